This is an optimization exercise on Yosys and OpenROAD, whose aim is small area, a short achievable clock period and few clock cycles per item, not a production implementation. Where RTL was checked, it was by simulation tests only, not by an equivalence proof against the original. Runs are listed by start time; runs that overlapped did not see each other's results, and the first one shown may already differ from the original design. Not every run is shown, and edits may drop behaviour that the tests do not exercise. For run 8, only the layout was checked, not whether the RTL still works. Power figures rest on the tool's default switching activity, not on a simulated workload.

**flow/config.mk**
```make
export PLATFORM = sky130hd
export DESIGN_NAME = adaptive_threshold_heart_rate
export DESIGN_NICKNAME = adaptive_threshold_heart_rate
export VERILOG_FILES = /design/flow/design.v
export SDC_FILE = /design/flow/constraint.sdc
export NUM_CORES = 4
export LEC_CHECK = 0
export CAP_MARGIN = 20
export CORE_MARGIN = 2
export CORE_UTILIZATION = 40
export SLEW_MARGIN = 20
```
**flow/constraint.sdc**
```tcl
create_clock -name core_clock -period 10.0 [get_ports {clk}]
set_input_delay 2.0000 -clock core_clock [delete_from_list [all_inputs] [get_ports {clk}]]
set_output_delay 2.0000 -clock core_clock [all_outputs]
set_load 0.01 [all_outputs]
```
**flow/design.v**
```verilog
package atr_pkg;
	localparam int SMP_W  = 18;
	localparam int TIME_W = 32;
	localparam int BPM_W  = 16;
	localparam int MEAN_W = 8;
	localparam int WIN_INIT    = 7000;
	localparam int MS_PER_MIN  = 60000;
	localparam int RATE_LOW    = 20;
	localparam int RATE_HIGH   = 255;
	localparam int DELTA_MIN = MS_PER_MIN / RATE_HIGH + 1;
	localparam int DELTA_MAX = (MS_PER_MIN - 1) / RATE_LOW;
	localparam logic [BPM_W-1:0] BPM_SAT = '1;
	localparam int DIV_W     = 32;
	localparam int DIV_CNT_W = $clog2(DIV_W + 1);
	typedef enum logic [1:0] {
		NOTE_NONE  = 2'd0,
		NOTE_MEAN  = 2'd1,
		NOTE_WRIST = 2'd2
	} note_t;
	typedef struct packed {
		logic     capture;
		logic     win_upd;
		logic     take_avg;
		logic     take_thr;
		logic     div_start;
		logic     wrist;
		logic     sat_bpm;
		logic     beat_time;
		logic     take_bpm;
		logic     ring_wr;
		logic     take_mean;
		logic     emit;
	} cmd_t;
	typedef struct packed {
		logic div_done;
		logic above;
		logic beat;
		logic delta_zero;
		logic rate_ok;
		logic out_free;
	} stat_t;
endpackage
import atr_pkg::*;
module atr_ctrl (
	input  logic          clk,
	input  logic          arst_n,
	input  logic          in_valid,
	output logic          in_ready,
	input  atr_pkg::stat_t stat,
	output atr_pkg::cmd_t  cmd
);
	typedef enum logic [2:0] {
		S_IDLE,
		S_UPD,
		S_AVG,
		S_THR,
		S_EVAL,
		S_BPM_W,
		S_MEAN,
		S_OUT
	} state_t;
	state_t state_q, state_d;
	logic   in_ready_q;
	assign in_ready = in_ready_q;
	always_comb begin
		cmd     = '0;
		state_d = state_q;
		case (state_q)
			S_IDLE: begin
				if (in_valid && in_ready_q) begin
					cmd.capture = 1'b1;
					state_d     = S_UPD;
				end
			end
			S_UPD: begin
				cmd.win_upd = 1'b1;
				state_d     = S_AVG;
			end
			S_AVG: begin
				cmd.take_avg = 1'b1;
				state_d      = S_THR;
			end
			S_THR: begin
				cmd.take_thr = 1'b1;
				state_d      = S_EVAL;
			end
			S_EVAL: begin
				if (!stat.above) begin
					cmd.wrist = 1'b1;
					state_d   = S_OUT;
				end else if (!stat.beat) begin
					state_d = S_OUT;
				end else if (stat.delta_zero) begin
					cmd.sat_bpm   = 1'b1;
					cmd.beat_time = 1'b1;
					state_d       = S_OUT;
				end else begin
					cmd.beat_time = 1'b1;
					cmd.div_start = 1'b1;
					state_d       = S_BPM_W;
				end
			end
			S_BPM_W: begin
				if (stat.div_done) begin
					cmd.take_bpm = 1'b1;
					if (stat.rate_ok) begin
						cmd.ring_wr = 1'b1;
						state_d     = S_MEAN;
					end else begin
						state_d = S_OUT;
					end
				end
			end
			S_MEAN: begin
				cmd.take_mean = 1'b1;
				state_d       = S_OUT;
			end
			S_OUT: begin
				if (stat.out_free) begin
					cmd.emit = 1'b1;
					state_d  = S_IDLE;
				end
			end
			default: begin
				state_d = S_IDLE;
			end
		endcase
	end
	always_ff @(posedge clk or negedge arst_n) begin
		if (!arst_n) begin
			state_q    <= S_IDLE;
			in_ready_q <= 1'b1;
		end else begin
			state_q    <= state_d;
			in_ready_q <= (state_d == S_IDLE);
		end
	end
endmodule
import atr_pkg::*;
module atr_dp #(
	parameter int WINDOW_DEPTH = 100,
	parameter int RATE_DEPTH   = 4
) (
	input  logic                         clk,
	input  logic                         arst_n,
	input  logic [atr_pkg::SMP_W-1:0]    ir_sample,
	input  logic [atr_pkg::TIME_W-1:0]   time_ms,
	input  logic                         beat_detected,
	input  atr_pkg::cmd_t                cmd,
	output atr_pkg::stat_t               stat,
	input  logic                         out_ready,
	output logic                         out_valid,
	output logic [atr_pkg::SMP_W-1:0]    threshold,
	output logic                         above_threshold,
	output logic [atr_pkg::BPM_W-1:0]    instant_bpm,
	output logic [atr_pkg::MEAN_W-1:0]   average_bpm,
	output atr_pkg::note_t               notify
);
	localparam int SUM_W  = SMP_W + $clog2(WINDOW_DEPTH);
	localparam int POS_W  = $clog2(WINDOW_DEPTH);
	localparam int RPOS_W = (RATE_DEPTH > 1) ? $clog2(RATE_DEPTH) : 1;
	localparam int TOT_W  = MEAN_W + $clog2(RATE_DEPTH);
	localparam logic [SUM_W-1:0] SUM_INIT = SUM_W'(WIN_INIT * WINDOW_DEPTH);
	localparam logic [POS_W-1:0] POS_LAST = POS_W'(WINDOW_DEPTH - 1);
	localparam logic [RPOS_W-1:0] RPOS_LAST = RPOS_W'(RATE_DEPTH - 1);
	localparam int THR_DEN = 5;
	localparam int     AVG_SH  = SUM_W + POS_W;
	localparam int     AVG_M_W = SUM_W + 1;
	localparam int     AVG_P_W = SUM_W + AVG_M_W;
	localparam longint AVG_M_L = ((longint'(1) << AVG_SH) + longint'(WINDOW_DEPTH) - 1) /
		longint'(WINDOW_DEPTH);
	localparam logic [AVG_M_W-1:0] AVG_M = AVG_M_W'(AVG_M_L);
	localparam int     THR_N_W = SMP_W + 2;
	localparam int     THR_SH  = THR_N_W + $clog2(THR_DEN);
	localparam int     THR_M_W = THR_N_W + 1;
	localparam int     THR_P_W = THR_N_W + THR_M_W;
	localparam longint THR_M_L = ((longint'(1) << THR_SH) + longint'(THR_DEN) - 1) /
		longint'(THR_DEN);
	localparam logic [THR_M_W-1:0] THR_M = THR_M_W'(THR_M_L);
	localparam int     MEAN_SH  = TOT_W + $clog2(RATE_DEPTH);
	localparam int     MEAN_M_W = TOT_W + 1;
	localparam int     MEAN_P_W = TOT_W + MEAN_M_W;
	localparam longint MEAN_M_L = ((longint'(1) << MEAN_SH) + longint'(RATE_DEPTH) - 1) /
		longint'(RATE_DEPTH);
	localparam logic [MEAN_M_W-1:0] MEAN_M = MEAN_M_W'(MEAN_M_L);
	logic [SMP_W-1:0]  smp_q;
	logic [TIME_W-1:0] time_q;
	logic              beat_q;
	logic [SMP_W-1:0] win_mem [WINDOW_DEPTH];
	logic [SMP_W-1:0] win_rd_q;
	logic [SMP_W-1:0] win_old;
	logic [POS_W-1:0] pos_q;
	logic             filled_q;
	logic [SUM_W-1:0] sum_q;
	logic [AVG_P_W-1:0]  avg_prod;
	logic [SMP_W-1:0]    avg_q;
	logic [THR_P_W-1:0]  thr_prod;
	logic [SMP_W-1:0]    thr_w;
	logic [MEAN_P_W-1:0] mean_prod;
	logic [MEAN_W-1:0] ring_q [RATE_DEPTH];
	logic [RPOS_W-1:0] rpos_q;
	logic [TOT_W-1:0]  tot_q;
	logic [TIME_W-1:0] last_q;
	logic [TIME_W-1:0] delta_w;
	logic              rate_ok_q;
	logic [BPM_W-1:0]  bpm_now_q;
	logic [MEAN_W-1:0] mean_q;
	logic              armed_q;
	logic [SMP_W-1:0]  thr_q;
	logic              above_q;
	atr_pkg::note_t             note_q;
	logic [DIV_W-1:0]     div_rem_q;
	logic [DIV_W-1:0]     div_quo_q;
	logic [DIV_W-1:0]     div_dsr_q;
	logic [DIV_CNT_W-1:0] div_cnt_q;
	logic [DIV_W:0]       div_sh;
	logic                 div_ge;
	logic [DIV_W:0]       div_sub;
	logic                 div_done_w;
	logic              out_valid_q;
	logic [SMP_W-1:0]  out_thr_q;
	logic              out_above_q;
	logic [BPM_W-1:0]  out_bpm_q;
	logic [MEAN_W-1:0] out_mean_q;
	atr_pkg::note_t             out_note_q;
	assign win_old    = filled_q ? win_rd_q : SMP_W'(WIN_INIT);
	assign delta_w    = time_q - last_q;
	assign div_done_w = (div_cnt_q == '0);
	assign stat.div_done   = div_done_w;
	assign stat.above      = above_q;
	assign stat.beat       = beat_q;
	assign stat.delta_zero = (delta_w == '0);
	assign stat.rate_ok    = rate_ok_q;
	assign stat.out_free   = !out_valid_q || out_ready;
	assign avg_prod  = AVG_P_W'(sum_q) * AVG_P_W'(AVG_M);
	assign thr_prod  = THR_P_W'({avg_q, 2'b00}) * THR_P_W'(THR_M);
	assign thr_w     = thr_prod[THR_SH +: SMP_W];
	assign mean_prod = MEAN_P_W'(tot_q) * MEAN_P_W'(MEAN_M);
	always_ff @(posedge clk) begin
		if (cmd.capture) begin
			smp_q  <= ir_sample;
			time_q <= time_ms;
			beat_q <= beat_detected;
		end
		if (cmd.win_upd) begin
			win_mem[pos_q] <= smp_q;
		end
		win_rd_q <= win_mem[pos_q];
	end
	assign div_sh  = {div_rem_q, div_quo_q[DIV_W-1]};
	assign div_ge  = (div_sh >= {1'b0, div_dsr_q});
	assign div_sub = div_sh - {1'b0, div_dsr_q};
	always_ff @(posedge clk or negedge arst_n) begin
		if (!arst_n) begin
			div_cnt_q <= '0;
		end else if (cmd.div_start) begin
			div_cnt_q <= DIV_CNT_W'(BPM_W);
		end else if (!div_done_w) begin
			div_cnt_q <= div_cnt_q - 1'b1;
		end
	end
	always_ff @(posedge clk) begin
		if (cmd.div_start) begin
			div_rem_q <= '0;
			div_quo_q <= {BPM_W'(MS_PER_MIN), {(DIV_W - BPM_W){1'b0}}};
			div_dsr_q <= delta_w;
		end else if (!div_done_w) begin
			div_rem_q <= div_ge ? div_sub[DIV_W-1:0] : div_sh[DIV_W-1:0];
			div_quo_q <= {div_quo_q[DIV_W-2:0], div_ge};
		end
	end
	always_ff @(posedge clk or negedge arst_n) begin
		if (!arst_n) begin
			pos_q     <= '0;
			filled_q  <= 1'b0;
			sum_q     <= SUM_INIT;
			avg_q     <= '0;
			rpos_q    <= '0;
			tot_q     <= '0;
			last_q    <= '0;
			rate_ok_q <= 1'b0;
			bpm_now_q <= '0;
			mean_q    <= '0;
			armed_q   <= 1'b1;
			thr_q     <= '0;
			above_q   <= 1'b0;
			note_q    <= NOTE_NONE;
			for (int i = 0; i < RATE_DEPTH; i++) begin
				ring_q[i] <= '0;
			end
		end else begin
			if (cmd.capture) begin
				note_q <= NOTE_NONE;
			end
			if (cmd.win_upd) begin
				sum_q <= sum_q - SUM_W'(win_old) + SUM_W'(smp_q);
				if (pos_q == POS_LAST) begin
					pos_q    <= '0;
					filled_q <= 1'b1;
				end else begin
					pos_q <= pos_q + 1'b1;
				end
			end
			if (cmd.take_avg) begin
				avg_q <= avg_prod[AVG_SH +: SMP_W];
			end
			if (cmd.take_thr) begin
				thr_q   <= thr_w;
				above_q <= (smp_q > thr_w);
			end
			if (cmd.wrist) begin
				bpm_now_q <= '0;
				mean_q    <= '0;
				if (armed_q) begin
					note_q  <= NOTE_WRIST;
					armed_q <= 1'b0;
				end
			end
			if (cmd.beat_time) begin
				last_q    <= time_q;
				rate_ok_q <= (delta_w >= TIME_W'(DELTA_MIN)) &&
					(delta_w <= TIME_W'(DELTA_MAX));
			end
			if (cmd.sat_bpm) begin
				bpm_now_q <= BPM_SAT;
			end
			if (cmd.take_bpm) begin
				bpm_now_q <= div_quo_q[BPM_W-1:0];
			end
			if (cmd.ring_wr) begin
				ring_q[rpos_q] <= div_quo_q[MEAN_W-1:0];
				tot_q <= tot_q - TOT_W'(ring_q[rpos_q]) + TOT_W'(div_quo_q[MEAN_W-1:0]);
				rpos_q <= (rpos_q == RPOS_LAST) ? '0 : rpos_q + 1'b1;
			end
			if (cmd.take_mean) begin
				mean_q <= mean_prod[MEAN_SH +: MEAN_W];
				note_q <= NOTE_MEAN;
			end
		end
	end
	always_ff @(posedge clk or negedge arst_n) begin
		if (!arst_n) begin
			out_valid_q <= 1'b0;
		end else if (cmd.emit) begin
			out_valid_q <= 1'b1;
		end else if (out_ready) begin
			out_valid_q <= 1'b0;
		end
	end
	always_ff @(posedge clk) begin
		if (cmd.emit) begin
			out_thr_q   <= thr_q;
			out_above_q <= above_q;
			out_bpm_q   <= bpm_now_q;
			out_mean_q  <= mean_q;
			out_note_q  <= note_q;
		end
	end
	assign out_valid       = out_valid_q;
	assign threshold       = out_thr_q;
	assign above_threshold = out_above_q;
	assign instant_bpm     = out_bpm_q;
	assign average_bpm     = out_mean_q;
	assign notify          = out_note_q;
endmodule
import atr_pkg::*;
module adaptive_threshold_heart_rate #(
	parameter int WINDOW_DEPTH = 100,
	parameter int RATE_DEPTH   = 4
) (
	input  logic                         clk,
	input  logic                         arst_n,
	input  logic                         in_valid,
	output logic                         in_ready,
	input  logic [atr_pkg::SMP_W-1:0]    ir_sample,
	input  logic [atr_pkg::TIME_W-1:0]   time_ms,
	input  logic                         beat_detected,
	output logic                         out_valid,
	input  logic                         out_ready,
	output logic [atr_pkg::SMP_W-1:0]    threshold,
	output logic                         above_threshold,
	output logic [atr_pkg::BPM_W-1:0]    instant_bpm,
	output logic [atr_pkg::MEAN_W-1:0]   average_bpm,
	output logic [1:0]                   notify
);
	atr_pkg::cmd_t  cmd;
	atr_pkg::stat_t stat;
	atr_pkg::note_t note_w;
	atr_ctrl u_ctrl (
		.clk      (clk),
		.arst_n   (arst_n),
		.in_valid (in_valid),
		.in_ready (in_ready),
		.stat     (stat),
		.cmd      (cmd)
	);
	atr_dp #(
		.WINDOW_DEPTH (WINDOW_DEPTH),
		.RATE_DEPTH   (RATE_DEPTH)
	) u_dp (
		.clk             (clk),
		.arst_n          (arst_n),
		.ir_sample       (ir_sample),
		.time_ms         (time_ms),
		.beat_detected   (beat_detected),
		.cmd             (cmd),
		.stat            (stat),
		.out_ready       (out_ready),
		.out_valid       (out_valid),
		.threshold       (threshold),
		.above_threshold (above_threshold),
		.instant_bpm     (instant_bpm),
		.average_bpm     (average_bpm),
		.notify          (note_w)
	);
	assign notify = note_w;
endmodule
```
**flow/run.sh**
```bash
#!/bin/bash
# synth_recipe.tcl (not shown) runs the flow's synth.tcl, then flattens the netlist and writes it again
# the make line also repeats each setting of config.mk as NAME=value (left out here)
make -C /OpenROAD-flow-scripts/flow DESIGN_CONFIG=/design/flow/config.mk WORK_HOME=/design/flow/orfs CLKGATE_MAP_FILE= SYNTH_SCRIPT=/design/flow/synth_recipe.tcl finish
```
==> results of run 1 <==
==> cells by family after synthesis <==
logic type	Yosys count
fa+ha+maj	848
buf+inv	1020
mux	88
xor+xnor	118
flops	2195
compound gates	1698
simple gates	956
==> per-stage QoR <==
| step | utilization | hold slack [ns] |
|---|---|---|
| 2_1_floorplan | - | 0.419 |
| 3_3_place_gp | 0.427 | 0.433 |
| 5_1_grt | 0.458 | 0.451 |
| 6_report | 0.458 | 0.444 |
| 3_5_place_dp | 0.427 | 0.433 |
| 4_1_cts | 0.458 | 0.441 |
==> state kept, by name (all words and copies together) (netlist names), 18 cells and up <==
register	cells
u_dp.div_dsr_q	32
u_dp.time_q	32
u_dp.thr_q	18
u_dp.sum_q	25
u_dp.win_mem	1800
u_dp.last_q	32
u_dp.div_quo_q	32
u_dp.ring_q	32
u_dp.out_thr_q	18
u_dp.smp_q	18
u_dp.win_rd_q	18
u_dp.avg_q	18
u_dp.div_rem_q	32
==> routing by layer <==
metal / track usage / wire (um) / vias to the layer above
met5: 0 / 69 / -
met4: 0.0615 / 7870 / 12
met3: 0.0337 / 21500 / 346
met2: 0.357 / 135000 / 2478
met1: 0.298 / 117000 / 31100
li1: - / - / 26700
==> critical path: stages (launching register included) <==
cell	delay, ns
dfstp_2	0.72
fa_1	0.53
fa_1	0.52
inv_1	0.06
fa_1	0.54
inv_1	0.06
fa_1	0.50
inv_1	0.06
fa_1	0.44
fa_1	0.51
inv_1	0.05
fa_1	0.43
ha_1	0.33
a211oi_1	0.30
nand2_1	0.10
a211oi_1	0.26
nand4_1	0.13
o21ai_0	0.41
a31oi_1	0.28
a221oi_1	0.53
o2111ai_1	0.24
a21oi_1	0.21
xnor2_1	0.13
o21ai_0	0.09
==> cell usage in the layout, fill, tap and decap left out, types with 25 or more instances in the layout <==
cell	count
edfxtp_1	1928
inv_1	703
a22oi_1	671
ha_1	515
fa_1	333
nand2_1	273
clkbuf_16	227
a21oi_1	218
buf_4	194
o21ai_0	179
nor2_1	172
dfrtp_1	171
a221oi_1	104
a22o_1	102
clkdlybuf4s50_1	100
nor2_2	92
nand4_1	84
dfxtp_1	82
a41oi_1	80
a31oi_1	75
xnor2_1	73
nand3_1	72
mux2_2	65
nor3_1	55
a21o_1	51
clkinv_2	49
xor2_1	45
clkinv_1	38
clkbuf_1	36
a211oi_1	34
nor2b_1	28
and2_1	28
o211ai_1	28
nor4_1	27
bufinv_16	26
nand2b_1	25
o21a_1	25
==> cell type report <==
class	count	area (sq um)
tap	3330	4170
multi-input combinational	3708	32500
inverter	704	2640
sequential	2195	64200
fill	21700	135000
timing repair buffer	314	2850
antenna	6	15.0
clock inverter	154	1780
clock buffer	267	5870
==> path summary, 6_finish.rpt <==
path                                 endpoint      startpoint  slack [ns]  depth (start not counted)
setup reg to reg               u_dp.avg_q[17]   u_dp.sum_q[6]        2.46                         23
hold reg to reg            u_dp.out_mean_q[5]  u_dp.mean_q[5]        0.44                          0
setup / recovery               u_dp.avg_q[17]   u_dp.sum_q[6]        2.46                         23
min in group asynchronous     u_dp.last_q[11]          arst_n        1.14                          1
max in group asynchronous       u_dp.avg_q[2]          arst_n        7.54                          2
hold / removal             u_dp.out_mean_q[5]  u_dp.mean_q[5]        0.44                          0
==> reports/metrics.csv, run 1 <==
stage;metric;value;unit
run_status;outcome;no timing/DRC/antenna violations;
critical_path;critPathCaptureType;flip-flop;
grt;grt_pass1_vias;60200;
yosys;synth_comb_area_leader;adder cells;
routing;drtIter0Drc;6655;
grt;grt.overflow.total;0;
timing;rsz0062_at_grt;false;
yosys;yosys_warnings;3;
place;placed_area;106000;sq um
yosys;synth_top_flop_cell;edfxtp_1;
timing;skew;0.111;ns
grt;grt_usage;0.217;
final_layout;drive_gt1_frac;0.112;
timing;fmax;133;MHz
routing;wl;281;mm
critical_path;worstSetupStartpointType;flip-flop;
clocking;path_clk_slew;0.06;ns
yosys;yosys.area_share.xor_xnor;0.0103;
yosys;ys_seq_area_frac;0.640;
yosys;async_reset_ff_frac;0.0843;
routing;num_vias;60700;
place;dp_slack;2.40;ns
yosys;synth_mux_area_frac;0.0120;
routing;drt-vias-per-instance;5.68;
timing;fin_crit_sh;0.754;
timing;fin_crit;7.54;ns
critical_path;critPathKind;flip-flop to flip-flop;
critical_path;cp.arrival;8.25;ns
yosys;netlist_top_cells_area;edfxtp_1 (58%), fa_1 (6.7%), ha_1 (6.4%);
clocking;cts_hold_buf;0;
yosys;synth.distinct_cells;94;
yosys;yosysTopAreaCellShare;0.578;
floorplan;start_util;0.403;
floorplan;core;249000;sq um
yosys;synthAdderAreaFrac;0.131;
routing;ant_nets;0;
floorplan;die_width;505;um
yosys;synth_compound_area_frac;0.122;
yosys;synth_cells;6923;
clocking;cts_root_buf;clkbuf_16;
job;drv_cap;0;
floorplan;die_area;255000;sq um
timing;relSlewSlack;0.202;
routing;route.detailed.drc;0;
grt;antenna_found_initial;17;
final_layout;final_area;114000;sq um
timing;final_max_slew_viol_count;0;
floorplan;die_h;505;um
final_layout;final_nets;8048;
final_layout;area_growth;13.8;%
clocking;insertion_delay;0.91;ns
yosys;syn_area;100000;sq um
yosys;ys_ff_latch;2195;
yosys;syn_area_per_cell;14.5;sq um
yosys;yosys.area_share.simple;0.0457;
floorplan;num_rows;183;
clocking;cts_buffer_depth;3;
clocking;ctsHtreeMaxLevel;4;
routing;wl_per_cell;26.3;um
timing;worstMarginPinSlew;1.18;ns
yosys;yosysMostFrequentCell;edfxtp_1;
worst_hold_path;holdCritPathClass;flip-flop to flip-flop;
floorplan;io_pins;102;
place;dp_hpwl;177;mm
timing;finalSetupViolCount;0;
clocking;cts_resized;0;
yosys;synth-edff-count;1928;
final_layout;instances_no_fill;10700;
critical_path;cp_max_fo;11;
yosys;synth_fp_nets;7826;
routing;dr.pass1.iters;6;
critical_path;worst-endpoint-required;10.71;ns
clocking;tritoncts;built;
place;portBuffers;101;
clocking;cts_buffers;222;
yosys;post-synth-top-area-cell;edfxtp_1;
place;gp_congestion;0.902;
clocking;cts.sinks;2195;
timing;fin_ws;2.46;ns
grt;grt_max_degree;124;
timing;setup_tns;0;ns
grt;grt_pass1_wl;413;mm
yosys;yosys-top-cells-count;edfxtp_1 (1928), inv_1 (704), a22oi_1 (671), ha_1 (515), fa_1 (333);
clocking;post_cts_buffers;0;
timing;hold_viol_final;0;
place;dpl.cell_count;10200;
Testbench counts, summed over its fixed seeds: cycles 31,828, items 4,800.
Power of run 1 is not shown: default switching activity piles up to over one toggle a cycle in this logic, so the estimate is an artifact.
==> run 2, diff against run 1 <==
==> flow/design.v (replaced) <==
package atr_pkg;
	localparam int SMP_W  = 18;
	localparam int TIME_W = 32;
	localparam int BPM_W  = 16;
	localparam int MEAN_W = 8;
	localparam int WIN_INIT   = 7000;
	localparam int MS_PER_MIN = 60000;
	localparam int DELTA_MIN = 236;
	localparam int DELTA_MAX = 2999;
endpackage
module atr_ctrl (
	input  logic        clk,
	input  logic        load,
	input  logic [15:0] d_in,
	input  logic        step,
	output logic [3:0]  pairs,
	output logic [15:0] quo
);
	logic [15:0] d_q, rem_q, dq_q;
	logic [2:0]  top;
	logic [15:0] rem_i, dq_i;
	always_comb begin
		top = 3'd0;
		for (int i = 0; i < 8; i++) begin
			if (d_in[2*i +: 2] != 2'b00) top = 3'(i);
		end
	end
	always_comb begin
		case (top)
			3'd7: begin rem_i = 16'(60000 >> 2);  dq_i = 16'(60000 << 14); end
			3'd6: begin rem_i = 16'(60000 >> 4);  dq_i = 16'(60000 << 12); end
			3'd5: begin rem_i = 16'(60000 >> 6);  dq_i = 16'(60000 << 10); end
			3'd4: begin rem_i = 16'(60000 >> 8);  dq_i = 16'(60000 << 8);  end
			3'd3: begin rem_i = 16'(60000 >> 10); dq_i = 16'(60000 << 6);  end
			3'd2: begin rem_i = 16'(60000 >> 12); dq_i = 16'(60000 << 4);  end
			3'd1: begin rem_i = 16'(60000 >> 14); dq_i = 16'(60000 << 2);  end
			default: begin rem_i = 16'd0;         dq_i = 16'(60000);       end
		endcase
	end
	assign pairs = 4'd8 - 4'(top);
	logic [16:0] r1, r2;
	logic        g1, g2;
	logic [15:0] m1, m2;
	assign r1 = {rem_q, dq_q[15]};
	assign g1 = r1 >= {1'b0, d_q};
	assign m1 = g1 ? 16'(r1 - {1'b0, d_q}) : r1[15:0];
	assign r2 = {m1, dq_q[14]};
	assign g2 = r2 >= {1'b0, d_q};
	assign m2 = g2 ? 16'(r2 - {1'b0, d_q}) : r2[15:0];
	always_ff @(posedge clk) begin
		if (load) begin
			d_q   <= d_in;
			rem_q <= rem_i;
			dq_q  <= dq_i;
		end else if (step) begin
			rem_q <= m2;
			dq_q  <= {dq_q[13:0], g1, g2};
		end
	end
	assign quo = dq_q;
endmodule
module atr_dp (
	input  logic [24:0] sum,
	output logic [17:0] m
);
	logic [50:0] p;
	assign p = 51'(sum[24:2]) * 51'd10737419;
	assign m = p[45:28];
endmodule
module atr_thr (
	input  logic [17:0] m,
	output logic [17:0] thr
);
	logic [41:0] p;
	assign p = 42'({m, 2'b00}) * 42'd1677722;
	assign thr = p[40:23];
endmodule
import atr_pkg::*;
module adaptive_threshold_heart_rate #(
	parameter int WINDOW_DEPTH = 100,
	parameter int RATE_DEPTH   = 4
) (
	input  logic                         clk,
	input  logic                         arst_n,
	input  logic                         in_valid,
	output logic                         in_ready,
	input  logic [atr_pkg::SMP_W-1:0]    ir_sample,
	input  logic [atr_pkg::TIME_W-1:0]   time_ms,
	input  logic                         beat_detected,
	output logic                         out_valid,
	input  logic                         out_ready,
	output logic [atr_pkg::SMP_W-1:0]    threshold,
	output logic                         above_threshold,
	output logic [atr_pkg::BPM_W-1:0]    instant_bpm,
	output logic [atr_pkg::MEAN_W-1:0]   average_bpm,
	output logic [1:0]                   notify
);
	localparam int WD = WINDOW_DEPTH;
	logic fadv_q, badv_q, in_ready_q;
	logic [17:0] s0;
	logic [31:0] t0;
	logic        b0, v0;
	logic [WD*18-1:0] win_q;
	logic [6:0]       fill_q;
	logic [24:0]      sum_q;
	logic [17:0]      old_w;
	logic             front_go;
	logic [24:0] u1;
	logic [31:0] t1;
	logic        b1, v1;
	logic        above1;
	logic        v2, a2, bt2, n2;
	logic [24:0] s2;
	logic        v3, a3, bt3, n3;
	logic [17:0] m3;
	logic        v4, a4, bt4, n4;
	logic [17:0] thr4;
	logic [17:0] m_w, thr_w;
	logic        kv, ka, kbt, kn;
	logic [17:0] kthr;
	logic        ov, o_above;
	logic [17:0] o_thr;
	logic [15:0] o_inst;
	logic [7:0]  o_mean;
	logic [1:0]  o_note;
	logic [31:0] last_q;
	logic        armed_q;
	logic [7:0]  ring0, ring1, ring2, ring3;
	logic [9:0]  tot_q;
	logic        busy_q, dz_q, big_q, rok_q;
	logic [3:0]  cnt_q;
	logic [31:0] delta_w;
	logic        div_start, div_load_ok;
	logic [3:0]  pairs_w;
	logic [15:0] quo_w;
	assign front_go  = fadv_q & v0;
	assign old_w     = (fill_q == 7'(WD)) ? win_q[WD*18-1 -: 18] : 18'(WIN_INIT);
	assign delta_w   = t0 - last_q;
	assign div_start = front_go & b0;
	atr_ctrl u_div (
		.clk   (clk),
		.load  (div_start),
		.d_in  (delta_w[15:0]),
		.step  (busy_q && cnt_q != 4'd0),
		.pairs (pairs_w),
		.quo   (quo_w)
	);
	assign above1 = sum_q < u1;
	atr_dp  u_m   (.sum (s2), .m (m_w));
	atr_thr u_thr (.m (m3), .thr (thr_w));
	logic        h_valid, h_a, h_bt, h_n, h_ready, o_free, load_o;
	logic [17:0] h_thr;
	always_comb begin
		if (kv) begin
			h_valid = 1'b1; h_a = ka; h_bt = kbt; h_n = kn; h_thr = kthr;
		end else begin
			h_valid = badv_q & v4; h_a = a4; h_bt = bt4; h_n = n4; h_thr = thr4;
		end
	end
	assign h_ready = !h_bt || cnt_q == 4'd0;
	assign o_free  = !ov || out_ready;
	assign load_o  = o_free && h_valid && h_ready;
	logic kv_next, busy_next, abort_w, consume_w, r0_beat_next, badv_d, fadv_d;
	assign kv_next      = kv ? !load_o : (badv_q && v4 && !load_o);
	assign abort_w      = badv_q && v1 && b1 && !above1;
	assign consume_w    = load_o && h_bt;
	assign busy_next    = div_start || (busy_q && !abort_w && !consume_w);
	assign r0_beat_next = fadv_q ? (in_valid && beat_detected) : (v0 && b0);
	assign badv_d       = !kv_next;
	assign fadv_d       = badv_d && !(r0_beat_next && busy_next);
	always_ff @(posedge clk or negedge arst_n) begin
		if (!arst_n) begin
			fadv_q     <= 1'b1;
			badv_q     <= 1'b1;
			in_ready_q <= 1'b1;
		end else begin
			fadv_q     <= fadv_d;
			badv_q     <= badv_d;
			in_ready_q <= fadv_d;
		end
	end
	always_ff @(posedge clk) begin
		if (fadv_q) begin
			s0 <= ir_sample;
			t0 <= time_ms;
			b0 <= beat_detected;
		end
	end
	always_ff @(posedge clk or negedge arst_n) begin
		if (!arst_n) v0 <= 1'b0;
		else if (fadv_q) v0 <= in_valid;
	end
	always_ff @(posedge clk) begin
		if (front_go) win_q <= {win_q[(WD-1)*18-1:0], s0};
	end
	always_ff @(posedge clk or negedge arst_n) begin
		if (!arst_n) begin
			fill_q <= '0;
			sum_q  <= 25'(WIN_INIT * WD);
		end else if (front_go) begin
			sum_q <= sum_q + 25'(s0) - 25'(old_w);
			if (fill_q != 7'(WD)) fill_q <= fill_q + 7'd1;
		end
	end
	logic [20:0] five_s;
	assign five_s = {1'b0, s0, 2'b00} + 21'(s0) + 21'd3;
	always_ff @(posedge clk) begin
		if (badv_q) begin
			u1 <= 25'(five_s[20:2]) * 25'd100;
			t1 <= t0;
			b1 <= b0;
		end
	end
	always_ff @(posedge clk) begin
		if (badv_q) begin
			a2 <= above1; bt2 <= v1 & b1 & above1; s2 <= sum_q;
			a3 <= a2;     bt3 <= bt2; n3 <= n2;    m3 <= m_w;
			a4 <= a3;     bt4 <= bt3; n4 <= n3;    thr4 <= thr_w;
		end
	end
	always_ff @(posedge clk or negedge arst_n) begin
		if (!arst_n) begin
			v1 <= 1'b0; v2 <= 1'b0; v3 <= 1'b0; v4 <= 1'b0;
			n2 <= 1'b0;
			armed_q <= 1'b1;
			last_q  <= '0;
		end else if (badv_q) begin
			v1 <= front_go;
			v2 <= v1; v3 <= v2; v4 <= v3;
			n2 <= 1'b0;
			if (v1 && !above1 && armed_q) begin
				n2      <= 1'b1;
				armed_q <= 1'b0;
			end
			if (v1 && b1 && above1) last_q <= t1;
		end
	end
	always_ff @(posedge clk or negedge arst_n) begin
		if (!arst_n) begin
			busy_q <= 1'b0;
			cnt_q  <= '0;
		end else begin
			busy_q <= busy_next;
			if (div_start) cnt_q <= (delta_w == '0 || delta_w[31:16] != '0) ? 4'd0 : pairs_w;
			else if (busy_q && cnt_q != 4'd0) cnt_q <= cnt_q - 4'd1;
		end
	end
	always_ff @(posedge clk) begin
		if (div_start) begin
			dz_q  <= delta_w == '0;
			big_q <= delta_w[31:16] != '0;
			rok_q <= delta_w >= 32'(DELTA_MIN) && delta_w <= 32'(DELTA_MAX);
		end
	end
	always_ff @(posedge clk or negedge arst_n) begin
		if (!arst_n) kv <= 1'b0;
		else kv <= kv_next;
	end
	always_ff @(posedge clk) begin
		if (!kv) begin
			ka <= a4; kbt <= bt4; kn <= n4; kthr <= thr4;
		end
	end
	logic [7:0] q8;
	logic [9:0] tot_new;
	assign q8      = quo_w[7:0];
	assign tot_new = tot_q - 10'(ring3) + 10'(q8);
	always_ff @(posedge clk or negedge arst_n) begin
		if (!arst_n) begin
			ov     <= 1'b0;
			o_inst <= '0;
			o_mean <= '0;
			ring0  <= '0; ring1 <= '0; ring2 <= '0; ring3 <= '0;
			tot_q  <= '0;
		end else begin
			ov <= load_o || (ov && !out_ready);
			if (load_o) begin
				if (!h_a) begin
					o_inst <= '0;
					o_mean <= '0;
				end else if (h_bt) begin
					o_inst <= dz_q ? 16'hffff : big_q ? 16'd0 : quo_w;
					if (rok_q) begin
						ring0 <= q8; ring1 <= ring0; ring2 <= ring1; ring3 <= ring2;
						tot_q  <= tot_new;
						o_mean <= tot_new[9:2];
					end
				end
			end
		end
	end
	always_ff @(posedge clk) begin
		if (load_o) begin
			o_thr   <= h_thr;
			o_above <= h_a;
			o_note  <= !h_a ? (h_n ? 2'd2 : 2'd0) : (h_bt && rok_q) ? 2'd1 : 2'd0;
		end
	end
	assign in_ready        = in_ready_q;
	assign out_valid       = ov;
	assign threshold       = o_thr;
	assign above_threshold = o_above;
	assign instant_bpm     = o_inst;
	assign average_bpm     = o_mean;
	assign notify          = o_note;
endmodule
==> run 2 against run 1 <==
Still clean on timing, DRC and antenna; die area decreased by 8.9%; global-route usage decreased by 8.2 points; setup slack improved by 0.32 ns; highest routed layer is now met4.
==> reports/metrics.csv, run 2 <==
stage;metric;value;unit;change
run_status;outcome;no timing/DRC/antenna violations;;
routing;drtIter0Drc;3106;;-53%
place;portBuffers;101;;unchanged
critical_path;cpMaxStageDelayCell;fa_1;;
yosys;yosysTopAreaCellShare;0.674;;+0.0961
yosys;synth_cells;5333;;-23%
floorplan;num_rows;175;;-4.4%
critical_path;cp_top_family;adder cells;;
timing;finalSetupViolCount;0;;unchanged
clocking;cts_hold_buf;0;;unchanged
floorplan;die_area;232000;sq um;-8.9%
yosys;yosys-top-cells-count;edfxtp_1 (2046), inv_1 (722), ha_1 (574), fa_1 (329), nand2_1 (227);;
final_layout;largest_register;win_q;;
grt;grt_usage;0.134;;-0.0825
timing;rsz0062_at_grt;false;;
floorplan;die_h;481;um;-4.6%
worst_hold_path;holdCritPathClass;flip-flop to flip-flop;;
critical_path;crit_buf_inv;6;;+2
routing;num_vias;41700;;-31%
clocking;insertion_delay;0.87;ns;-0.04 ns
job;drv_cap;0;;unchanged
yosys;async_reset_ff_frac;0.0660;;-0.0183
clocking;cts_buffers;218;;-1.8%
critical_path;worstSetupStartpointType;flip-flop;;
critical_path;critPathKind;flip-flop to flip-flop;;
yosys;yosys_warnings;2;;-1
yosys;yosysMostFrequentCell;edfxtp_1;;
yosys;post-synth-top-area-cell;edfxtp_1;;
place;gp_congestion;0.840;;-6.9%
grt;grt_pass1_vias;42500;;-29%
critical_path;worstPathCellList;inv_1, fa_1, inv_1, ha_1, inv_1, fa_1, inv_1, fa_1, fa_1, fa_1, inv_1, fa_1, inv_1, ha_1, a21oi_1, o2111ai_1, o31ai_1, o21ai_0, a31oi_1, o211ai_1, a21o_1, a211oi_1, xnor2_1;;
grt;grt.overflow.total;0;;unchanged
timing;fin_crit;7.21;ns;-0.322 ns
timing;fin_crit_sh;0.721;;-0.0322
timing;skew;0.102;ns;-0.00901 ns
critical_path;slowest_delay;0.61;ns;-0.11 ns
routing;wl_per_cell;17.6;um;-33%
critical_path;cp.arrival;7.77;ns;-0.48 ns
timing;fmax;139;MHz;+4.5%
yosys;netlist_top_cells_area;edfxtp_1 (67%), ha_1 (7.9%), fa_1 (7.2%);;
timing;hold_viol_final;0;;unchanged
yosys;synth.distinct_cells;92;;-2.1%
yosys;synth_fp_nets;6291;;-20%
critical_path;worst-endpoint-required;10.56;ns;-0.15 ns
grt;antenna_found_initial;7;;-10
final_layout;area_growth;13.3;%;
routing;wl;156;mm;-45%
grt;grt_max_degree;198;;+60%
clocking;path_clk_slew;0.06;ns;about the same
timing;relSlewSlack;0.303;;+0.102
clocking;cts.sinks;2213;;+0.82%
yosys;syn_area;91200;sq um;-9.0%
clocking;tritoncts;built;;
final_layout;drive_gt1_frac;0.0815;;-0.0305
clocking;ctsHtreeMaxLevel;4;;unchanged
timing;setup_tns;0;ns;unchanged
yosys;ys_seq_area_frac;0.718;;+0.0782
floorplan;io_pins;102;;unchanged
yosys;ys_ff_latch;2213;;+0.82%
critical_path;cp_max_fo;6;;-5
final_layout;final_common_cell;edfxtp_1;;
routing;drt-vias-per-instance;4.72;;-17%
floorplan;core;227000;sq um;-8.8%
routing;route.detailed.drc;0;;unchanged
yosys;synth_top_flop_cell;edfxtp_1;;
final_layout;final_cell_mix;edfxtp_1 (2046), inv_1 (721), ha_1 (574);;
floorplan;die_width;481;um;-4.6%
timing;worstMarginPinSlew;1.04;ns;-0.140 ns
routing;ant_nets;0;;unchanged
grt;grt_pass1_wl;244;mm;-41%
yosys;syn_area_per_cell;17.1;sq um;+18%
final_layout;largest_reg_flops;1800;;unchanged
critical_path;critPathCaptureType;flip-flop;;
routing;dr.pass1.iters;5;;-1
clocking;cts_buffer_depth;3;;unchanged
clocking;cts_resized;0;;unchanged
timing;final_max_slew_viol_count;0;;unchanged
clocking;post_cts_buffers;0;;unchanged
final_layout;final_nets;6589;;-18%
clocking;cts_root_buf;clkbuf_16;;
yosys;synth-edff-count;2046;;+6.1%
floorplan;start_util;0.402;;-0.00107
place;dp_hpwl;103;mm;-42%
-- run 2: cell types whose count changed after synthesis, moves of 49 or more --
| cell | previous run | this run |
|---|---|---|
| a221oi_1 | 104 | 3 |
| nor2_1 | 272 | 145 |
| a21oi_1 | 218 | 138 |
| a31oi_1 | 75 | 18 |
| nand4_1 | 84 | 26 |
| edfxtp_1 | 1928 | 2046 |
| nand2_1 | 276 | 227 |
| a41oi_1 | 80 | 1 |
| a22o_1 | 102 | 2 |
| dfxtp_1 | 82 | 21 |
| ha_1 | 515 | 574 |
| a22oi_1 | 671 | 1 |
| clkbuf_1 | 257 | 38 |
-- run 2: routing by layer --
layer,track usage,wire length [um]
met1,0.203,78100
met4,0.0393,3500
met3,0.0231,5460
met5,0,0
met2,0.200,68500
-- run 2: final timing paths --
path | start | endpoint | slack, ns | depth (start not counted)
setup / recovery | s2[16] | m3[16] | 2.79 | 23
hold / removal | win_q[1430] | win_q[1448] | 0.39 | 0
setup reg to reg | s2[16] | m3[16] | 2.79 | 23
hold reg to reg | win_q[1430] | win_q[1448] | 0.39 | 0
max in group asynchronous | arst_n | ring0[0] | 7.42 | 2
min in group asynchronous | arst_n | last_q[23] | 1.14 | 1
-- run 2: cell families after synthesis --
| group | synth area share |
|---|---|
| DFF | 0.718 |
| adders and majority gates | 0.151 |
| buffers and inverters | 0.0322 |
| and+or+nand+nor | 0.0340 |
| AOI/OAI and AO/OA | 0.0404 |
| xor gates and xnor gates | 0.0133 |
| muxes | 0.0106 |
-- run 2: worst reg2reg max path: stages, from the launching register on --
cell	delay [ns]
edfxtp_1	0.59
inv_1	0.18
fa_1	0.61
inv_1	0.07
ha_1	0.27
inv_1	0.04
fa_1	0.49
inv_1	0.06
fa_1	0.53
fa_1	0.52
fa_1	0.54
inv_1	0.05
fa_1	0.52
inv_1	0.05
ha_1	0.33
a21oi_1	0.25
o2111ai_1	0.15
o31ai_1	0.25
o21ai_0	0.24
a31oi_1	0.43
o211ai_1	0.21
a21o_1	0.26
a211oi_1	0.27
xnor2_1	0.09
-- run 2: through the flow --
stage / utilization / worst slack (ns) / area, sq um / hold WS [ns] / cells
2_1_floorplan: - / 2.98 / 91200 / 0.400 / 5333
5_1_grt: 0.455 / 2.31 / 103000 / 0.377 / 8829
3_3_place_gp: 0.423 / 2.75 / 96100 / 0.401 / 8419
6_report: 0.455 / 2.79 / 103000 / 0.387 / 8832
3_5_place_dp: 0.423 / 2.73 / 96100 / 0.405 / 8419
4_1_cts: 0.455 / 2.74 / 103000 / 0.367 / 8826
-- run 2: area by class of cell --
cell class / count / area [sq um]
clock inverter: 140 / 1550
tap: 3009 / 3760
timing repair buffer: 131 / 1310
multi-input combinational: 2344 / 22800
fill: 19400 / 124000
antenna: 5 / 12.5
sequential: 2213 / 65500
inverter: 723 / 2720
clock buffer: 267 / 5710
Testbench counts for the RTL of run 2, summed over its fixed seeds: cycles 5,036, items 4,800.
Power of run 2 is left out for the same reason.
==> run 3, diff against run 2 <==
--- a/flow/design.v
+++ b/flow/design.v
@@ -61,19 +61,27 @@
 endmodule
 module atr_dp (
 	input  logic [24:0] sum,
-	output logic [17:0] m
+	output logic [28:0] y
 );
-	logic [50:0] p;
-	assign p = 51'(sum[24:2]) * 51'd10737419;
-	assign m = p[45:28];
+	logic [22:0] x;
+	assign x = sum[24:2];
+	assign y = {1'b0, x, 5'b0} + {3'b0, x, 3'b0} + 29'(x);
 endmodule
-module atr_thr (
-	input  logic [17:0] m,
-	output logic [17:0] thr
+module atr_div1025 #(
+	parameter int YW = 29,
+	parameter int QW = 18
+) (
+	input  logic [YW-1:0] y,
+	output logic [QW-1:0] q
 );
-	logic [41:0] p;
-	assign p = 42'({m, 2'b00}) * 42'd1677722;
-	assign thr = p[40:23];
+	localparam int AW = YW - 10;
+	logic [AW-1:0] a, c, e;
+	logic [9:0]    f;
+	assign a = y[YW-1:10];
+	assign c = a - AW'(y[9:0]) + AW'(1024);
+	assign e = AW'(c[AW-1:10]);
+	assign f = c[9:0];
+	assign q = QW'(a - e + AW'(AW'(f) < e));
 endmodule
 import atr_pkg::*;
 module adaptive_threshold_heart_rate #(
@@ -98,23 +106,24 @@
 	localparam int WD = WINDOW_DEPTH;
 	logic fadv_q, badv_q, in_ready_q;
 	logic [17:0] s0;
+	logic [24:0] p0;
 	logic [31:0] t0;
 	logic        b0, v0;
 	logic [WD*18-1:0] win_q;
 	logic [6:0]       fill_q;
 	logic [24:0]      sum_q;
 	logic [17:0]      old_w;
-	logic             front_go;
-	logic [24:0] u1;
-	logic [31:0] t1;
-	logic        b1, v1;
-	logic        above1;
+	logic             front_go, above0, commit;
+	logic        v1, a1, bt1, n1;
 	logic        v2, a2, bt2, n2;
-	logic [24:0] s2;
+	logic [28:0] y2;
 	logic        v3, a3, bt3, n3;
 	logic [17:0] m3;
 	logic        v4, a4, bt4, n4;
-	logic [17:0] thr4;
+	logic [25:0] w4;
+	logic        v5, a5, bt5, n5;
+	logic [17:0] thr5;
+	logic [28:0] y_w;
 	logic [17:0] m_w, thr_w;
 	logic        kv, ka, kbt, kn;
 	logic [17:0] kthr;
@@ -130,41 +139,44 @@
 	logic        busy_q, dz_q, big_q, rok_q;
 	logic [3:0]  cnt_q;
 	logic [31:0] delta_w;
-	logic        div_start, div_load_ok;
 	logic [3:0]  pairs_w;
 	logic [15:0] quo_w;
-	assign front_go  = fadv_q & v0;
-	assign old_w     = (fill_q == 7'(WD)) ? win_q[WD*18-1 -: 18] : 18'(WIN_INIT);
-	assign delta_w   = t0 - last_q;
-	assign div_start = front_go & b0;
+	logic [1:0]  g_in;
+	logic [24:0] p_in;
+	assign g_in = 2'(-ir_sample[1:0]);
+	assign p_in = {ir_sample, 7'b0} - {5'b0, ir_sample, 2'b0} + 25'(5'd25 * g_in);
+	assign front_go = fadv_q & v0;
+	assign old_w    = (fill_q == 7'(WD)) ? win_q[WD*18-1 -: 18] : 18'(WIN_INIT);
+	assign above0   = {1'b0, sum_q} - {8'b0, old_w} < {1'b0, p0};
+	assign commit   = front_go & b0 & above0;
+	assign delta_w  = t0 - last_q;
 	atr_ctrl u_div (
 		.clk   (clk),
-		.load  (div_start),
+		.load  (commit),
 		.d_in  (delta_w[15:0]),
 		.step  (busy_q && cnt_q != 4'd0),
 		.pairs (pairs_w),
 		.quo   (quo_w)
 	);
-	assign above1 = sum_q < u1;
-	atr_dp  u_m   (.sum (s2), .m (m_w));
-	atr_thr u_thr (.m (m3), .thr (thr_w));
+	atr_dp u_y (.sum (sum_q), .y (y_w));
+	atr_div1025 #(.YW (29), .QW (18)) u_m (.y (y2), .q (m_w));
+	atr_div1025 #(.YW (28), .QW (18)) u_t (.y ({w4, 2'b00}), .q (thr_w));
 	logic        h_valid, h_a, h_bt, h_n, h_ready, o_free, load_o;
 	logic [17:0] h_thr;
 	always_comb begin
 		if (kv) begin
 			h_valid = 1'b1; h_a = ka; h_bt = kbt; h_n = kn; h_thr = kthr;
 		end else begin
-			h_valid = badv_q & v4; h_a = a4; h_bt = bt4; h_n = n4; h_thr = thr4;
+			h_valid = badv_q & v5; h_a = a5; h_bt = bt5; h_n = n5; h_thr = thr5;
 		end
 	end
 	assign h_ready = !h_bt || cnt_q == 4'd0;
 	assign o_free  = !ov || out_ready;
 	assign load_o  = o_free && h_valid && h_ready;
-	logic kv_next, busy_next, abort_w, consume_w, r0_beat_next, badv_d, fadv_d;
-	assign kv_next      = kv ? !load_o : (badv_q && v4 && !load_o);
-	assign abort_w      = badv_q && v1 && b1 && !above1;
+	logic kv_next, busy_next, consume_w, r0_beat_next, badv_d, fadv_d;
+	assign kv_next      = kv ? !load_o : (badv_q && v5 && !load_o);
 	assign consume_w    = load_o && h_bt;
-	assign busy_next    = div_start || (busy_q && !abort_w && !consume_w);
+	assign busy_next    = commit || (busy_q && !consume_w);
 	assign r0_beat_next = fadv_q ? (in_valid && beat_detected) : (v0 && b0);
 	assign badv_d       = !kv_next;
 	assign fadv_d       = badv_d && !(r0_beat_next && busy_next);
@@ -182,6 +194,7 @@
 	always_ff @(posedge clk) begin
 		if (fadv_q) begin
 			s0 <= ir_sample;
+			p0 <= p_in;
 			t0 <= time_ms;
 			b0 <= beat_detected;
 		end
@@ -195,44 +208,31 @@
 	end
 	always_ff @(posedge clk or negedge arst_n) begin
 		if (!arst_n) begin
-			fill_q <= '0;
-			sum_q  <= 25'(WIN_INIT * WD);
+			fill_q  <= '0;
+			sum_q   <= 25'(WIN_INIT * WD);
+			armed_q <= 1'b1;
+			last_q  <= '0;
 		end else if (front_go) begin
 			sum_q <= sum_q + 25'(s0) - 25'(old_w);
 			if (fill_q != 7'(WD)) fill_q <= fill_q + 7'd1;
+			if (!above0) armed_q <= 1'b0;
+			if (commit) last_q <= t0;
 		end
 	end
-	logic [20:0] five_s;
-	assign five_s = {1'b0, s0, 2'b00} + 21'(s0) + 21'd3;
 	always_ff @(posedge clk) begin
 		if (badv_q) begin
-			u1 <= 25'(five_s[20:2]) * 25'd100;
-			t1 <= t0;
-			b1 <= b0;
-		end
-	end
-	always_ff @(posedge clk) begin
-		if (badv_q) begin
-			a2 <= above1; bt2 <= v1 & b1 & above1; s2 <= sum_q;
-			a3 <= a2;     bt3 <= bt2; n3 <= n2;    m3 <= m_w;
-			a4 <= a3;     bt4 <= bt3; n4 <= n3;    thr4 <= thr_w;
+			a1 <= above0; bt1 <= b0 & above0; n1 <= !above0 & armed_q;
+			a2 <= a1; bt2 <= bt1; n2 <= n1; y2 <= y_w;
+			a3 <= a2; bt3 <= bt2; n3 <= n2; m3 <= m_w;
+			a4 <= a3; bt4 <= bt3; n4 <= n3; w4 <= 26'(m3) * 26'd205;
+			a5 <= a4; bt5 <= bt4; n5 <= n4; thr5 <= thr_w;
 		end
 	end
 	always_ff @(posedge clk or negedge arst_n) begin
 		if (!arst_n) begin
-			v1 <= 1'b0; v2 <= 1'b0; v3 <= 1'b0; v4 <= 1'b0;
-			n2 <= 1'b0;
-			armed_q <= 1'b1;
-			last_q  <= '0;
+			v1 <= 1'b0; v2 <= 1'b0; v3 <= 1'b0; v4 <= 1'b0; v5 <= 1'b0;
 		end else if (badv_q) begin
-			v1 <= front_go;
-			v2 <= v1; v3 <= v2; v4 <= v3;
-			n2 <= 1'b0;
-			if (v1 && !above1 && armed_q) begin
-				n2      <= 1'b1;
-				armed_q <= 1'b0;
-			end
-			if (v1 && b1 && above1) last_q <= t1;
+			v1 <= front_go; v2 <= v1; v3 <= v2; v4 <= v3; v5 <= v4;
 		end
 	end
 	always_ff @(posedge clk or negedge arst_n) begin
@@ -241,12 +241,12 @@
 			cnt_q  <= '0;
 		end else begin
 			busy_q <= busy_next;
-			if (div_start) cnt_q <= (delta_w == '0 || delta_w[31:16] != '0) ? 4'd0 : pairs_w;
+			if (commit) cnt_q <= (delta_w == '0 || delta_w[31:16] != '0) ? 4'd0 : pairs_w;
 			else if (busy_q && cnt_q != 4'd0) cnt_q <= cnt_q - 4'd1;
 		end
 	end
 	always_ff @(posedge clk) begin
-		if (div_start) begin
+		if (commit) begin
 			dz_q  <= delta_w == '0;
 			big_q <= delta_w[31:16] != '0;
 			rok_q <= delta_w >= 32'(DELTA_MIN) && delta_w <= 32'(DELTA_MAX);
@@ -258,7 +258,7 @@
 	end
 	always_ff @(posedge clk) begin
 		if (!kv) begin
-			ka <= a4; kbt <= bt4; kn <= n4; kthr <= thr4;
+			ka <= a5; kbt <= bt5; kn <= n5; kthr <= thr5;
 		end
 	end
 	logic [7:0] q8;
==> run 3 against run 2 <==
Setup slack got worse by 0.64 ns; hold slack got worse by 0.015 ns; sequential share of layout area increased by 4.0 points; area after synthesis shrank 6.6%; clock skew down 0.012 ns; clock-buffer cell count is 8 lower; wire length shrank 11%; non-clock buffer count shrank 1; critical endpoint is now u_div.dq_q[0].
==> reports/metrics.csv, run 3 <==
stage;metric;value;unit;change
yosys;yosys_warnings;2;;unchanged
floorplan;die_width;466;um;-3.3%
yosys;ys_ff_latch;2220;;+0.32%
floorplan;io_pins;102;;unchanged
critical_path;cp.arrival;8.36;ns;+0.59 ns
final_layout;seq_area;65700;sq um;+0.32%
routing;drtIter0Drc;3287;;+5.8%
yosys;synth_top_flop_cell;edfxtp_1;;
yosys;post-synth-top-area-cell;edfxtp_1;;
grt;grt_usage;0.127;;-0.00766
worst_hold_path;holdCritPathClass;flip-flop to flip-flop;;
routing;drt-vias-per-instance;4.78;;+1.3%
yosys;netlist_top_cells_area;edfxtp_1 (72%), ha_1 (6.0%), dfrtp_1 (3.9%);;
floorplan;die_h;466;um;-3.3%
critical_path;worst-endpoint-required;10.51;ns;-0.05 ns
clocking;cts.sinks;2220;;+0.32%
timing;final_max_slew_viol_count;0;;unchanged
yosys;synth.distinct_cells;99;;+7.6%
final_layout;largest_register;win_q;;
timing;rsz0062_at_grt;false;;
routing;num_vias;39200;;-5.9%
yosys;yosysMostFrequentCell;edfxtp_1;;
timing;finalSetupViolCount;0;;unchanged
yosys;synth-edff-count;2053;;+0.34%
clocking;post_cts_buffers;0;;unchanged
place;placed_area;89900;sq um;-6.5%
routing;dr.pass1.iters;7;;+2
yosys;ys_seq_area_frac;0.771;;+0.0529
final_layout;final_area;97500;sq um;-5.6%
yosys;yosysTopAreaCellShare;0.723;;+0.0498
final_layout;final_common_cell;edfxtp_1;;
final_layout;area_growth;14.5;%;
critical_path;cp_max_fo;21;;+15
yosys;syn_area;85200;sq um;-6.6%
clocking;path_clk_slew;0.06;ns;about the same
grt;antenna_found_initial;10;;+3
yosys;synth_cells;4893;;-8.3%
job;drv_cap;0;;unchanged
critical_path;worstSetupStartpointType;flip-flop;;
routing;wl_per_cell;16.9;um;-3.9%
run_status;outcome;no timing/DRC/antenna violations;;
grt;grt.overflow.total;0;;unchanged
timing;skew;0.0902;ns;-0.0116 ns
floorplan;die_area;217000;sq um;-6.5%
place;gp_congestion;0.827;;-1.5%
yosys;syn_area_per_cell;17.4;sq um;+1.8%
yosys;yosys-top-cells-count;edfxtp_1 (2053), ha_1 (407), inv_1 (394), nand2_1 (263), a21oi_1 (191);;
clocking;cts_buffer_depth;3;;unchanged
final_layout;multi_input_area;17800;sq um;-22%
timing;hold_viol_final;0;;unchanged
clocking;cts_buffers;217;;-0.46%
floorplan;start_util;0.402;;+0.000543
final_layout;largestRegisters;win_q (1800), last_q (32), t0 (32);;
clocking;tritoncts;built;;
place;portBuffers;101;;unchanged
clocking;insertion_delay;0.88;ns;about the same
final_layout;final_cell_mix;edfxtp_1 (2053), ha_1 (407), inv_1 (394);;
grt;grt_pass1_wl;218;mm;-10%
routing;route.detailed.drc;0;;unchanged
clocking;cts_root_buf;clkbuf_16;;
critical_path;critPathCaptureType;flip-flop;;
grt;grt_pass1_vias;38800;;-8.8%
timing;relSlewSlack;0.341;;+0.0380
timing;setup_tns;0;ns;unchanged
yosys;synth_fp_nets;5446;;-13%
timing;fin_crit;7.85;ns;+0.640 ns
clocking;ctsHtreeMaxLevel;4;;unchanged
routing;wl;139;mm;-11%
final_layout;n_fill_cell;18000;;-6.9%
routing;ant_nets;0;;unchanged
final_layout;largest_reg_flops;1800;;unchanged
yosys;async_reset_ff_frac;0.0658;;-0.000208
final_layout;final_nets;5740;;-13%
timing;fin_crit_sh;0.785;;+0.0640
critical_path;critPathKind;flip-flop to flip-flop;;
clocking;cts_resized;0;;unchanged
timing;fmax;127;MHz;-8.1%
place;dp_hpwl;87.3;mm;-15%
floorplan;num_rows;169;;-3.4%
clocking;cts_hold_buf;0;;unchanged
grt;grt_max_degree;239;;+21%
timing;worstMarginPinSlew;0.988;ns;-0.0570 ns
final_layout;drive_gt1_frac;0.0929;;+0.0114
floorplan;core;212000;sq um;-6.7%
run 3: changes by cell type after synthesis, sizes merged, moves of 9 or more:
cell	change
inv	-328
fa	-238
ha	-167
xnor2	+69
a21oi	+52
o21ai	+48
nand2	+36
o21bai	+28
nor2	+26
xor2	+12
a21o	+10
mux2i	+9
run 3: cell type report:
class                      count  area share
tap                         2821      0.0362
multi-input combinational   2221       0.182
clock inverter               155      0.0208
timing repair buffer         130      0.0137
clock buffer                 259      0.0576
sequential                  2220       0.674
antenna                        2   0.0000513
inverter                     397      0.0155
run 3: final timing paths:
kind                       slack (ns)  depth (start not counted)         from       endpoint
setup / recovery                 2.15                         24    fill_q[3]  u_div.dq_q[0]
hold / removal                   0.37                          0  win_q[1054]    win_q[1072]
setup reg to reg                 2.15                         24    fill_q[3]  u_div.dq_q[0]
hold reg to reg                  0.37                          0  win_q[1054]    win_q[1072]
max in group asynchronous        7.30                          2       arst_n       ring1[4]
min in group asynchronous        1.23                          1       arst_n     last_q[18]
run 3: worst max-delay path, stage by stage, from the launching register on:
cell	delay, ns
dfrtp_1	0.42
and4bb_2	0.33
and3_1	0.57
nand2_1	0.16
ha_1	0.29
nor2b_1	0.13
o21ai_0	0.30
a221oi_1	0.17
o311ai_1	0.45
a211o_1	0.23
a31oi_2	0.14
o2111ai_1	0.21
nand3b_1	0.18
a2111oi_1	0.55
and3_1	0.25
xnor2_1	0.13
ha_1	0.27
a211o_1	0.29
a211oi_1	0.24
o211ai_1	0.12
o21ai_0	0.24
nor4b_1	0.46
o21ai_4	0.33
nand2_1	0.65
buf_4	0.37
run 3: stage by stage:
stage | util | std cells | worst slack [ns] | hold slack (ns)
3_3_place_gp | 0.424 | 7788 | 2.38 | 0.400
3_5_place_dp | 0.424 | 7788 | 2.16 | 0.405
4_1_cts | 0.460 | 8202 | 2.11 | 0.366
2_1_floorplan | - | 4893 | 1.89 | 0.400
6_report | 0.460 | 8205 | 2.15 | 0.372
5_1_grt | 0.460 | 8204 | 1.47 | 0.368
run 3: kinds of logic (layout without fill, tap and decap cells):
kind of cell    count (synthesis)  in the layout  share of synthesized area
simple gates                  713            713                     0.0394
buf+inv                       452            941                     0.0206
other cells                     0              2                          0
mux                            99             99                     0.0127
flops                        2220           2220                      0.771
xor+xnor                      220            220                     0.0226
fa+ha+maj                     501            501                     0.0815
compound gates                688            688                     0.0518
run 3: metal layers:
metal	track usage	vias up	part of all wire
li1	-	18800	-
met1	0.198	19500	0.52
met2	0.176	669	0.41
met3	0.0246	238	0.044
met4	0.0427	4	0.026
met5	0	-	0.00019
Testbench counts for the RTL of run 3, summed over its fixed seeds: cycles 4,952, items 4,800.
Power of run 3 is left out for the same reason.
==> run 4, diff against run 3 <==
==> flow/design.v (replaced) <==
package atr_pkg;
	localparam int SMP_W  = 18;
	localparam int TIME_W = 32;
	localparam int BPM_W  = 16;
	localparam int MEAN_W = 8;
	localparam int WIN_INIT   = 7000;
	localparam int MS_PER_MIN = 60000;
	localparam int DELTA_MIN = 236;
	localparam int DELTA_MAX = 2999;
endpackage
module atr_ctrl (
	input  logic        clk,
	input  logic        load,
	input  logic [15:0] d_in,
	input  logic        step,
	output logic [3:0]  pairs,
	output logic [15:0] quo
);
	logic [15:0] d_q, rem_q, dq_q;
	logic [17:0] d3_q;
	logic [2:0]  top;
	logic [15:0] rem_i, dq_i;
	always_comb begin
		top = 3'd0;
		for (int i = 0; i < 8; i++) begin
			if (d_in[2*i +: 2] != 2'b00) top = 3'(i);
		end
	end
	always_comb begin
		case (top)
			3'd7: begin rem_i = 16'(60000 >> 2);  dq_i = 16'(60000 << 14); end
			3'd6: begin rem_i = 16'(60000 >> 4);  dq_i = 16'(60000 << 12); end
			3'd5: begin rem_i = 16'(60000 >> 6);  dq_i = 16'(60000 << 10); end
			3'd4: begin rem_i = 16'(60000 >> 8);  dq_i = 16'(60000 << 8);  end
			3'd3: begin rem_i = 16'(60000 >> 10); dq_i = 16'(60000 << 6);  end
			3'd2: begin rem_i = 16'(60000 >> 12); dq_i = 16'(60000 << 4);  end
			3'd1: begin rem_i = 16'(60000 >> 14); dq_i = 16'(60000 << 2);  end
			default: begin rem_i = 16'd0;         dq_i = 16'(60000);       end
		endcase
	end
	assign pairs = 4'd8 - 4'(top);
	logic [17:0] r4, s1, s2, s3;
	logic        g1, g2, g3;
	logic [1:0]  qd;
	logic [15:0] rn;
	assign r4 = {rem_q, dq_q[15:14]};
	assign s1 = r4 - {2'b0, d_q};
	assign s2 = r4 - {1'b0, d_q, 1'b0};
	assign s3 = r4 - d3_q;
	assign g1 = r4 >= {2'b0, d_q};
	assign g2 = r4 >= {1'b0, d_q, 1'b0};
	assign g3 = r4 >= d3_q;
	always_comb begin
		if (g3)      begin qd = 2'd3; rn = s3[15:0]; end
		else if (g2) begin qd = 2'd2; rn = s2[15:0]; end
		else if (g1) begin qd = 2'd1; rn = s1[15:0]; end
		else         begin qd = 2'd0; rn = r4[15:0]; end
	end
	always_ff @(posedge clk) begin
		if (load) begin
			d_q   <= d_in;
			d3_q  <= {2'b0, d_in} + {1'b0, d_in, 1'b0};
			rem_q <= rem_i;
			dq_q  <= dq_i;
		end else if (step) begin
			rem_q <= rn;
			dq_q  <= {dq_q[13:0], qd};
		end
	end
	assign quo = dq_q;
endmodule
module atr_dp (
	input  logic [24:0] s,
	output logic [15:0] sh,
	output logic [19:0] t
);
	assign sh = s[24:9];
	assign t  = {sh, 3'b0} + {1'b0, sh, 2'b0} + 20'(s[8:0]);
endmodule
module atr_dp2 (
	input  logic [15:0] sh,
	input  logic [19:0] t,
	output logic [15:0] a,
	output logic [13:0] u
);
	assign a = sh + 16'(t[19:9]);
	assign u = {t[19:9], 3'b0} + {1'b0, t[19:9], 2'b0} + 14'(t[8:0]);
endmodule
module atr_dp3 (
	input  logic [15:0] a,
	input  logic [13:0] u,
	output logic [15:0] b,
	output logic [9:0]  v
);
	assign b = a + 16'(u[13:9]);
	assign v = {u[13:9], 3'b0} + {1'b0, u[13:9], 2'b0} + 10'(u[8:0]);
endmodule
module atr_dp4 (
	input  logic [15:0] b,
	input  logic [9:0]  v,
	output logic [17:0] thr
);
	logic [1:0] g;
	always_comb begin
		if      (v >= 10'd800) g = 2'd2;
		else if (v >= 10'd700) g = 2'd1;
		else if (v >= 10'd500) g = 2'd0;
		else if (v >= 10'd400) g = 2'd3;
		else if (v >= 10'd300) g = 2'd2;
		else if (v >= 10'd200) g = 2'd1;
		else                   g = 2'd0;
	end
	assign thr = {b + 16'(v >= 10'd500), g};
endmodule
import atr_pkg::*;
module adaptive_threshold_heart_rate #(
	parameter int WINDOW_DEPTH = 100,
	parameter int RATE_DEPTH   = 4
) (
	input  logic                         clk,
	input  logic                         arst_n,
	input  logic                         in_valid,
	output logic                         in_ready,
	input  logic [atr_pkg::SMP_W-1:0]    ir_sample,
	input  logic [atr_pkg::TIME_W-1:0]   time_ms,
	input  logic                         beat_detected,
	output logic                         out_valid,
	input  logic                         out_ready,
	output logic [atr_pkg::SMP_W-1:0]    threshold,
	output logic                         above_threshold,
	output logic [atr_pkg::BPM_W-1:0]    instant_bpm,
	output logic [atr_pkg::MEAN_W-1:0]   average_bpm,
	output logic [1:0]                   notify
);
	localparam int WD = WINDOW_DEPTH;
	logic fadv_q, wen_q, badv_q;
	logic [17:0] s0;
	logic [31:0] t0;
	logic        b0, v0;
	logic [WD*18-1:0] win_q;
	logic [6:0]       fill_q;
	logic             full_q;
	logic [24:0]      sum_q;
	logic [17:0]      old_w;
	logic [24:0] u1;
	logic [31:0] t1;
	logic        b1, v1;
	logic        above1;
	logic        v2, a2, bt2, n2;
	logic [15:0] sh2;
	logic [19:0] tt2;
	logic        v3, a3, bt3, n3;
	logic [15:0] aa3;
	logic [13:0] uu3;
	logic        v4, a4, bt4, n4;
	logic [15:0] bb4;
	logic [9:0]  vv4;
	logic        v5, a5, bt5, n5;
	logic [17:0] thr5;
	logic        v6, a6, bt6, n6;
	logic [17:0] thr6;
	logic [15:0] sh_w, aa_w, bb_w;
	logic [19:0] tt_w;
	logic [13:0] uu_w;
	logic [9:0]  vv_w;
	logic [17:0] thr_w;
	logic        kv, ka, kbt, kn;
	logic [17:0] kthr;
	logic        ov, o_above;
	logic [17:0] o_thr;
	logic [15:0] o_inst;
	logic [7:0]  o_mean;
	logic [1:0]  o_note;
	logic [31:0] last_q;
	logic        armed_q;
	logic [7:0]  ring0, ring1, ring2, ring3;
	logic [9:0]  tot_q;
	logic        busy_q, ini_q;
	logic [15:0] dd_q;
	logic        ddz_q, ddbig_q;
	logic        dz_q, big_q, rok_q;
	logic [3:0]  cnt_q;
	logic [31:0] delta_w;
	logic [3:0]  pairs_w;
	logic [15:0] quo_w;
	logic        spec_start, abort_w, commit_w;
	assign old_w      = full_q ? win_q[WD*18-1 -: 18] : 18'(WIN_INIT);
	assign delta_w    = t0 - last_q;
	assign spec_start = wen_q & b0;
	logic [1:0]  g0;
	logic [24:0] u_w;
	assign g0  = 2'(-s0[1:0]);
	assign u_w = {s0, 7'b0} - {5'b0, s0, 2'b0} + 25'(s0) + 25'(5'd25 * g0);
	assign above1   = sum_q < u1;
	assign commit_w = badv_q && v1 && b1 && above1;
	assign abort_w  = badv_q && v1 && b1 && !above1;
	atr_ctrl u_div (
		.clk   (clk),
		.load  (ini_q),
		.d_in  (dd_q),
		.step  (busy_q && !ini_q && cnt_q != 4'd0),
		.pairs (pairs_w),
		.quo   (quo_w)
	);
	atr_dp  u_p1 (.s (sum_q), .sh (sh_w), .t (tt_w));
	atr_dp2 u_p2 (.sh (sh2), .t (tt2), .a (aa_w), .u (uu_w));
	atr_dp3 u_p3 (.a (aa3), .u (uu3), .b (bb_w), .v (vv_w));
	atr_dp4 u_p4 (.b (bb4), .v (vv4), .thr (thr_w));
	logic        h_valid, h_a, h_bt, h_n, h_ready, o_free, load_o;
	logic [17:0] h_thr;
	always_comb begin
		if (kv) begin
			h_valid = 1'b1; h_a = ka; h_bt = kbt; h_n = kn; h_thr = kthr;
		end else begin
			h_valid = badv_q & v6; h_a = a6; h_bt = bt6; h_n = n6; h_thr = thr6;
		end
	end
	assign h_ready = !h_bt || (!ini_q && cnt_q == 4'd0);
	assign o_free  = !ov || out_ready;
	assign load_o  = o_free && h_valid && h_ready;
	logic kv_next, busy_next, consume_w, r0_v_next, r0_beat_next, badv_d, fadv_d;
	assign kv_next      = kv ? !load_o : (badv_q && v6 && !load_o);
	assign consume_w    = load_o && h_bt;
	assign busy_next    = spec_start || (busy_q && !abort_w && !consume_w);
	assign r0_v_next    = fadv_q ? in_valid : v0;
	assign r0_beat_next = fadv_q ? (in_valid && beat_detected) : (v0 && b0);
	assign badv_d       = !kv_next;
	assign fadv_d       = badv_d && !(r0_beat_next && busy_next);
	always_ff @(posedge clk or negedge arst_n) begin
		if (!arst_n) begin
			fadv_q <= 1'b1;
			wen_q  <= 1'b0;
			badv_q <= 1'b1;
		end else begin
			fadv_q <= fadv_d;
			wen_q  <= fadv_d && r0_v_next;
			badv_q <= badv_d;
		end
	end
	always_ff @(posedge clk) begin
		if (fadv_q) begin
			s0 <= ir_sample;
			t0 <= time_ms;
			b0 <= beat_detected;
		end
	end
	always_ff @(posedge clk or negedge arst_n) begin
		if (!arst_n) v0 <= 1'b0;
		else if (fadv_q) v0 <= in_valid;
	end
	always_ff @(posedge clk) begin
		if (wen_q) win_q <= {win_q[(WD-1)*18-1:0], s0};
	end
	always_ff @(posedge clk or negedge arst_n) begin
		if (!arst_n) begin
			fill_q <= '0;
			full_q <= 1'b0;
			sum_q  <= 25'(WIN_INIT * WD);
		end else if (wen_q) begin
			sum_q <= sum_q + 25'(s0) - 25'(old_w);
			if (!full_q) fill_q <= fill_q + 7'd1;
			if (fill_q == 7'(WD - 1)) full_q <= 1'b1;
		end
	end
	always_ff @(posedge clk) begin
		if (badv_q) begin
			u1 <= u_w;
			t1 <= t0;
			b1 <= b0;
		end
	end
	always_ff @(posedge clk or negedge arst_n) begin
		if (!arst_n) begin
			armed_q <= 1'b1;
			last_q  <= '0;
		end else begin
			if (badv_q && v1 && !above1) armed_q <= 1'b0;
			if (commit_w) last_q <= t1;
		end
	end
	always_ff @(posedge clk) begin
		if (badv_q) begin
			a2 <= above1; bt2 <= b1 & above1; n2 <= !above1 & armed_q; sh2 <= sh_w; tt2 <= tt_w;
			a3 <= a2; bt3 <= bt2; n3 <= n2; aa3 <= aa_w; uu3 <= uu_w;
			a4 <= a3; bt4 <= bt3; n4 <= n3; bb4 <= bb_w; vv4 <= vv_w;
			a5 <= a4; bt5 <= bt4; n5 <= n4; thr5 <= thr_w;
			a6 <= a5; bt6 <= bt5; n6 <= n5; thr6 <= thr5;
		end
	end
	always_ff @(posedge clk or negedge arst_n) begin
		if (!arst_n) begin
			v1 <= 1'b0; v2 <= 1'b0; v3 <= 1'b0; v4 <= 1'b0; v5 <= 1'b0; v6 <= 1'b0;
		end else if (badv_q) begin
			v1 <= wen_q; v2 <= v1; v3 <= v2; v4 <= v3; v5 <= v4; v6 <= v5;
		end
	end
	always_ff @(posedge clk or negedge arst_n) begin
		if (!arst_n) begin
			busy_q <= 1'b0;
			ini_q  <= 1'b0;
			cnt_q  <= '0;
		end else begin
			busy_q <= busy_next;
			ini_q  <= spec_start;
			if (ini_q) cnt_q <= (ddz_q || ddbig_q) ? 4'd0 : pairs_w;
			else if (busy_q && cnt_q != 4'd0) cnt_q <= cnt_q - 4'd1;
		end
	end
	always_ff @(posedge clk) begin
		if (spec_start) begin
			dd_q    <= delta_w[15:0];
			ddz_q   <= t0 == last_q;
			ddbig_q <= delta_w[31:16] != '0;
		end
		if (ini_q) begin
			dz_q  <= ddz_q;
			big_q <= ddbig_q;
			rok_q <= !ddbig_q && dd_q >= 16'(DELTA_MIN) && dd_q <= 16'(DELTA_MAX);
		end
	end
	always_ff @(posedge clk or negedge arst_n) begin
		if (!arst_n) kv <= 1'b0;
		else kv <= kv_next;
	end
	always_ff @(posedge clk) begin
		if (!kv) begin
			ka <= a6; kbt <= bt6; kn <= n6; kthr <= thr6;
		end
	end
	logic [7:0] q8;
	logic [9:0] tot_new;
	assign q8      = quo_w[7:0];
	assign tot_new = tot_q - 10'(ring3) + 10'(q8);
	always_ff @(posedge clk or negedge arst_n) begin
		if (!arst_n) begin
			ov     <= 1'b0;
			o_inst <= '0;
			o_mean <= '0;
			ring0  <= '0; ring1 <= '0; ring2 <= '0; ring3 <= '0;
			tot_q  <= '0;
		end else begin
			ov <= load_o || (ov && !out_ready);
			if (load_o) begin
				if (!h_a) begin
					o_inst <= '0;
					o_mean <= '0;
				end else if (h_bt) begin
					o_inst <= dz_q ? 16'hffff : big_q ? 16'd0 : quo_w;
					if (rok_q) begin
						ring0 <= q8; ring1 <= ring0; ring2 <= ring1; ring3 <= ring2;
						tot_q  <= tot_new;
						o_mean <= tot_new[9:2];
					end
				end
			end
		end
	end
	always_ff @(posedge clk) begin
		if (load_o) begin
			o_thr   <= h_thr;
			o_above <= h_a;
			o_note  <= !h_a ? (h_n ? 2'd2 : 2'd0) : (h_bt && rok_q) ? 2'd1 : 2'd0;
		end
	end
	assign in_ready        = fadv_q;
	assign out_valid       = ov;
	assign threshold       = o_thr;
	assign above_threshold = o_above;
	assign instant_bpm     = o_inst;
	assign average_bpm     = o_mean;
	assign notify          = o_note;
endmodule
--- a/flow/config.mk
+++ b/flow/config.mk
@@ -8,4 +8,5 @@
 export CAP_MARGIN = 20
 export CORE_MARGIN = 2
 export CORE_UTILIZATION = 40
+export SETUP_SLACK_MARGIN = 5
 export SLEW_MARGIN = 20
==> run 4 against run 3 <==
Global-route usage shrank 0.37 points; wire length shrank 3.1%; register-to-register slack gained 3.3 ns; synthesized cell count shrank 5.6%; final cell count shrank 3.3%; critical path type is now flip-flop to primary output.
==> reports/metrics.csv, run 4 <==
stage;metric;value;unit;change
yosys;async_reset_ff_frac;0.0646;;-0.00119
clocking;tritoncts;built;;
floorplan;start_util;0.403;;+0.00110
run_status;outcome;no timing/DRC/antenna violations;;
timing;fin_crit;4.72;ns;-3.13 ns
critical_path;cp.arrival;2.72;ns;-5.64 ns
clocking;cts_buffer_depth;3;;unchanged
final_layout;final_nets;5341;;-7.0%
floorplan;die_h;464;um;-0.26%
place;dp_slack;5.46;ns;+3.30 ns
routing;drt-vias-per-instance;4.73;;-1.0%
grt;grt.overflow.total;0;;unchanged
clocking;path_clk_slew;0.06;ns;about the same
yosys;yosysMostFrequentCell;edfxtp_1;;
critical_path;r2r_setup_slack;5.47;ns;+3.32 ns
routing;route.detailed.drc;0;;unchanged
place;gp_congestion;0.839;;+1.5%
critical_path;critPathCaptureType;primary output;;
timing;worstMarginPinSlew;1.15;ns;+0.164 ns
grt;grt_max_degree;191;;-20%
clocking;cts.sinks;2323;;+4.6%
timing;relSlewSlack;0.232;;-0.109
routing;num_vias;37500;;-4.3%
yosys;synth_fp_nets;5033;;-7.6%
critical_path;cp_top_family;flip-flops;;
clocking;cts_buffers;223;;+2.8%
routing;ant_nets;0;;unchanged
final_layout;final_cell_mix;edfxtp_1 (2152), inv_1 (343), ha_1 (295);;
critical_path;cp_max_fo;55;;+160%
critical_path;cpMaxStageDelayCell;dfstp_4;;
clocking;cts_root_buf;clkbuf_16;;
final_layout;final_common_cell;edfxtp_1;;
clocking;ctsHtreeMaxLevel;4;;unchanged
floorplan;num_rows;168;;-0.59%
grt;antenna_found_initial;4;;-6
critical_path;critPathKind;flip-flop to primary output;;
timing;rsz0062_at_grt;false;;
routing;wl_per_cell;17.0;um;+0.21%
floorplan;io_pins;102;;unchanged
timing;hold_viol_final;0;;unchanged
clocking;post_cts_buffers;0;;unchanged
critical_path;slowest_delay;1.15;ns;+0.50 ns
timing;fmax;212;MHz;+66%
yosys;syn_area;84800;sq um;-0.52%
final_layout;largest_register;win_q;;
yosys;yosys-top-cells-count;edfxtp_1 (2152), inv_1 (343), ha_1 (295), nand2_1 (242), a21oi_1 (179);;
routing;wl;135;mm;-3.1%
critical_path;crit_buf_inv;1;;unchanged
yosys;synth-edff-count;2152;;+4.8%
critical_path;worst-endpoint-required;8.00;ns;-2.51 ns
grt;grt_pass1_vias;37200;;-4.1%
final_layout;drive_gt1_frac;0.0908;;-0.00208
timing;finalSetupViolCount;0;;unchanged
job;drv_cap;0;;unchanged
grt;grt_usage;0.123;;-0.00370
clocking;cts_resized;0;;unchanged
grt;grt_pass1_wl;211;mm;-3.1%
yosys;netlist_top_cells_area;edfxtp_1 (76%), ha_1 (4.4%), dfrtp_1 (4.1%);;
timing;fin_crit_sh;0.472;;-0.313
yosys;synth_cells;4620;;-5.6%
floorplan;core;210000;sq um;-0.79%
yosys;synth_top_flop_cell;edfxtp_1;;
routing;drtIter0Drc;3035;;-7.7%
floorplan;die_width;464;um;-0.26%
clocking;cts_hold_buf;0;;unchanged
timing;fin_ws;5.28;ns;+3.13 ns
yosys;post-synth-top-area-cell;edfxtp_1;;
worst_hold_path;holdCritPathClass;flip-flop to flip-flop;;
place;portBuffers;101;;unchanged
yosys;syn_area_per_cell;18.3;sq um;+5.4%
critical_path;worstSetupStartpointType;flip-flop;;
place;dp_hpwl;82.3;mm;-5.7%
final_layout;area_growth;14.4;%;about the same
routing;dr.pass1.iters;5;;-2
final_layout;largest_reg_flops;1800;;unchanged
yosys;yosysTopAreaCellShare;0.762;;+0.0388
yosys;ys_seq_area_frac;0.812;;+0.0403
timing;skew;0.0818;ns;-0.00841 ns
critical_path;worstPathCellList;clkdlybuf4s50_1;;
clocking;insertion_delay;0.86;ns;-0.02 ns
yosys;yosys_warnings;3;;+1
yosys;synth.distinct_cells;76;;-23%
floorplan;die_area;216000;sq um;-0.51%
timing;final_max_slew_viol_count;0;;unchanged
yosys;ys_ff_latch;2323;;+4.6%
==> run 4: metal layers <==
layer	global-route usage	vias to the layer above	routed length, um
met5	0	-	0
met4	0.0398	0	2890
met1	0.196	18700	70800
li1	-	18000	-
met3	0.0225	207	5250
met2	0.169	641	55600
==> run 4: final timing paths <==
kind,start,end,cells after the start
min,win_q[1617],win_q[1635],0
max reg2reg,s0[1],u1[24],17
min reg2reg,win_q[1617],win_q[1635],0
max in group asynchronous,arst_n,sum_q[7],3
max,fadv_q,in_ready,1
min in group asynchronous,arst_n,o_inst[0],1
==> run 4: cells by family (layout without fill, tap and decap cells) <==
logic type	after synthesis	count (layout)	synth area share
xor gates and xnor gates	185	185	0.0191
other	0	7	0
and+or+nand+nor	668	668	0.0368
AOI/OAI and AO/OA	608	608	0.0455
DFF	2323	2323	0.812
buffers and inverters	394	894	0.0176
muxes	84	84	0.0110
adders and majority gates	358	358	0.0584
==> run 4: metrics by stage <==
| stage | TNS (ns) | cell area (sq um) | utilization | instances | hold slack (ns) |
|---|---|---|---|---|---|
| final | 0 | 97000 | 0.461 | 7932 | 0.359 |
| after global routing | 0 | 97000 | 0.461 | 7930 | 0.370 |
| after CTS | 0 | 96900 | 0.461 | 7924 | 0.351 |
| after detailed placement | 0 | 89500 | 0.426 | 7507 | 0.405 |
| after global placement | 0 | 89500 | 0.426 | 7507 | 0.400 |
| after floorplan | -5395.00 | 84800 | - | 4620 | 0.400 |
==> run 4: area by class of cell <==
class | count | area [sq um]
Antenna cell | 7 | 17.5
Clock buffer | 296 | 6060
Clock inverter | 121 | 1420
Fill cell | 17800 | 113000
Inverter | 344 | 1290
Multi-Input combinational cell | 1903 | 14500
Sequential cell | 2323 | 68800
Tap cell | 2805 | 3510
Timing Repair Buffer | 133 | 1330
Testbench counts for the RTL of run 4, summed over its fixed seeds: cycles 5,003, items 4,800.
Power of run 4 is not shown: the default activity estimate is doubtful for this run.
==> run 5, diff against run 4 <==
--- a/flow/config.mk
+++ b/flow/config.mk
@@ -8,5 +8,4 @@
 export CAP_MARGIN = 20
 export CORE_MARGIN = 2
 export CORE_UTILIZATION = 40
-export SETUP_SLACK_MARGIN = 5
 export SLEW_MARGIN = 20
==> run 5 against run 4 <==
Sequential cell count stayed put; clock skew unchanged; setup slack stayed put; critical endpoint unchanged; first-iteration DRC count unchanged; register-to-register slack hardly changed; synthesized cell count unchanged; sequential share of layout area stayed put.
==> reports/metrics.csv, run 5 <==
stage;metric;value;unit;change
final_layout;seq_area;68800;sq um;unchanged
place;dp_hpwl;82.3;mm;unchanged
critical_path;cp.arrival;2.72;ns;about the same
floorplan;die_h;464;um;unchanged
final_layout;final_cell_mix;edfxtp_1 (2152), inv_1 (343), ha_1 (295);;
yosys;post-synth-top-area-cell;edfxtp_1;;
yosys;syn_area_per_cell;18.3;sq um;unchanged
timing;finalSetupViolCount;0;;unchanged
yosys;syn_area;84800;sq um;unchanged
yosys;yosys_warnings;3;;unchanged
final_layout;largest_reg_flops;1800;;unchanged
grt;antenna_found_initial;4;;unchanged
critical_path;worstPathCellList;clkdlybuf4s50_1;;
critical_path;cp_max_fo;55;;unchanged
critical_path;worstSetupStartpointType;flip-flop;;
timing;timing.hold.ws;0.359;ns;unchanged
grt;grt_pass1_wl;211;mm;unchanged
job;drv_cap;0;;unchanged
routing;wl_per_cell;17.0;um;unchanged
floorplan;core;210000;sq um;unchanged
yosys;yosys-top-cells-count;edfxtp_1 (2152), inv_1 (343), ha_1 (295), nand2_1 (242), a21oi_1 (179);;
timing;setup_tns;0;ns;unchanged
timing;skew;0.0818;ns;unchanged
final_layout;n_fill_cell;17800;;unchanged
run_status;outcome;no timing/DRC/antenna violations;;
yosys;synth_compound_area_frac;0.0455;;unchanged
clocking;cts_resized;0;;unchanged
final_layout;final_common_cell;edfxtp_1;;
yosys;async_reset_ff_frac;0.0646;;unchanged
routing;dr.pass1.iters;5;;unchanged
yosys;synth_fp_nets;5033;;unchanged
timing;fin_crit;4.72;ns;unchanged
clocking;post_cts_buffers;0;;unchanged
grt;grt_usage;0.123;;unchanged
routing;drtIter0Drc;3035;;unchanged
yosys;yosysMostFrequentCell;edfxtp_1;;
critical_path;crit_buf_inv;1;;unchanged
grt;grt.overflow.total;0;;unchanged
yosys;ys_seq_area_frac;0.812;;unchanged
yosys;synth.distinct_cells;76;;unchanged
clocking;cts_hold_buf;0;;unchanged
clocking;cts_buffers;223;;unchanged
yosys;synth-edff-count;2152;;unchanged
critical_path;cpMaxStageDelayCell;dfstp_4;;
final_layout;instances_no_fill;7932;;unchanged
routing;route.detailed.drc;0;;unchanged
yosys;synth_cells;4620;;unchanged
floorplan;io_pins;102;;unchanged
grt;grt_pass1_vias;37200;;unchanged
yosys;synth_top_flop_cell;edfxtp_1;;
final_layout;final_nets;5341;;unchanged
timing;final_max_slew_viol_count;0;;unchanged
final_layout;largest_register;win_q;;
floorplan;num_rows;168;;unchanged
critical_path;cp_top_family;flip-flops;;
critical_path;critPathCaptureType;primary output;;
final_layout;area_growth;14.4;%;unchanged
clocking;ctsHtreeMaxLevel;4;;unchanged
yosys;synth_comb_area_leader;adder cells;;
clocking;cts.sinks;2323;;unchanged
timing;worstMarginPinSlew;1.15;ns;unchanged
yosys;yosys.area_share.xor_xnor;0.0191;;unchanged
routing;ant_nets;0;;unchanged
floorplan;die_area;216000;sq um;unchanged
final_layout;multi_input_area;14500;sq um;unchanged
place;dpl.cell_count;7507;;unchanged
yosys;netlist_top_cells_area;edfxtp_1 (76%), ha_1 (4.4%), dfrtp_1 (4.1%);;
floorplan;start_util;0.403;;unchanged
yosys;synthAdderAreaFrac;0.0584;;unchanged
yosys;ys_ff_latch;2323;;unchanged
routing;num_vias;37500;;unchanged
floorplan;die_width;464;um;unchanged
worst_hold_path;holdCritPathClass;flip-flop to flip-flop;;
critical_path;critPathKind;flip-flop to primary output;;
timing;fin_crit_sh;0.472;;unchanged
timing;hold_viol_final;0;;unchanged
clocking;path_clk_slew;0.06;ns;about the same
critical_path;slowest_delay;1.15;ns;about the same
routing;drt-vias-per-instance;4.73;;unchanged
yosys;yosys.area_share.simple;0.0368;;unchanged
yosys;synth_mux_area_frac;0.0110;;unchanged
timing;rsz0062_at_grt;false;;
critical_path;worst-endpoint-required;8.00;ns;about the same
grt;grt_max_degree;191;;unchanged
clocking;insertion_delay;0.86;ns;about the same
routing;wl;135;mm;unchanged
yosys;yosysTopAreaCellShare;0.762;;unchanged
clocking;tritoncts;built;;
timing;fmax;212;MHz;unchanged
timing;relSlewSlack;0.232;;unchanged
clocking;cts_buffer_depth;3;;unchanged
final_layout;drive_gt1_frac;0.0908;;unchanged
clocking;cts_root_buf;clkbuf_16;;
place;gp_congestion;0.839;;unchanged
place;portBuffers;101;;unchanged
run 5: kinds of logic (layout without fill, tap and decap cells):
group / after synthesis / count (layout)
compound gates: 608 / 608
xor+xnor: 185 / 185
fa+ha+maj: 358 / 358
buf+inv: 394 / 894
flops: 2323 / 2323
mux: 84 / 84
other cells: 0 / 7
simple gates: 668 / 668
run 5: routing by layer:
| metal | track usage | routed length, um | up-vias |
|---|---|---|---|
| met5 | 0 | 0 | - |
| met4 | 0.0398 | 2890 | 0 |
| li1 | - | - | 18000 |
| met3 | 0.0225 | 5250 | 207 |
| met1 | 0.196 | 70800 | 18700 |
| met2 | 0.169 | 55600 | 641 |
run 5: path summary, 6_finish.rpt:
| kind | to | depth (start not counted) | slack (ns) | from |
|---|---|---|---|---|
| worst max register to register | u1[24] | 17 | 5.47 | s0[1] |
| min in group asynchronous | o_inst[0] | 1 | 1.13 | arst_n |
| worst min-delay path | win_q[1635] | 0 | 0.36 | win_q[1617] |
| worst min register to register | win_q[1635] | 0 | 0.36 | win_q[1617] |
| max in group asynchronous | sum_q[7] | 3 | 6.97 | arst_n |
| worst max-delay path | in_ready | 1 | 5.28 | fadv_q |
run 5: final cells by class:
type | count | share of cell area
flip-flops and latches | 2323 | 0.710
diodes | 7 | 0.000181
well taps | 2805 | 0.0362
repair buffers | 133 | 0.0137
multi-input cells | 1903 | 0.150
clock buffers | 296 | 0.0625
clock inverters | 121 | 0.0147
inverters | 344 | 0.0133
run 5: through the flow:
step,cell area [sq um],setup slack [ns],util
CTS,96900,5.16,0.461
global placement,89500,5.17,0.426
finish,97000,5.28,0.461
floorplan,84800,-5.51,-
global route,97000,5.14,0.461
detailed placement,89500,5.46,0.426
Power of run 5 is not shown: the default activity estimate is doubtful for this run.
==> run 6, diff against run 5 <==
--- a/flow/design.v
+++ b/flow/design.v
@@ -135,17 +135,16 @@
 	localparam int WD = WINDOW_DEPTH;
 	logic fadv_q, wen_q, badv_q;
 	logic [17:0] s0;
+	logic [18:0] d0;
 	logic [31:0] t0;
 	logic        b0, v0;
 	logic [WD*18-1:0] win_q;
 	logic [6:0]       fill_q;
 	logic             full_q;
 	logic [24:0]      sum_q;
-	logic [17:0]      old_w;
-	logic [24:0] u1;
 	logic [31:0] t1;
-	logic        b1, v1;
-	logic        above1;
+	logic        b1, v1, a1;
+	logic        above0;
 	logic        v2, a2, bt2, n2;
 	logic [15:0] sh2;
 	logic [19:0] tt2;
@@ -184,16 +183,24 @@
 	logic [3:0]  pairs_w;
 	logic [15:0] quo_w;
 	logic        spec_start, abort_w, commit_w;
-	assign old_w      = full_q ? win_q[WD*18-1 -: 18] : 18'(WIN_INIT);
+	logic        full_next;
+	logic [17:0] old_next;
+	assign full_next  = full_q || (wen_q && fill_q == 7'(WD - 1));
+	assign old_next   = !full_next ? 18'(WIN_INIT) :
+		wen_q ? win_q[(WD-1)*18-1 -: 18] : win_q[WD*18-1 -: 18];
 	assign delta_w    = t0 - last_q;
+	logic dlo_borrow, ddbig_w;
+	assign dlo_borrow = t0[15:0] < last_q[15:0];
+	assign ddbig_w    = dlo_borrow ? (t0[31:16] - 16'd1 != last_q[31:16]) : (t0[31:16] != last_q[31:16]);
 	assign spec_start = wen_q & b0;
 	logic [1:0]  g0;
-	logic [24:0] u_w;
-	assign g0  = 2'(-s0[1:0]);
-	assign u_w = {s0, 7'b0} - {5'b0, s0, 2'b0} + 25'(s0) + 25'(5'd25 * g0);
-	assign above1   = sum_q < u1;
-	assign commit_w = badv_q && v1 && b1 && above1;
-	assign abort_w  = badv_q && v1 && b1 && !above1;
+	logic [26:0] above_sum;
+	assign g0        = 2'(-s0[1:0]);
+	assign above_sum = {2'b0, sum_q} + {{8{d0[18]}}, d0} + 27'({s0, 1'b0}) + 27'(s0)
+		- {2'b0, s0, 7'(7'd25 * 7'(g0))};
+	assign above0    = above_sum[26];
+	assign commit_w = badv_q && v1 && b1 && a1;
+	assign abort_w  = badv_q && v1 && b1 && !a1;
 	atr_ctrl u_div (
 		.clk   (clk),
 		.load  (ini_q),
@@ -238,8 +245,9 @@
 		end
 	end
 	always_ff @(posedge clk) begin
-		if (fadv_q) begin
+		if (fadv_q && in_valid) begin
 			s0 <= ir_sample;
+			d0 <= {1'b0, ir_sample} - {1'b0, old_next};
 			t0 <= time_ms;
 			b0 <= beat_detected;
 		end
@@ -257,14 +265,14 @@
 			full_q <= 1'b0;
 			sum_q  <= 25'(WIN_INIT * WD);
 		end else if (wen_q) begin
-			sum_q <= sum_q + 25'(s0) - 25'(old_w);
+			sum_q <= sum_q + {{6{d0[18]}}, d0};
 			if (!full_q) fill_q <= fill_q + 7'd1;
 			if (fill_q == 7'(WD - 1)) full_q <= 1'b1;
 		end
 	end
 	always_ff @(posedge clk) begin
 		if (badv_q) begin
-			u1 <= u_w;
+			a1 <= above0;
 			t1 <= t0;
 			b1 <= b0;
 		end
@@ -274,13 +282,13 @@
 			armed_q <= 1'b1;
 			last_q  <= '0;
 		end else begin
-			if (badv_q && v1 && !above1) armed_q <= 1'b0;
+			if (badv_q && v1 && !a1) armed_q <= 1'b0;
 			if (commit_w) last_q <= t1;
 		end
 	end
 	always_ff @(posedge clk) begin
 		if (badv_q) begin
-			a2 <= above1; bt2 <= b1 & above1; n2 <= !above1 & armed_q; sh2 <= sh_w; tt2 <= tt_w;
+			a2 <= a1; bt2 <= b1 & a1; n2 <= !a1 & armed_q; sh2 <= sh_w; tt2 <= tt_w;
 			a3 <= a2; bt3 <= bt2; n3 <= n2; aa3 <= aa_w; uu3 <= uu_w;
 			a4 <= a3; bt4 <= bt3; n4 <= n3; bb4 <= bb_w; vv4 <= vv_w;
 			a5 <= a4; bt5 <= bt4; n5 <= n4; thr5 <= thr_w;
@@ -310,7 +318,7 @@
 		if (spec_start) begin
 			dd_q    <= delta_w[15:0];
 			ddz_q   <= t0 == last_q;
-			ddbig_q <= delta_w[31:16] != '0;
+			ddbig_q <= ddbig_w;
 		end
 		if (ini_q) begin
 			dz_q  <= ddz_q;
==> flow/flow/run.sh (new file) <==
#!/bin/bash
# Standard ORFS layout, with the timing repair steps aiming at a 3.7 ns period instead of the
# 10 ns clock (setup margin 6.3 ns). The clock, constraints and every other step are the standard ones.
set -euo pipefail
bash standard.sh SETUP_SLACK_MARGIN=6.3 finish > make_finish.log 2>&1
==> flow/standard.sh (new file) <==
#!/bin/bash
# synth_recipe.tcl (not shown) runs the flow's synth.tcl, then flattens the netlist and writes it again
# the make line also repeats each setting of config.mk as NAME=value (left out here)
make -C /OpenROAD-flow-scripts/flow DESIGN_CONFIG=/design/flow/config.mk WORK_HOME=/design/flow/orfs CLKGATE_MAP_FILE= SYNTH_SCRIPT=/design/flow/synth_recipe.tcl "${@:-finish}"
removed: flow/run.sh
==> run 6 against run 5 <==
Final cell count is 1.0% lower; still clean on timing, DRC and antenna; area after synthesis is 0.39% lower; synthesized cell count is 2.6% lower; die area is 0.39% lower; register-to-register slack better by 0.61 ns; fmax is 20% higher; clock-buffer cell count is 21 lower; design area is 0.13% higher; first-iteration DRC count is 2.1% higher; largest cell class unchanged; critical endpoint is now a1.
==> reports/metrics.csv, run 6 <==
stage;metric;value;unit;change
final_layout;final_nets;5269;;-1.3%
routing;wl_per_cell;17.6;um;+4.0%
routing;num_vias;37600;;+0.21%
final_layout;fin_util;0.463;;+0.00151
critical_path;critPathKind;flip-flop to flip-flop;;
floorplan;start_util;0.403;;-0.000760
timing;finalSetupViolCount;0;;unchanged
critical_path;cp_max_fo;3;;-95%
routing;wl;139;mm;+3.0%
clocking;tritoncts;built;;
final_layout;largest_register;win_q;;
timing;fin_crit_sh;0.392;;-0.0804
floorplan;die_h;463;um;-0.19%
clocking;cts.sinks;2319;;-0.17%
timing;rsz0062_at_grt;true;;
clocking;ctsHtreeMaxLevel;4;;unchanged
run_status;outcome;no timing/DRC/antenna violations;;
critical_path;worst-endpoint-required;10.56;ns;+2.56 ns
grt;grt_pass1_vias;36700;;-1.3%
clocking;insertion_delay;0.83;ns;-0.03 ns
final_layout;n_fill_cell;17700;;-0.64%
timing;timing.hold.ws;0.399;ns;+0.0400 ns
clocking;cts_buffers;221;;-0.90%
yosys;ys_ff_latch;2319;;-0.17%
job;drv_cap;0;;unchanged
yosys;async_reset_ff_frac;0.0647;;+0.000111
grt;grt_pass1_wl;213;mm;+0.72%
final_layout;area_growth;15.0;%;
timing;fin_crit;3.92;ns;-0.804 ns
final_layout;final_cell_mix;edfxtp_1 (2148), inv_1 (276), ha_1 (263);;
yosys;synth-edff-count;2148;;-0.19%
yosys;syn_area;84400;sq um;-0.39%
yosys;synth_cells;4500;;-2.6%
yosys;synth_top_flop_cell;edfxtp_1;;
final_layout;instances_no_fill;7852;;-1.0%
critical_path;worstPathCellList;ha_4, xnor2_4, fa_1, inv_1, fa_1, fa_1, ha_1, a21oi_1, nor2b_1, o21ai_1, nand3_1, a221oi_2, o31ai_2, xor2_1;;
timing;worstMarginPinSlew;1.01;ns;-0.141 ns
yosys;yosysTopAreaCellShare;0.764;;+0.00155
floorplan;io_pins;102;;unchanged
routing;route.detailed.drc;0;;unchanged
timing;relSlewSlack;0.319;;+0.0868
routing;drtIter0Drc;3100;;+2.1%
yosys;post-synth-top-area-cell;edfxtp_1;;
yosys;synth_fp_nets;4912;;-2.4%
critical_path;cpMaxStageDelayCell;edfxtp_1;;
routing;drt-vias-per-instance;4.79;;+1.2%
yosys;syn_area_per_cell;18.8;sq um;+2.3%
yosys;ys_seq_area_frac;0.813;;+0.00174
critical_path;critPathCaptureType;flip-flop;;
power;power.density;329;nW/um^2;
final_layout;drive_gt1_frac;0.114;;+0.0232
critical_path;r2r_setup_slack;6.08;ns;+0.61 ns
final_layout;final_common_cell;edfxtp_1;;
critical_path;slowest_delay;0.49;ns;-0.66 ns
place;portBuffers;101;;unchanged
power;cellLeakagePower;31.8;nW;
timing;hold_viol_final;0;;unchanged
final_layout;multi_input_area;14800;sq um;+1.7%
timing;fmax;255;MHz;+20%
timing;skew;0.0484;ns;-0.0334 ns
clocking;cts_hold_buf;0;;unchanged
critical_path;worstSetupStartpointType;flip-flop;;
yosys;yosys-top-cells-count;edfxtp_1 (2148), inv_1 (283), ha_1 (268), nand2_1 (243), a21oi_1 (161);;
floorplan;core;210000;sq um;-0.20%
critical_path;cp.arrival;4.48;ns;+1.76 ns
floorplan;die_width;463;um;-0.19%
final_layout;largest_reg_flops;1800;;unchanged
grt;grt.overflow.total;0;;unchanged
yosys;yosys_warnings;3;;unchanged
floorplan;num_rows;168;;unchanged
yosys;synth.distinct_cells;80;;+5.3%
clocking;path_clk_slew;0.06;ns;about the same
routing;ant_nets;0;;unchanged
place;gp_congestion;0.858;;+2.3%
timing;final_max_slew_viol_count;0;;unchanged
critical_path;path_common_cell;fa_1;;
grt;grt_max_degree;207;;+8.4%
yosys;yosysMostFrequentCell;edfxtp_1;;
worst_hold_path;holdCritPathClass;flip-flop to flip-flop;;
grt;grt_usage;0.126;;+0.00296
power;worst_ir_drop_vdd;200;uV;
grt;antenna_found_initial;7;;+3
clocking;cts_root_buf;clkbuf_16;;
place;dp_hpwl;82.4;mm;+0.12%
yosys;netlist_top_cells_area;edfxtp_1 (76%), dfrtp_1 (4.1%), ha_1 (4.0%);;
clocking;cts_buffer_depth;3;;unchanged
floorplan;die_area;215000;sq um;-0.39%
place;dpl.cell_count;7394;;-1.5%
final_layout;seq_area;68700;sq um;-0.18%
routing;dr.pass1.iters;5;;unchanged
==> run 6: changes by cell type after synthesis, moves of 10 or more <==
cell / delta
nor2_1: -15
a21o_1: -10
ha_1: -27
xnor2_1: -12
mux2_2: +10
inv_1: -60
a21oi_1: -18
fa_1: +26
xor2_1: +16
==> run 6: layout make-up <==
cell class              instances  share of cell area
flip-flops and latches       2319               0.708
multi-input cells            1853               0.152
clock buffers                 275              0.0600
well taps                    2805              0.0361
repair buffers                179              0.0179
clock inverters               136              0.0152
inverters                     283              0.0110
diodes                          2           0.0000515
==> run 6: where the power goes <==
part | total, mW | switching (mW) | internal, mW
clock | 8.24 | 3.52 | 4.72
combinational | 8.56 | 5.20 | 3.36
sequential | 15.1 | 1.09 | 14.0
total | 31.9 | 9.81 | 22.1
==> run 6: path summary, 6_finish.rpt <==
path / from / endpoint / depth (start not counted)
setup / recovery: s0[0] / a1 / 14
hold / removal: win_q[1720] / win_q[1738] / 0
setup reg to reg: s0[0] / a1 / 14
hold reg to reg: win_q[1720] / win_q[1738] / 0
max in group asynchronous: arst_n / wen_q / 2
min in group asynchronous: arst_n / last_q[12] / 1
==> run 6: stage by stage <==
stage          setup TNS [ns]  setup WS, ns  area [sq um]  total power [mW]
2_1_floorplan        -5439.43         -5.00         84500              22.4
3_3_place_gp                0          5.32         89200              23.5
3_5_place_dp                0          5.15         89200              23.7
4_1_cts                     0          6.01         96800              32.3
5_1_grt                     0          5.90         97100              34.0
6_report                    0          6.08         97100              31.9
==> run 6: worst max-delay path, delay by kind of cell, from the launching register on <==
family,cells,cell delay [ns]
adder cells (fa/ha/maj),5,2.00
AO/OA/AOI/OAI,4,0.69
flip-flops,1,0.49
XOR/XNOR,2,0.23
AND/OR/NAND/NOR,2,0.21
buffers and inverters,1,0.05
==> run 6: logic make-up (layout without fill, tap and decap cells) <==
kind of cell | after synthesis | count (layout) | share of synthesized area
DFF | 2319 | 2319 | 0.813
muxes | 93 | 93 | 0.0122
adders and majority gates | 357 | 357 | 0.0608
other | 0 | 2 | 0
xor gates and xnor gates | 189 | 189 | 0.0196
AOI/OAI and AO/OA | 567 | 567 | 0.0431
buffers and inverters | 328 | 873 | 0.0148
and+or+nand+nor | 647 | 647 | 0.0361
==> run 6: layer usage <==
| layer | up-vias | part of all wire | global-route usage |
|---|---|---|---|
| li1 | 17700 | - | - |
| met1 | 18900 | 0.52 | 0.200 |
| met2 | 705 | 0.41 | 0.172 |
| met3 | 234 | 0.048 | 0.0271 |
| met4 | 0 | 0.022 | 0.0378 |
| met5 | - | 0 | 0 |
==> run 6: what timing repair did <==
| item | 4_1_cts | 5_1_grt |
|---|---|---|
| cloned | 2 | 1 |
| pin swaps | 36 | 12 |
| setup buffers | 30 | 9 |
| endpoints found under the hold margin | 0 | 0 |
| gates resized for setup | 127 | 22 |
| endpoints found under the setup margin | 395 | 28 |
Testbench counts for the RTL of run 6, summed over its fixed seeds: cycles 5,003, items 4,800.
==> run 7, diff against run 6 <==
==> flow/design.v: back to that of run 4 <==
==> run 7 against run 6 <==
Clock skew grew 0.033 ns; wire length is 1.5% lower; critical endpoint is now u1[24]; critical path type unchanged; global-route usage decreased by 0.11 points; non-clock buffer count decreased by 4; sequential cell count up 4.
==> reports/metrics.csv, run 7 <==
stage;metric;value;unit;change
yosys;yosys-top-cells-count;edfxtp_1 (2152), inv_1 (343), ha_1 (295), nand2_1 (242), a21oi_1 (179);;
routing;drtIter0Drc;2994;;-3.4%
clocking;cts.sinks;2323;;+0.17%
yosys;yosys_warnings;3;;unchanged
floorplan;start_util;0.403;;+0.000760
floorplan;io_pins;102;;unchanged
final_layout;largest_register;win_q;;
final_layout;largest_reg_flops;1800;;unchanged
final_layout;drive_gt1_frac;0.112;;-0.00202
yosys;synth_mux_area_frac;0.0110;;-0.00124
clocking;cts_root_buf;clkbuf_16;;
routing;drt-vias-per-instance;4.73;;-1.2%
grt;grt_pass1_wl;214;mm;+0.58%
critical_path;cp_max_fo;4;;+1
grt;grt_max_degree;191;;-7.7%
yosys;yosys.area_share.xor_xnor;0.0191;;-0.000489
yosys;syn_area_per_cell;18.3;sq um;-2.2%
critical_path;critPathKind;flip-flop to flip-flop;;
yosys;synth-edff-count;2152;;+0.19%
floorplan;core;210000;sq um;+0.20%
timing;rsz0062_at_grt;true;;
critical_path;cp.arrival;4.40;ns;-0.08 ns
yosys;synth_compound_area_frac;0.0455;;+0.00237
clocking;tritoncts;built;;
yosys;synth_top_flop_cell;edfxtp_1;;
clocking;ctsHtreeMaxLevel;4;;unchanged
yosys;yosys.area_share.simple;0.0368;;+0.000687
floorplan;die_area;216000;sq um;+0.39%
timing;final_max_slew_viol_count;0;;unchanged
yosys;post-synth-top-area-cell;edfxtp_1;;
critical_path;cp_top_family;adder cells;;
yosys;ys_seq_area_frac;0.812;;-0.00174
run_status;outcome;no timing/DRC/antenna violations;;
timing;worstMarginPinSlew;1.12;ns;+0.105 ns
timing;fin_crit_sh;0.382;;-0.0105
critical_path;cpMaxStageDelayCell;fa_2;;
final_layout;final_nets;5384;;+2.2%
floorplan;num_rows;168;;unchanged
routing;ant_nets;0;;unchanged
worst_hold_path;holdCritPathClass;flip-flop to flip-flop;;
final_layout;area_growth;15.3;%;
final_layout;final_cell_mix;edfxtp_1 (2152), inv_1 (340), ha_1 (281);;
yosys;synth.distinct_cells;76;;-5.0%
critical_path;path_common_cell;ha_4;;
job;drv_cap;0;;unchanged
floorplan;die_h;464;um;+0.19%
grt;grt_pass1_vias;37500;;+2.1%
critical_path;worst-endpoint-required;10.59;ns;+0.03 ns
yosys;synth_comb_area_leader;adder cells;;
timing;finalSetupViolCount;0;;unchanged
yosys;synth_fp_nets;5033;;+2.5%
yosys;netlist_top_cells_area;edfxtp_1 (76%), ha_1 (4.4%), dfrtp_1 (4.1%);;
yosys;async_reset_ff_frac;0.0646;;-0.000111
routing;num_vias;37800;;+0.39%
routing;route.detailed.drc;0;;unchanged
clocking;cts_buffer_depth;3;;unchanged
yosys;ys_ff_latch;2323;;+0.17%
grt;grt_usage;0.125;;-0.00109
critical_path;worstSetupStartpointType;flip-flop;;
timing;fmax;262;MHz;+2.8%
critical_path;slowest_delay;0.54;ns;+0.05 ns
critical_path;critPathCaptureType;flip-flop;;
routing;wl_per_cell;17.1;um;-3.0%
timing;hold_viol_final;0;;unchanged
place;dpl.cell_count;7507;;+1.5%
critical_path;crit_buf_inv;2;;+1
final_layout;final_common_cell;edfxtp_1;;
clocking;path_clk_slew;0.07;ns;about the same
grt;grt.overflow.total;0;;unchanged
clocking;cts_buffers;223;;+0.90%
routing;dr.pass1.iters;5;;unchanged
timing;relSlewSlack;0.256;;-0.0632
yosys;synth_cells;4620;;+2.7%
yosys;yosysMostFrequentCell;edfxtp_1;;
yosys;synthAdderAreaFrac;0.0584;;-0.00239
place;dp_hpwl;82.3;mm;-0.12%
yosys;syn_area;84800;sq um;+0.39%
clocking;insertion_delay;0.86;ns;+0.03 ns
yosys;yosysTopAreaCellShare;0.762;;-0.00155
grt;antenna_found_initial;5;;-2
critical_path;worstPathCellList;ha_4, inv_4, ha_4, fa_2, ha_4, ha_4, a21o_1, a21o_1, buf_6, nor3_2, a21o_1, o211a_1, or2_4, o21ai_2, o21ai_1, nand2b_1, xor2_1;;
place;gp_congestion;0.839;;-2.2%
final_layout;instances_no_fill;7975;;+1.6%
timing;skew;0.0817;ns;+0.0333 ns
routing;wl;137;mm;-1.5%
place;portBuffers;101;;unchanged
timing;fin_crit;3.82;ns;-0.105 ns
floorplan;die_width;464;um;+0.19%
-- run 7: changes by cell type after synthesis, moves of 15 or more --
cell / delta
a21oi_1: +18
xor2_1: -16
inv_1: +60
fa_1: -26
ha_1: +27
nor2_1: +15
-- run 7: per-stage QoR --
step	setup TNS [ns]	hold WS (ns)	instance area (sq um)	utilization	worst slack, ns
2_1_floorplan	-5395.00	0.400	84800	-	-5.51
3_3_place_gp	0	0.400	89500	0.426	5.17
3_5_place_dp	0	0.405	89500	0.426	5.46
4_1_cts	0	0.351	97400	0.464	6.10
5_1_grt	0	0.370	97800	0.465	6.09
6_report	0	0.360	97800	0.465	6.18
-- run 7: cells by family after synthesis --
kind of cell,after synthesis
flops,2323
simple gates,668
compound gates,608
buf+inv,394
fa+ha+maj,358
xor+xnor,185
mux,84
-- run 7: area by class of cell --
type	instances	area, sq um
fillers	17800	112000
inverters	344	1290
clock inverters	121	1420
flip-flops and latches	2323	68800
well taps	2805	3510
repair buffers	175	1640
clock buffers	296	6060
multi-input cells	1904	15000
diodes	7	17.5
-- run 7: final timing paths --
kind / depth (start not counted) / slack, ns / from / to
setup / recovery: 17 / 6.18 / s0[0] / u1[24]
hold / removal: 0 / 0.36 / win_q[1617] / win_q[1635]
setup reg to reg: 17 / 6.18 / s0[0] / u1[24]
hold reg to reg: 0 / 0.36 / win_q[1617] / win_q[1635]
max in group asynchronous: 3 / 6.97 / arst_n / full_q
min in group asynchronous: 1 / 1.13 / arst_n / o_inst[0]
-- run 7: routing by layer --
| layer | up-vias | routed length (um) | GRT usage |
|---|---|---|---|
| met3 | 208 | 5140 | 0.0225 |
| met4 | 0 | 3030 | 0.0402 |
| met5 | - | 0 | 0 |
| met2 | 581 | 56800 | 0.172 |
| met1 | 18900 | 71500 | 0.199 |
| li1 | 18100 | - | - |
-- run 7: timing repair --
action | in CTS | in global routing
cloned | 1 | 0
hold buffers | 0 | 0
setup buffers | 26 | 17
endpoints found under the setup margin | 118 | 97
pin swaps | 35 | 31
gates resized for setup | 115 | 47
Testbench counts for the RTL of run 7, summed over its fixed seeds: cycles 5,003, items 4,800.
Power of run 7 is not shown: the default activity estimate is doubtful for this run.
==> run 8, diff against run 7 <==
--- a/flow/design.v
+++ b/flow/design.v
@@ -135,17 +135,17 @@
 	localparam int WD = WINDOW_DEPTH;
 	logic fadv_q, wen_q, badv_q;
 	logic [17:0] s0;
+	logic [18:0] d0;
+	logic [19:0] m3s0;
 	logic [31:0] t0;
 	logic        b0, v0;
 	logic [WD*18-1:0] win_q;
 	logic [6:0]       fill_q;
 	logic             full_q;
 	logic [24:0]      sum_q;
-	logic [17:0]      old_w;
-	logic [24:0] u1;
 	logic [31:0] t1;
-	logic        b1, v1;
-	logic        above1;
+	logic        b1, v1, a1;
+	logic        above0;
 	logic        v2, a2, bt2, n2;
 	logic [15:0] sh2;
 	logic [19:0] tt2;
@@ -184,16 +184,24 @@
 	logic [3:0]  pairs_w;
 	logic [15:0] quo_w;
 	logic        spec_start, abort_w, commit_w;
-	assign old_w      = full_q ? win_q[WD*18-1 -: 18] : 18'(WIN_INIT);
+	logic        full_next;
+	logic [17:0] old_next;
+	assign full_next  = full_q || (wen_q && fill_q == 7'(WD - 1));
+	assign old_next   = !full_next ? 18'(WIN_INIT) :
+		wen_q ? win_q[(WD-1)*18-1 -: 18] : win_q[WD*18-1 -: 18];
 	assign delta_w    = t0 - last_q;
+	logic dlo_borrow, ddbig_w;
+	assign dlo_borrow = t0[15:0] < last_q[15:0];
+	assign ddbig_w    = dlo_borrow ? (t0[31:16] - 16'd1 != last_q[31:16]) : (t0[31:16] != last_q[31:16]);
 	assign spec_start = wen_q & b0;
 	logic [1:0]  g0;
-	logic [24:0] u_w;
-	assign g0  = 2'(-s0[1:0]);
-	assign u_w = {s0, 7'b0} - {5'b0, s0, 2'b0} + 25'(s0) + 25'(5'd25 * g0);
-	assign above1   = sum_q < u1;
-	assign commit_w = badv_q && v1 && b1 && above1;
-	assign abort_w  = badv_q && v1 && b1 && !above1;
+	logic [26:0] above_sum;
+	assign g0        = 2'(-s0[1:0]);
+	assign above_sum = {2'b0, sum_q} + {{8{d0[18]}}, d0} + 27'(m3s0)
+		- {2'b0, s0, 7'(7'd25 * 7'(g0))};
+	assign above0    = above_sum[26];
+	assign commit_w = badv_q && v1 && b1 && a1;
+	assign abort_w  = badv_q && v1 && b1 && !a1;
 	atr_ctrl u_div (
 		.clk   (clk),
 		.load  (ini_q),
@@ -238,8 +246,10 @@
 		end
 	end
 	always_ff @(posedge clk) begin
-		if (fadv_q) begin
+		if (fadv_q && in_valid) begin
 			s0 <= ir_sample;
+			d0 <= {1'b0, ir_sample} - {1'b0, old_next};
+			m3s0 <= {1'b0, ir_sample, 1'b0} + {2'b0, ir_sample};
 			t0 <= time_ms;
 			b0 <= beat_detected;
 		end
@@ -257,14 +267,14 @@
 			full_q <= 1'b0;
 			sum_q  <= 25'(WIN_INIT * WD);
 		end else if (wen_q) begin
-			sum_q <= sum_q + 25'(s0) - 25'(old_w);
+			sum_q <= sum_q + {{6{d0[18]}}, d0};
 			if (!full_q) fill_q <= fill_q + 7'd1;
 			if (fill_q == 7'(WD - 1)) full_q <= 1'b1;
 		end
 	end
 	always_ff @(posedge clk) begin
 		if (badv_q) begin
-			u1 <= u_w;
+			a1 <= above0;
 			t1 <= t0;
 			b1 <= b0;
 		end
@@ -274,13 +284,13 @@
 			armed_q <= 1'b1;
 			last_q  <= '0;
 		end else begin
-			if (badv_q && v1 && !above1) armed_q <= 1'b0;
+			if (badv_q && v1 && !a1) armed_q <= 1'b0;
 			if (commit_w) last_q <= t1;
 		end
 	end
 	always_ff @(posedge clk) begin
 		if (badv_q) begin
-			a2 <= above1; bt2 <= b1 & above1; n2 <= !above1 & armed_q; sh2 <= sh_w; tt2 <= tt_w;
+			a2 <= a1; bt2 <= b1 & a1; n2 <= !a1 & armed_q; sh2 <= sh_w; tt2 <= tt_w;
 			a3 <= a2; bt3 <= bt2; n3 <= n2; aa3 <= aa_w; uu3 <= uu_w;
 			a4 <= a3; bt4 <= bt3; n4 <= n3; bb4 <= bb_w; vv4 <= vv_w;
 			a5 <= a4; bt5 <= bt4; n5 <= n4; thr5 <= thr_w;
@@ -310,7 +320,7 @@
 		if (spec_start) begin
 			dd_q    <= delta_w[15:0];
 			ddz_q   <= t0 == last_q;
-			ddbig_q <= delta_w[31:16] != '0;
+			ddbig_q <= ddbig_w;
 		end
 		if (ini_q) begin
 			dz_q  <= ddz_q;
--- a/flow/config.mk
+++ b/flow/config.mk
@@ -8,4 +8,6 @@
 export CAP_MARGIN = 20
 export CORE_MARGIN = 2
 export CORE_UTILIZATION = 40
+export CTS_BUF_LIST = sky130_fd_sc_hd__clkbuf_8
+export CTS_CLUSTER_SIZE = 20
 export SLEW_MARGIN = 20
==> run 8 against run 7 <==
Register-to-register slack gained 0.16 ns; die area up 0.62%; via count grew 3.6%; clock-buffer cell count increased by 96; critical path type is now flip-flop to primary output; critical endpoint is now threshold[15].
==> reports/metrics.csv, run 8 <==
stage;metric;value;unit;change
run_status;outcome;no timing/DRC/antenna violations;;
clocking;tritoncts;built;;
yosys;ys_seq_area_frac;0.812;;about the same
floorplan;core;212000;sq um;+0.90%
power;pwr-share-comb;0.269;;
critical_path;cp_top_family;flip-flops;;
critical_path;critPathKind;flip-flop to primary output;;
critical_path;slowest_delay;0.52;ns;-0.02 ns
yosys;yosysTopAreaCellShare;0.763;;about the same
final_layout;largest_reg_flops;1800;;unchanged
yosys;synth.distinct_cells;82;;+7.9%
timing;final_max_slew_viol_count;0;;unchanged
timing;timing.hold.ws;0.350;ns;-0.00967 ns
critical_path;worst-endpoint-required;8.00;ns;-2.59 ns
power;power.switching;9.62;mW;
place;dp_hpwl;84.9;mm;+3.1%
yosys;yosys_warnings;3;;unchanged
floorplan;num_rows;169;;+0.60%
critical_path;cp_max_fo;1;;-3
critical_path;crit_buf_inv;1;;-1
final_layout;largest_register;win_q;;
critical_path;crit_start;o_thr[15];;
final_layout;final_cell_mix;edfxtp_1 (2167), inv_1 (422), clkbuf_8 (392);;
timing;worstMarginPinSlew;1.05;ns;-0.0627 ns
power;cellLeakagePower;32.4;nW;
grt;grt_pass1_wl;222;mm;+3.7%
power;worst_ir_drop_vdd;178;uV;
power;power.share.sequential;0.495;;
critical_path;worstPathCellList;buf_6;;
timing;hold_viol_final;0;;unchanged
yosys;synth_top_flop_cell;edfxtp_1;;
yosys;yosys-top-cells-count;edfxtp_1 (2167), inv_1 (303), ha_1 (278), nand2_1 (234), a21oi_1 (169);;
job;drv_cap;0;;unchanged
yosys;syn_area;85300;sq um;+0.63%
worst_hold_path;min_from;win_q[1194];;
power;power;30.8;mW;
routing;ant_nets;0;;unchanged
timing;fin_crit;3.72;ns;-0.100 ns
timing;relSlewSlack;0.297;;+0.0418
critical_path;rr_endpoint;d0[17];;
clocking;path_clk_slew;0.06;ns;about the same
yosys;synth_cells;4583;;-0.80%
worst_hold_path;holdCritPathClass;flip-flop to flip-flop;;
timing;rsz0062_at_grt;true;;
floorplan;die_area;217000;sq um;+0.62%
power;sw_frac_of_total;0.313;;
yosys;synth_fp_nets;4991;;-0.83%
final_layout;final_nets;5490;;+2.0%
floorplan;io_pins;102;;unchanged
grt;grt_max_degree;219;;+15%
floorplan;die_h;466;um;+0.31%
timing;fmax;269;MHz;+2.7%
yosys;synth-edff-count;2167;;+0.70%
final_layout;seq_area;69300;sq um;+0.65%
yosys;ys_ff_latch;2338;;+0.65%
routing;wl_per_cell;17.6;um;+2.5%
grt;antenna_found_initial;10;;+5
floorplan;start_util;0.402;;-0.00108
critical_path;r2r_setup_slack;6.34;ns;+0.16 ns
critical_path;cp-endpoint;threshold[15];;
yosys;syn_area_per_cell;18.6;sq um;+1.4%
routing;drtIter0Drc;3454;;+15%
clocking;cts_root_buf;clkbuf_8;;
grt;grt_pass1_vias;38900;;+3.6%
final_layout;multi_input_area;15000;sq um;about the same
routing;drt-vias-per-instance;4.78;;+0.96%
place;portBuffers;101;;unchanged
yosys;async_reset_ff_frac;0.0642;;-0.000414
critical_path;r2r-start;wen_q;;
critical_path;critPathCaptureType;primary output;;
final_layout;final_common_cell;edfxtp_1;;
yosys;post-synth-top-area-cell;edfxtp_1;;
power;power_frac_clock;0.235;;
critical_path;cp.arrival;1.72;ns;-2.68 ns
place;gp_congestion;0.845;;+0.73%
clocking;cts_buffers;371;;+66%
critical_path;ff2ff_path_depth;13;;-4
grt;grt_usage;0.130;;+0.00525
yosys;netlist_top_cells_area;edfxtp_1 (76%), ha_1 (4.1%), dfrtp_1 (4.0%);;
grt;grt.overflow.total;0;;unchanged
clocking;cts.sinks;2338;;+0.65%
final_layout;drive_gt1_frac;0.139;;+0.0269
routing;num_vias;39100;;+3.6%
worst_hold_path;holdPathStages;0;;unchanged
timing;finalSetupViolCount;0;;unchanged
power;power.density;317;nW/um^2;
critical_path;worstSetupStartpointType;flip-flop;;
timing;fin_crit_sh;0.372;;-0.0100
timing;skew;0.0954;ns;+0.0137 ns
routing;route.detailed.drc;0;;unchanged
floorplan;die_width;466;um;+0.31%
critical_path;cpMaxStageDelayCell;edfxtp_1;;
clocking;ctsHtreeMaxLevel;5;;+1
routing;dr.pass1.iters;19;;+14
power;p_int;21.1;mW;
yosys;yosysMostFrequentCell;edfxtp_1;;
critical_path;crit_cells;1;;-16
routing;wl;144;mm;+5.2%
clocking;insertion_delay;1.02;ns;+0.16 ns
clocking;cts_buffer_depth;4;;+1
final_layout;area_growth;13.9;%;
final_layout;n_fill_cell;18200;;+2.2%
## run 8: power by group through the flow
stage          sequential, mW  combinational, mW  clock [mW]
2_1_floorplan            17.1               5.22           0
5_1_grt                  15.5               9.44        7.99
3_5_place_dp             15.5               8.13           0
4_1_cts                  15.3               8.24        7.57
3_3_place_gp             15.4               7.95           0
6_report                 15.2               8.29        7.24
## run 8: worst min path at each step
stage                              to  slack (ns)
after detailed placement  win_q[1050]        0.40
after global routing      win_q[1212]        0.36
after CTS                 win_q[1080]        0.35
after global placement     win_q[727]        0.40
final                     win_q[1212]        0.35
after floorplan                    a3        0.40
## run 8: logic make-up (layout without fill, tap and decap cells)
| logic type | count (synthesis) | count (layout) | share of synthesized area |
|---|---|---|---|
| DFF | 2338 | 2338 | 0.812 |
| muxes | 95 | 95 | 0.0123 |
| adders and majority gates | 353 | 353 | 0.0584 |
| other | 0 | 6 | 0 |
| AOI/OAI and AO/OA | 596 | 596 | 0.0450 |
| and+or+nand+nor | 655 | 655 | 0.0367 |
| buffers and inverters | 348 | 1118 | 0.0153 |
| xor gates and xnor gates | 198 | 198 | 0.0203 |
## run 8: metrics by stage
stage	setup TNS [ns]	util	worst slack (ns)	std cells	cell area [sq um]
CTS	0	0.456	6.14	8152	96700
detailed placement	0	0.425	4.45	7492	90100
finish	0	0.458	6.28	8180	97100
global placement	0	0.425	4.47	7492	90100
floorplan	-5524.75	-	-7.70	4583	85400
global route	0	0.458	6.15	8179	97100
## run 8: area by class of cell
cell class,instances,area share
inverter,304,0.0118
clock inverter,252,0.0118
clock buffer,392,0.0555
sequential,2338,0.713
multi-input combinational,1897,0.154
tap,2821,0.0363
timing repair buffer,170,0.0168
antenna,6,0.000155
## run 8: layer usage
metal	vias to the layer above	global-route usage	share of wire	wire, um
met2	872	0.183	0.42	60800
met4	2	0.0430	0.025	3530
met1	19600	0.199	0.50	71800
met5	-	0	0.000091	13
met3	292	0.0294	0.051	7370
li1	18400	-	-	-
## run 8: timing repair
action / in CTS / in global routing
setup buffers: 15 / 16
pin swaps: 3 / 13
gates resized for setup: 238 / 33
cloned: 1 / 2
hold buffers: 0 / 0
endpoints found under the setup margin: 728 / 334
==> run 9, diff against run 8 <==
--- a/flow/design.v
+++ b/flow/design.v
@@ -175,7 +175,7 @@
 	logic        armed_q;
 	logic [7:0]  ring0, ring1, ring2, ring3;
 	logic [9:0]  tot_q;
-	logic        busy_q, ini_q;
+	logic        ddv_q, ddc_q, busy_q, divs_q;
 	logic [15:0] dd_q;
 	logic        ddz_q, ddbig_q;
 	logic        dz_q, big_q, rok_q;
@@ -183,7 +183,7 @@
 	logic [31:0] delta_w;
 	logic [3:0]  pairs_w;
 	logic [15:0] quo_w;
-	logic        spec_start, abort_w, commit_w;
+	logic        spec_start, abort_w, commit_w, ini_w;
 	logic        full_next;
 	logic [17:0] old_next;
 	assign full_next  = full_q || (wen_q && fill_q == 7'(WD - 1));
@@ -204,9 +204,9 @@
 	assign abort_w  = badv_q && v1 && b1 && !a1;
 	atr_ctrl u_div (
 		.clk   (clk),
-		.load  (ini_q),
+		.load  (ini_w),
 		.d_in  (dd_q),
-		.step  (busy_q && !ini_q && cnt_q != 4'd0),
+		.step  (busy_q && cnt_q != 4'd0),
 		.pairs (pairs_w),
 		.quo   (quo_w)
 	);
@@ -223,17 +223,21 @@
 			h_valid = badv_q & v6; h_a = a6; h_bt = bt6; h_n = n6; h_thr = thr6;
 		end
 	end
-	assign h_ready = !h_bt || (!ini_q && cnt_q == 4'd0);
+	assign h_ready = !h_bt || (busy_q && cnt_q == 4'd0);
 	assign o_free  = !ov || out_ready;
 	assign load_o  = o_free && h_valid && h_ready;
-	logic kv_next, busy_next, consume_w, r0_v_next, r0_beat_next, badv_d, fadv_d;
+	logic kv_next, busy_next, ddv_next, r1_beat_next, consume_w, r0_v_next, r0_beat_next;
+	logic badv_d, fadv_d;
 	assign kv_next      = kv ? !load_o : (badv_q && v6 && !load_o);
 	assign consume_w    = load_o && h_bt;
-	assign busy_next    = spec_start || (busy_q && !abort_w && !consume_w);
+	assign ini_w        = ddv_q && (!busy_q || consume_w);
+	assign busy_next    = (ini_w && !abort_w) || (busy_q && !consume_w && !(abort_w && divs_q));
+	assign ddv_next     = spec_start || (ddv_q && !ini_w && !(abort_w && !ddc_q));
+	assign r1_beat_next = wen_q ? b0 : (!badv_q && v1 && b1);
 	assign r0_v_next    = fadv_q ? in_valid : v0;
 	assign r0_beat_next = fadv_q ? (in_valid && beat_detected) : (v0 && b0);
 	assign badv_d       = !kv_next;
-	assign fadv_d       = badv_d && !(r0_beat_next && busy_next);
+	assign fadv_d       = badv_d && !(r0_beat_next && (ddv_next || r1_beat_next));
 	always_ff @(posedge clk or negedge arst_n) begin
 		if (!arst_n) begin
 			fadv_q <= 1'b1;
@@ -307,12 +311,18 @@
 	always_ff @(posedge clk or negedge arst_n) begin
 		if (!arst_n) begin
 			busy_q <= 1'b0;
-			ini_q  <= 1'b0;
+			divs_q <= 1'b0;
+			ddv_q  <= 1'b0;
+			ddc_q  <= 1'b0;
 			cnt_q  <= '0;
 		end else begin
 			busy_q <= busy_next;
-			ini_q  <= spec_start;
-			if (ini_q) cnt_q <= (ddz_q || ddbig_q) ? 4'd0 : pairs_w;
+			ddv_q  <= ddv_next;
+			if (spec_start) ddc_q <= 1'b0;
+			else if (commit_w) ddc_q <= 1'b1;
+			if (ini_w) divs_q <= !ddc_q && !commit_w;
+			else if (commit_w) divs_q <= 1'b0;
+			if (ini_w) cnt_q <= (ddz_q || ddbig_q) ? 4'd0 : pairs_w;
 			else if (busy_q && cnt_q != 4'd0) cnt_q <= cnt_q - 4'd1;
 		end
 	end
@@ -322,7 +332,7 @@
 			ddz_q   <= t0 == last_q;
 			ddbig_q <= ddbig_w;
 		end
-		if (ini_q) begin
+		if (ini_w) begin
 			dz_q  <= ddz_q;
 			big_q <= ddbig_q;
 			rok_q <= !ddbig_q && dd_q >= 16'(DELTA_MIN) && dd_q <= 16'(DELTA_MAX);
--- a/flow/config.mk
+++ b/flow/config.mk
@@ -8,6 +8,4 @@
 export CAP_MARGIN = 20
 export CORE_MARGIN = 2
 export CORE_UTILIZATION = 40
-export CTS_BUF_LIST = sky130_fd_sc_hd__clkbuf_8
-export CTS_CLUSTER_SIZE = 20
 export SLEW_MARGIN = 20
==> run 9 against run 8 <==
Area after synthesis increased by 0.27%; still clean; critical path depth increased by 13; setup slack improved by 0.043 ns; via count decreased by 1.8%; first-iteration DRC count shrank 13%; core utilization grew 0.73 points; fmax grew 1.2%.
==> reports/metrics.csv, run 9 <==
stage;metric;value;unit;change
place;gp_congestion;0.827;;-2.2%
final_layout;final_common_cell;edfxtp_1;;
yosys;async_reset_ff_frac;0.0650;;+0.000800
critical_path;cpMaxStageDelayCell;edfxtp_1;;
clocking;ctsHtreeMaxLevel;4;;-1
critical_path;worstSetupStartpointType;flip-flop;;
final_layout;seq_area;69300;sq um;about the same
final_layout;final_nets;5374;;-2.1%
power;power_frac_clock;0.279;;+0.044
place;placed_area;90200;sq um;+0.10%
final_layout;multi_input_area;15200;sq um;+1.3%
grt;grt_usage;0.126;;-0.00382
yosys;synth_cells;4614;;+0.68%
routing;wl;139;mm;-3.3%
power;p_int;22.4;mW;+5.8%
timing;finalSetupViolCount;0;;unchanged
final_layout;n_fill_cell;17900;;-1.7%
yosys;ys_seq_area_frac;0.810;;-0.00156
grt;grt_pass1_wl;217;mm;-2.1%
yosys;yosysTopAreaCellShare;0.761;;-0.00202
power;power.switching;9.47;mW;-1.6%
place;portBuffers;101;;unchanged
critical_path;critPathKind;flip-flop to flip-flop;;
clocking;cts_root_buf;clkbuf_16;;
final_layout;final_cell_mix;edfxtp_1 (2167), inv_1 (301), ha_1 (269);;
grt;grt_max_degree;207;;-5.5%
critical_path;worstPathCellList;ha_4, inv_4, fa_2, inv_2, fa_1, ha_1, a31o_2, a21oi_2, o21ai_2, a2111oi_4, o21bai_2, a21oi_2, o211ai_1, nor3b_2;;
final_layout;area_growth;15.5;%;
floorplan;die_area;218000;sq um;+0.26%
yosys;synth_fp_nets;5024;;+0.66%
yosys;yosys_warnings;3;;unchanged
final_layout;largest_register;win_q;;
grt;grt_pass1_vias;38100;;-1.9%
final_layout;largest_reg_flops;1800;;unchanged
grt;grt.overflow.total;0;;unchanged
critical_path;cp.arrival;4.22;ns;+2.50 ns
floorplan;die_width;466;um;+0.13%
critical_path;path_common_cell;a21oi_2;;
clocking;cts.sinks;2340;;+0.086%
critical_path;worst-endpoint-required;10.55;ns;+2.55 ns
power;cellLeakagePower;32.5;nW;+0.45%
floorplan;num_rows;169;;unchanged
timing;fin_crit_sh;0.367;;-0.00431
place;dp_hpwl;82.4;mm;-3.0%
timing;skew;0.0506;ns;-0.0448 ns
routing;num_vias;38400;;-1.8%
floorplan;die_h;466;um;+0.13%
worst_hold_path;holdCritPathClass;flip-flop to flip-flop;;
routing;route.detailed.drc;0;;unchanged
clocking;cts_buffer_depth;3;;-1
clocking;insertion_delay;0.85;ns;-0.17 ns
clocking;cts_buffers;229;;-38%
floorplan;start_util;0.403;;+0.000666
timing;final_max_slew_viol_count;0;;unchanged
yosys;syn_area;85500;sq um;+0.27%
timing;hold_viol_final;0;;unchanged
critical_path;crit_buf_inv;2;;+1
routing;dr.pass1.iters;5;;-14
yosys;ys_ff_latch;2340;;+0.086%
floorplan;io_pins;102;;unchanged
timing;fmax;272;MHz;+1.2%
critical_path;critPathCaptureType;flip-flop;;
yosys;synth-edff-count;2167;;unchanged
final_layout;drive_gt1_frac;0.119;;-0.0196
job;drv_cap;0;;unchanged
clocking;cts_hold_buf;0;;unchanged
critical_path;slowest_delay;0.47;ns;-0.05 ns
routing;drtIter0Drc;3006;;-13%
yosys;yosysMostFrequentCell;edfxtp_1;;
routing;ant_nets;0;;unchanged
power;power.share.sequential;0.472;;-0.023
yosys;post-synth-top-area-cell;edfxtp_1;;
clocking;path_clk_slew;0.06;ns;about the same
power;pwr-share-comb;0.249;;-0.020
power;power.density;322;nW/um^2;+1.7%
yosys;netlist_top_cells_area;edfxtp_1 (76%), dfrtp_1 (4.1%), ha_1 (4.1%);;
power;worst_ir_drop_vdd;259;uV;+46%
yosys;syn_area_per_cell;18.5;sq um;-0.41%
timing;fin_crit;3.67;ns;-0.0431 ns
final_layout;final_area;98800;sq um;+1.7%
power;sw_frac_of_total;0.297;;-0.0154
run_status;outcome;no timing/DRC/antenna violations;;
yosys;synth.distinct_cells;88;;+7.3%
timing;rsz0062_at_grt;true;;
critical_path;cp_max_fo;2;;+1
routing;drt-vias-per-instance;4.80;;+0.49%
timing;relSlewSlack;0.257;;-0.0406
timing;worstMarginPinSlew;1.11;ns;+0.0609 ns
timing;setup_tns;0;ns;unchanged
clocking;tritoncts;built;;
routing;wl_per_cell;17.4;um;-0.97%
critical_path;cp_top_family;adder cells;;
grt;antenna_found_initial;14;;+4
yosys;yosys-top-cells-count;edfxtp_1 (2167), inv_1 (307), ha_1 (280), nand2_1 (256), a21oi_1 (151);;
yosys;synth_top_flop_cell;edfxtp_1;;
floorplan;core;212000;sq um;about the same
## run 9: changes by cell type in the layout (fill, tap and decap cells not counted), moves of 36 or more
cell,before,now
clkinv_1,85,42
inv_1,422,301
clkbuf_1,0,39
dlygate4sd2_1,4,40
clkbuf_8,392,2
clkbuf_16,2,237
## run 9: timing repair
item	4_1_cts	5_1_grt
resized for setup	134	49
setup buffers	13	15
pin swaps	18	13
endpoints found under the setup margin	526	291
cloned	3	0
## run 9: path summary, 6_finish.rpt
| path | endpoint | slack (ns) | depth (start not counted) | from |
|---|---|---|---|---|
| worst max-delay path | a1 | 6.33 | 14 | s0[0] |
| worst max register to register | a1 | 6.33 | 14 | s0[0] |
| worst min register to register | win_q[1667] | 0.37 | 0 | win_q[1649] |
| max in group asynchronous | wen_q | 7.20 | 2 | arst_n |
| worst min-delay path | win_q[1667] | 0.37 | 0 | win_q[1649] |
| min in group asynchronous | o_inst[10] | 1.23 | 1 | arst_n |
## run 9: cells by family after synthesis
| logic type | share of synthesized area |
|---|---|
| flops | 0.810 |
| simple gates | 0.0398 |
| mux | 0.0119 |
| compound gates | 0.0432 |
| xor+xnor | 0.0205 |
| buf+inv | 0.0158 |
| fa+ha+maj | 0.0585 |
## run 9: cell type report
type	instances	share of cell area
clock buffer	278	0.0618
timing repair buffer	160	0.0163
antenna	2	0.0000507
inverter	308	0.0118
tap	2821	0.0357
sequential	2340	0.702
multi-input combinational	1925	0.154
clock inverter	156	0.0187
## run 9: per-layer routing
| layer | wire [um] | vias up | global-route usage |
|---|---|---|---|
| met4 | 3220 | 12 | 0.0400 |
| li1 | - | 18100 | - |
| met1 | 68600 | 19400 | 0.188 |
| met5 | 77 | - | 0 |
| met2 | 60500 | 601 | 0.184 |
| met3 | 6490 | 246 | 0.0285 |
## run 9: stage by stage
| stage | utilization | hold slack, ns | total power, mW | cells | worst slack, ns |
|---|---|---|---|---|---|
| floorplan | - | 0.400 | 21.8 | 4614 | -4.95 |
| global placement | 0.425 | 0.401 | 22.8 | 7521 | 4.56 |
| detailed placement | 0.425 | 0.405 | 23.0 | 7522 | 4.52 |
| CTS | 0.464 | 0.360 | 32.2 | 7972 | 6.27 |
| global route | 0.465 | 0.370 | 33.8 | 7989 | 6.18 |
| finish | 0.465 | 0.372 | 31.8 | 7990 | 6.33 |
## run 9: worst reg2reg max path, delay by kind of cell (launching register included)
kind                     cells  cell delay, ns
adder cells (fa/ha/maj)      4            1.38
AO/OA/AOI/OAI                7            1.27
flip-flops                   1            0.47
AND/OR/NAND/NOR              1            0.17
buffers and inverters        2            0.11
## run 9: power groups by stage
stage               Sequential, mW  Clock [mW]  Combinational, mW
global route                  15.2        9.56               9.02
detailed placement            15.3           0               7.70
global placement              15.2           0               7.55
CTS                           15.1        9.19               7.89
floorplan                     16.8           0               5.00
finish                        15.0        8.88               7.93
Testbench counts for the RTL of run 9, summed over its fixed seeds: cycles 4,953, items 4,800.
==> run 10, diff against run 9 <==
--- a/flow/config.mk
+++ b/flow/config.mk
@@ -8,4 +8,5 @@
 export CAP_MARGIN = 20
 export CORE_MARGIN = 2
 export CORE_UTILIZATION = 40
+export CTS_CLUSTER_SIZE = 25
 export SLEW_MARGIN = 20
==> run 10 against run 9 <==
Total power stayed put; synthesized cell count unchanged; clock-buffer cell count stayed put; first-iteration DRC count unchanged; sequential share of layout area unchanged; die area stayed put; final cell count unchanged; setup slack stayed put; area after synthesis unchanged; sequential cell count did not move; critical path type unchanged; highest routed layer unchanged.
==> reports/metrics.csv, run 10 <==
stage;metric;value;unit;change
grt;grt_usage;0.126;;unchanged
grt;grt_pass1_wl;217;mm;unchanged
yosys;yosys_warnings;3;;unchanged
grt;grt.overflow.total;0;;unchanged
critical_path;critPathKind;flip-flop to flip-flop;;
critical_path;cp_max_fo;2;;unchanged
clocking;cts.sinks;2340;;unchanged
place;gp_congestion;0.827;;unchanged
yosys;synth_cells;4614;;unchanged
floorplan;die_h;466;um;unchanged
critical_path;critPathCaptureType;flip-flop;;
place;dp_hpwl;82.4;mm;unchanged
timing;worstMarginPinSlew;1.11;ns;unchanged
timing;fin_ws;6.33;ns;unchanged
critical_path;cp.arrival;4.22;ns;about the same
routing;wl;139;mm;unchanged
yosys;syn_area;85500;sq um;unchanged
worst_hold_path;holdCritPathClass;flip-flop to flip-flop;;
grt;antenna_found_initial;14;;unchanged
power;power;31.8;mW;unchanged
final_layout;area_growth;15.5;%;unchanged
timing;fin_crit_sh;0.367;;unchanged
timing;relSlewSlack;0.257;;unchanged
final_layout;final_nets;5374;;unchanged
clocking;cts_buffers;229;;unchanged
job;drv_cap;0;;unchanged
final_layout;seq_area;69300;sq um;unchanged
critical_path;slowest_delay;0.47;ns;about the same
grt;grt_util_met3;0.0285;;unchanged
yosys;synth_fp_nets;5024;;unchanged
yosys;async_reset_ff_frac;0.0650;;unchanged
critical_path;worstSetupStartpointType;flip-flop;;
routing;num_vias;38400;;unchanged
yosys;post-synth-top-area-cell;edfxtp_1;;
yosys;yosysTopAreaCellShare;0.761;;unchanged
yosys;synth_top_flop_cell;edfxtp_1;;
yosys;ys_ff_latch;2340;;unchanged
power;worst_ir_drop_vdd;259;uV;unchanged
routing;drtIter0Drc;3006;;unchanged
timing;final_max_slew_viol_count;0;;unchanged
timing;hold_viol_final;0;;unchanged
floorplan;io_pins;102;;unchanged
floorplan;num_rows;169;;unchanged
grt;top_usage_layer;met1;;
clocking;tritoncts;built;;
critical_path;cpMaxStageDelayCell;edfxtp_1;;
critical_path;worstPathCellList;ha_4, inv_4, fa_2, inv_2, fa_1, ha_1, a31o_2, a21oi_2, o21ai_2, a2111oi_4, o21bai_2, a21oi_2, o211ai_1, nor3b_2;;
clocking;cts_root_buf;clkbuf_16;;
routing;wl_per_cell;17.4;um;unchanged
yosys;syn_area_per_cell;18.5;sq um;unchanged
yosys;yosys-top-cells-count;edfxtp_1 (2167), inv_1 (307), ha_1 (280), nand2_1 (256), a21oi_1 (151);;
floorplan;core;212000;sq um;unchanged
floorplan;start_util;0.403;;unchanged
clocking;path_clk_slew;0.06;ns;about the same
timing;rsz0062_at_grt;true;;
timing;finalSetupViolCount;0;;unchanged
grt;grt_pass1_vias;38100;;unchanged
clocking;ctsHtreeMaxLevel;4;;unchanged
timing;fin_crit;3.67;ns;unchanged
critical_path;path_common_cell;a21oi_2;;
routing;route.detailed.drc;0;;unchanged
routing;dr.pass1.iters;5;;unchanged
final_layout;fin_util;0.465;;unchanged
power;power.density;322;nW/um^2;unchanged
routing;ant_nets;0;;unchanged
final_layout;multi_input_area;15200;sq um;unchanged
final_layout;final_common_cell;edfxtp_1;;
final_layout;drive_gt1_frac;0.119;;unchanged
floorplan;die_width;466;um;unchanged
routing;drt-vias-per-instance;4.80;;unchanged
timing;setup_tns;0;ns;unchanged
final_layout;n_fill_cell;17900;;unchanged
final_layout;final_cell_mix;edfxtp_1 (2167), inv_1 (301), ha_1 (269);;
timing;skew;0.0506;ns;unchanged
run_status;outcome;no timing/DRC/antenna violations;;
final_layout;largest_register;win_q;;
yosys;yosysMostFrequentCell;edfxtp_1;;
power;cellLeakagePower;32.5;nW;unchanged
yosys;synth-edff-count;2167;;unchanged
timing;fmax;272;MHz;unchanged
clocking;cts_buffer_depth;3;;unchanged
floorplan;die_area;218000;sq um;unchanged
grt;gr-usage-met1;0.188;;unchanged
yosys;netlist_top_cells_area;edfxtp_1 (76%), dfrtp_1 (4.1%), ha_1 (4.1%);;
place;dp_slack;4.52;ns;unchanged
clocking;insertion_delay;0.85;ns;about the same
grt;grt_max_degree;207;;unchanged
grt;use_met2;0.184;;unchanged
place;portBuffers;101;;unchanged
critical_path;worst-endpoint-required;10.55;ns;about the same
final_layout;largest_reg_flops;1800;;unchanged
yosys;synth.distinct_cells;88;;unchanged
yosys;ys_seq_area_frac;0.810;;unchanged
run 10: what timing repair did:
| item | in CTS | in global routing |
|---|---|---|
| hold buffers | 0 | 0 |
| gates cloned | 3 | 0 |
| setup buffers | 13 | 15 |
| hold endpoints to repair | 0 | 0 |
| pin swaps | 18 | 13 |
| resized for setup | 134 | 49 |
| setup endpoints to repair | 526 | 291 |
run 10: stage by stage:
step	instances	area, sq um	hold slack [ns]
CTS	7972	98500	0.360
floorplan	4614	85600	0.400
global placement	7521	90200	0.401
global route	7989	98800	0.370
finish	7990	98800	0.372
detailed placement	7522	90200	0.405
run 10: final cells by class:
cell class                      count  share of cell area
Timing Repair Buffer              160              0.0163
Antenna cell                        2           0.0000507
Clock inverter                    156              0.0187
Tap cell                         2821              0.0357
Clock buffer                      278              0.0618
Sequential cell                  2340               0.702
Inverter                          308              0.0118
Multi-Input combinational cell   1925               0.154
run 10: routing by layer:
layer,vias to the layer above,wire length [um]
met4,12,3220
li1,18100,-
met5,-,77
met1,19400,68600
met3,246,6490
met2,601,60500
run 10: worst paths after layout:
check / from / endpoint / slack [ns] / depth (start not counted)
setup / recovery: s0[0] / a1 / 6.33 / 14
hold / removal: win_q[1649] / win_q[1667] / 0.37 / 0
setup reg to reg: s0[0] / a1 / 6.33 / 14
hold reg to reg: win_q[1649] / win_q[1667] / 0.37 / 0
max in group asynchronous: arst_n / wen_q / 7.20 / 2
min in group asynchronous: arst_n / o_inst[10] / 1.23 / 1
run 10: power by group:
| group | total (mW) | switching (mW) | leakage [nW] | internal (mW) |
|---|---|---|---|---|
| Clock | 8.88 | 3.64 | 3.81 | 5.24 |
| Sequential | 15.0 | 1.03 | 19.6 | 14.0 |
| Combinational | 7.93 | 4.80 | 9.14 | 3.12 |
run 10: worst max-delay path, delay by kind of cell (launching register included):
kind | cells | cell delay (ns)
AOI/OAI and AO/OA | 7 | 1.27
adders and majority gates | 4 | 1.38
buffers and inverters | 2 | 0.11
DFF | 1 | 0.47
and+or+nand+nor | 1 | 0.17
run 10: cell families after synthesis:
family | count (synthesis) | share of synthesized area
simple gates | 703 | 0.0398
flops | 2340 | 0.810
buf+inv | 351 | 0.0158
compound gates | 573 | 0.0432
fa+ha+maj | 355 | 0.0585
mux | 92 | 0.0119
xor+xnor | 200 | 0.0205
==> run 11, diff against run 10 <==
==> flow/flow/run.sh (replaced) <==
#!/bin/bash
# Standard ORFS layout, with the timing repair steps aiming at a 3.4 ns period instead of the
# 10 ns clock (setup margin 6.6 ns). The clock, constraints and every other step are the standard ones.
set -euo pipefail
bash standard.sh SETUP_SLACK_MARGIN=6.6 finish > make_finish.log 2>&1
--- a/flow/config.mk
+++ b/flow/config.mk
@@ -8,5 +8,4 @@
 export CAP_MARGIN = 20
 export CORE_MARGIN = 2
 export CORE_UTILIZATION = 40
-export CTS_CLUSTER_SIZE = 25
 export SLEW_MARGIN = 20
==> run 11 against run 10 <==
Via count up 1.1%; sequential cell count unchanged; sequential share of layout area down 0.68 points; largest power group unchanged; highest routed layer unchanged.
==> reports/metrics.csv, run 11 <==
stage;metric;value;unit;change
yosys;yosys-top-cells-count;edfxtp_1 (2167), inv_1 (307), ha_1 (280), nand2_1 (256), a21oi_1 (151);;
timing;relSlewSlack;0.286;;+0.0289
yosys;synth_comb_area_leader;adder cells;;
routing;drtIter0Drc;3033;;+0.90%
grt;top_usage_layer;met1;;
floorplan;io_pins;102;;unchanged
yosys;ys_ff_latch;2340;;unchanged
grt;grt_max_degree;207;;unchanged
clocking;cts_buffer_depth;3;;unchanged
critical_path;worstPathCellList;buf_6;;
floorplan;core;212000;sq um;unchanged
grt;grt_pass1_vias;38500;;+1.0%
place;placed_area;90200;sq um;unchanged
yosys;yosys_warnings;3;;unchanged
timing;finalSetupViolCount;0;;unchanged
timing;setup_tns;0;ns;unchanged
power;worst_ir_drop_vdd;236;uV;-8.9%
routing;wl;142;mm;+2.0%
yosys;async_reset_ff_frac;0.0650;;unchanged
place;portBuffers;101;;unchanged
clocking;cts.sinks;2340;;unchanged
clocking;ctsHtreeMaxLevel;4;;unchanged
yosys;synth_top_flop_cell;edfxtp_1;;
grt;gr-usage-met1;0.190;;+0.00156
timing;timing.hold.ws;0.372;ns;+0.000162 ns
critical_path;worst-endpoint-required;8.00;ns;-2.55 ns
place;dp_slack;4.52;ns;unchanged
critical_path;cp_top_family;flip-flops;;
critical_path;critPathKind;flip-flop to primary output;;
final_layout;fin_util;0.470;;+0.00456
yosys;syn_area_per_cell;18.5;sq um;unchanged
clocking;path_clk_slew;0.06;ns;about the same
floorplan;start_util;0.403;;unchanged
final_layout;largest_reg_flops;1800;;unchanged
place;dpl.cell_count;7522;;unchanged
clocking;cts_buffers;229;;unchanged
final_layout;final_area;99700;sq um;+0.98%
grt;use_met2;0.186;;+0.00240
clocking;tritoncts;built;;
timing;worstMarginPinSlew;1.07;ns;-0.0433 ns
floorplan;num_rows;169;;unchanged
yosys;synth_compound_area_frac;0.0432;;unchanged
yosys;synth.distinct_cells;88;;unchanged
timing;final_max_slew_viol_count;0;;unchanged
yosys;synth_cells;4614;;unchanged
yosys;synth_fp_nets;5024;;unchanged
final_layout;area_growth;16.6;%;
final_layout;instances_no_fill;8071;;+1.0%
yosys;synth-edff-count;2167;;unchanged
power;power.density;323;nW/um^2;+0.23%
power;cellLeakagePower;32.9;nW;+1.2%
grt;grt_pass1_wl;219;mm;+0.96%
routing;ant_nets;0;;unchanged
final_layout;final_nets;5452;;+1.5%
final_layout;drive_gt1_frac;0.152;;+0.0325
critical_path;cp_max_fo;7;;+5
clocking;insertion_delay;0.85;ns;about the same
final_layout;final_cell_mix;edfxtp_1 (2167), inv_1 (297), ha_1 (262);;
job;drv_cap;0;;unchanged
routing;drt-vias-per-instance;4.81;;+0.10%
grt;grt_util_met3;0.0282;;-0.000296
clocking;cts_hold_buf;0;;unchanged
power;power;32.2;mW;+1.2%
timing;fmax;270;MHz;-0.95%
critical_path;slowest_delay;0.70;ns;+0.23 ns
run_status;outcome;no timing/DRC/antenna violations;;
yosys;yosysMostFrequentCell;edfxtp_1;;
floorplan;die_area;218000;sq um;unchanged
routing;route.detailed.drc;0;;unchanged
timing;rsz0062_at_grt;true;;
timing;fin_crit;3.71;ns;+0.0352 ns
place;gp_congestion;0.827;;unchanged
yosys;post-synth-top-area-cell;edfxtp_1;;
clocking;cts_root_buf;clkbuf_16;;
yosys;ys_seq_area_frac;0.810;;unchanged
yosys;yosys.area_share.xor_xnor;0.0205;;unchanged
worst_hold_path;holdCritPathClass;flip-flop to flip-flop;;
place;dp_hpwl;82.4;mm;unchanged
yosys;synthAdderAreaFrac;0.0585;;unchanged
yosys;netlist_top_cells_area;edfxtp_1 (76%), dfrtp_1 (4.1%), ha_1 (4.1%);;
yosys;syn_area;85500;sq um;unchanged
yosys;yosysTopAreaCellShare;0.761;;unchanged
grt;antenna_found_initial;11;;-3
yosys;yosys.area_share.simple;0.0398;;unchanged
routing;dr.pass1.iters;6;;+1
floorplan;die_width;466;um;unchanged
critical_path;crit_buf_inv;1;;-1
yosys;synth_mux_area_frac;0.0119;;unchanged
grt;grt_usage;0.128;;+0.00123
routing;wl_per_cell;17.6;um;+0.97%
critical_path;cpMaxStageDelayCell;dfstp_2;;
timing;hold_viol_final;0;;unchanged
floorplan;die_h;466;um;unchanged
final_layout;largest_register;win_q;;
timing;fin_crit_sh;0.371;;+0.00352
grt;grt.overflow.total;0;;unchanged
routing;num_vias;38800;;+1.1%
critical_path;worstSetupStartpointType;flip-flop;;
critical_path;critPathCaptureType;primary output;;
timing;skew;0.0470;ns;-0.00360 ns
timing;fin_ws;6.29;ns;-0.0352 ns
critical_path;cp.arrival;1.71;ns;-2.51 ns
final_layout;final_common_cell;edfxtp_1;;
[run 11: cell counts after synthesis]
No cell type changed its count.
[run 11: worst register-to-register path, cell delays in order, from the launching register on]
cell,delay [ns]
edfxtp_1,0.43
inv_2,0.08
ha_4,0.29
inv_2,0.04
fa_2,0.35
inv_2,0.07
fa_1,0.42
ha_1,0.28
a31o_2,0.24
a21oi_2,0.15
o21ai_2,0.09
a2111oi_4,0.32
o21bai_2,0.14
a21oi_2,0.24
o211ai_1,0.10
nor3b_2,0.17
[run 11: logic make-up after synthesis]
kind of cell               count (synthesis)
DFF                                     2340
and+or+nand+nor                          703
AOI/OAI and AO/OA                        573
adders and majority gates                355
buffers and inverters                    351
xor gates and xnor gates                 200
muxes                                     92
[run 11: area by class of cell]
| cell class | instances | area, sq um |
|---|---|---|
| Sequential cell | 2340 | 69300 |
| Fill cell | 17800 | 113000 |
| Clock buffer | 278 | 6100 |
| Inverter | 308 | 1170 |
| Clock inverter | 156 | 1840 |
| Tap cell | 2821 | 3530 |
| Timing Repair Buffer | 237 | 2250 |
| Antenna cell | 5 | 12.5 |
| Multi-Input combinational cell | 1926 | 15500 |
[run 11: metal layers]
| layer | wire length (um) | vias to the layer above |
|---|---|---|
| met1 | 69800 | 19600 |
| met5 | 61 | - |
| li1 | - | 18300 |
| met2 | 62200 | 644 |
| met3 | 6460 | 232 |
| met4 | 3090 | 10 |
[run 11: path summary, 6_finish.rpt]
check                             from     endpoint  slack, ns  depth (start not counted)
max                             fadv_q     in_ready       6.29                          1
min                        win_q[1649]  win_q[1667]       0.37                          0
max reg2reg                      s0[1]           a1       6.33                         15
min reg2reg                win_q[1649]  win_q[1667]       0.37                          0
max in group asynchronous       arst_n        wen_q       7.19                          2
min in group asynchronous       arst_n   o_inst[12]       1.22                          1
[run 11: report_power, final]
part           total (mW)  internal (mW)  switching (mW)
clock                8.88           5.24            3.64
sequential           15.0           14.0            1.03
combinational        8.31           3.36            4.95
[run 11: what timing repair did]
item                                     CTS  global route
endpoints found under the setup margin  1092           255
cloned                                     4             4
setup buffers                             63            38
gates resized for setup                  349            88
pin swaps                                 43            51
==> run 12, diff against run 11 <==
==> flow/flow/run.sh (replaced) <==
#!/bin/bash
# Standard ORFS layout, with the timing repair steps aiming at a 3.7 ns period instead of the
# 10 ns clock (setup margin 6.3 ns). The clock, constraints and every other step are the standard ones.
set -euo pipefail
bash standard.sh SETUP_SLACK_MARGIN=6.3 finish > make_finish.log 2>&1
--- a/flow/config.mk
+++ b/flow/config.mk
@@ -8,4 +8,6 @@
 export CAP_MARGIN = 20
 export CORE_MARGIN = 2
 export CORE_UTILIZATION = 40
+export CTS_CLUSTER_DIAMETER = 70
+export CTS_CLUSTER_SIZE = 30
 export SLEW_MARGIN = 20
==> run 12 against run 11 <==
Setup slack improved by 0.0072 ns; via count fell by 3.1%; critical path type is now primary input to flip-flop; highest routed layer unchanged; clock power fell by 32%; clock-buffer cell count fell by 145; largest power group unchanged; sequential share of layout area rose by 3.1 points; die area did not move; still clean; area after synthesis stayed put; clock skew up 0.011 ns; hold slack gained 0.014 ns.
==> reports/metrics.csv, run 12 <==
stage;metric;value;unit;change
yosys;syn_area;85500;sq um;unchanged
yosys;synth_mux_area_frac;0.0119;;unchanged
final_layout;largest_reg_flops;1800;;unchanged
critical_path;worstSetupStartpointType;primary input;;
routing;drt-vias-per-instance;4.84;;+0.60%
place;gp_congestion;0.827;;unchanged
yosys;ys_seq_area_frac;0.810;;unchanged
critical_path;worst-endpoint-required;10.54;ns;+2.54 ns
clocking;path_clk_slew;0.10;ns;+0.04 ns
timing;hold_viol_final;0;;unchanged
clocking;cts_buffer_depth;3;;unchanged
yosys;yosys.area_share.simple;0.0398;;unchanged
critical_path;worstPathCellList;dlygate4sd2_1, ha_2, nand3_1, a31oi_4, o31ai_4, o21ai_2, o311a_1, o21ai_2, nand2b_1, a21o_1;;
critical_path;r2r_setup_slack;6.32;ns;about the same
place;dp_hpwl;82.4;mm;unchanged
grt;grt_pass1_vias;36900;;-4.3%
critical_path;path_common_cell;o21ai_2;;
final_layout;drive_gt1_frac;0.0941;;-0.0576
timing;relSlewSlack;0.281;;-0.00427
yosys;synth_fp_nets;5024;;unchanged
grt;antenna_found_initial;14;;+3
critical_path;r2r-start;s0[0];;
routing;dr.pass1.iters;5;;-1
clocking;ctsHtreeMaxLevel;3;;-1
yosys;yosysMostFrequentCell;edfxtp_1;;
critical_path;rr_endpoint;a1;;
clocking;insertion_delay;0.81;ns;-0.04 ns
floorplan;start_util;0.403;;unchanged
final_layout;final_common_cell;edfxtp_1;;
place;portBuffers;101;;unchanged
timing;fin_ws;6.30;ns;+0.00717 ns
worst_hold_path;holdPathEnd;win_q[183];;
final_layout;largest_register;win_q;;
routing;wl_per_cell;17.5;um;-0.40%
critical_path;critPathCaptureType;flip-flop;;
floorplan;io_pins;102;;unchanged
yosys;yosysTopAreaCellShare;0.761;;unchanged
yosys;yosys.area_share.xor_xnor;0.0205;;unchanged
critical_path;cp_max_fo;4;;-3
yosys;synth_cells;4614;;unchanged
power;worst_ir_drop_vdd;202;uV;-15%
timing;fin_crit_sh;0.370;;-0.000717
critical_path;cp.arrival;4.24;ns;+2.53 ns
floorplan;die_width;466;um;unchanged
routing;route.detailed.drc;0;;unchanged
yosys;syn_area_per_cell;18.5;sq um;unchanged
grt;grt_usage;0.123;;-0.00508
clocking;cts_root_buf;clkbuf_16;;
job;drv_cap;0;;unchanged
yosys;async_reset_ff_frac;0.0650;;unchanged
clocking;cts_buffers;121;;-47%
timing;setup_tns;0;ns;unchanged
power;cellLeakagePower;30.9;nW;-6.2%
timing;finalSetupViolCount;0;;unchanged
routing;wl;136;mm;-4.1%
timing;final_max_slew_viol_count;0;;unchanged
yosys;synth-edff-count;2167;;unchanged
critical_path;slowest_delay;0.39;ns;-0.31 ns
grt;grt_max_degree;207;;unchanged
routing;drtIter0Drc;3054;;+0.69%
run_status;outcome;no timing/DRC/antenna violations;;
final_layout;final_cell_mix;edfxtp_1 (2167), inv_1 (302), ha_1 (268);;
routing;ant_nets;0;;unchanged
worst_hold_path;holdPathStages;0;;unchanged
power;power.density;304;nW/um^2;-6.0%
timing;rsz0062_at_grt;true;;
yosys;yosys-top-cells-count;edfxtp_1 (2167), inv_1 (307), ha_1 (280), nand2_1 (256), a21oi_1 (151);;
yosys;yosys_warnings;3;;unchanged
yosys;ys_ff_latch;2340;;unchanged
clocking;tritoncts;built;;
yosys;synthAdderAreaFrac;0.0585;;unchanged
yosys;synth.distinct_cells;88;;unchanged
timing;fmax;270;MHz;+0.19%
critical_path;ff2ff_path_depth;14;;-1
floorplan;die_area;218000;sq um;unchanged
worst_hold_path;min_from;win_q[165];;
grt;grt_pass1_wl;211;mm;-3.7%
worst_hold_path;holdCritPathClass;flip-flop to flip-flop;;
final_layout;fin_util;0.450;;-0.0203
yosys;synth_compound_area_frac;0.0432;;unchanged
routing;num_vias;37600;;-3.1%
critical_path;critPathKind;primary input to flip-flop;;
floorplan;num_rows;169;;unchanged
floorplan;core;212000;sq um;unchanged
yosys;post-synth-top-area-cell;edfxtp_1;;
clocking;cts.sinks;2340;;unchanged
timing;fin_crit;3.70;ns;-0.00717 ns
final_layout;area_growth;11.6;%;
final_layout;final_nets;5266;;-3.4%
floorplan;die_h;466;um;unchanged
grt;grt.overflow.total;0;;unchanged
critical_path;cpMaxStageDelayCell;dlygate4sd2_1;;
yosys;synth_comb_area_leader;adder cells;;
yosys;netlist_top_cells_area;edfxtp_1 (76%), dfrtp_1 (4.1%), ha_1 (4.1%);;
timing;skew;0.0579;ns;+0.0110 ns
timing;worstMarginPinSlew;1.08;ns;+0.00640 ns
place;dp_slack;4.52;ns;unchanged
yosys;synth_top_flop_cell;edfxtp_1;;
-- run 12: cell counts after synthesis --
Identical to the previous run, type by type.
-- run 12: per-stage QoR --
step           total power, mW  cell area, sq um  hold slack, ns  cells
6_report                  29.0             95400           0.386   7775
2_1_floorplan             21.8             85600           0.400   4614
5_1_grt                   30.9             95400           0.387   7774
3_3_place_gp              22.8             90200           0.401   7521
4_1_cts                   29.3             95100           0.377   7757
3_5_place_dp              23.0             90200           0.405   7522
-- run 12: cells by family after synthesis --
kind of cell | Yosys count
AO/OA/AOI/OAI | 573
adder cells (fa/ha/maj) | 355
AND/OR/NAND/NOR | 703
multiplexers | 92
flip-flops | 2340
XOR/XNOR | 200
buffers and inverters | 351
-- run 12: final cells by class --
cell class	instances	area (sq um)
antenna	3	7.51
clock buffer	133	3080
clock inverter	85	1430
fill	18100	117000
inverter	308	1170
multi-input combinational	1925	15200
sequential	2340	69300
tap	2821	3530
timing repair buffer	160	1670
-- run 12: routing by layer --
layer / routed length [um] / GRT usage / part of all wire / up-vias
met1: 67400 / 0.184 / 0.50 / 19100
met4: 3210 / 0.0331 / 0.024 / 14
li1: - / - / - / 17800
met2: 59500 / 0.182 / 0.44 / 512
met3: 5700 / 0.0245 / 0.042 / 206
met5: 84 / 0 / 0.00062 / -
-- run 12: where the power goes --
group | switching (mW) | internal, mW | leakage, nW
logic | 4.81 | 3.14 | 9.16
registers | 1.03 | 14.0 | 19.6
clock network | 3.35 | 2.69 | 2.15
total | 9.19 | 19.8 | 30.9
-- run 12: critical path: cells and delay by family --
kind                     cells  cell delay [ns]
AND/OR/NAND/NOR              2             0.22
AO/OA/AOI/OAI                6             1.23
adder cells (fa/ha/maj)      1             0.39
buffers and inverters        1             0.39
-- run 12: how the worst max path moves through the flow --
stage	from	depth (start not counted)	endpoint
3_3_place_gp	ir_sample[1]	13	m3s0[19]
6_report	ir_sample[8]	10	m3s0[19]
4_1_cts	ir_sample[6]	11	m3s0[19]
2_1_floorplan	wen_q	16	d0[18]
5_1_grt	s0[0]	14	a1
3_5_place_dp	ir_sample[1]	13	m3s0[19]
-- run 12: what timing repair did --
action	4_1_cts	5_1_grt
pin swaps	20	13
gates cloned	3	2
gates resized for setup	130	50
hold buffers	0	0
setup buffers	14	12
endpoints found under the setup margin	610	338
==> run 13, diff against run 12 <==
--- a/flow/config.mk
+++ b/flow/config.mk
@@ -8,6 +8,6 @@
 export CAP_MARGIN = 20
 export CORE_MARGIN = 2
 export CORE_UTILIZATION = 40
-export CTS_CLUSTER_DIAMETER = 70
-export CTS_CLUSTER_SIZE = 30
+export CTS_CLUSTER_DIAMETER = 60
+export CTS_CLUSTER_SIZE = 40
 export SLEW_MARGIN = 20
==> run 13 against run 12 <==
Critical endpoint is now a1; sequential power about the same; core utilization grew 0.49 points; sequential share of layout area decreased by 0.78 points; synthesized cell count stayed put; total power is 3.0% higher; design area is 1.1% higher; register-to-register slack better by 0.02 ns.
==> reports/metrics.csv, run 13 <==
stage;metric;value;unit;change
yosys;synth_fp_nets;5024;;unchanged
yosys;syn_area;85500;sq um;unchanged
critical_path;critPathCaptureType;flip-flop;;
grt;grt_max_degree;207;;unchanged
critical_path;crit_buf_inv;2;;+1
timing;final_max_slew_viol_count;0;;unchanged
final_layout;drive_gt1_frac;0.105;;+0.0113
critical_path;worstSetupStartpointType;flip-flop;;
critical_path;worstPathCellList;ha_4, inv_4, fa_2, inv_2, fa_1, ha_1, a31o_2, a21oi_2, o21ai_2, a2111oi_4, o21bai_2, a21oi_2, o211ai_1, nor3b_2;;
timing;relSlewSlack;0.262;;-0.0190
critical_path;cp_top_family;adder cells;;
final_layout;instances_no_fill;7832;;+0.73%
yosys;ys_ff_latch;2340;;unchanged
final_layout;n_fill_cell;18000;;-0.47%
worst_hold_path;holdCritPathClass;flip-flop to flip-flop;;
clocking;cts_buffers;143;;+18%
floorplan;io_pins;102;;unchanged
critical_path;cpMaxStageDelayCell;edfxtp_1;;
grt;grt_pass1_wl;212;mm;+0.63%
final_layout;largest_register;win_q;;
place;placed_area;90200;sq um;unchanged
power;power.switching;9.57;mW;+4.1%
final_layout;area_growth;12.8;%;
power;worst_ir_drop_vdd;220;uV;+9.0%
final_layout;multi_input_area;15200;sq um;-0.21%
routing;drt-vias-per-instance;4.82;;-0.27%
routing;route.detailed.drc;0;;unchanged
power;power.density;309;nW/um^2;+1.9%
clocking;cts_hold_buf;0;;unchanged
routing;ant_nets;0;;unchanged
yosys;ys_seq_area_frac;0.810;;unchanged
place;dp_hpwl;82.4;mm;unchanged
clocking;cts.sinks;2340;;unchanged
yosys;async_reset_ff_frac;0.0650;;unchanged
floorplan;core;212000;sq um;unchanged
floorplan;num_rows;169;;unchanged
power;power;29.8;mW;+3.0%
yosys;netlist_top_cells_area;edfxtp_1 (76%), dfrtp_1 (4.1%), ha_1 (4.1%);;
critical_path;cp_max_fo;2;;-2
floorplan;die_h;466;um;unchanged
yosys;synth.distinct_cells;88;;unchanged
critical_path;critPathKind;flip-flop to flip-flop;;
grt;antenna_found_initial;13;;-1
power;sw_frac_of_total;0.321;;+0.00348
job;drv_cap;0;;unchanged
place;portBuffers;101;;unchanged
yosys;synth-edff-count;2167;;unchanged
yosys;yosysMostFrequentCell;edfxtp_1;;
timing;setup_tns;0;ns;unchanged
timing;skew;0.0581;ns;+0.000188 ns
critical_path;slowest_delay;0.48;ns;+0.09 ns
grt;grt_pass1_vias;37000;;+0.42%
place;gp_congestion;0.827;;unchanged
clocking;tritoncts;built;;
timing;worstMarginPinSlew;1.11;ns;+0.0284 ns
power;cellLeakagePower;31.4;nW;+1.7%
place;dpl.cell_count;7522;;unchanged
clocking;insertion_delay;0.85;ns;+0.04 ns
timing;hold_viol_final;0;;unchanged
power;power_frac_clock;0.231;;+0.023
timing;fin_ws;6.34;ns;+0.0446 ns
yosys;yosys-top-cells-count;edfxtp_1 (2167), inv_1 (307), ha_1 (280), nand2_1 (256), a21oi_1 (151);;
yosys;synth_cells;4614;;unchanged
grt;grt.overflow.total;0;;unchanged
yosys;post-synth-top-area-cell;edfxtp_1;;
final_layout;seq_area;69300;sq um;unchanged
final_layout;final_cell_mix;edfxtp_1 (2167), inv_1 (301), ha_1 (270);;
routing;num_vias;37800;;+0.46%
run_status;outcome;no timing/DRC/antenna violations;;
routing;drtIter0Drc;3040;;-0.46%
floorplan;die_area;218000;sq um;unchanged
yosys;synth_top_flop_cell;edfxtp_1;;
routing;wl;137;mm;+0.73%
final_layout;largest_reg_flops;1800;;unchanged
critical_path;cp.arrival;4.22;ns;-0.02 ns
timing;fin_crit;3.66;ns;-0.0446 ns
routing;wl_per_cell;17.5;um;about the same
critical_path;worst-endpoint-required;10.56;ns;+0.02 ns
power;power.share.sequential;0.503;;-0.014
clocking;path_clk_slew;0.12;ns;+0.02 ns
power;p_int;20.3;mW;+2.4%
floorplan;start_util;0.403;;unchanged
floorplan;die_width;466;um;unchanged
timing;rsz0062_at_grt;true;;
yosys;yosysTopAreaCellShare;0.761;;unchanged
power;pwr-share-comb;0.266;;-0.008
timing;fmax;274;MHz;+1.2%
yosys;yosys_warnings;3;;unchanged
clocking;ctsHtreeMaxLevel;4;;+1
final_layout;final_common_cell;edfxtp_1;;
place;dp_slack;4.52;ns;unchanged
critical_path;path_common_cell;a21oi_2;;
clocking;cts_root_buf;clkbuf_16;;
yosys;syn_area_per_cell;18.5;sq um;unchanged
timing;fin_crit_sh;0.366;;-0.00446
grt;grt_usage;0.124;;+0.00133
final_layout;final_area;96500;sq um;+1.1%
clocking;cts_buffer_depth;3;;unchanged
timing;finalSetupViolCount;0;;unchanged
final_layout;final_nets;5296;;+0.57%
routing;dr.pass1.iters;5;;unchanged
-- run 13: path summary, 6_finish.rpt --
check	startpoint	slack, ns	end	cells past startpoint
setup reg to reg	s0[0]	6.34	a1	14
setup / recovery	s0[0]	6.34	a1	14
hold reg to reg	win_q[913]	0.37	win_q[931]	0
min in group asynchronous	arst_n	1.26	o_inst[10]	1
hold / removal	win_q[913]	0.37	win_q[931]	0
max in group asynchronous	arst_n	7.19	wen_q	2
-- run 13: layer usage --
layer,wire (um),vias up,GRT usage
li1,-,17900,-
met1,68000,19100,0.185
met2,60000,521,0.183
met3,5710,213,0.0260
met4,3070,14,0.0366
met5,84,-,0
-- run 13: cell type report --
cell class	instances	share of cell area
Antenna cell	2	0.0000519
Multi-Input combinational cell	1925	0.158
Sequential cell	2340	0.719
Inverter	308	0.0121
Clock inverter	117	0.0198
Tap cell	2821	0.0366
Timing Repair Buffer	168	0.0176
Clock buffer	151	0.0377
-- run 13: kinds of logic after synthesis --
group                      after synthesis  synth area share
AOI/OAI and AO/OA                      573            0.0432
xor gates and xnor gates               200            0.0205
adders and majority gates              355            0.0585
buffers and inverters                  351            0.0158
DFF                                   2340             0.810
muxes                                   92            0.0119
and+or+nand+nor                        703            0.0398
-- run 13: per-stage QoR --
| step | util | hold slack [ns] |
|---|---|---|
| finish | 0.454 | 0.371 |
| global route | 0.454 | 0.371 |
| floorplan | - | 0.400 |
| CTS | 0.453 | 0.369 |
| detailed placement | 0.425 | 0.405 |
| global placement | 0.425 | 0.401 |
-- run 13: power by group through the flow --
stage | clock [mW] | sequential [mW] | combinational, mW
floorplan | 0 | 16.8 | 5.00
global placement | 0 | 15.2 | 7.55
detailed placement | 0 | 15.3 | 7.70
CTS | 7.17 | 15.1 | 7.89
global route | 7.50 | 15.2 | 9.05
finish | 6.89 | 15.0 | 7.95
-- run 13: worst reg2reg max path, delay by kind of cell (launching register included) --
family	cells	cell delay, ns
AND/OR/NAND/NOR	1	0.17
AO/OA/AOI/OAI	7	1.27
adder cells (fa/ha/maj)	4	1.38
buffers and inverters	2	0.11
flip-flops	1	0.48
-- run 13: repair_timing --
action,4_1_cts,5_1_grt
setup buffers,12,23
cloned,3,1
pin swaps,20,14
resized for setup,131,47
setup endpoints to repair,557,304
==> run 14, diff against run 13 <==
--- a/flow/config.mk
+++ b/flow/config.mk
@@ -7,7 +7,7 @@
 export LEC_CHECK = 0
 export CAP_MARGIN = 20
 export CORE_MARGIN = 2
-export CORE_UTILIZATION = 40
-export CTS_CLUSTER_DIAMETER = 60
-export CTS_CLUSTER_SIZE = 40
+export CORE_UTILIZATION = 50
+export CTS_CLUSTER_DIAMETER = 70
+export CTS_CLUSTER_SIZE = 30
 export SLEW_MARGIN = 20
==> run 14 against run 13 <==
Wire length is 2.5% lower; total power is 2.5% lower; hold slack better by 0.029 ns; critical endpoint unchanged; synthesized cell count unchanged; clock-buffer cell count is 3 lower; critical path depth up 1; final cell count is 7.9% lower.
==> reports/metrics.csv, run 14 <==
stage;metric;value;unit;change
run_status;outcome;no timing/DRC/antenna violations;;
routing;dr.pass1.iters;5;;unchanged
clocking;path_clk_slew;0.10;ns;-0.02 ns
worst_hold_path;holdPathEnd;win_q[1323];;
critical_path;worst-endpoint-required;10.55;ns;about the same
floorplan;io_pins;102;;unchanged
worst_hold_path;holdPathStages;0;;unchanged
floorplan;start_util;0.504;;+0.101
routing;highest_layer;met5;;
floorplan;die_area;174000;sq um;-20%
yosys;yosysTopAreaCellShare;0.761;;unchanged
yosys;syn_area;85500;sq um;unchanged
floorplan;die_width;418;um;-10%
timing;finalSetupViolCount;0;;unchanged
routing;num_vias;37500;;-0.60%
yosys;synth_fp_nets;5024;;unchanged
yosys;synth_cells;4614;;unchanged
critical_path;worstSetupStartpointType;flip-flop;;
routing;route.detailed.drc;0;;unchanged
clocking;cts_buffers;131;;-8.4%
clocking;tritoncts;built;;
clocking;ctsHtreeMaxLevel;4;;unchanged
worst_hold_path;holdCritPathClass;flip-flop to flip-flop;;
floorplan;die_h;418;um;-10%
place;dp_hpwl;80.8;mm;-1.8%
critical_path;cp.arrival;4.50;ns;+0.28 ns
yosys;yosysMostFrequentCell;edfxtp_1;;
clocking;cts_hold_buf;0;;unchanged
timing;fin_ws;6.05;ns;-0.295 ns
routing;wirelength_met1;64.5;mm;-5.2%
routing;wl;133;mm;-2.5%
final_layout;largest_reg_flops;1800;;unchanged
place;portBuffers;101;;unchanged
routing;drt-vias-per-instance;5.21;;+7.9%
final_layout;area_growth;11.0;%;
critical_path;r2r-start;s0[0];;
final_layout;n_fill_cell;12900;;-29%
routing;wl_per_cell;18.5;um;+5.9%
yosys;syn_area_per_cell;18.5;sq um;unchanged
timing;fmax;253;MHz;-7.5%
timing;skew;0.0441;ns;-0.0140 ns
final_layout;drive_gt1_frac;0.100;;-0.00527
grt;antenna_found_initial;2;;-11
routing;drtIter0Drc;3227;;+6.2%
critical_path;critPathCaptureType;flip-flop;;
yosys;yosys-top-cells-count;edfxtp_1 (2167), inv_1 (307), ha_1 (280), nand2_1 (256), a21oi_1 (151);;
yosys;ys_ff_latch;2340;;unchanged
timing;final_max_slew_viol_count;0;;unchanged
grt;grt_pass1_wl;206;mm;-2.8%
grt;grt.overflow.total;0;;unchanged
grt;grt_max_degree;177;;-14%
timing;fin_crit_sh;0.395;;+0.0295
clocking;cts.sinks;2340;;unchanged
power;power;29.1;mW;-2.5%
yosys;yosys_warnings;3;;unchanged
power;worst_ir_drop_vdd;183;uV;-17%
routing;ant_nets;0;;unchanged
power;power.density;306;nW/um^2;-0.92%
clocking;insertion_delay;0.78;ns;-0.07 ns
routing;met2WireLength;61.1;mm;+1.8%
place;dp_slack;4.73;ns;+0.209 ns
timing;hold_viol_final;0;;unchanged
yosys;ys_seq_area_frac;0.810;;unchanged
grt;grt_pass1_vias;36100;;-2.5%
yosys;synth_top_flop_cell;edfxtp_1;;
grt;grt_usage;0.151;;+0.0274
clocking;cts_buffer_depth;3;;unchanged
routing;dr_wl_met3;4.51;mm;-21%
worst_hold_path;min_from;win_q[1305];;
yosys;synth.distinct_cells;88;;unchanged
timing;relSlewSlack;0.361;;+0.0981
power;cellLeakagePower;31.1;nW;-1.2%
critical_path;critPathKind;flip-flop to flip-flop;;
place;gp_congestion;0.854;;+3.3%
floorplan;core;170000;sq um;-20%
clocking;cts_root_buf;clkbuf_16;;
yosys;netlist_top_cells_area;edfxtp_1 (76%), dfrtp_1 (4.1%), ha_1 (4.1%);;
yosys;synth-edff-count;2167;;unchanged
job;drv_cap;0;;unchanged
critical_path;ff2ff_path_depth;15;;+1
critical_path;r2r_setup_slack;6.05;ns;-0.29 ns
critical_path;cp_max_fo;3;;+1
yosys;post-synth-top-area-cell;edfxtp_1;;
critical_path;rr_endpoint;a1;;
final_layout;final_nets;5300;;+0.076%
timing;fin_crit;3.95;ns;+0.295 ns
final_layout;final_cell_mix;edfxtp_1 (2167), inv_1 (302), ha_1 (272);;
floorplan;num_rows;151;;-11%
final_layout;largest_register;win_q;;
timing;rsz0062_at_grt;true;;
yosys;async_reset_ff_frac;0.0650;;unchanged
timing;worstMarginPinSlew;0.959;ns;-0.147 ns
final_layout;final_common_cell;edfxtp_1;;
[run 14: cell counts after synthesis]
No cell type changed its count.
[run 14: cell type report]
type / instances / area, sq um / area share
inverter: 308 / 1160 / 0.0122
multi-input combinational: 1925 / 15200 / 0.160
clock inverter: 88 / 1160 / 0.0123
clock buffer: 148 / 3450 / 0.0363
antenna: 2 / 5.00 / 0.0000527
timing repair buffer: 184 / 1860 / 0.0196
sequential: 2340 / 69300 / 0.730
tap: 2218 / 2780 / 0.0292
[run 14: cell families after synthesis]
kind of cell / share of synthesized area
multiplexers: 0.0119
buffers and inverters: 0.0158
adder cells (fa/ha/maj): 0.0585
AO/OA/AOI/OAI: 0.0432
AND/OR/NAND/NOR: 0.0398
flip-flops: 0.810
XOR/XNOR: 0.0205
[run 14: worst max-delay path by stage]
stage | startpoint | endpoint | cells after the start
6_report | s0[0] | a1 | 15
5_1_grt | s0[1] | a1 | 15
4_1_cts | s0[0] | a1 | 15
3_5_place_dp | ir_sample[1] | m3s0[19] | 13
3_3_place_gp | ir_sample[1] | m3s0[19] | 13
2_1_floorplan | wen_q | d0[18] | 16
[run 14: through the flow]
step | std cells | TNS [ns] | util | hold slack [ns] | area (sq um)
detailed placement | 6922 | 0 | 0.527 | 0.405 | 89500
global placement | 6922 | 0 | 0.527 | 0.401 | 89500
finish | 7213 | 0 | 0.560 | 0.400 | 95000
CTS | 7171 | 0 | 0.557 | 0.399 | 94500
global route | 7211 | 0 | 0.560 | 0.403 | 95000
floorplan | 4614 | -5413.53 | - | 0.400 | 85600
[run 14: where the power goes]
| part | internal [mW] | total (mW) | switching [mW] |
|---|---|---|---|
| clock network | 2.85 | 6.13 | 3.28 |
| logic | 3.18 | 7.97 | 4.79 |
| registers | 14.0 | 15.0 | 1.04 |
| total | 20.0 | 29.1 | 9.11 |
[run 14: what timing repair did]
action                     CTS  global route
pin swaps                   16            26
cloned                       2             4
setup endpoints to repair  844           164
gates resized for setup    118            52
setup buffers               11            35
[run 14: routing by layer]
metal / global-route usage / up-vias
met4: 0.0453 / 2
met3: 0.0240 / 193
met1: 0.227 / 18900
met5: 0 / -
li1: - / 17900
met2: 0.231 / 518
[run 14: worst max-delay path, stage by stage, from the launching register on]
cell	delay, ns
edfxtp_1	0.50
ha_4	0.33
inv_1	0.05
fa_2	0.33
inv_2	0.06
fa_1	0.42
ha_1	0.28
a31o_2	0.24
a21oi_2	0.16
o21ai_2	0.09
a2111oi_4	0.36
o21bai_2	0.13
a21oi_2	0.24
buf_4	0.15
nor4_2	0.04
nor3b_4	0.34
==> run 15, diff against run 14 <==
--- a/flow/config.mk
+++ b/flow/config.mk
@@ -7,7 +7,8 @@
 export LEC_CHECK = 0
 export CAP_MARGIN = 20
 export CORE_MARGIN = 2
-export CORE_UTILIZATION = 50
+export CORE_UTILIZATION = 60
 export CTS_CLUSTER_DIAMETER = 70
 export CTS_CLUSTER_SIZE = 30
+export PLACE_DENSITY = 0.7
 export SLEW_MARGIN = 20
==> run 15 against run 14 <==
Critical path depth decreased by 4; clock skew fell by 0.017 ns; still clean; total power fell by 1.6%; design area decreased by 0.96%; first-iteration DRC count down 6.2%; clock-buffer cell count is 21 lower.
==> reports/metrics.csv, run 15 <==
stage;metric;value;unit;change
run_status;outcome;no timing/DRC/antenna violations;;
clocking;cts_buffers;116;;-11%
yosys;synth_fp_nets;5024;;unchanged
timing;worstMarginPinSlew;1.05;ns;+0.0881 ns
grt;grt_usage;0.180;;+0.0282
final_layout;largest_reg_flops;1800;;unchanged
yosys;yosysMostFrequentCell;edfxtp_1;;
yosys;syn_area;85500;sq um;unchanged
yosys;async_reset_ff_frac;0.0650;;unchanged
place;dpl.cell_count;6593;;-4.8%
power;power.density;304;nW/um^2;-0.65%
critical_path;r2r_setup_slack;6.33;ns;+0.28 ns
grt;grt_pass1_wl;204;mm;-1.1%
timing;fin_crit_sh;0.368;;-0.0272
power;power;28.6;mW;-1.6%
routing;route.detailed.drc;0;;unchanged
grt;grt.overflow.total;0;;unchanged
timing;fin_ws;6.32;ns;+0.272 ns
place;dp_hpwl;80.4;mm;-0.55%
routing;drtIter0Drc;3028;;-6.2%
timing;hold_viol_final;0;;unchanged
yosys;netlist_top_cells_area;edfxtp_1 (76%), dfrtp_1 (4.1%), ha_1 (4.1%);;
routing;wl;132;mm;-1.2%
final_layout;final_common_cell;edfxtp_1;;
final_layout;n_fill_cell;9358;;-27%
clocking;insertion_delay;0.75;ns;-0.03 ns
critical_path;critPathKind;primary input to flip-flop;;
yosys;synth-edff-count;2167;;unchanged
final_layout;final_cell_mix;edfxtp_1 (2167), inv_1 (302), ha_1 (271);;
yosys;synth_top_flop_cell;edfxtp_1;;
routing;dr.pass1.iters;8;;+3
place;portBuffers;101;;unchanged
final_layout;fin_util;0.664;;+0.105
yosys;yosys_warnings;3;;unchanged
place;dp_slack;4.66;ns;-0.0614 ns
clocking;ctsHtreeMaxLevel;3;;-1
grt;grt_pass1_vias;36300;;+0.57%
yosys;yosysTopAreaCellShare;0.761;;unchanged
yosys;ys_seq_area_frac;0.810;;unchanged
clocking;cts_root_buf;clkbuf_16;;
yosys;ys_ff_latch;2340;;unchanged
grt;antenna_found_initial;12;;+10
floorplan;start_util;0.604;;+0.100
timing;rsz0062_at_grt;true;;
clocking;cts_hold_buf;0;;unchanged
floorplan;die_area;146000;sq um;-17%
critical_path;cp_max_fo;4;;+1
power;worst_ir_drop_vdd;285;uV;+56%
critical_path;critPathCaptureType;flip-flop;;
yosys;synth.distinct_cells;88;;unchanged
routing;ant_nets;0;;unchanged
timing;skew;0.0271;ns;-0.0170 ns
timing;setup_tns;0;ns;unchanged
yosys;post-synth-top-area-cell;edfxtp_1;;
final_layout;area_growth;9.96;%;
floorplan;io_pins;102;;unchanged
timing;relSlewSlack;0.302;;-0.0588
routing;drt-vias-per-instance;5.51;;+5.9%
floorplan;num_rows;138;;-8.6%
floorplan;die_h;382;um;-8.6%
place;gp_congestion;0.877;;+2.7%
clocking;cts_buffer_depth;3;;unchanged
final_layout;largest_register;win_q;;
yosys;yosys-top-cells-count;edfxtp_1 (2167), inv_1 (307), ha_1 (280), nand2_1 (256), a21oi_1 (151);;
power;cellLeakagePower;30.9;nW;-0.60%
job;drv_cap;0;;unchanged
critical_path;worst-endpoint-required;10.54;ns;about the same
final_layout;instances_no_fill;6842;;-5.1%
yosys;synth_cells;4614;;unchanged
clocking;path_clk_slew;0.11;ns;about the same
worst_hold_path;holdCritPathClass;flip-flop to flip-flop;;
floorplan;die_width;382;um;-8.6%
final_layout;drive_gt1_frac;0.0945;;-0.00561
floorplan;core;142000;sq um;-17%
critical_path;cp.arrival;4.21;ns;-0.29 ns
critical_path;worstSetupStartpointType;primary input;;
routing;num_vias;37700;;+0.45%
timing;fmax;272;MHz;+7.4%
grt;grt_max_degree;200;;+13%
timing;fin_crit;3.68;ns;-0.272 ns
clocking;cts.sinks;2340;;unchanged
routing;wl_per_cell;19.3;um;+4.1%
timing;final_max_slew_viol_count;0;;unchanged
final_layout;final_nets;5271;;-0.55%
clocking;tritoncts;built;;
timing;finalSetupViolCount;0;;unchanged
yosys;syn_area_per_cell;18.5;sq um;unchanged
==> run 15: cell counts after synthesis <==
No cell type changed its count.
==> run 15: what timing repair did <==
action | 4_1_cts | 5_1_grt
pin swaps | 19 | 18
gates cloned | 3 | 1
setup buffers | 15 | 21
endpoints found under the setup margin | 536 | 413
gates resized for setup | 115 | 68
==> run 15: report_power, final <==
| group | internal, mW | switching [mW] |
|---|---|---|
| clock network | 2.49 | 3.21 |
| logic | 3.14 | 4.77 |
| registers | 14.0 | 1.05 |
==> run 15: stage by stage <==
| stage | hold WS, ns | instance area (sq um) |
|---|---|---|
| 6_report | 0.411 | 94100 |
| 3_3_place_gp | 0.400 | 89000 |
| 5_1_grt | 0.410 | 94100 |
| 4_1_cts | 0.412 | 93600 |
| 3_5_place_dp | 0.405 | 89000 |
| 2_1_floorplan | 0.400 | 85600 |
==> run 15: metal layers <==
metal | wire length (um) | up-vias | GRT usage
li1 | - | 17800 | -
met2 | 61700 | 609 | 0.281
met5 | 66 | - | 0
met3 | 4410 | 199 | 0.0257
met4 | 3840 | 10 | 0.0507
met1 | 61800 | 19100 | 0.269
==> run 15: final timing paths <==
path | from | end | cells past startpoint
worst max-delay path | ir_sample[5] | m3s0[19] | 11
worst min-delay path | win_q[739] | win_q[757] | 0
worst max register to register | s0[0] | a1 | 15
worst min register to register | win_q[739] | win_q[757] | 0
max in group asynchronous | arst_n | ring3[5] | 2
min in group asynchronous | arst_n | cnt_q[2] | 1
==> run 15: area by class of cell <==
type                       instances  area [sq um]  area share
antenna                            1          2.50   0.0000266
multi-input combinational       1924         15300       0.162
tap                             1890          2360      0.0251
timing repair buffer             171          1740      0.0185
sequential                      2340         69300       0.737
inverter                         308          1170      0.0124
clock inverter                    81          1220      0.0129
clock buffer                     127          2980      0.0316
==> run 15: cells by family (layout without fill, tap and decap cells) <==
logic type | Yosys count | count (layout) | synth area share
AOI/OAI and AO/OA | 573 | 574 | 0.0432
xor gates and xnor gates | 200 | 200 | 0.0205
adders and majority gates | 355 | 355 | 0.0585
buffers and inverters | 351 | 687 | 0.0158
DFF | 2340 | 2340 | 0.810
muxes | 92 | 92 | 0.0119
other | 0 | 1 | 0
and+or+nand+nor | 703 | 703 | 0.0398
==> run 15: worst max-delay path, cell delays in order <==
cell	delay [ns]
dlygate4sd2_1	0.30
ha_1	0.34
o21a_2	0.25
nand3_2	0.11
a31oi_4	0.06
o31ai_4	0.33
o21ai_2	0.09
o311a_1	0.32
o21ai_1	0.13
nand2b_1	0.10
a21o_1	0.19
==> run 16, diff against run 15 <==
--- a/flow/config.mk
+++ b/flow/config.mk
@@ -7,8 +7,8 @@
 export LEC_CHECK = 0
 export CAP_MARGIN = 20
 export CORE_MARGIN = 2
-export CORE_UTILIZATION = 60
+export CORE_UTILIZATION = 70
 export CTS_CLUSTER_DIAMETER = 70
 export CTS_CLUSTER_SIZE = 30
-export PLACE_DENSITY = 0.7
+export PLACE_DENSITY = 0.8
 export SLEW_MARGIN = 20
==> run 16 against run 15 <==
Clock-buffer cell count decreased by 7; critical endpoint is now a1; final cell count decreased by 3.8%; critical path type is now flip-flop to flip-flop; register-to-register slack got worse by 0.17 ns; still clean; critical path depth increased by 3; setup slack got worse by 0.16 ns; clock skew increased by 0.016 ns.
==> reports/metrics.csv, run 16 <==
stage;metric;value;unit;change
place;dpl.cell_count;6332;;-4.0%
clocking;cts_hold_buf;0;;unchanged
timing;fin_crit;3.84;ns;+0.158 ns
clocking;cts_buffer_depth;3;;unchanged
yosys;netlist_top_cells_area;edfxtp_1 (76%), dfrtp_1 (4.1%), ha_1 (4.1%);;
routing;ant_nets;0;;unchanged
yosys;yosysTopAreaCellShare;0.761;;unchanged
clocking;tritoncts;built;;
grt;grt_max_degree;195;;-2.5%
critical_path;critPathKind;flip-flop to flip-flop;;
critical_path;worst-endpoint-required;10.48;ns;-0.06 ns
routing;wirelength_met1;63.6;mm;+2.9%
power;p_int;19.4;mW;-0.88%
grt;antenna_found_initial;1;;-11
final_layout;final_cell_mix;edfxtp_1 (2167), inv_1 (300), ha_1 (265);;
timing;skew;0.0430;ns;+0.0159 ns
power;cellLeakagePower;30.7;nW;-0.53%
final_layout;drive_gt1_frac;0.0967;;+0.00214
routing;highest_layer;met4;;
final_layout;largest_register;win_q;;
clocking;insertion_delay;0.74;ns;about the same
floorplan;die_h;354;um;-7.3%
power;power.share.sequential;0.528;;+0.004
yosys;synth_top_flop_cell;edfxtp_1;;
clocking;cts_buffers;103;;-11%
routing;dr_wl_met3;6.33;mm;+43%
yosys;ys_seq_area_frac;0.810;;unchanged
critical_path;cp_max_fo;2;;-2
yosys;synth_cells;4614;;unchanged
clocking;path_clk_slew;0.11;ns;about the same
power;pwr-share-comb;0.287;;+0.011
final_layout;final_nets;5288;;+0.32%
timing;rsz0062_at_grt;true;;
yosys;synth-edff-count;2167;;unchanged
job;drv_cap;0;;unchanged
timing;finalSetupViolCount;0;;unchanged
routing;wl_per_cell;22.7;um;+18%
power;power_frac_clock;0.185;;-0.014
routing;route.detailed.drc;0;;unchanged
routing;dr.pass1.iters;8;;unchanged
yosys;synth.distinct_cells;88;;unchanged
routing;met2WireLength;75.6;mm;+23%
yosys;syn_area;85500;sq um;unchanged
yosys;yosysMostFrequentCell;edfxtp_1;;
grt;grt_pass1_vias;38200;;+5.3%
floorplan;die_area;125000;sq um;-14%
floorplan;num_rows;128;;-7.2%
power;power;28.6;mW;-0.13%
place;gp_congestion;0.852;;-2.8%
final_layout;seq_area;69300;sq um;about the same
yosys;syn_area_per_cell;18.5;sq um;unchanged
timing;hold_viol_final;0;;unchanged
power;worst_ir_drop_vdd;298;uV;+4.6%
place;placed_area;88700;sq um;-0.37%
clocking;cts_root_buf;clkbuf_16;;
yosys;ys_ff_latch;2340;;unchanged
yosys;post-synth-top-area-cell;edfxtp_1;;
final_layout;area_growth;9.16;%;
critical_path;critPathCaptureType;flip-flop;;
critical_path;worstSetupStartpointType;flip-flop;;
worst_hold_path;holdCritPathClass;flip-flop to flip-flop;;
floorplan;core;122000;sq um;-14%
place;dp_hpwl;85.7;mm;+6.6%
power;sw_frac_of_total;0.321;;+0.00508
grt;grt_pass1_wl;224;mm;+9.9%
floorplan;die_width;354;um;-7.3%
routing;num_vias;38700;;+2.7%
routing;wl;150;mm;+14%
timing;fmax;261;MHz;-4.1%
timing;relSlewSlack;0.253;;-0.0484
timing;timing.hold.ws;0.390;ns;-0.0212 ns
grt;grt_usage;0.237;;+0.0571
floorplan;io_pins;102;;unchanged
yosys;async_reset_ff_frac;0.0650;;unchanged
final_layout;multi_input_area;15300;sq um;+0.43%
routing;drtIter0Drc;3507;;+16%
grt;grt.overflow.total;0;;unchanged
run_status;outcome;no timing/DRC/antenna violations;;
final_layout;final_area;93400;sq um;-0.73%
timing;worstMarginPinSlew;1.12;ns;+0.0726 ns
power;power.density;306;nW/um^2;+0.60%
clocking;cts.sinks;2340;;unchanged
timing;fin_crit_sh;0.384;;+0.0158
place;portBuffers;101;;unchanged
yosys;synth_fp_nets;5024;;unchanged
final_layout;instances_no_fill;6581;;-3.8%
final_layout;n_fill_cell;6433;;-31%
routing;drt-vias-per-instance;5.88;;+6.8%
yosys;yosys-top-cells-count;edfxtp_1 (2167), inv_1 (307), ha_1 (280), nand2_1 (256), a21oi_1 (151);;
final_layout;largest_reg_flops;1800;;unchanged
floorplan;start_util;0.704;;+0.0995
timing;final_max_slew_viol_count;0;;unchanged
clocking;ctsHtreeMaxLevel;3;;unchanged
final_layout;final_common_cell;edfxtp_1;;
critical_path;cp.arrival;4.32;ns;+0.11 ns
power;power.switching;9.17;mW;+1.5%
yosys;yosys_warnings;3;;unchanged
## run 16: logic make-up (layout without fill, tap and decap cells)
| group | Yosys count | count (layout) | share of synthesized area |
|---|---|---|---|
| flops | 2340 | 2340 | 0.810 |
| simple gates | 703 | 703 | 0.0398 |
| compound gates | 573 | 574 | 0.0432 |
| fa+ha+maj | 355 | 355 | 0.0585 |
| buf+inv | 351 | 691 | 0.0158 |
| xor+xnor | 200 | 200 | 0.0205 |
| mux | 92 | 92 | 0.0119 |
| other cells | 0 | 1 | 0 |
## run 16: layer usage
layer	track usage	up-vias
met2	0.401	982
met3	0.0243	206
met4	0.0675	0
li1	-	17800
met5	0	-
met1	0.335	19700
## run 16: final timing paths
path / start / end / slack (ns) / depth (start not counted)
setup / recovery: s0[0] / a1 / 6.16 / 14
hold / removal: win_q[1088] / win_q[1106] / 0.39 / 0
setup reg to reg: s0[0] / a1 / 6.16 / 14
hold reg to reg: win_q[1088] / win_q[1106] / 0.39 / 0
max in group asynchronous: arst_n / ring2[6] / 7.33 / 2
min in group asynchronous: arst_n / cnt_q[2] / 1.36 / 1
## run 16: power by group through the flow
| stage | Clock [mW] | Combinational, mW | Sequential (mW) |
|---|---|---|---|
| 2_1_floorplan | 0 | 5.00 | 16.8 |
| 3_3_place_gp | 0 | 7.39 | 15.2 |
| 3_5_place_dp | 0 | 7.67 | 15.3 |
| 4_1_cts | 5.43 | 7.97 | 15.1 |
| 5_1_grt | 5.69 | 9.19 | 15.3 |
| 6_report | 5.28 | 8.21 | 15.1 |
## run 16: final cells by class
class	instances	area share
clock buffers	120	0.0292
repair buffers	201	0.0207
clock inverters	62	0.00917
inverters	308	0.0126
diodes	1	0.0000268
multi-input cells	1924	0.164
well taps	1625	0.0218
flip-flops and latches	2340	0.742
## run 16: worst max-delay path: stages, from the launching register on
cell and delay, ns:
edfxtp_1 0.48, ha_4 0.32, inv_1 0.05, fa_2 0.33, inv_2 0.06, fa_1 0.42, ha_1 0.29, a31o_2 0.24
a21oi_2 0.15, o21ai_2 0.09, a2111oi_4 0.35, o21bai_2 0.12, a21oi_2 0.24, nor4_2 0.07, nor3b_2 0.38
## run 16: metrics by stage
stage               worst slack (ns)  utilization  setup TNS [ns]
CTS                             6.10        0.763               0
detailed placement              4.67        0.730               0
finish                          6.16        0.768               0
global route                    6.02        0.768               0
floorplan                      -4.95            -        -5413.53
global placement                4.71        0.730               0
## run 16: timing repair
item / in CTS / in global routing
endpoints found under the setup margin: 792 / 129
gates resized for setup: 105 / 74
pin swaps: 23 / 35
cloned: 2 / 2
setup buffers: 25 / 37
==> run 17, diff against run 16 <==
==> flow/run.sh (new file) <==
#!/bin/bash
# synth_recipe.tcl (not shown) runs the flow's synth.tcl, then flattens the netlist and writes it again
# the make line also repeats each setting of config.mk as NAME=value (left out here)
make -C /OpenROAD-flow-scripts/flow DESIGN_CONFIG=/design/flow/config.mk WORK_HOME=/design/flow/orfs CLKGATE_MAP_FILE= SYNTH_SCRIPT=/design/flow/synth_recipe.tcl finish
--- a/flow/config.mk
+++ b/flow/config.mk
@@ -7,8 +7,9 @@
 export LEC_CHECK = 0
 export CAP_MARGIN = 20
 export CORE_MARGIN = 2
-export CORE_UTILIZATION = 70
+export CORE_UTILIZATION = 60
 export CTS_CLUSTER_DIAMETER = 70
 export CTS_CLUSTER_SIZE = 30
-export PLACE_DENSITY = 0.8
+export PLACE_DENSITY = 0.7
+export SETUP_SLACK_MARGIN = 5
 export SLEW_MARGIN = 20
removed: flow/flow/run.sh
removed: flow/standard.sh
==> run 17 against run 16 <==
Sequential cell count unchanged; clock-buffer cell count increased by 7; synthesized cell count unchanged; clock power increased by 8.1%; global-route usage decreased by 5.9 points; combinational power decreased by 7.2%; sequential power about the same; area after synthesis unchanged; highest routed layer is now met5.
==> reports/metrics.csv, run 17 <==
stage;metric;value;unit;change
routing;route.detailed.drc;0;;unchanged
yosys;yosys_warnings;3;;unchanged
floorplan;die_width;382;um;+7.9%
place;dp_slack;4.66;ns;-0.00192 ns
clocking;cts_root_buf;clkbuf_16;;
final_layout;final_nets;5231;;-1.1%
power;power;28.4;mW;-0.77%
clocking;tritoncts;built;;
timing;finalSetupViolCount;0;;unchanged
final_layout;largest_register;win_q;;
yosys;synthAdderAreaFrac;0.0585;;unchanged
final_layout;final_cell_mix;edfxtp_1 (2167), inv_1 (307), ha_1 (279);;
yosys;ys_ff_latch;2340;;unchanged
power;worst_ir_drop_vdd;280;uV;-6.0%
yosys;yosys.area_share.xor_xnor;0.0205;;unchanged
critical_path;worst-endpoint-required;10.53;ns;+0.05 ns
yosys;yosysMostFrequentCell;edfxtp_1;;
clocking;cts_buffers;116;;+13%
worst_hold_path;holdPathEnd;win_q[1265];;
yosys;yosys-top-cells-count;edfxtp_1 (2167), inv_1 (307), ha_1 (280), nand2_1 (256), a21oi_1 (151);;
clocking;cts_resized;0;;-100%
job;drv_cap;0;;unchanged
final_layout;final_common_cell;edfxtp_1;;
routing;num_vias;37300;;-3.6%
yosys;async_reset_ff_frac;0.0650;;unchanged
critical_path;slowest_delay;0.61;ns;+0.13 ns
timing;setup_tns;0;ns;unchanged
floorplan;start_util;0.604;;-0.0995
place;placed_area;89000;sq um;+0.37%
clocking;cts_buffer_depth;3;;unchanged
yosys;synth_cells;4614;;unchanged
yosys;synth_top_flop_cell;edfxtp_1;;
critical_path;r2r-start;wen_q;;
critical_path;critPathCaptureType;flip-flop;;
floorplan;core;142000;sq um;+16%
routing;drtIter0Drc;2899;;-17%
timing;worstMarginPinSlew;1.17;ns;+0.0532 ns
floorplan;die_h;382;um;+7.9%
critical_path;rr_endpoint;win_q[52];;
critical_path;ff2ff_path_depth;4;;-10
worst_hold_path;min_from;win_q[1247];;
timing;final_max_slew_viol_count;0;;unchanged
timing;fin_ws;5.39;ns;-0.778 ns
yosys;synth_mux_area_frac;0.0119;;unchanged
timing;fin_crit_sh;0.461;;+0.0778
routing;drt-vias-per-instance;5.49;;-6.7%
floorplan;io_pins;102;;unchanged
timing;relSlewSlack;0.218;;-0.0355
yosys;syn_area_per_cell;18.5;sq um;unchanged
yosys;yosysTopAreaCellShare;0.761;;unchanged
grt;antenna_found_initial;10;;+9
final_layout;fin_util;0.658;;-0.110
timing;hold_viol_final;0;;unchanged
yosys;synth_comb_area_leader;adder cells;;
yosys;ys_seq_area_frac;0.810;;unchanged
clocking;insertion_delay;0.76;ns;+0.02 ns
critical_path;cpMaxStageDelayCell;o31ai_1;;
final_layout;largest_reg_flops;1800;;unchanged
critical_path;critPathKind;primary input to flip-flop;;
clocking;cts_hold_buf;0;;unchanged
yosys;netlist_top_cells_area;edfxtp_1 (76%), dfrtp_1 (4.1%), ha_1 (4.1%);;
worst_hold_path;holdPathStages;0;;unchanged
final_layout;final_area;93200;sq um;-0.16%
critical_path;worstPathCellList;clkdlybuf4s50_1, ha_1, inv_1, fa_1, nor2b_1, o21ai_1, a31oi_1, o31ai_1, o21ai_1, o311a_1, o21ai_1, nand2b_1, a21o_1;;
timing;skew;0.0276;ns;-0.0155 ns
yosys;synth_compound_area_frac;0.0432;;unchanged
place;dp_hpwl;80.4;mm;-6.2%
routing;dr.pass1.iters;6;;-2
yosys;synth_fp_nets;5024;;unchanged
final_layout;area_growth;8.99;%;
critical_path;cp_max_fo;5;;+3
yosys;yosys.area_share.simple;0.0398;;unchanged
critical_path;crit_buf_inv;2;;unchanged
grt;grt_usage;0.178;;-0.0590
grt;grt.overflow.total;0;;unchanged
routing;wl;130;mm;-13%
timing;fin_crit;4.61;ns;+0.778 ns
clocking;path_clk_slew;0.10;ns;about the same
critical_path;cp.arrival;5.15;ns;+0.83 ns
clocking;cts.sinks;2340;;unchanged
floorplan;die_area;146000;sq um;+16%
power;cellLeakagePower;30.3;nW;-1.2%
timing;fmax;217;MHz;-17%
final_layout;drive_gt1_frac;0.0749;;-0.0217
grt;grt_pass1_wl;202;mm;-9.8%
yosys;synth.distinct_cells;88;;unchanged
yosys;syn_area;85500;sq um;unchanged
run_status;outcome;no timing/DRC/antenna violations;;
grt;grt_max_degree;204;;+4.6%
worst_hold_path;holdCritPathClass;flip-flop to flip-flop;;
critical_path;cp_top_family;compound AO/OA/AOI/OAI gates;;
critical_path;path_common_cell;o21ai_1;;
clocking;ctsHtreeMaxLevel;3;;unchanged
critical_path;worstSetupStartpointType;primary input;;
place;gp_congestion;0.877;;+2.9%
place;portBuffers;101;;unchanged
grt;grt_pass1_vias;36100;;-5.6%
routing;ant_nets;0;;unchanged
critical_path;r2r_setup_slack;5.61;ns;-0.55 ns
yosys;synth-edff-count;2167;;unchanged
timing;rsz0062_at_grt;false;;
power;power.density;304;nW/um^2;-0.61%
yosys;post-synth-top-area-cell;edfxtp_1;;
clocking;post_cts_buffers;0;;-100%
routing;wl_per_cell;19.1;um;-16%
floorplan;num_rows;138;;+7.8%
run 17: cell counts after synthesis:
No cell type changed its count.
run 17: area by class of cell:
class                           count  area (sq um)
Multi-Input combinational cell   1923         14900
Clock inverter                     81          1220
Fill cell                        9416         48400
Timing Repair Buffer              132          1290
Sequential cell                  2340         69300
Inverter                          308          1160
Clock buffer                      127          2980
Tap cell                         1890          2360
Antenna cell                        1          2.50
run 17: worst max path at each step:
stage / start / to / slack, ns / depth (start not counted)
floorplan: wen_q / d0[18] / -4.95 / 16
CTS: out_ready / u_div.rem_q[3] / 5.50 / 10
global route: s0[1] / a1 / 5.22 / 15
global placement: ir_sample[1] / m3s0[19] / 4.72 / 13
detailed placement: out_ready / u_div.rem_q[3] / 4.66 / 10
finish: ir_sample[1] / m3s0[19] / 5.39 / 13
run 17: cells by family (layout without fill, tap and decap cells):
family / count (synthesis) / count (layout)
flops: 2340 / 2340
simple gates: 703 / 703
mux: 92 / 92
buf+inv: 351 / 648
other cells: 0 / 1
xor+xnor: 200 / 200
compound gates: 573 / 573
fa+ha+maj: 355 / 355
run 17: metal layers:
layer,routed length (um),GRT usage,share of wire
met1,61800,0.266,0.47
met2,60800,0.279,0.47
met3,4210,0.0255,0.032
met4,3300,0.0483,0.025
met5,66,0,0.00051
run 17: per-stage QoR:
step / instances / hold WS, ns
after CTS: 6801 / 0.412
final: 6802 / 0.409
after floorplan: 4614 / 0.400
after detailed placement: 6593 / 0.405
after global routing: 6802 / 0.410
after global placement: 6592 / 0.400
run 17: worst register-to-register path: cells and delay by family (launching register included):
kind | cells | cell delay, ns
buffers and inverters | 4 | 3.11
flip-flops | 1 | 0.81
run 17: report_power, final:
| group | internal, mW | switching, mW |
|---|---|---|
| Combinational | 2.99 | 4.62 |
| Sequential | 14.0 | 1.07 |
| Clock | 2.49 | 3.22 |

==> re-timing with driven ports <==
How much do the figures lean on ideal ports? The routed layouts below were timed once more, with nothing changed but the port constraints. Step 1 sets driving cells, clkbuf_16 on the clock port and buf_2 on the other inputs (assumed; they add their load-dependent delay and slew). Step 2 also shifts input and output timing later by t, the mid clock arrival at the registers, as if the neighbouring blocks saw the same clock. a / b / c = no drivers / after step 1 / after step 2; a / b = the first two.
| run | t, ns | slack for setup (ns) | latest minus earliest clock arrival (ns) | worst data-port slew with drivers (ns) |
|---|---|---|---|---|
| run 1 | 0.936 | 2.465 / 2.465 / 2.465 | 0.121 / 0.121 | 0.13 |
| run 2 | 0.902 | 2.787 / 2.787 / 2.787 | 0.102 / 0.103 | 0.12 |
| run 3 | 0.923 | 2.147 / 2.147 / 2.147 | 0.093 / 0.093 | 0.14 |
| run 4 | 0.912 | 5.275 / 5.187 / 5.468 | 0.085 / 0.086 | 0.14 |
| run 5 | 0.912 | 5.275 / 5.187 / 5.468 | 0.085 / 0.086 | 0.14 |
| run 6 | 0.887 | 6.079 / 6.079 / 5.452 | 0.052 / 0.052 | 0.19 |
| run 7 | 0.914 | 6.184 / 6.184 / 5.721 | 0.086 / 0.085 | 0.13 |
| run 8 | 1.048 | 6.284 / 6.211 / 5.223 | 0.101 / 0.101 | 0.16 |
| run 9 | 0.910 | 6.327 / 6.289 / 5.378 | 0.058 / 0.059 | 0.15 |
| run 10 | 0.910 | 6.327 / 6.289 / 5.378 | 0.058 / 0.059 | 0.15 |
| run 11 | 0.915 | 6.292 / 6.208 / 5.605 | 0.064 / 0.063 | 0.14 |
| run 12 | 0.875 | 6.299 / 6.257 / 5.382 | 0.071 / 0.071 | 0.15 |
| run 13 | 0.886 | 6.344 / 6.298 / 5.424 | 0.086 / 0.086 | 0.15 |
| run 14 | 0.833 | 6.049 / 6.049 / 5.561 | 0.048 / 0.048 | 0.08 |
| run 15 | 0.823 | 6.321 / 6.311 / 5.520 | 0.046 / 0.046 | 0.19 |
| run 16 | 0.802 | 6.163 / 6.163 / 5.408 | 0.049 / 0.049 | 0.21 |
| run 17 | 0.822 | 5.385 / 5.357 / 4.536 | 0.045 / 0.045 | 0.19 |
After both steps setup and hold are still met in every run listed. For run 8, which loses most, drivers alone change the setup slack by -0.073 ns; drivers and shift together by -1.061 ns.
